Source: an optimization exercise on an open RTL-to-GDS flow (aim: small area, a short achievable clock period and few clock cycles per item). Production flows keep margins and buffers that such runs may drop. Where RTL was checked, it was by simulation tests only, not by an equivalence proof against the original. Order is by start time. A run may have started before the one above it ended, and the first run may already hold edits. Not every run is shown, and edits may drop behaviour that the tests do not exercise. Function not checked in runs 3 to 11 and 19 to 21: the RTL went through the layout flow alone. No activity file was given, so power comes from the tool's default toggle rates.

<file path="run.sh">
#!/bin/bash
# synth_recipe.tcl (not shown) runs the flow's synth.tcl, then flattens the netlist and writes it again
# the make line also repeats each setting of config.mk as NAME=value (left out here)
make -C /OpenROAD-flow-scripts/flow DESIGN_CONFIG=/design/flow/config.mk WORK_HOME=/design/flow/orfs CLKGATE_MAP_FILE= SYNTH_SCRIPT=/design/flow/synth_recipe.tcl finish
</file>
<file path="config.mk">
export PLATFORM = sky130hd
export DESIGN_NAME = vvdiv
export DESIGN_NICKNAME = vvdiv
export VERILOG_FILES = /design/flow/design.v
export SDC_FILE = /design/flow/constraint.sdc
export NUM_CORES = 4
export LEC_CHECK = 0
export CAP_MARGIN = 20
export CORE_MARGIN = 2
export CORE_UTILIZATION = 40
export SLEW_MARGIN = 20
</file>
<file path="constraint.sdc">
create_clock -name core_clock -period 8.0 [get_ports {clock}]
set_input_delay 1.6000 -clock core_clock [delete_from_list [all_inputs] [get_ports {clock}]]
set_output_delay 1.6000 -clock core_clock [all_outputs]
set_load 0.01 [all_outputs]
</file>
<file path="design.v">
module vvdiv #(
    parameter int VECTOR_SIZE = 16,
    parameter int INT_SIZE    = 16
) (
    input  logic                                  clock,
    input  logic                                  resetn,
    input  logic                                  in_valid,
    output logic                                  in_ready,
    input  logic [VECTOR_SIZE-1:0][INT_SIZE-1:0]  a,
    input  logic [VECTOR_SIZE-1:0][INT_SIZE-1:0]  x,
    output logic                                  out_valid,
    input  logic                                  out_ready,
    output logic [VECTOR_SIZE-1:0][INT_SIZE-1:0]  q,
    output logic [VECTOR_SIZE-1:0][INT_SIZE-1:0]  r,
    output logic [VECTOR_SIZE-1:0]                dz
);
    localparam int CW = $clog2(INT_SIZE + 1);
    typedef enum logic [1:0] {IDLE, BUSY, DONE} state_t;
    state_t state;
    logic [CW-1:0] cnt;
    logic [VECTOR_SIZE-1:0][INT_SIZE-1:0] a_reg, x_reg, quo, rem;
    logic [VECTOR_SIZE-1:0][INT_SIZE-1:0] a_nxt, quo_nxt, rem_nxt;
    logic [VECTOR_SIZE-1:0] zero;
    assign in_ready = state == IDLE;
    for (genvar i = 0; i < VECTOR_SIZE; i++) begin : g_lane
        logic [INT_SIZE:0] trial;
        logic ge;
        assign trial      = {rem[i], a_reg[i][INT_SIZE-1]};
        assign ge         = trial >= {1'b0, x_reg[i]};
        assign rem_nxt[i] = ge ? trial[INT_SIZE-1:0] - x_reg[i] : trial[INT_SIZE-1:0];
        assign quo_nxt[i] = {quo[i][INT_SIZE-2:0], ge};
        assign a_nxt[i]   = {a_reg[i][INT_SIZE-2:0], 1'b0};
        assign zero[i]    = x_reg[i] == '0;
    end
    always_ff @(posedge clock or negedge resetn) begin
        if (!resetn) begin
            state     <= IDLE;
            cnt       <= '0;
            a_reg     <= '0;
            x_reg     <= '0;
            quo       <= '0;
            rem       <= '0;
            out_valid <= 1'b0;
            q         <= '0;
            r         <= '0;
            dz        <= '0;
        end else begin
            case (state)
                IDLE: if (in_valid) begin
                    a_reg <= a;
                    x_reg <= x;
                    quo   <= '0;
                    rem   <= '0;
                    cnt   <= CW'(INT_SIZE);
                    state <= BUSY;
                end
                BUSY: begin
                    a_reg <= a_nxt;
                    quo   <= quo_nxt;
                    rem   <= rem_nxt;
                    cnt   <= cnt - 1'b1;
                    if (cnt == CW'(1)) begin
                        state     <= DONE;
                        out_valid <= 1'b1;
                        q         <= quo_nxt;
                        r         <= rem_nxt;
                        dz        <= zero;
                    end
                end
                DONE: if (out_ready) begin
                    state     <= IDLE;
                    out_valid <= 1'b0;
                end
                default: state <= IDLE;
            endcase
        end
    end
endmodule
</file>
==> out/results.ini, run 1 <==
[status]
status=complete, no violations

[logic_synthesis]
synth_seq_cells=1544
synth_cell_types=96
synth_top_cell_by_area=dfrtp_1
synth-edff-count=0
synthFlopType=dfrtp_1
netlist_area_sq_um=74000
yosysSeqAreaShare_pct=52.2
synthesis.nets=9171
synth_area_leaders=dfrtp_1 (52%), nand2_1 (13%), o21ai_0 (6.1%)
synth_warnings=1
synth_top_cell_area_share_pct=52.2
synth_cells=8381
syn_avg_cell_area_sq_um=8.83
async_reset_ff_share_pct=100

[critical_path]
arrival_ps=2760
worstRegToRegCells=5
path_max_fanout=4
cp.depth=2
cp_num_buf_inv=1
max_stage_delay_ps=770
cp.required_ps=6400
path_cells=nor2_1 -> clkdlybuf4s50_1
cp-end-kind=primary output
cp-startpoint=state[0]
crit_slowest_cell=nor2_1
start_kind=flip-flop
r2r-end=quo[124]
path_class=reg -> out
rrSetupSlack_ps=4350
r2r-start=state[0]
crit_family=simple AND/OR/NAND/NOR gates

[floorplan]
io_pins=1046
chipHeight_microns=434
dieArea_sq_um=189000
initial_utilization_pct=40.3
core_area_sq_um=183000
row_count=157
die_w_microns=434

[clocking]
cts_tree=done
cts_setup_buffers=0
cts_hold_buf=0
htreeDepth=4
cts_buffer_depth=3
numCtsBuffers=169
clock-sinks=1544
clk_pin_slew_ps=60
clockRootBuffer=clkbuf_16
cts_resized=0
clock_latency_ps=850

[sta]
skew_ps=42.4
slew_viol_final=0
hold_viol_final=0
min_period_ps=4360
setup-violations-final=0
post-route-period-util_pct=54.5
fmax_mhz=229
worst_pin_slew_ps=1270
hold_ws_ps=462
setup_tns_ps=0
grt_setup_unrepaired=false
maxSlewHeadroom_pct=15.1

[global_route]
antenna_found_initial=62
grt_pass1_wl_microns=370000
grt_max_degree=261
grt_usage_pct=25.4
grt_pass1_vias=60358
grt.overflow.total=0

[min_path]
hold_path_class=reg -> reg
hp-start=quo[30]
min_delay_path_depth=2
hold_path_end=q[31]

[place]
portBuffers=1045
place_congestion=0.904
post-dp-hpwl_microns=175000

[detailed_routing]
wirelength_microns=244000
avgRoutedWirePerCell_microns=20.6
drc=0
via_count=62417
routed_via_density=5.28
final_antenna_net_count=0
dr.pass1.iters=8
drt_iter0_drc=4871

[finish]
areaGrowthSynthToFinish_pct=24.9
final_common_cell=nand2_1
final_cell_mix=nand2_1 (2584), dfrtp_1 (1544), clkdlybuf4s50_1 (1044)
nets=9973
drive_gt1_share_pct=4.16

[job]
cap_violations=0

## cells by family after synthesis
family          Yosys count  synth area share (%)
buf+inv                 807                  4.24
flops                  1544                  52.2
simple gates           3440                  18.8
compound gates         1926                  15.0
mux                     212                  2.90
fa+ha+maj               274                  4.79
xor+xnor                178                  2.11
## per-layer routing
layer	global-route usage (%)	vias up	wire [microns]
li1	-	29868	-
met1	33.1	30496	103000
met2	40.9	1570	116000
met3	4.59	449	12900
met4	12.4	34	12000
met5	0	-	199
## through the flow
stage	setup WS (ps)	instances	instance area [sq um]	utilization, %
finish	3640	11821	92500	50.4
global route	3630	11815	92400	50.4
CTS	3600	11783	92300	50.3
detailed placement	3470	11475	86600	47.2
global placement	3500	11475	86600	47.2
floorplan	4840	8381	74000	-
## Yosys cell counts (16+ instances only)
cell type and n:
ha_1 258, mux2i_1 196, o21bai_1 23, nor4_1 76
or3_1 24, nor3_1 53, buf_2 17, a21o_1 56
inv_1 333, a211oi_1 22, o21ai_1 241, nor2_1 412
a21oi_1 175, nand3_1 107, o21ai_0 905, nand2b_1 26
xor2_1 66, o21a_1 39, buf_1 16, fa_1 16
nand4_1 50, clkbuf_1 427, and3_1 24, xnor2_1 112
o211ai_1 29, dfrtp_1 1544, nor2b_1 30, nand2_1 2586
a31oi_1 274
## layout make-up
class,instances,area [sq um]
Fill cell,17356,91000
Sequential cell,1544,38600
Multi-Input combinational cell,6030,32400
Timing Repair Buffer,1105,11200
Clock buffer,248,4920
Tap cell,2464,3080
Inverter,333,1250
Clock inverter,60,862
Antenna cell,37,92.6
## worst min-delay path, cell delays in order, from the launching register on
cell,delay (ps)
dfrtp_1,340
nand2_1,50
nand2_1,50
## worst max path at each step
stage | to | slack [ps]
2_1_floorplan | rem[208] | 4840
3_3_place_gp | quo[121] | 3500
3_5_place_dp | quo[156] | 3470
4_1_cts | in_ready | 3600
5_1_grt | in_ready | 3630
6_report | in_ready | 3640
Testbench counts, summed over its fixed seeds: cycles 4,608, items 256.
Power of run 1 is not shown: the default activity estimate is doubtful for this run.
==> run 2, diff against run 1 <==
==> design.v (replaced) <==
module vvdiv #(
    parameter int VECTOR_SIZE = 16,
    parameter int INT_SIZE    = 16
) (
    input  logic                                  clock,
    input  logic                                  resetn,
    input  logic                                  in_valid,
    output logic                                  in_ready,
    input  logic [VECTOR_SIZE-1:0][INT_SIZE-1:0]  a,
    input  logic [VECTOR_SIZE-1:0][INT_SIZE-1:0]  x,
    output logic                                  out_valid,
    input  logic                                  out_ready,
    output logic [VECTOR_SIZE-1:0][INT_SIZE-1:0]  q,
    output logic [VECTOR_SIZE-1:0][INT_SIZE-1:0]  r,
    output logic [VECTOR_SIZE-1:0]                dz
);
    localparam int ITERS      = 1;
    localparam int LOAD_ITERS = 1;
    localparam int STEPS      = (INT_SIZE - LOAD_ITERS) / ITERS;
    localparam int CW         = $clog2(STEPS + 1);
    logic          busy;
    logic [CW-1:0] cnt;
    logic [VECTOR_SIZE-1:0][INT_SIZE-1:0] xr, rm, qa;
    assign in_ready = !busy && (!out_valid || out_ready);
    always_ff @(posedge clock or negedge resetn) begin
        if (!resetn) begin
            busy      <= 1'b0;
            cnt       <= '0;
            out_valid <= 1'b0;
        end else if (busy) begin
            cnt <= cnt - 1'b1;
            if (cnt == CW'(1)) begin
                busy      <= 1'b0;
                out_valid <= 1'b1;
            end
        end else if (in_ready) begin
            busy      <= in_valid;
            cnt       <= CW'(STEPS);
            out_valid <= 1'b0;
        end
    end
    for (genvar i = 0; i < VECTOR_SIZE; i++) begin : g_lane
        logic [INT_SIZE-1:0] rem_ld, qa_ld, rem_it, qa_it;
        always_comb begin
            logic [INT_SIZE:0] trial, diff;
            rem_ld = '0;
            qa_ld  = a[i];
            for (int k = 0; k < LOAD_ITERS; k++) begin
                trial  = {rem_ld, qa_ld[INT_SIZE-1]};
                diff   = trial - {1'b0, x[i]};
                rem_ld = diff[INT_SIZE] ? trial[INT_SIZE-1:0] : diff[INT_SIZE-1:0];
                qa_ld  = {qa_ld[INT_SIZE-2:0], ~diff[INT_SIZE]};
            end
            rem_it = rm[i];
            qa_it  = qa[i];
            for (int k = 0; k < ITERS; k++) begin
                trial  = {rem_it, qa_it[INT_SIZE-1]};
                diff   = trial - {1'b0, xr[i]};
                rem_it = diff[INT_SIZE] ? trial[INT_SIZE-1:0] : diff[INT_SIZE-1:0];
                qa_it  = {qa_it[INT_SIZE-2:0], ~diff[INT_SIZE]};
            end
        end
        always_ff @(posedge clock) begin
            if (busy) begin
                rm[i] <= rem_it;
                qa[i] <= qa_it;
            end else if (in_ready) begin
                xr[i] <= x[i];
                rm[i] <= rem_ld;
                qa[i] <= qa_ld;
            end
        end
        assign q[i]  = qa[i];
        assign r[i]  = rm[i];
        assign dz[i] = xr[i] == '0;
    end
endmodule
==> run 2 against run 1 <==
Effect of this change: still clean; area after synthesis fell by 39%; non-clock buffer count fell by 29; core utilization rose by 3.5 points; sequential share of layout area fell by 3.4 points; via count fell by 43%; critical path type is now in -> out; largest cell class unchanged; highest routed layer unchanged.
==> out/results.ini, run 2 <==
[critical_path]
max_stage_delay_ps=620
cp-end-kind=primary output
arrival_ps=3310
start_kind=input port
path_cells=clkdlybuf4s50_1 -> inv_1 -> a21oi_4 -> buf_4 -> clkdlybuf4s50_1
cp.required_ps=6400
crit_top_cell=clkdlybuf4s50_1
crit_slowest_cell=clkdlybuf4s50_1
path_class=in -> out
path_max_fanout=27

[place]
post-dp-hpwl_microns=118000
place_congestion=0.901
portBuffers=1045
post-place-ws_ps=3080

[global_route]
grt_pass1_vias=34868
grt_max_degree=138
grt.overflow.total=0
grt_usage_pct=25.5
grt_busiest_layer=met2
use_met1_pct=33.5
grt_use_met3_pct=5.87
grt_pass1_wl_microns=224000
grtUsageMet2_pct=42.4
antenna_found_initial=19

[logic_synthesis]
yosysSeqAreaShare_pct=51.4
synth_warnings=1
synth_top_cell_area_share_pct=51.0
syn_avg_cell_area_sq_um=11.5
netlist_area_sq_um=45200
synth_seq_cells=774
synth_cell_types=84
synth_top_cell_by_area=edfxtp_1
synthesis.nets=4746
synth.most_common_cell=edfxtp_1
yosys-top-cells-count=edfxtp_1 (768), inv_1 (383), ha_1 (290)
async_reset_ff_share_pct=0.775
synth_area_leaders=edfxtp_1 (51%), ha_1 (8.0%), mux2_2 (6.2%)
synth-edff-count=768
synth_cells=3924
synthFlopType=edfxtp_1

[clocking]
clk_pin_slew_ps=60
htreeDepth=3
clockRootBuffer=clkbuf_16
cts_setup_buffers=0
cts_tree=done
cts_hold_buf=0
numCtsBuffers=93
cts_resized=0
clock-sinks=774
clock_latency_ps=700
cts_buffer_depth=3

[detailed_routing]
routed_via_density=5.37
drt_iter0_drc=2378
final_antenna_net_count=0
dr.pass1.iters=5
wirelength_microns=152000
via_count=35267
avgRoutedWirePerCell_microns=23.2
drc=0

[sta]
fin_ws_ps=3090
setup_tns_ps=0
skew_ps=28.6
fmax_mhz=204
grt_setup_unrepaired=false
setup-violations-final=0
maxSlewHeadroom_pct=23.7
post-route-period-util_pct=61.4
min_period_ps=4910
worst_pin_slew_ps=1140
slew_viol_final=0
hold_ws_ps=473
hold_viol_final=0

[finish]
areaGrowthSynthToFinish_pct=33.8
regArea_sq_um=23200
final_util_pct=53.9
final_common_cell=clkdlybuf4s50_1
n_fill_cell=9714
final_cell_mix=clkdlybuf4s50_1 (1045), edfxtp_1 (768), inv_1 (382)
drive_gt1_share_pct=8.98
reg_top3=qa: 256 flops, rm: 256 flops, xr: 256 flops
nets=5810
multi_input_area_sq_um=20100

[power_and_ir_drop]
switching_share_pct=39.4
power_frac_seq_pct=30.5
p_sw_mw=11.0
pwr-share-clk_pct=15.4
pwr_density_cell_nw_per_um2=460
p_leak_nw=24.2
p_int_mw=16.9
ir_drop_mv=0.323
combPwrFrac_pct=54.1
p_total_mw=27.8

[floorplan]
initial_utilization_pct=40.3
io_pins=1046
dieArea_sq_um=116000
core_area_sq_um=112000
chipHeight_microns=340
die_w_microns=340
row_count=123

[job]
cap_violations=0

[min_path]
hold_path_class=reg -> reg

[status]
status=complete, no violations

==> run 2: changes by cell type after synthesis, moves of 34 or more <==
cell	delta
edfxtp_1	+768
nor2_1	-125
clkbuf_1	-355
inv_1	+50
o21ai_0	-672
nor4_1	+42
mux2_2	+239
dfrtp_1	-1538
a31oi_1	-252
o21ai_1	-229
nand2_1	-2440
xor2_1	-34
==> run 2: layout make-up <==
type	count	area share (%)
clock buffers	121	4.07
inverters	383	2.39
well taps	1500	3.10
diodes	3	0.0124
repair buffers	1076	17.8
clock inverters	50	0.964
multi-input cells	2660	33.3
flip-flops and latches	774	38.4
==> run 2: power by group through the flow <==
stage	registers [mW]	logic [mW]	clock network [mW]
2_1_floorplan	8.69	9.05	0
3_3_place_gp	8.51	14.9	0
3_5_place_dp	8.50	15.0	0
4_1_cts	8.48	15.1	4.39
5_1_grt	8.67	16.5	4.54
6_report	8.49	15.0	4.29
==> run 2: cell families (layout without fill, tap and decap cells) <==
family	count (synthesis)	after routing	synth area share (%)
flip-flops	774	774	51.4
buffers and inverters	490	1630	4.25
XOR/XNOR	178	178	3.58
adder cells (fa/ha/maj)	306	306	8.74
AO/OA/AOI/OAI	782	782	11.1
AND/OR/NAND/NOR	973	973	11.0
other	0	3	0
multiplexers	421	421	10.0
==> run 2: worst paths after layout <==
kind,start,to,slack (ps),cells past startpoint
min,cnt[3],cnt[3],470,1
min in group asynchronous,resetn,cnt[1],1150,1
min reg2reg,cnt[3],cnt[3],470,1
max reg2reg,xr[192],rm[205],4010,11
max in group asynchronous,resetn,busy,6580,1
max,out_ready,in_ready,3090,5
==> run 2: metrics by stage <==
step	std cells	area [sq um]
3_5_place_dp	6392	57400
3_3_place_gp	6391	57400
5_1_grt	6567	60500
2_1_floorplan	3924	45200
4_1_cts	6563	60500
6_report	6567	60500
==> run 2: metal layers <==
| layer | share of wire [%] | up-vias |
|---|---|---|
| li1 | - | 16811 |
| met1 | 43 | 17287 |
| met2 | 48 | 958 |
| met3 | 6.4 | 187 |
| met4 | 2.2 | 24 |
| met5 | 0.098 | - |
==> run 2: critical path: cells and delay by family <==
kind,cells,cell delay [ps]
compound gates,1,140
buf+inv,4,1540
Testbench counts for the RTL of run 2, summed over its fixed seeds: cycles 4,104, items 256.
==> run 3, diff against run 2 <==
--- a/design.v
+++ b/design.v
@@ -15,6 +15,6 @@
     output logic [VECTOR_SIZE-1:0]                dz
 );
-    localparam int ITERS      = 1;
-    localparam int LOAD_ITERS = 1;
+    localparam int ITERS      = 2;
+    localparam int LOAD_ITERS = 2;
     localparam int STEPS      = (INT_SIZE - LOAD_ITERS) / ITERS;
     localparam int CW         = $clog2(STEPS + 1);
@@ -47,8 +47,10 @@
             qa_ld  = a[i];
             for (int k = 0; k < LOAD_ITERS; k++) begin
+                logic ge;
                 trial  = {rem_ld, qa_ld[INT_SIZE-1]};
+                ge     = (x[i] >> (k + 1)) == '0 && trial[LOAD_ITERS:0] >= {1'b0, x[i][LOAD_ITERS-1:0]};
                 diff   = trial - {1'b0, x[i]};
-                rem_ld = diff[INT_SIZE] ? trial[INT_SIZE-1:0] : diff[INT_SIZE-1:0];
-                qa_ld  = {qa_ld[INT_SIZE-2:0], ~diff[INT_SIZE]};
+                rem_ld = ge ? INT_SIZE'(diff[LOAD_ITERS-1:0]) : trial[INT_SIZE-1:0];
+                qa_ld  = {qa_ld[INT_SIZE-2:0], ge};
             end
             rem_it = rm[i];
==> run 3 against run 2 <==
Effect of this change: hold slack improved by 30 ps; register-to-register slack worse by 3200 ps; flip-flop and latch count shrank 1; cell area is 26% higher; critical endpoint is now rm[179]; clock-buffer cell count shrank 8; sequential share of layout area down 8.0 points; critical path type is now reg -> reg; final cell count rose by 40%.
==> out/results.ini, run 3 <==
[status]
status=complete, no violations

[critical_path]
crit_slowest_cell=o41ai_1
path_class=reg -> reg
arrival_ps=7600
start_kind=flip-flop
cp-end-kind=flip-flop
path_max_fanout=9
max_stage_delay_ps=610
cp.required_ps=8440
path_cells=inv_1 -> ha_1 -> inv_1 -> fa_1 -> a211oi_1 -> o21a_1 -> o31ai_1 -> o41ai_1 -> mux2i_1 -> nand2_1 -> mux2_2 -> ha_1 -> nor2b_1 -> o31a_1 -> o211ai_1 -> nand2_1 -> a221oi_1 -> o21ai_0 -> o41ai_2 -> xor2_2 -> buf_4 -> mux2i_1 -> nor2_1

[sta]
skew_ps=17.4
post-route-period-util_pct=89.5
maxSlewHeadroom_pct=35.9
grt_setup_unrepaired=false
hold_viol_final=0
min_period_ps=7160
fmax_mhz=140
setup_tns_ps=0
worst_pin_slew_ps=962
setup-violations-final=0
slew_viol_final=0

[clocking]
cts_hold_buf=0
cts_buffer_depth=3
cts_resized=0
clk_pin_slew_ps=60
clockRootBuffer=clkbuf_16
clock-sinks=773
htreeDepth=3
numCtsBuffers=95
clock_latency_ps=710
cts_tree=done
cts_setup_buffers=0

[logic_synthesis]
synth_top_cell_area_share_pct=38.3
synth_area_leaders=edfxtp_1 (38%), ha_1 (12%), mux2_2 (7.3%)
synth_xor_area_share_pct=5.72
synth_cells=6054
synth_comb_area_leader=compound AO/OA/AOI/OAI gates
synthAdderAreaFrac_pct=13.1
netlist_area_sq_um=60200
yosysSeqAreaShare_pct=38.5
synth_compound_area_share_pct=15.3
muxShareOfSynthArea_pct=9.48
synth_simple_gate_area_share_pct=14.0
async_reset_ff_share_pct=0.647
synth_warnings=1
synth_top_cell_by_area=edfxtp_1
synthesis.nets=7180
synth_seq_cells=773
synth-edff-count=768
syn_avg_cell_area_sq_um=9.94
synth_cell_types=91
synthFlopType=edfxtp_1
yosys-top-cells-count=edfxtp_1 (768), ha_1 (578), inv_1 (476)
synth.most_common_cell=edfxtp_1

[detailed_routing]
wirelength_met1_microns=85800
final_antenna_net_count=0
wirelength_microns=202000
drt_iter0_drc=3060
route.met3.wl_microns=14000
via_count=50921
wl_met2_microns=96000
drc=0
avgRoutedWirePerCell_microns=21.9
dr.pass1.iters=6
routed_via_density=5.53
top_layer=met5

[finish]
final_cell_mix=clkdlybuf4s50_1 (1045), edfxtp_1 (768), ha_1 (578)
reg_top3=qa: 256 flops, rm: 256 flops, xr: 256 flops
design_area_sq_um=76300
drive_gt1_share_pct=9.16
final_common_cell=clkdlybuf4s50_1
areaGrowthSynthToFinish_pct=26.8
nets=8220
n_fill_cell=13722
final_cell_count_no_fill=9204

[floorplan]
core_area_sq_um=150000
dieArea_sq_um=154000
die_w_microns=392
initial_utilization_pct=40.2
chipHeight_microns=392
row_count=142
io_pins=1046

[min_path]
hold_path_class=reg -> reg

[global_route]
grt_pass1_wl_microns=299000
grt_usage_pct=25.2
antenna_found_initial=20
grt_pass1_vias=49848
grt_max_degree=135
grt.overflow.total=0

[place]
place_area_sq_um=73200
place_congestion=0.925
portBuffers=1045
dpl.cell_count=9013
post-dp-hpwl_microns=160000

[job]
cap_violations=0

run 3: cell count changes in the layout (fill, tap and decap cells not counted), moves of 81 or more:
cell	before	now
o21ai_0	232	314
a21o_1	52	133
nor2_1	287	444
nand2_1	146	399
inv_1	382	476
xnor2_1	140	268
ha_1	290	578
a21oi_1	182	380
mux2_2	247	391
nand3_1	80	177
run 3: layout make-up:
cell class | count | area, sq um | share of cell area (%)
tap | 2016 | 2520 | 3.31
sequential | 773 | 23200 | 30.4
multi-input combinational | 4657 | 34700 | 45.5
timing repair buffer | 1090 | 10900 | 14.3
inverter | 477 | 1800 | 2.36
clock inverter | 65 | 669 | 0.877
antenna | 13 | 32.5 | 0.0426
clock buffer | 113 | 2440 | 3.20
run 3: cell families after synthesis:
group,after synthesis
simple gates,1725
buf+inv,624
mux,521
xor+xnor,388
flops,773
compound gates,1413
fa+ha+maj,610
run 3: routing by layer:
metal,vias up,GRT usage [%]
met5,-,0
met4,6,7.85
met3,248,5.79
met2,1404,42.6
met1,24553,31.9
li1,24710,-
run 3: per-stage QoR:
step	hold WS, ps	setup WS (ps)	util [%]
2_1_floorplan	456	549	-
3_5_place_dp	495	897	48.9
4_1_cts	506	856	51.0
6_report	503	841	51.0
3_3_place_gp	477	921	48.9
5_1_grt	519	334	51.0
run 3: worst paths after layout:
check	start	slack, ps	endpoint	cells past startpoint
worst max-delay path	qa[191]	840	rm[179]	23
worst min-delay path	cnt[2]	500	cnt[2]	1
worst max register to register	qa[191]	840	rm[179]	23
worst min register to register	cnt[2]	500	cnt[2]	1
max in group asynchronous	resetn	6630	busy	1
min in group asynchronous	resetn	1130	cnt[1]	1
run 3: worst max-delay path, delay by kind of cell (launching register included):
family / cells / cell delay (ps)
xor+xnor: 1 / 550
mux: 3 / 920
flops: 1 / 420
simple gates: 4 / 580
compound gates: 9 / 3050
buf+inv: 3 / 460
fa+ha+maj: 3 / 900
Power of run 3 is left out: the tool's default activity adds up to more than one toggle a clock period on the data nets, which glitch-free logic cannot reach.
==> run 4, diff against run 3 <==
--- a/design.v
+++ b/design.v
@@ -15,6 +15,6 @@
     output logic [VECTOR_SIZE-1:0]                dz
 );
-    localparam int ITERS      = 2;
-    localparam int LOAD_ITERS = 2;
+    localparam int ITERS      = 1;
+    localparam int LOAD_ITERS = 1;
     localparam int STEPS      = (INT_SIZE - LOAD_ITERS) / ITERS;
     localparam int CW         = $clog2(STEPS + 1);
@@ -22,5 +22,5 @@
     logic [CW-1:0] cnt;
     logic [VECTOR_SIZE-1:0][INT_SIZE-1:0] xr, rm, qa;
-    assign in_ready = !busy && (!out_valid || out_ready);
+    assign in_ready = !busy && !out_valid;
     always_ff @(posedge clock or negedge resetn) begin
         if (!resetn) begin
@@ -34,5 +34,7 @@
                 out_valid <= 1'b1;
             end
-        end else if (in_ready) begin
+        end else if (out_valid) begin
+            if (out_ready) out_valid <= 1'b0;
+        end else begin
             busy      <= in_valid;
             cnt       <= CW'(STEPS);
==> run 4 against run 3 <==
Effect of this change: final cell count down 29%; flip-flop and latch count grew 1; non-clock buffer count shrank 25; cell area is 21% lower; sequential share of layout area increased by 8.2 points.
==> out/results.ini, run 4 <==
[power_and_ir_drop]
p_total_mw=28.6
ir_drop_mv=0.239
pwr_density_cell_nw_per_um2=476
p_leak_nw=23.9

[finish]
reg_top3=qa: 256 flops, rm: 256 flops, xr: 256 flops
nets=5742
final_util_pct=53.6
final_cell_mix=clkdlybuf4s50_1 (1045), edfxtp_1 (768), inv_1 (327)
final_common_cell=clkdlybuf4s50_1
areaGrowthSynthToFinish_pct=33.5
drive_gt1_share_pct=9.47

[critical_path]
rrSetupSlack_ps=3770
r2r-start=busy
path_max_fanout=2
r2r-end=rm[74]
cp-startpoint=xr[92]
start_kind=flip-flop
cp-end-kind=primary output
worstRegToRegCells=5
arrival_ps=3040
cp.required_ps=6400
path_class=reg -> out
worstSetupEndpoint=dz[5]

[logic_synthesis]
syn_avg_cell_area_sq_um=11.6
synth_warnings=1
synth_top_cell_area_share_pct=51.2
synth_seq_cells=774
synthFlopType=edfxtp_1
yosys-top-cells-count=edfxtp_1 (768), inv_1 (328), nor2_1 (310)
netlist_area_sq_um=45100
synth_cell_types=85
synth_cells=3878
async_reset_ff_share_pct=0.775
synth_area_leaders=edfxtp_1 (51%), ha_1 (7.6%), mux2_2 (6.2%)
synth.most_common_cell=edfxtp_1
synth_top_cell_by_area=edfxtp_1
yosysSeqAreaShare_pct=51.5
synth-edff-count=768
synthesis.nets=4684

[global_route]
antenna_found_initial=28
grt_pass1_vias=35055
grt_pass1_wl_microns=229000
grt_usage_pct=26.2
grt_max_degree=159
grt.overflow.total=0

[sta]
fin_ws_ps=3360
skew_ps=27.0
setup_tns_ps=0
setup-violations-final=0
min_period_ps=4640
grt_setup_unrepaired=false
worst_pin_slew_ps=1100
hold_viol_final=0
post-route-period-util_pct=58.0
fmax_mhz=215
maxSlewHeadroom_pct=26.5
slew_viol_final=0

[floorplan]
io_pins=1046
row_count=123
initial_utilization_pct=40.2
die_w_microns=340
dieArea_sq_um=115000
chipHeight_microns=340
core_area_sq_um=112000

[clocking]
cts_buffer_depth=3
cts_setup_buffers=0
numCtsBuffers=92
clockRootBuffer=clkbuf_16
htreeDepth=3
cts_tree=done
clock_latency_ps=690
clock-sinks=774
clk_pin_slew_ps=60
cts_resized=0
cts_hold_buf=0

[status]
status=complete, no violations

[detailed_routing]
wl_met2_microns=73600
wirelength_met1_microns=65800
final_antenna_net_count=0
dr.pass1.iters=5
wirelength_microns=157000
routed_via_density=5.39
avgRoutedWirePerCell_microns=24.0
drt_iter0_drc=2529
top_layer=met5
via_count=35194
route.met3.wl_microns=12000
drc=0

[min_path]
hold_path_class=reg -> reg

[place]
post-place-ws_ps=3900
post-dp-hpwl_microns=121000
place_congestion=0.920
portBuffers=1045

[job]
cap_violations=0

## run 4: logic make-up after synthesis
logic type,count (synthesis),synth area share (%)
simple gates,1036,11.6
flops,774,51.5
compound gates,737,10.8
mux,439,10.5
buf+inv,429,3.89
fa+ha+maj,290,8.31
xor+xnor,173,3.40
## run 4: per-stage QoR
stage | instances | instance area (sq um) | hold slack, ps
2_1_floorplan | 3878 | 45100 | 497
3_3_place_gp | 6341 | 57200 | 528
3_5_place_dp | 6342 | 57200 | 540
4_1_cts | 6516 | 60100 | 548
5_1_grt | 6529 | 60200 | 590
6_report | 6532 | 60200 | 550
## run 4: layout make-up
| cell class | instances | area [sq um] |
|---|---|---|
| Fill cell | 9803 | 52000 |
| Sequential cell | 774 | 23200 |
| Multi-Input combinational cell | 2675 | 20200 |
| Timing Repair Buffer | 1065 | 10700 |
| Clock buffer | 117 | 2440 |
| Tap cell | 1500 | 1880 |
| Inverter | 328 | 1240 |
| Clock inverter | 57 | 513 |
| Antenna cell | 16 | 40.0 |
## run 4: critical path, cell delays in order, from the launching register on
cell and delay (ps):
edfxtp_1 400, nor4_1 840, and4_1 310, clkdlybuf4s50_1 810
## run 4: how the worst min path moves through the flow
stage / endpoint / slack (ps) / start / cells past startpoint
after floorplan: cnt[0] / 500 / cnt[0] / 1
after global placement: cnt[0] / 530 / cnt[0] / 1
after detailed placement: cnt[0] / 540 / cnt[0] / 1
after CTS: cnt[0] / 550 / cnt[0] / 1
after global routing: cnt[0] / 590 / cnt[0] / 1
final: cnt[0] / 550 / cnt[0] / 1
## run 4: where the power goes
group          switching, mW  internal (mW)  total (mW)
Clock                   1.82           2.36        4.18
Sequential              1.42           7.26        8.68
Combinational           8.41           7.38        15.8
## run 4: per-layer routing
layer	global-route usage, %	vias up
li1	-	16680
met1	33.4	17249
met2	42.8	1023
met3	7.62	228
met4	8.66	14
met5	0	-
==> run 5, diff against run 4 <==
--- a/config.mk
+++ b/config.mk
@@ -9,3 +9,4 @@
 export CORE_MARGIN = 2
 export CORE_UTILIZATION = 40
+export SETUP_SLACK_MARGIN = 4.5
 export SLEW_MARGIN = 20
==> run 5 against run 4 <==
Effect of this change: synthesized cell count stayed put; die area did not move; flip-flop and latch count is the same; routed wire length grew 1.4%; largest power group unchanged; first-iteration DRC count fell by 14%; sequential share of layout area fell by 0.64 points; worst setup slack better by 1100 ps; still clean on timing, DRC and antenna.
==> out/results.ini, run 5 <==
[global_route]
grt_usage_pct=26.5
grt_max_degree=150
antenna_found_initial=25
grt_pass1_vias=35103
grt_pass1_wl_microns=230000
grt.overflow.total=0

[critical_path]
start_kind=flip-flop
arrival_ps=1940
max_stage_delay_ps=510
cp_num_buf_inv=1
path_max_fanout=2
crit_family=simple AND/OR/NAND/NOR gates
crit_slowest_cell=edfxtp_1
cp-end-kind=primary output
path_class=reg -> out
cp.required_ps=6400
path_cells=nor4_2 -> and4_4 -> buf_6

[logic_synthesis]
synth_area_leaders=edfxtp_1 (51%), ha_1 (7.6%), mux2_2 (6.2%)
synth_top_cell_area_share_pct=51.2
synth_simple_gate_area_share_pct=11.6
synth_compound_area_share_pct=10.8
muxShareOfSynthArea_pct=10.5
async_reset_ff_share_pct=0.775
synthFlopType=edfxtp_1
synth-edff-count=768
synth_xor_area_share_pct=3.40
synth_comb_area_leader=simple AND/OR/NAND/NOR gates
netlist_area_sq_um=45100
synth_warnings=1
synth.most_common_cell=edfxtp_1
synth_cells=3878
syn_avg_cell_area_sq_um=11.6
synthAdderAreaFrac_pct=8.31
synth_cell_types=85
synth_top_cell_by_area=edfxtp_1
synth_seq_cells=774
yosys-top-cells-count=edfxtp_1 (768), inv_1 (328), nor2_1 (310)
synthesis.nets=4684
yosysSeqAreaShare_pct=51.5

[power_and_ir_drop]
p_leak_nw=24.4
ir_drop_mv=0.266
pwr_density_cell_nw_per_um2=476

[finish]
drive_gt1_share_pct=12.2
reg_top3=qa: 256 flops, rm: 256 flops, xr: 256 flops
final_cell_mix=clkdlybuf4s50_1 (1012), edfxtp_1 (768), inv_1 (327)
nets=5816
areaGrowthSynthToFinish_pct=35.7
final_common_cell=clkdlybuf4s50_1

[detailed_routing]
avgRoutedWirePerCell_microns=24.0
drt_iter0_drc=2186
routed_via_density=5.38
final_antenna_net_count=0
drc=0
wirelength_microns=159000
dr.pass1.iters=5
via_count=35477

[clocking]
cts_hold_buf=0
htreeDepth=3
cts_tree=done
clk_pin_slew_ps=60
numCtsBuffers=93
clockRootBuffer=clkbuf_16
clock-sinks=774
clock_latency_ps=690
cts_buffer_depth=3

[floorplan]
initial_utilization_pct=40.2
chipHeight_microns=340
io_pins=1046
die_w_microns=340
dieArea_sq_um=115000
row_count=123
core_area_sq_um=112000

[sta]
hold_viol_final=0
skew_ps=23.0
min_period_ps=3540
worst_pin_slew_ps=1000
grt_setup_unrepaired=true
setup-violations-final=0
setup_tns_ps=0
fmax_mhz=283
slew_viol_final=0
hold_ws_ps=543
maxSlewHeadroom_pct=33.2
fin_ws_ps=4460
post-route-period-util_pct=44.2

[place]
place_congestion=0.920
post-dp-hpwl_microns=123000
post-place-ws_ps=3630
portBuffers=1045

[min_path]
hold_path_class=reg -> reg

[status]
status=complete, no violations

[job]
cap_violations=0

## run 5: cell counts after synthesis
No cell type changed its count.
## run 5: area by class of cell
| cell class | count | area, sq um |
|---|---|---|
| antenna | 15 | 37.5 |
| clock buffer | 110 | 2410 |
| clock inverter | 59 | 663 |
| fill | 9798 | 51000 |
| inverter | 328 | 1240 |
| multi-input combinational | 2675 | 20500 |
| sequential | 774 | 23200 |
| tap | 1500 | 1880 |
| timing repair buffer | 1138 | 11200 |
## run 5: worst paths after layout
| path | startpoint | to | slack [ps] | cells after the start |
|---|---|---|---|---|
| setup / recovery | xr[145] | dz[9] | 4460 | 3 |
| hold / removal | out_valid | cnt[1] | 540 | 1 |
| setup reg to reg | qa[95] | rm[80] | 4640 | 11 |
| hold reg to reg | out_valid | cnt[1] | 540 | 1 |
| max in group asynchronous | resetn | busy | 6560 | 1 |
| min in group asynchronous | resetn | cnt[2] | 1170 | 1 |
## run 5: cells by family after synthesis
group           after synthesis
compound gates              737
mux                         439
fa+ha+maj                   290
buf+inv                     429
simple gates               1036
flops                       774
xor+xnor                    173
## run 5: where the power goes
part,switching (mW),internal (mW),leakage [nW]
Clock,1.85,2.50,1.47
Sequential,1.38,7.25,7.83
Combinational,8.56,7.56,15.1
Total,11.8,17.3,24.4
## run 5: repair_timing
action,CTS,global route
pin swaps,32,21
gates resized for setup,137,33
cloned,0,0
setup buffers,40,32
endpoints found under the setup margin,175,125
## run 5: stage by stage
step | utilization, % | std cells | area, sq um | power [mW]
2_1_floorplan | - | 3878 | 45100 | 18.5
3_3_place_gp | 51.0 | 6343 | 57200 | 24.4
3_5_place_dp | 51.0 | 6343 | 57200 | 24.5
4_1_cts | 54.2 | 6552 | 60800 | 29.1
5_1_grt | 54.5 | 6597 | 61200 | 31.0
6_report | 54.5 | 6599 | 61200 | 29.1
## run 5: per-layer routing
layer  GRT usage, %  part of all wire, %
met1           31.8                   40
met2           45.9                   50
met3           6.30                  6.2
met4           10.4                  4.2
met5              0                0.021
==> run 6, diff against run 5 <==
--- a/design.v
+++ b/design.v
@@ -15,6 +15,6 @@
     output logic [VECTOR_SIZE-1:0]                dz
 );
-    localparam int ITERS      = 1;
-    localparam int LOAD_ITERS = 1;
+    localparam int ITERS      = 2;
+    localparam int LOAD_ITERS = 2;
     localparam int STEPS      = (INT_SIZE - LOAD_ITERS) / ITERS;
     localparam int CW         = $clog2(STEPS + 1);
@@ -22,5 +22,5 @@
     logic [CW-1:0] cnt;
     logic [VECTOR_SIZE-1:0][INT_SIZE-1:0] xr, rm, qa;
-    assign in_ready = !busy && !out_valid;
+    assign in_ready = !busy && (!out_valid || out_ready);
     always_ff @(posedge clock or negedge resetn) begin
         if (!resetn) begin
@@ -34,7 +34,5 @@
                 out_valid <= 1'b1;
             end
-        end else if (out_valid) begin
-            if (out_ready) out_valid <= 1'b0;
-        end else begin
+        end else if (in_ready) begin
             busy      <= in_valid;
             cnt       <= CW'(STEPS);
--- a/config.mk
+++ b/config.mk
@@ -9,4 +9,4 @@
 export CORE_MARGIN = 2
 export CORE_UTILIZATION = 40
-export SETUP_SLACK_MARGIN = 4.5
+export SETUP_SLACK_MARGIN = 4.0
 export SLEW_MARGIN = 20
==> run 6 against run 5 <==
Effect of this change: core utilization increased by 3.2 points; clock skew increased by 5.4 ps; area after synthesis increased by 33%; largest cell class is now multi-input gates.
==> out/results.ini, run 6 <==
[status]
status=complete, no violations

[finish]
drive_gt1_share_pct=24.1
areaGrowthSynthToFinish_pct=43.6
nets=8753
final_common_cell=clkdlybuf4s50_1
final_cell_mix=clkdlybuf4s50_1 (1034), edfxtp_1 (768), ha_1 (495)
reg_top3=qa: 256 flops, rm: 256 flops, xr: 256 flops

[clocking]
cts_tree=done
numCtsBuffers=95
clock-sinks=773
cts_hold_buf=0
clk_pin_slew_ps=60
cts_buffer_depth=3
clockRootBuffer=clkbuf_16
htreeDepth=3
clock_latency_ps=710

[logic_synthesis]
synth.most_common_cell=edfxtp_1
yosysSeqAreaShare_pct=38.5
synthFlopType=edfxtp_1
synth_area_leaders=edfxtp_1 (38%), ha_1 (12%), mux2_2 (7.3%)
syn_avg_cell_area_sq_um=9.94
synth_warnings=1
synth_seq_cells=773
synth_cells=6054
synth_simple_gate_area_share_pct=14.0
synth-edff-count=768
async_reset_ff_share_pct=0.647
synth_compound_area_share_pct=15.3
synth_top_cell_area_share_pct=38.3
netlist_area_sq_um=60200
synthAdderAreaFrac_pct=13.1
synth_xor_area_share_pct=5.72
synthesis.nets=7180
synth_cell_types=91
synth_top_cell_by_area=edfxtp_1
muxShareOfSynthArea_pct=9.48
yosys-top-cells-count=edfxtp_1 (768), ha_1 (578), inv_1 (476)
synth_comb_area_leader=compound AO/OA/AOI/OAI gates

[sta]
hold_viol_final=0
min_period_ps=5540
post-route-period-util_pct=69.2
skew_ps=28.4
slew_viol_final=0
worst_pin_slew_ps=1060
fmax_mhz=181
maxSlewHeadroom_pct=29.6
setup-violations-final=0
grt_setup_unrepaired=true
setup_tns_ps=0

[critical_path]
path_max_fanout=7
start_kind=flip-flop
cp-end-kind=flip-flop
cp.required_ps=8460
crit_slowest_cell=edfxtp_1
max_stage_delay_ps=410
arrival_ps=6000
path_class=reg -> reg

[detailed_routing]
dr.pass1.iters=6
via_count=54472
final_antenna_net_count=0
routed_via_density=5.59
drt_iter0_drc=3499
drc=0
avgRoutedWirePerCell_microns=22.7
wirelength_microns=221000

[floorplan]
chipHeight_microns=392
row_count=142
initial_utilization_pct=40.2
core_area_sq_um=150000
die_w_microns=392
dieArea_sq_um=154000
io_pins=1046

[global_route]
grt_pass1_vias=53559
grt.overflow.total=0
grt_max_degree=152
grt_usage_pct=27.2
antenna_found_initial=20
grt_pass1_wl_microns=323000

[min_path]
hold_path_class=reg -> reg

[place]
post-dp-hpwl_microns=162000
place_congestion=0.959
portBuffers=1045

[job]
cap_violations=0

==> run 6: per-stage QoR <==
step	instances	instance area, sq um	util (%)	setup slack [ps]	hold WS (ps)
finish	9736	86400	57.8	2460	500
floorplan	6054	60200	-	549	456
detailed placement	9018	73200	48.9	742	487
global route	9732	86400	57.8	2280	541
CTS	9590	83700	56.0	2390	503
global placement	9018	73200	48.9	913	476
==> run 6: final timing paths <==
check	slack, ps	depth (start not counted)	to	startpoint
worst max-delay path	2460	25	rm[160]	qa[175]
worst min-delay path	500	1	cnt[2]	cnt[2]
worst max register to register	2460	25	rm[160]	qa[175]
worst min register to register	500	1	cnt[2]	cnt[2]
max in group asynchronous	6660	1	busy	resetn
min in group asynchronous	1110	1	out_valid	resetn
==> run 6: cell type report <==
cell class                      count  area [sq um]
Antenna cell                       14          35.0
Tap cell                         2016          2520
Inverter                          477          1800
Clock buffer                      109          2460
Fill cell                       12617         63200
Sequential cell                   773         23200
Multi-Input combinational cell   4666         39500
Clock inverter                     67           776
Timing Repair Buffer             1614         16200
==> run 6: critical path, delay by kind of cell, from the launching register on <==
kind                     cells  cell delay (ps)
buffers and inverters        5              700
flip-flops                   1              410
adder cells (fa/ha/maj)      3              680
multiplexers                 3              660
XOR/XNOR                     1              170
AND/OR/NAND/NOR              1              120
AO/OA/AOI/OAI               12             2510
==> run 6: repair_timing <==
| item | CTS | global route |
|---|---|---|
| pin swaps | 356 | 254 |
| gates cloned | 29 | 6 |
| resized for setup | 942 | 314 |
| endpoints found under the setup margin | 286 | 279 |
| setup buffers | 367 | 126 |
| hold endpoints to repair | 0 | 0 |
==> run 6: kinds of logic after synthesis <==
family | after synthesis
and+or+nand+nor | 1725
AOI/OAI and AO/OA | 1413
DFF | 773
buffers and inverters | 624
adders and majority gates | 610
muxes | 521
xor gates and xnor gates | 388
==> run 6: layer usage <==
metal  global-route usage [%]  up-vias  part of all wire [%]  wire length [microns]
li1                         -    25769                     -                      -
met1                     34.4    26659                    42                  92000
met2                     45.8     1706                    48                 106000
met3                     5.72      332                   6.6                  14500
met4                     9.47        6                   3.6                   7860
met5                        0        -                 0.017                     38
Power of run 6 is not shown: default switching activity piles up to over one toggle a cycle in this logic, so the estimate is an artifact.
==> run 7, diff against run 6 <==
--- a/design.v
+++ b/design.v
@@ -15,6 +15,6 @@
     output logic [VECTOR_SIZE-1:0]                dz
 );
-    localparam int ITERS      = 2;
-    localparam int LOAD_ITERS = 2;
+    localparam int ITERS      = 1;
+    localparam int LOAD_ITERS = 1;
     localparam int STEPS      = (INT_SIZE - LOAD_ITERS) / ITERS;
     localparam int CW         = $clog2(STEPS + 1);
@@ -22,5 +22,5 @@
     logic [CW-1:0] cnt;
     logic [VECTOR_SIZE-1:0][INT_SIZE-1:0] xr, rm, qa;
-    assign in_ready = !busy && (!out_valid || out_ready);
+    assign in_ready = !busy && !out_valid;
     always_ff @(posedge clock or negedge resetn) begin
         if (!resetn) begin
@@ -34,5 +34,7 @@
                 out_valid <= 1'b1;
             end
-        end else if (in_ready) begin
+        end else if (out_valid) begin
+            if (out_ready) out_valid <= 1'b0;
+        end else begin
             busy      <= in_valid;
             cnt       <= CW'(STEPS);
==> flow/run.sh (new file) <==
#!/bin/bash
# The standard layout, with plain buffers on the ports instead of the delay
# buffers buffer_ports picks by default. Every port still gets its own buffer.
set -euo pipefail
export BUFFER_PORTS_ARGS="-buffer_cell sky130_fd_sc_hd__buf_1"
bash standard.sh > standard.log 2>&1
==> standard.sh (new file) <==
#!/bin/bash
# synth_recipe.tcl (not shown) runs the flow's synth.tcl, then flattens the netlist and writes it again
# the make line also repeats each setting of config.mk as NAME=value (left out here)
make -C /OpenROAD-flow-scripts/flow DESIGN_CONFIG=/design/flow/config.mk WORK_HOME=/design/flow/orfs CLKGATE_MAP_FILE= SYNTH_SCRIPT=/design/flow/synth_recipe.tcl "${@:-finish}"
--- a/config.mk
+++ b/config.mk
@@ -9,4 +9,3 @@
 export CORE_MARGIN = 2
 export CORE_UTILIZATION = 40
-export SETUP_SLACK_MARGIN = 4.0
 export SLEW_MARGIN = 20
removed: run.sh
==> run 7 against run 6 <==
Effect of this change: non-clock buffer count shrank 554; hold slack better by 63 ps; global-route usage shrank 2.8 points; still clean; largest cell class is now sequential cells; die area is 25% lower; area after synthesis down 25%.
==> out/results.ini, run 7 <==
[status]
status=complete, no violations

[finish]
nets=5736
n_fill_cell=10520
final_common_cell=buf_1
reg_top3=qa: 256 flops, rm: 256 flops, xr: 256 flops
areaGrowthSynthToFinish_pct=19.1
multi_input_area_sq_um=20200
final_cell_count_no_fill=6524
final_cell_mix=buf_1 (1045), edfxtp_1 (768), inv_1 (327)
drive_gt1_share_pct=9.49
regArea_sq_um=23200

[logic_synthesis]
synth_cell_types=85
synthesis.nets=4684
yosys-top-cells-count=edfxtp_1 (768), inv_1 (328), nor2_1 (310)
synth_area_leaders=edfxtp_1 (51%), ha_1 (7.6%), mux2_2 (6.2%)
synth-edff-count=768
synth_seq_cells=774
synthFlopType=edfxtp_1
synth_simple_gate_area_share_pct=11.6
synth_top_cell_by_area=edfxtp_1
synth_xor_area_share_pct=3.40
yosysSeqAreaShare_pct=51.5
synth_compound_area_share_pct=10.8
synth_comb_area_leader=simple AND/OR/NAND/NOR gates
synth_warnings=1
muxShareOfSynthArea_pct=10.5
syn_avg_cell_area_sq_um=11.6
synthAdderAreaFrac_pct=8.31
synth.most_common_cell=edfxtp_1
async_reset_ff_share_pct=0.775
synth_cells=3878
netlist_area_sq_um=45100
synth_top_cell_area_share_pct=51.2

[sta]
hold_ws_ps=564
worst_pin_slew_ps=1140
slew_viol_final=0
min_period_ps=4090
skew_ps=19.2
maxSlewHeadroom_pct=23.7
hold_viol_final=0
setup_tns_ps=0
grt_setup_unrepaired=false
fmax_mhz=245
post-route-period-util_pct=51.1
setup-violations-final=0
fin_ws_ps=3910

[global_route]
antenna_found_initial=35
grt.overflow.total=0
grt_pass1_wl_microns=215000
grt_pass1_vias=34062
grt_usage_pct=24.4
grt_max_degree=164

[clocking]
cts_setup_buffers=0
clock-sinks=774
clk_pin_slew_ps=60
cts_tree=done
cts_buffer_depth=3
numCtsBuffers=91
cts_hold_buf=0
htreeDepth=3
clock_latency_ps=680
cts_resized=0
clockRootBuffer=clkbuf_16

[power_and_ir_drop]
ir_drop_mv=0.443
p_leak_nw=21.1
p_total_mw=26.8
pwr_density_cell_nw_per_um2=500

[floorplan]
core_area_sq_um=112000
row_count=123
chipHeight_microns=340
io_pins=1046
initial_utilization_pct=40.2
dieArea_sq_um=115000
die_w_microns=340

[critical_path]
start_kind=flip-flop
path_max_fanout=2
path_class=reg -> out
arrival_ps=2490
cp.required_ps=6400
cp-end-kind=primary output

[place]
post-place-ws_ps=4340
place_congestion=0.938
dpl.cell_count=6337
post-dp-hpwl_microns=113000
portBuffers=1045

[detailed_routing]
drt_iter0_drc=2427
drc=0
via_count=35335
final_antenna_net_count=0
routed_via_density=5.42
dr.pass1.iters=5
wirelength_microns=147000
avgRoutedWirePerCell_microns=22.5

[job]
cap_violations=0

[min_path]
hold_path_class=reg -> reg

run 7: changes by cell type in the layout (fill, tap and decap cells not counted), moves of 69 or more:
cell             delta
buf_1            +1045
clkdlybuf4s50_1  -1034
buf_4             -365
ha_1              -221
nand2_1           -180
xnor2_1           -144
inv_1             -125
buf_6             -122
nor2_1            -104
mux2_2             -99
a21oi_1            -98
nor3_1             -80
a21o_1             -75
a21oi_2            -69
run 7: final cells by class:
cell class / instances / area share [%]
diodes: 18 / 0.0839
multi-input cells: 2675 / 37.6
well taps: 1500 / 3.50
repair buffers: 1060 / 7.66
inverters: 328 / 2.31
clock inverters: 63 / 1.17
flip-flops and latches: 774 / 43.2
clock buffers: 106 / 4.43
run 7: layer usage:
layer / vias up / GRT usage, % / share of wire, % / wire, microns
li1: 16671 / - / - / -
met4: 26 / 8.12 / 3.5 / 5180
met1: 17253 / 31.3 / 41 / 60900
met2: 1128 / 39.0 / 46 / 67600
met5: - / 0 / 0.11 / 161
met3: 257 / 7.77 / 8.8 / 12900
run 7: path summary, 6_finish.rpt:
kind	end	cells after the start	slack, ps	from
worst min-delay path	cnt[0]	1	560	cnt[0]
worst max-delay path	dz[5]	3	3910	xr[92]
worst min register to register	cnt[0]	1	560	cnt[0]
min in group asynchronous	busy	1	800	resetn
worst max register to register	qa[49]	4	4320	busy
max in group asynchronous	busy	1	6900	resetn
run 7: power breakdown:
group          total [mW]  internal, mW  switching, mW  leakage, nW
Combinational        13.9          5.62           8.32         11.8
Sequential           8.64          7.26           1.38         7.83
Clock                4.24          2.46           1.78         1.45
run 7: logic make-up (layout without fill, tap and decap cells):
family / Yosys count / in the layout
buffers and inverters: 429 / 1557
other: 0 / 18
adder cells (fa/ha/maj): 290 / 290
XOR/XNOR: 173 / 173
AND/OR/NAND/NOR: 1036 / 1036
flip-flops: 774 / 774
AO/OA/AOI/OAI: 737 / 737
multiplexers: 439 / 439
run 7: per-stage QoR:
| step | utilization, % | cell area, sq um |
|---|---|---|
| 5_1_grt | 47.8 | 53700 |
| 6_report | 47.8 | 53700 |
| 4_1_cts | 47.8 | 53600 |
| 2_1_floorplan | - | 45100 |
| 3_3_place_gp | 45.1 | 50600 |
| 3_5_place_dp | 45.1 | 50600 |
run 7: critical path: stages (launching register included):
cell and delay (ps):
edfxtp_1 430, nor4_1 600, and4_1 590, buf_1 200
==> run 8, diff against run 7 <==
--- a/design.v
+++ b/design.v
@@ -15,6 +15,6 @@
     output logic [VECTOR_SIZE-1:0]                dz
 );
-    localparam int ITERS      = 1;
-    localparam int LOAD_ITERS = 1;
+    localparam int ITERS      = 2;
+    localparam int LOAD_ITERS = 2;
     localparam int STEPS      = (INT_SIZE - LOAD_ITERS) / ITERS;
     localparam int CW         = $clog2(STEPS + 1);
@@ -22,5 +22,5 @@
     logic [CW-1:0] cnt;
     logic [VECTOR_SIZE-1:0][INT_SIZE-1:0] xr, rm, qa;
-    assign in_ready = !busy && !out_valid;
+    assign in_ready = !busy && (!out_valid || out_ready);
     always_ff @(posedge clock or negedge resetn) begin
         if (!resetn) begin
@@ -34,7 +34,5 @@
                 out_valid <= 1'b1;
             end
-        end else if (out_valid) begin
-            if (out_ready) out_valid <= 1'b0;
-        end else begin
+        end else if (in_ready) begin
             busy      <= in_valid;
             cnt       <= CW'(STEPS);
@@ -42,4 +40,28 @@
         end
     end
+    task automatic step(input logic [INT_SIZE-1:0] r, input logic b,
+                        input logic [INT_SIZE-1:0] xv,
+                        output logic ge, output logic [INT_SIZE-1:0] rn);
+        logic [INT_SIZE-1:0] t, g, p, gg, pp, c;
+        t = {r[INT_SIZE-2:0], b};
+        g = t & ~xv;
+        p = t | ~xv;
+        g[0] = g[0] | p[0];
+        gg = g;
+        pp = p;
+        for (int l = 0; (1 << l) < INT_SIZE; l++) begin
+            for (int j = 0; j < INT_SIZE; j++) begin
+                if ((j >> l) & 1) begin
+                    int s;
+                    s = ((j >> l) << l) - 1;
+                    gg[j] = gg[j] | (pp[j] & gg[s]);
+                    pp[j] = pp[j] & pp[s];
+                end
+            end
+        end
+        c  = {gg[INT_SIZE-2:0], 1'b1};
+        ge = r[INT_SIZE-1] | gg[INT_SIZE-1];
+        rn = ge ? (t ^ ~xv ^ c) : t;
+    endtask
     for (genvar i = 0; i < VECTOR_SIZE; i++) begin : g_lane
         logic [INT_SIZE-1:0] rem_ld, qa_ld, rem_it, qa_it;
@@ -59,8 +81,7 @@
             qa_it  = qa[i];
             for (int k = 0; k < ITERS; k++) begin
-                trial  = {rem_it, qa_it[INT_SIZE-1]};
-                diff   = trial - {1'b0, xr[i]};
-                rem_it = diff[INT_SIZE] ? trial[INT_SIZE-1:0] : diff[INT_SIZE-1:0];
-                qa_it  = {qa_it[INT_SIZE-2:0], ~diff[INT_SIZE]};
+                logic ge;
+                step(rem_it, qa_it[INT_SIZE-1], xr[i], ge, rem_it);
+                qa_it  = {qa_it[INT_SIZE-2:0], ge};
             end
         end
--- a/config.mk
+++ b/config.mk
@@ -9,3 +9,4 @@
 export CORE_MARGIN = 2
 export CORE_UTILIZATION = 40
+export SETUP_SLACK_MARGIN = 4.0
 export SLEW_MARGIN = 20
==> run 8 against run 7 <==
Effect of this change: still clean; routed wire length rose by 57%; hold slack got worse by 69 ps; area after synthesis rose by 44%; non-clock buffer count rose by 686; global-route usage rose by 2.0 points; clock-buffer cell count did not move; critical endpoint is now rm[251]; largest cell class is now multi-input gates; final cell count rose by 61%; sequential share of layout area fell by 17 points.
==> out/results.ini, run 8 <==
[finish]
final_common_cell=buf_1
reg_top3=qa: 256 flops, rm: 256 flops, xr: 256 flops
areaGrowthSynthToFinish_pct=33.7
final_cell_mix=buf_1 (1044), inv_1 (975), ha_1 (880)
nets=9830
n_fill_cell=13976
drive_gt1_share_pct=25.4

[detailed_routing]
wirelength_microns=231000
dr.pass1.iters=8
drc=0
final_antenna_net_count=0
routed_via_density=5.40
drt_iter0_drc=3831
via_count=56524
avgRoutedWirePerCell_microns=22.1

[sta]
grt_setup_unrepaired=true
worst_pin_slew_ps=1040
setup_tns_ps=0
post-route-period-util_pct=64.4
setup-violations-final=0
min_period_ps=5160
hold_viol_final=0
fin_ws_ps=2840
slew_viol_final=0
maxSlewHeadroom_pct=30.8
fmax_mhz=194
skew_ps=26.3

[global_route]
grt_usage_pct=26.4
grt_pass1_wl_microns=336000
grt.overflow.total=0
grt_pass1_vias=56467
grt_max_degree=137
antenna_found_initial=37

[logic_synthesis]
netlist_area_sq_um=64900
synth.most_common_cell=inv_1
syn_avg_cell_area_sq_um=9.98
synth_cell_types=106
synth_cells=6498
yosys-top-cells-count=inv_1 (1043), ha_1 (997), edfxtp_1 (768)
synthesis.nets=8110
synth_top_cell_area_share_pct=35.6
synth_seq_cells=773
synth_top_cell_by_area=edfxtp_1
synth_area_leaders=edfxtp_1 (36%), ha_1 (19%), inv_1 (6.0%)
async_reset_ff_share_pct=0.647
synth_warnings=1
synth-edff-count=768
yosysSeqAreaShare_pct=35.8
synthFlopType=edfxtp_1

[critical_path]
max_stage_delay_ps=490
rrSetupSlack_ps=2840
path_class=reg -> reg
crit_top_cell=buf_4
r2r-start=qa[255]
r2r-end=rm[251]
cp.required_ps=8500
worstRegToRegCells=34
arrival_ps=5660
start_kind=flip-flop
crit_slowest_cell=a2111oi_4
cp-end-kind=flip-flop
path_max_fanout=4

[min_path]
hold_path_class=reg -> reg
hold_path_end=cnt[2]
hp-start=cnt[2]
min_delay_path_depth=1

[place]
place_congestion=0.933
post-place-ws_ps=1660
post-dp-hpwl_microns=161000
portBuffers=1045

[clocking]
clk_pin_slew_ps=70
cts_buffer_depth=3
numCtsBuffers=94
clock_latency_ps=750
htreeDepth=3
cts_tree=done
clock-sinks=773
cts_hold_buf=0
clockRootBuffer=clkbuf_16

[floorplan]
row_count=147
core_area_sq_um=161000
dieArea_sq_um=165000
chipHeight_microns=407
io_pins=1046
initial_utilization_pct=40.3
die_w_microns=407

[job]
cap_violations=0

[status]
status=complete, no violations

-- run 8: changes by cell type after synthesis, sizes merged, moves of 84 or more --
cell    before   now
ha         274   997
inv        328  1044
nor2       313   610
a21oi      204   407
xor2        53   206
nand2      185   282
o21bai      17   101
-- run 8: logic make-up (layout without fill, tap and decap cells) --
logic type / count (synthesis) / count (layout) / synth area share (%)
and+or+nand+nor: 1450 / 1453 / 10.5
xor gates and xnor gates: 375 / 375 / 5.06
buffers and inverters: 1188 / 2964 / 7.03
muxes: 410 / 410 / 6.85
AOI/OAI and AO/OA: 1206 / 1225 / 12.5
other: 0 / 21 / 0
adders and majority gates: 1096 / 1096 / 22.3
DFF: 773 / 773 / 35.8
-- run 8: routing by layer --
layer  track usage [%]  vias up  wire length, microns
met5                 0        -                   182
met4              12.6       28                 12100
met3              7.03      582                 17800
met2              44.7     2051                111000
met1              30.9    27771                 89500
li1                  -    26092                     -
-- run 8: metrics by stage --
stage | area, sq um | util [%] | cells | hold WS [ps]
after floorplan | 64900 | - | 6498 | 456
after global placement | 71300 | 44.4 | 9599 | 472
after detailed placement | 71300 | 44.4 | 9599 | 487
after CTS | 83300 | 51.8 | 10286 | 495
after global routing | 86700 | 53.9 | 10470 | 524
final | 86700 | 53.9 | 10477 | 495
-- run 8: critical path: cells and delay by family, from the launching register on --
kind	cells	cell delay (ps)
buffers and inverters	25	3010
AO/OA/AOI/OAI	5	1140
flip-flops	1	420
AND/OR/NAND/NOR	4	340
-- run 8: repair_timing --
item | CTS | global route
endpoints found under the setup margin | 275 | 273
pin swaps | 423 | 311
setup buffers | 471 | 166
gates cloned | 42 | 4
gates resized for setup | 1108 | 455
-- run 8: worst max-delay path by stage --
stage / start / end / slack (ps) / cells past startpoint
floorplan: out_ready / in_ready / 550 / 2
global placement: qa[31] / rm[23] / 1850 / 24
detailed placement: qa[31] / rm[23] / 1660 / 24
CTS: qa[159] / rm[144] / 2920 / 21
global route: qa[255] / rm[242] / 2710 / 31
finish: qa[255] / rm[251] / 2840 / 34
-- run 8: cell type report --
type / instances / area [sq um] / share of cell area, %
inverters: 1044 / 3930 / 4.53
clock inverters: 68 / 613 / 0.707
well taps: 2160 / 2700 / 3.12
repair buffers: 1746 / 10800 / 12.4
diodes: 21 / 52.6 / 0.0606
clock buffers: 106 / 2480 / 2.86
multi-input cells: 4559 / 43000 / 49.6
flip-flops and latches: 773 / 23200 / 26.7
Power of run 8 is left out: the tool's default activity adds up to more than one toggle a clock period on the data nets, which glitch-free logic cannot reach.
==> run 9, diff against run 8 <==
--- a/flow/run.sh
+++ b/flow/run.sh
@@ -3,4 +3,5 @@
 # buffers buffer_ports picks by default. Every port still gets its own buffer.
 set -euo pipefail
+export ADDER_MAP_FILE=
 export BUFFER_PORTS_ARGS="-buffer_cell sky130_fd_sc_hd__buf_1"
 bash standard.sh > standard.log 2>&1
==> run 9 against run 8 <==
Effect of this change: clock-buffer cell count is 6 higher; cell area is 0.73% lower; worst setup slack worse by 95 ps; clock skew is 1.3 ps higher; via count is 7.9% higher; still clean on timing, DRC and antenna; area after synthesis is 7.6% lower; core utilization is 3.7 points higher; die area is 7.5% lower; non-clock buffer count is 367 higher; synthesized cell count is 0.68% higher; critical path depth is 13 lower.
==> out/results.ini, run 9 <==
[critical_path]
rrSetupSlack_ps=2750
crit_slowest_cell=or4_4
cp-end-kind=flip-flop
path_class=reg -> reg
start_kind=flip-flop
arrival_ps=5670
path_max_fanout=6
cp.required_ps=8420
worstRegToRegCells=21
path_cells=nand2b_4 -> maj3_2 -> o211a_1 -> o31a_1 -> or4_4 -> a22oi_2 -> xnor2_2 -> a222oi_1 -> buf_4 -> nor2_2 -> a22o_1 -> a31oi_2 -> a31oi_2 -> a21o_1 -> maj3_2 -> o21ai_4 -> buf_6 -> buf_12 -> nand2_4 -> xnor2_2 -> nor2_1
max_stage_delay_ps=490

[logic_synthesis]
synth_seq_cells=773
synth.most_common_cell=edfxtp_1
async_reset_ff_share_pct=0.647
synth_top_cell_by_area=edfxtp_1
netlist_area_sq_um=59900
synth_cells=6542
synth_top_cell_area_share_pct=38.5
synthFlopType=edfxtp_1
synth_cell_types=115
yosysSeqAreaShare_pct=38.7
synth-edff-count=768
synth_warnings=1
syn_avg_cell_area_sq_um=9.16
synthesis.nets=7058
synth_area_leaders=edfxtp_1 (38%), xnor2_1 (10%), maj3_1 (4.4%)
yosys-top-cells-count=edfxtp_1 (768), xnor2_1 (710), nor2_1 (668)

[floorplan]
chipHeight_microns=391
die_w_microns=391
dieArea_sq_um=153000
initial_utilization_pct=40.1
core_area_sq_um=149000
io_pins=1046
row_count=142

[sta]
skew_ps=27.6
fin_ws_ps=2750
min_period_ps=5250
maxSlewHeadroom_pct=28.1
grt_setup_unrepaired=true
fmax_mhz=190
setup-violations-final=0
post-route-period-util_pct=65.6
hold_viol_final=0
setup_tns_ps=0
worst_pin_slew_ps=1080
slew_viol_final=0

[place]
portBuffers=1045
post-dp-hpwl_microns=153000
post-place-ws_ps=1520
place_area_sq_um=65200
place_congestion=0.947

[detailed_routing]
wl_met2_microns=114000
dr.pass1.iters=8
via_count=60978
routed_via_density=5.81
drt_iter0_drc=5008
avgRoutedWirePerCell_microns=22.8
route.met3.wl_microns=19400
final_antenna_net_count=0
wirelength_met1_microns=91700
drc=0
wirelength_microns=240000
top_layer=met5

[global_route]
grt_usage_pct=28.7
grt_max_degree=162
grt_pass1_vias=57070
grt.overflow.total=0
grt_pass1_wl_microns=342000
antenna_found_initial=58

[clocking]
clock_latency_ps=720
clock-sinks=773
cts_tree=done
clk_pin_slew_ps=60
htreeDepth=3
cts_buffer_depth=3
numCtsBuffers=97
cts_hold_buf=0
clockRootBuffer=clkbuf_16

[job]
cap_violations=0

[finish]
nets=8942
areaGrowthSynthToFinish_pct=43.7
design_area_sq_um=86100
final_common_cell=buf_1
reg_top3=qa: 256 flops, rm: 256 flops, xr: 256 flops
drive_gt1_share_pct=33.2
final_cell_mix=buf_1 (1043), buf_4 (854), edfxtp_1 (768)

[min_path]
min_delay_path_depth=1
hold_path_class=reg -> reg

[status]
status=complete, no violations

==> run 9: cell types whose count changed after synthesis, moves of 61 or more <==
cell	previous run	this run
nand2_1	282	523
inv_1	1043	332
fa_1	99	0
nand3_1	49	110
xnor2_1	169	710
and2_1	12	74
o21ai_0	196	294
clkbuf_1	102	255
ha_1	997	0
o21bai_1	96	17
mux2i_1	137	33
maj3_1	0	266
nor2b_1	48	148
xor2_1	206	127
==> run 9: final cells by class <==
| type | instances | area (sq um) |
|---|---|---|
| Fill cell | 12407 | 63200 |
| Multi-Input combinational cell | 5097 | 42600 |
| Timing Repair Buffer | 2113 | 13200 |
| Inverter | 344 | 1320 |
| Tap cell | 1944 | 2430 |
| Clock inverter | 69 | 697 |
| Antenna cell | 41 | 103 |
| Clock buffer | 112 | 2530 |
| Sequential cell | 773 | 23200 |
==> run 9: through the flow <==
stage / util, % / hold WS [ps] / cells
after floorplan: - / 437 / 6542
after global placement: 43.7 / 452 / 9218
after detailed placement: 43.7 / 472 / 9218
after CTS: 54.0 / 478 / 10178
after global routing: 57.7 / 500 / 10485
final: 57.7 / 476 / 10493
==> run 9: repair_timing <==
item                                    4_1_cts  5_1_grt
resized for setup                          1378      648
setup buffers                               750      271
pin swaps                                   640      505
cloned                                       29        2
endpoints found under the setup margin      275      323
==> run 9: worst max-delay path, delay by kind of cell (launching register included) <==
| kind | cells | cell delay, ps |
|---|---|---|
| compound gates | 9 | 2230 |
| xor+xnor | 2 | 290 |
| fa+ha+maj | 2 | 710 |
| buf+inv | 3 | 470 |
| flops | 1 | 420 |
| simple gates | 5 | 800 |
==> run 9: kinds of logic (layout without fill, tap and decap cells) <==
logic type	Yosys count	after routing	share of synthesized area, %
AO/OA/AOI/OAI	1508	1522	17.1
XOR/XNOR	839	839	12.3
adder cells (fa/ha/maj)	279	279	4.69
buffers and inverters	691	2638	4.50
flip-flops	773	773	38.7
multiplexers	266	266	4.93
other	0	41	0
AND/OR/NAND/NOR	2186	2191	17.8
==> run 9: path summary, 6_finish.rpt <==
check	start	end
max reg2reg	qa[191]	rm[185]
max	qa[191]	rm[185]
max in group asynchronous	resetn	busy
min reg2reg	cnt[2]	cnt[2]
min	cnt[2]	cnt[2]
min in group asynchronous	resetn	cnt[0]
==> run 9: routing by layer <==
metal	GRT usage (%)	vias to the layer above
met3	6.17	742
met4	16.0	16
li1	-	27715
met2	47.3	2860
met5	0	-
met1	34.7	29645
Power of run 9 is left out for the same reason.
==> run 10, diff against run 9 <==
==> design.v (replaced) <==
module vvdiv #(
    parameter int VECTOR_SIZE = 16,
    parameter int INT_SIZE    = 16
) (
    input  logic                                  clock,
    input  logic                                  resetn,
    input  logic                                  in_valid,
    output logic                                  in_ready,
    input  logic [VECTOR_SIZE-1:0][INT_SIZE-1:0]  a,
    input  logic [VECTOR_SIZE-1:0][INT_SIZE-1:0]  x,
    output logic                                  out_valid,
    input  logic                                  out_ready,
    output logic [VECTOR_SIZE-1:0][INT_SIZE-1:0]  q,
    output logic [VECTOR_SIZE-1:0][INT_SIZE-1:0]  r,
    output logic [VECTOR_SIZE-1:0]                dz
);
    localparam int ITERS      = 1;
    localparam int LOAD_ITERS = 3;
    localparam int STEPS      = (INT_SIZE - LOAD_ITERS) / ITERS;
    localparam int CW         = $clog2(STEPS + 1);
    logic          busy;
    logic [CW-1:0] cnt;
    logic [VECTOR_SIZE-1:0][INT_SIZE-1:0] xr, rm, qa;
    logic [VECTOR_SIZE-1:0] zr;
    assign in_ready = !busy && (!out_valid || out_ready);
    always_ff @(posedge clock or negedge resetn) begin
        if (!resetn) begin
            busy      <= 1'b0;
            cnt       <= '0;
            out_valid <= 1'b0;
        end else if (busy) begin
            cnt <= cnt - 1'b1;
            if (cnt == CW'(1)) begin
                busy      <= 1'b0;
                out_valid <= 1'b1;
            end
        end else if (in_ready) begin
            busy      <= in_valid;
            cnt       <= CW'(STEPS);
            out_valid <= 1'b0;
        end
    end
    task automatic step(input logic [INT_SIZE-1:0] rv, input logic b,
                        input logic [INT_SIZE-1:0] xv,
                        output logic ge, output logic [INT_SIZE-1:0] rn);
        logic [INT_SIZE:0] trial, diff;
        trial = {rv, b};
        diff  = trial - {1'b0, xv};
        ge    = !diff[INT_SIZE];
        rn    = ge ? diff[INT_SIZE-1:0] : trial[INT_SIZE-1:0];
    endtask
    for (genvar i = 0; i < VECTOR_SIZE; i++) begin : g_lane
        logic [INT_SIZE-1:0] rem_ld, qa_ld, rem_it, qa_it;
        always_comb begin
            logic [LOAD_ITERS-1:0] top, xs, qs, rs;
            top = a[i][INT_SIZE-1 -: LOAD_ITERS];
            xs  = x[i][LOAD_ITERS-1:0];
            qs  = xs == '0 ? '1 : top / xs;
            rs  = xs == '0 ? top : top % xs;
            if ((x[i] >> LOAD_ITERS) != '0) begin
                qs = '0;
                rs = top;
            end
            rem_ld = INT_SIZE'(rs);
            qa_ld  = {a[i][INT_SIZE-LOAD_ITERS-1:0], qs};
            rem_it = rm[i];
            qa_it  = qa[i];
            for (int k = 0; k < ITERS; k++) begin
                logic ge;
                step(rem_it, qa_it[INT_SIZE-1], xr[i], ge, rem_it);
                qa_it = {qa_it[INT_SIZE-2:0], ge};
            end
        end
        always_ff @(posedge clock) begin
            if (busy) begin
                rm[i] <= rem_it;
                qa[i] <= qa_it;
            end else if (in_ready) begin
                xr[i] <= x[i];
                zr[i] <= x[i] == '0;
                rm[i] <= rem_ld;
                qa[i] <= qa_ld;
            end
        end
        assign q[i]  = qa[i];
        assign r[i]  = rm[i];
        assign dz[i] = zr[i];
    end
endmodule
--- a/flow/run.sh
+++ b/flow/run.sh
@@ -3,5 +3,4 @@
 # buffers buffer_ports picks by default. Every port still gets its own buffer.
 set -euo pipefail
-export ADDER_MAP_FILE=
 export BUFFER_PORTS_ARGS="-buffer_cell sky130_fd_sc_hd__buf_1"
 bash standard.sh > standard.log 2>&1
--- a/config.mk
+++ b/config.mk
@@ -9,4 +9,4 @@
 export CORE_MARGIN = 2
 export CORE_UTILIZATION = 40
-export SETUP_SLACK_MARGIN = 4.0
+export SETUP_SLACK_MARGIN = 4.5
 export SLEW_MARGIN = 20
==> run 10 against run 9 <==
Effect of this change: flip-flop and latch count increased by 17; synthesized cell count decreased by 31%; critical path depth is 5 lower; final cell count decreased by 28%; worst setup slack improved by 1300 ps; clock-buffer cell count shrank 3; via count fell by 33%; global-route usage is 3.8 points lower.
==> out/results.ini, run 10 <==
[detailed_routing]
dr.pass1.iters=6
final_antenna_net_count=0
via_count=40797
routed_via_density=5.44
wirelength_microns=166000
avgRoutedWirePerCell_microns=22.1
drc=0
drt_iter0_drc=3159

[finish]
design_area_sq_um=63100
areaGrowthSynthToFinish_pct=27.6
nets=6686
final_common_cell=buf_1
final_util_pct=51.6
reg_top3=qa: 256 flops, rm: 256 flops, xr: 256 flops
drive_gt1_share_pct=17.1
final_cell_mix=buf_1 (979), edfxtp_1 (784), inv_1 (437)

[place]
portBuffers=1045
place_area_sq_um=55200
place_congestion=0.947
post-dp-hpwl_microns=122000

[sta]
fmax_mhz=254
maxSlewHeadroom_pct=33.9
post-route-period-util_pct=49.3
grt_setup_unrepaired=true
setup_tns_ps=0
setup-violations-final=0
worst_pin_slew_ps=992
hold_viol_final=0
min_period_ps=3940
slew_viol_final=0
skew_ps=22.6

[critical_path]
cp_num_buf_inv=5
path_class=in -> reg
start_kind=input port
path_cells=buf_8 -> buf_4 -> buf_4 -> ha_1 -> nand2b_1 -> a21boi_2 -> o21a_1 -> mux2_4 -> inv_4 -> ha_4 -> a21o_1 -> a21oi_4 -> buf_6 -> mux2_4 -> a211oi_2 -> a21oi_1
cp.required_ps=8420
worstRegToRegCells=11
rrSetupSlack_ps=4530
cp.depth=16
arrival_ps=4360
crit_family=compound AO/OA/AOI/OAI gates
path_max_fanout=4
max_stage_delay_ps=330
crit_slowest_cell=mux2_4
cp-end-kind=flip-flop

[floorplan]
die_w_microns=356
row_count=128
chipHeight_microns=356
dieArea_sq_um=126000
core_area_sq_um=122000
io_pins=1046
initial_utilization_pct=40.4

[power_and_ir_drop]
ir_drop_mv=0.266
p_leak_nw=25.8
pwr_density_cell_nw_per_um2=455
p_total_mw=28.7

[global_route]
antenna_found_initial=26
grt.overflow.total=0
grt_pass1_wl_microns=242000
grt_pass1_vias=39523
grt_usage_pct=24.9
grt_max_degree=131

[logic_synthesis]
synth_seq_cells=790
synth_top_cell_by_area=edfxtp_1
synthFlopType=edfxtp_1
synthesis.nets=5395
netlist_area_sq_um=49400
syn_avg_cell_area_sq_um=11.0
async_reset_ff_share_pct=0.759
synth-edff-count=784
synth_cells=4493
yosys-top-cells-count=edfxtp_1 (784), inv_1 (462), nor2_1 (367)
synth.most_common_cell=edfxtp_1
synth_top_cell_area_share_pct=47.6
synth_cell_types=80
yosysSeqAreaShare_pct=47.9
synth_warnings=1
synth_area_leaders=edfxtp_1 (48%), ha_1 (9.0%), mux2_2 (5.7%)

[clocking]
cts_buffer_depth=3
clock_latency_ps=710
cts_tree=done
htreeDepth=3
clock-sinks=790
clockRootBuffer=clkbuf_16
numCtsBuffers=93
clk_pin_slew_ps=60

[min_path]
min_delay_path_depth=1
hold_path_class=reg -> reg

[job]
cap_violations=0

[status]
status=complete, no violations

[run 10: changes by cell type after synthesis, moves of 57 or more]
cell / before / now
xnor2_1: 710 / 157
ha_1: 0 / 354
nor2_1: 668 / 367
nand2_1: 523 / 233
maj3_1: 266 / 0
mux2i_1: 33 / 220
clkbuf_1: 255 / 76
inv_1: 332 / 462
o21ai_0: 294 / 179
nor2b_1: 148 / 52
nor4_1: 137 / 43
o22ai_1: 77 / 10
and2_1: 74 / 17
[run 10: path summary, 6_finish.rpt]
kind | from | endpoint
max | x[64] | rm[66]
min | cnt[3] | cnt[3]
max reg2reg | qa[191] | rm[178]
min reg2reg | cnt[3] | cnt[3]
max in group asynchronous | resetn | busy
min in group asynchronous | resetn | cnt[3]
[run 10: cell type report]
class	instances	area (sq um)
diodes	17	42.5
clock buffers	109	2520
clock inverters	63	718
fillers	10974	59100
inverters	462	1860
multi-input cells	3135	25400
flip-flops and latches	790	23700
well taps	1625	2030
repair buffers	1301	6760
repair inverters	1	5.00
[run 10: worst reg2reg max path, stage by stage, from the launching register on]
cell and delay (ps):
edfxtp_1 410, inv_1 80, ha_1 230, fa_1 410, and2b_1 270, o2111ai_1 270, a31oi_4 340, a211oi_1 150
a311oi_4 390, buf_6 270, mux2i_1 270, mux2i_1 100
[run 10: metal layers]
layer	up-vias	global-route usage, %	wire length, microns
met5	-	0	90
met4	14	10.5	7660
li1	19207	-	-
met1	19813	30.4	65300
met2	1429	41.8	80300
met3	334	6.15	12600
[run 10: per-stage QoR]
stage               setup WS (ps)  hold WS [ps]  cells
floorplan                   -1920           446   4493
global placement             2870           458   7077
detailed placement           2800           469   7077
CTS                          4220           475   7404
global route                 3960           513   7499
finish                       4060           473   7503
[run 10: what timing repair did]
item	in CTS	in global routing
gates resized for setup	504	213
hold buffers	0	0
setup endpoints to repair	458	245
setup buffers	149	81
endpoints found under the hold margin	0	0
pin swaps	174	169
gates cloned	6	1
[run 10: where the power goes]
group	internal [mW]	leakage, nW	switching (mW)	total (mW)
Combinational	6.58	15.9	8.99	15.6
Sequential	7.21	8.24	1.33	8.54
Clock	2.71	1.58	1.86	4.57
Total	16.5	25.8	12.2	28.7
[run 10: cell families after synthesis]
| logic type | after synthesis | share of synthesized area (%) |
|---|---|---|
| xor+xnor | 233 | 4.13 |
| buf+inv | 573 | 4.52 |
| simple gates | 1017 | 9.67 |
| fa+ha+maj | 386 | 10.3 |
| flops | 790 | 47.9 |
| compound gates | 1021 | 13.3 |
| mux | 473 | 10.2 |
==> run 11, diff against run 10 <==
--- a/design.v
+++ b/design.v
@@ -16,5 +16,5 @@
 );
     localparam int ITERS      = 1;
-    localparam int LOAD_ITERS = 3;
+    localparam int LOAD_ITERS = 2;
     localparam int STEPS      = (INT_SIZE - LOAD_ITERS) / ITERS;
     localparam int CW         = $clog2(STEPS + 1);
==> run 11 against run 10 <==
Effect of this change: still clean on timing, DRC and antenna; clock-buffer cell count increased by 3; first-iteration DRC count decreased by 23%; sequential power increased by 1%; routed wire length decreased by 8.9%; final cell count decreased by 7.6%; cell area decreased by 11%; global-route usage decreased by 0.85 points; combinational power decreased by 3%; non-clock buffer count decreased by 190; area after synthesis decreased by 4.4%; total power decreased by 2.8%; critical path depth decreased by 11.
==> out/results.ini, run 11 <==
[logic_synthesis]
synth_warnings=1
muxShareOfSynthArea_pct=9.90
async_reset_ff_share_pct=0.759
synth_cell_types=90
synth_top_cell_area_share_pct=49.8
synth_simple_gate_area_share_pct=11.3
yosys-top-cells-count=edfxtp_1 (784), nor2_1 (373), inv_1 (361)
synth_area_leaders=edfxtp_1 (50%), ha_1 (8.1%), mux2_2 (5.7%)
synth_top_cell_by_area=edfxtp_1
synth.most_common_cell=edfxtp_1
synth_cells=4231
syn_avg_cell_area_sq_um=11.2
synth-edff-count=784
synth_compound_area_share_pct=11.6
synthAdderAreaFrac_pct=9.46
synthesis.nets=5085
netlist_area_sq_um=47200
synth_seq_cells=790
yosysSeqAreaShare_pct=50.2
synthFlopType=edfxtp_1
synth_comb_area_leader=compound AO/OA/AOI/OAI gates
synth_xor_area_share_pct=3.52

[status]
status=complete, no violations

[sta]
skew_ps=27.9
setup_tns_ps=0
setup-violations-final=0
maxSlewHeadroom_pct=24.2
slew_viol_final=0
hold_ws_ps=479
worst_pin_slew_ps=1130
fmax_mhz=266
hold_viol_final=0
grt_setup_unrepaired=true
min_period_ps=3760
post-route-period-util_pct=47.1

[critical_path]
start_kind=input port
path_class=in -> out
crit_slowest_cell=a21oi_4
cp_num_buf_inv=4
max_stage_delay_ps=180
cp-startpoint=out_ready
worstRegToRegCells=11
arrival_ps=2160
r2r-start=qa[255]
cp.required_ps=6400
path_max_fanout=2
path_cells=buf_1 -> inv_2 -> a21oi_4 -> buf_16 -> buf_6
r2r-end=rm[251]
rrSetupSlack_ps=4690
cp-end-kind=primary output
crit_family=buffers and inverters

[floorplan]
io_pins=1046
initial_utilization_pct=40.2
row_count=126
die_w_microns=348
core_area_sq_um=118000
chipHeight_microns=348
dieArea_sq_um=121000

[detailed_routing]
drt_iter0_drc=2419
route.met3.wl_microns=8620
dr.pass1.iters=5
wl_met2_microns=74700
top_layer=met5
avgRoutedWirePerCell_microns=21.8
wirelength_microns=151000
wirelength_met1_microns=60700
via_count=37526
final_antenna_net_count=0
routed_via_density=5.42
drc=0

[clocking]
clock_latency_ps=700
cts_buffer_depth=3
cts_hold_buf=0
clockRootBuffer=clkbuf_16
cts_tree=done
htreeDepth=3
clock-sinks=790
clk_pin_slew_ps=60
numCtsBuffers=91

[min_path]
min_delay_path_depth=1
hold_path_class=reg -> reg
hp-start=cnt[3]
hold_path_end=cnt[3]

[place]
place_area_sq_um=52900
portBuffers=1045
post-dp-hpwl_microns=115000
place_congestion=0.906

[finish]
nets=6167
drive_gt1_share_pct=9.25
design_area_sq_um=56300
areaGrowthSynthToFinish_pct=19.3
reg_top3=qa: 256 flops, rm: 256 flops, xr: 256 flops
final_cell_mix=buf_1 (1044), edfxtp_1 (784), nor2_1 (373)
final_common_cell=buf_1

[global_route]
grt_pass1_wl_microns=222000
antenna_found_initial=20
grt_usage_pct=24.0
grt.overflow.total=0
grt_pass1_vias=36245
grt_max_degree=149

[job]
cap_violations=0

[power_and_ir_drop]
ir_drop_mv=0.242
p_leak_nw=22.8
pwr_density_cell_nw_per_um2=495

## run 11: changes by cell type in the layout (fill, tap and decap cells not counted), moves of 34 or more
| cell | delta |
|---|---|
| buf_6 | -54 |
| inv_1 | -77 |
| nand2_1 | +80 |
| buf_4 | -165 |
| ha_4 | -49 |
| a31oi_1 | -38 |
| a21oi_1 | +35 |
| o31ai_1 | -51 |
| nor2_1 | +35 |
| buf_1 | +65 |
| a21oi_4 | -34 |
| xnor2_1 | -60 |
## run 11: metrics by stage
step,util (%),cells,setup slack [ps],power (mW)
detailed placement,45.0,6716,3640,23.2
floorplan,-,4231,289,18.9
global route,47.9,6923,4210,29.8
global placement,44.9,6715,3600,22.9
finish,47.9,6930,4240,27.9
CTS,47.7,6902,4250,27.7
## run 11: final cells by class
class | count | area (sq um)
sequential | 790 | 23700
fill | 10980 | 61300
multi-input combinational | 2957 | 21700
antenna | 12 | 30.0
clock buffer | 112 | 2400
inverter | 362 | 1370
tap | 1536 | 1920
clock inverter | 50 | 495
timing repair buffer | 1111 | 4690
## run 11: cells by family (layout without fill, tap and decap cells)
| kind of cell | after synthesis | in the layout |
|---|---|---|
| xor+xnor | 178 | 178 |
| simple gates | 1140 | 1140 |
| mux | 436 | 436 |
| flops | 790 | 790 |
| compound gates | 865 | 865 |
| buf+inv | 484 | 1635 |
| other cells | 0 | 12 |
| fa+ha+maj | 338 | 338 |
## run 11: what timing repair did
item | CTS | global route
resized for setup | 6 | 12
cloned | 3 | 0
setup endpoints to repair | 105 | 72
pin swaps | 5 | 4
setup buffers | 21 | 16
## run 11: routing by layer
metal | up-vias | track usage (%)
li1 | 17762 | -
met2 | 1257 | 41.8
met4 | 10 | 10.1
met3 | 285 | 4.76
met5 | - | 0
met1 | 18212 | 29.0
## run 11: power breakdown
part | switching (mW) | leakage (nW) | internal [mW]
Combinational | 8.74 | 13.2 | 6.32
Sequential | 1.39 | 8.22 | 7.27
Clock | 1.78 | 1.40 | 2.39
Total | 11.9 | 22.8 | 16.0
## run 11: worst register-to-register path, cell delays in order (launching register included)
cell      delay, ps
edfxtp_1        420
inv_1           130
ha_1            240
fa_1            400
nand2b_1        180
a21oi_1         280
a21oi_2         170
o31ai_2         310
mux2i_2         250
buf_6           250
nand2b_1        250
o21ai_0         150
## run 11: how the worst max path moves through the flow
| stage | end | slack (ps) | depth (start not counted) |
|---|---|---|---|
| after floorplan | in_ready | 290 | 2 |
| after global placement | in_ready | 3600 | 5 |
| after detailed placement | in_ready | 3640 | 5 |
| after CTS | in_ready | 4250 | 5 |
| after global routing | in_ready | 4210 | 5 |
| final | in_ready | 4240 | 5 |
==> run 12, diff against run 11 <==
--- a/design.v
+++ b/design.v
@@ -23,7 +23,9 @@
     logic [VECTOR_SIZE-1:0][INT_SIZE-1:0] xr, rm, qa;
     logic [VECTOR_SIZE-1:0] zr;
-    assign in_ready = !busy && (!out_valid || out_ready);
+    logic idle;
+    assign in_ready = idle;
     always_ff @(posedge clock or negedge resetn) begin
         if (!resetn) begin
+            idle      <= 1'b1;
             busy      <= 1'b0;
             cnt       <= '0;
@@ -35,8 +37,13 @@
                 out_valid <= 1'b1;
             end
-        end else if (in_ready) begin
-            busy      <= in_valid;
-            cnt       <= CW'(STEPS);
-            out_valid <= 1'b0;
+        end else if (out_valid) begin
+            if (out_ready) begin
+                out_valid <= 1'b0;
+                idle      <= 1'b1;
+            end
+        end else if (in_valid) begin
+            idle <= 1'b0;
+            busy <= 1'b1;
+            cnt  <= CW'(STEPS);
         end
     end
@@ -44,9 +51,20 @@
                         input logic [INT_SIZE-1:0] xv,
                         output logic ge, output logic [INT_SIZE-1:0] rn);
-        logic [INT_SIZE:0] trial, diff;
-        trial = {rv, b};
-        diff  = trial - {1'b0, xv};
-        ge    = !diff[INT_SIZE];
-        rn    = ge ? diff[INT_SIZE-1:0] : trial[INT_SIZE-1:0];
+        logic [INT_SIZE-1:0] t, g, p, c;
+        t = {rv[INT_SIZE-2:0], b};
+        g = t & ~xv;
+        p = t | ~xv;
+        g[0] = t[0] | ~xv[0];
+        for (int l = 0; (1 << l) < INT_SIZE; l++) begin
+            for (int j = 0; j < INT_SIZE; j++) begin
+                if ((j >> l) & 1) begin
+                    g[j] = g[j] | (p[j] & g[((j >> l) << l) - 1]);
+                    p[j] = p[j] & p[((j >> l) << l) - 1];
+                end
+            end
+        end
+        c  = {g[INT_SIZE-2:0], 1'b1};
+        ge = rv[INT_SIZE-1] | g[INT_SIZE-1];
+        rn = ge ? (t ^ ~xv ^ c) : t;
     endtask
     for (genvar i = 0; i < VECTOR_SIZE; i++) begin : g_lane
@@ -76,5 +94,5 @@
                 rm[i] <= rem_it;
                 qa[i] <= qa_it;
-            end else if (in_ready) begin
+            end else if (idle) begin
                 xr[i] <= x[i];
                 zr[i] <= x[i] == '0;
--- a/flow/run.sh
+++ b/flow/run.sh
@@ -3,4 +3,5 @@
 # buffers buffer_ports picks by default. Every port still gets its own buffer.
 set -euo pipefail
+export ADDER_MAP_FILE=
 export BUFFER_PORTS_ARGS="-buffer_cell sky130_fd_sc_hd__buf_1"
 bash standard.sh > standard.log 2>&1
==> run 12 against run 11 <==
Effect of this change: critical path depth rose by 6; total power fell by 17%; combinational power fell by 32%; highest routed layer unchanged; global-route usage rose by 3.3 points; largest power group unchanged; routed wire length rose by 5.6%; register-to-register slack got worse by 200 ps; hold slack improved by 77 ps; still clean; non-clock buffer count rose by 5.
==> out/results.ini, run 12 <==
[finish]
final_cell_mix=buf_1 (1045), edfxtp_1 (784), a21oi_1 (273)
reg_top3=qa: 256 flops, rm: 256 flops, xr: 256 flops
final_common_cell=buf_1
nets=5341
design_area_sq_um=52600
areaGrowthSynthToFinish_pct=22.2
final_cell_count_no_fill=6329
final_util_pct=49.2
drive_gt1_share_pct=11.4

[logic_synthesis]
synth_cell_types=91
synthFlopType=edfxtp_1
synth_cells=3713
syn_avg_cell_area_sq_um=11.6
synth_seq_cells=791
async_reset_ff_share_pct=0.885
synth_top_cell_area_share_pct=54.7
yosysSeqAreaShare_pct=55.1
synth_top_cell_by_area=edfxtp_1
yosys-top-cells-count=edfxtp_1 (784), a21oi_1 (280), inv_1 (255)
synthesis.nets=4229
synth.most_common_cell=edfxtp_1
synth_warnings=1
netlist_area_sq_um=43000
synth_area_leaders=edfxtp_1 (55%), mux2_2 (5.9%), xnor2_1 (4.3%)
synth-edff-count=784

[clocking]
cts_tree=done
cts_hold_buf=0
numCtsBuffers=91
cts_buffer_depth=3
clk_pin_slew_ps=60
clock_latency_ps=680
clock-sinks=791
htreeDepth=3
clockRootBuffer=clkbuf_16

[sta]
maxSlewHeadroom_pct=26.5
fin_ws_ps=4490
grt_setup_unrepaired=true
skew_ps=22.6
min_period_ps=3510
slew_viol_final=0
setup_tns_ps=0
hold_ws_ps=555
post-route-period-util_pct=43.9
setup-violations-final=0
hold_viol_final=0
worst_pin_slew_ps=1090
fmax_mhz=285

[min_path]
hold_path_class=reg -> reg
hp-start=qa[224]
min_delay_path_depth=2

[place]
dpl.cell_count=6073
post-dp-hpwl_microns=118000
place_congestion=0.943
place_area_sq_um=48500
post-place-ws_ps=4010
portBuffers=1045

[power_and_ir_drop]
pwr_density_cell_nw_per_um2=441
p_leak_nw=18.3
p_total_mw=23.2
ir_drop_mv=0.240

[floorplan]
row_count=120
initial_utilization_pct=40.3
io_pins=1046
chipHeight_microns=332
dieArea_sq_um=110000
die_w_microns=332
core_area_sq_um=107000

[critical_path]
start_kind=flip-flop
crit_top_cell=a211oi_4
path_max_fanout=8
crit_family=compound AO/OA/AOI/OAI gates
r2r-start=xr[0]
worstRegToRegCells=11
cp-end-kind=flip-flop
cp-startpoint=xr[0]
cp.required_ps=8490
cp.depth=11
crit_slowest_cell=o41ai_4
cp_num_buf_inv=1
max_stage_delay_ps=510
path_cells=nor2b_1 -> maj3_2 -> a221oi_2 -> o21ai_2 -> a211oi_4 -> a211oi_4 -> o41ai_4 -> buf_4 -> a31oi_4 -> or3_1 -> a21oi_1
arrival_ps=4000
path_class=reg -> reg

[detailed_routing]
dr.pass1.iters=6
final_antenna_net_count=0
via_count=35985
drt_iter0_drc=3132
wirelength_microns=160000
routed_via_density=5.69
drc=0
avgRoutedWirePerCell_microns=25.2

[global_route]
grt.overflow.total=0
grt_usage_pct=27.3
grt_pass1_wl_microns=224000
grt_max_degree=172
grt_pass1_vias=32754
antenna_found_initial=43

[status]
status=complete, no violations

[job]
cap_violations=0

## run 12: changes by cell type after synthesis, sizes merged, moves of 107 or more
cell,previous run,this run
ha,306,0
nor2,375,126
maj3,0,155
mux2i,191,45
or3,10,137
xnor2,98,210
inv,362,255
## run 12: final cells by class
cell class                 instances  area, sq um
antenna                           26         65.1
clock buffer                     109         2390
clock inverter                    59          572
fill                            9861        54300
inverter                         258          976
multi-input combinational       2567        18500
sequential                       791        23700
tap                             1403         1760
timing repair buffer            1116         4630
## run 12: routing by layer
metal / share of wire [%] / global-route usage, % / vias up / wire length, microns
li1: - / - / 16367 / -
met1: 40 / 34.6 / 17726 / 64100
met2: 47 / 44.1 / 1523 / 74500
met3: 8.1 / 6.76 / 351 / 12900
met4: 5.1 / 12.2 / 18 / 8070
met5: 0.072 / 0 / - / 115
## run 12: power by group
part,internal [mW],total [mW],switching [mW]
registers,6.97,8.71,1.74
clock network,2.43,4.25,1.82
logic,4.07,10.2,6.18
total,13.5,23.2,9.73
## run 12: what timing repair did
action,4_1_cts,5_1_grt
pin swaps,8,34
setup buffers,13,36
resized for setup,21,61
gates cloned,3,8
setup endpoints to repair,375,233
## run 12: kinds of logic (layout without fill, tap and decap cells)
logic type                 after synthesis  in the layout  share of synthesized area [%]
other                                    0             26                              0
and+or+nand+nor                       1006           1008                           12.6
adders and majority gates              155            155                           3.66
DFF                                    791            791                           55.1
xor gates and xnor gates               249            249                           5.07
AOI/OAI and AO/OA                      879            885                           13.4
muxes                                  270            270                           6.93
buffers and inverters                  363           1542                           3.26
## run 12: worst paths after layout
| kind | to | slack (ps) |
|---|---|---|
| min in group asynchronous | cnt[1] | 840 |
| setup reg to reg | rm[12] | 4490 |
| setup / recovery | rm[12] | 4490 |
| hold reg to reg | qa[225] | 560 |
| max in group asynchronous | idle | 6850 |
| hold / removal | qa[225] | 560 |
## run 12: tightest hold or removal path: cells and delay by family (launching register included)
kind             cells  cell delay (ps)
AND/OR/NAND/NOR      1               60
flip-flops           1              350
AO/OA/AOI/OAI        1               50
Testbench counts for the RTL of run 12, summed over its fixed seeds: cycles 4,096, items 256.
==> run 13, diff against run 12 <==
--- a/design.v
+++ b/design.v
@@ -15,5 +15,5 @@
     output logic [VECTOR_SIZE-1:0]                dz
 );
-    localparam int ITERS      = 1;
+    localparam int ITERS      = 2;
     localparam int LOAD_ITERS = 2;
     localparam int STEPS      = (INT_SIZE - LOAD_ITERS) / ITERS;
@@ -23,9 +23,7 @@
     logic [VECTOR_SIZE-1:0][INT_SIZE-1:0] xr, rm, qa;
     logic [VECTOR_SIZE-1:0] zr;
-    logic idle;
-    assign in_ready = idle;
+    assign in_ready = !busy && (!out_valid || out_ready);
     always_ff @(posedge clock or negedge resetn) begin
         if (!resetn) begin
-            idle      <= 1'b1;
             busy      <= 1'b0;
             cnt       <= '0;
@@ -37,13 +35,8 @@
                 out_valid <= 1'b1;
             end
-        end else if (out_valid) begin
-            if (out_ready) begin
-                out_valid <= 1'b0;
-                idle      <= 1'b1;
-            end
-        end else if (in_valid) begin
-            idle <= 1'b0;
-            busy <= 1'b1;
-            cnt  <= CW'(STEPS);
+        end else if (in_ready) begin
+            busy      <= in_valid;
+            cnt       <= CW'(STEPS);
+            out_valid <= 1'b0;
         end
     end
@@ -51,23 +44,15 @@
                         input logic [INT_SIZE-1:0] xv,
                         output logic ge, output logic [INT_SIZE-1:0] rn);
-        logic [INT_SIZE-1:0] t, g, p, c;
-        t = {rv[INT_SIZE-2:0], b};
-        g = t & ~xv;
-        p = t | ~xv;
-        g[0] = t[0] | ~xv[0];
-        for (int l = 0; (1 << l) < INT_SIZE; l++) begin
-            for (int j = 0; j < INT_SIZE; j++) begin
-                if ((j >> l) & 1) begin
-                    g[j] = g[j] | (p[j] & g[((j >> l) << l) - 1]);
-                    p[j] = p[j] & p[((j >> l) << l) - 1];
-                end
-            end
-        end
-        c  = {g[INT_SIZE-2:0], 1'b1};
-        ge = rv[INT_SIZE-1] | g[INT_SIZE-1];
-        rn = ge ? (t ^ ~xv ^ c) : t;
+        logic [INT_SIZE:0] trial, diff;
+        trial = {rv, b};
+        diff  = trial - {1'b0, xv};
+        ge    = !diff[INT_SIZE];
+        rn    = ge ? diff[INT_SIZE-1:0] : trial[INT_SIZE-1:0];
     endtask
     for (genvar i = 0; i < VECTOR_SIZE; i++) begin : g_lane
         logic [INT_SIZE-1:0] rem_ld, qa_ld, rem_it, qa_it;
+        logic [INT_SIZE+1:0] x3, t4;
+        logic [INT_SIZE+2:0] d1, d2, d3;
+        assign x3 = {2'b0, xr[i]} + {1'b0, xr[i], 1'b0};
         always_comb begin
             logic [LOAD_ITERS-1:0] top, xs, qs, rs;
@@ -82,10 +67,17 @@
             rem_ld = INT_SIZE'(rs);
             qa_ld  = {a[i][INT_SIZE-LOAD_ITERS-1:0], qs};
-            rem_it = rm[i];
-            qa_it  = qa[i];
-            for (int k = 0; k < ITERS; k++) begin
-                logic ge;
-                step(rem_it, qa_it[INT_SIZE-1], xr[i], ge, rem_it);
-                qa_it = {qa_it[INT_SIZE-2:0], ge};
+            t4    = {rm[i], qa[i][INT_SIZE-1:INT_SIZE-2]};
+            d1    = {1'b0, t4} - {3'b0, xr[i]};
+            d2    = {1'b0, t4} - {2'b0, xr[i], 1'b0};
+            d3    = {1'b0, t4} - {1'b0, x3};
+            qa_it = {qa[i][INT_SIZE-3:0], 2'b00};
+            if (!d3[INT_SIZE+2]) begin
+                rem_it = d3[INT_SIZE-1:0]; qa_it[1:0] = 2'd3;
+            end else if (!d2[INT_SIZE+2]) begin
+                rem_it = d2[INT_SIZE-1:0]; qa_it[1:0] = 2'd2;
+            end else if (!d1[INT_SIZE+2]) begin
+                rem_it = d1[INT_SIZE-1:0]; qa_it[1:0] = 2'd1;
+            end else begin
+                rem_it = t4[INT_SIZE-1:0];
             end
         end
@@ -94,5 +86,5 @@
                 rm[i] <= rem_it;
                 qa[i] <= qa_it;
-            end else if (idle) begin
+            end else if (in_ready) begin
                 xr[i] <= x[i];
                 zr[i] <= x[i] == '0;
--- a/flow/run.sh
+++ b/flow/run.sh
@@ -3,5 +3,4 @@
 # buffers buffer_ports picks by default. Every port still gets its own buffer.
 set -euo pipefail
-export ADDER_MAP_FILE=
 export BUFFER_PORTS_ARGS="-buffer_cell sky130_fd_sc_hd__buf_1"
 bash standard.sh > standard.log 2>&1
==> run 13 against run 12 <==
Effect of this change: still clean; critical path depth grew 3; cell area grew 79%; via count grew 95%; fmax shrank 6.7%; sequential share of layout area shrank 20 points; critical path type unchanged; highest routed layer unchanged.
==> out/results.ini, run 13 <==
[status]
status=complete, no violations

[logic_synthesis]
synth_top_cell_by_area=edfxtp_1
netlist_area_sq_um=78000
synth_seq_cells=789
synth_area_leaders=edfxtp_1 (30%), ha_1 (14%), fa_1 (7.4%)
synth-edff-count=784
synth_cell_types=97
synthFlopType=edfxtp_1
synth.most_common_cell=ha_1
synth_top_cell_area_share_pct=30.2
synth_warnings=1
syn_avg_cell_area_sq_um=9.57
async_reset_ff_share_pct=0.634
yosys-top-cells-count=ha_1 (900), edfxtp_1 (784), inv_1 (728)
synth_cells=8151
yosysSeqAreaShare_pct=30.3
synthesis.nets=9855

[min_path]
hp-start=cnt[2]
hold_path_end=cnt[2]
hold_path_class=reg -> reg
min_delay_path_depth=1

[sta]
hold_viol_final=0
slew_viol_final=0
skew_ps=25.4
min_period_ps=3770
fmax_mhz=266
grt_setup_unrepaired=true
maxSlewHeadroom_pct=28.2
setup-violations-final=0
hold_ws_ps=502
worst_pin_slew_ps=1060
setup_tns_ps=0
post-route-period-util_pct=47.1

[floorplan]
core_area_sq_um=194000
row_count=162
die_w_microns=446
dieArea_sq_um=199000
chipHeight_microns=446
initial_utilization_pct=40.1
io_pins=1046

[detailed_routing]
routed_via_density=5.74
via_count=70126
avgRoutedWirePerCell_microns=22.2
dr.pass1.iters=6
final_antenna_net_count=0
drc=0
drt_iter0_drc=4882
wirelength_microns=272000

[critical_path]
cp-end-kind=flip-flop
crit_slowest_cell=fa_1
cp.required_ps=8520
path_class=reg -> reg
worstRegToRegCells=14
crit_top_cell=o21ai_4
max_stage_delay_ps=570
path_cells=fa_1 -> inv_2 -> ha_4 -> a211oi_4 -> o21bai_2 -> o41ai_2 -> buf_4 -> o21ai_4 -> a221o_1 -> a31oi_4 -> o21ai_4 -> buf_12 -> or3_1 -> a31o_2
r2r-end=rm[208]
path_max_fanout=4
crit_family=compound AO/OA/AOI/OAI gates
arrival_ps=4280
rrSetupSlack_ps=4230
r2r-start=xr[209]
start_kind=flip-flop
cp_num_buf_inv=3

[clocking]
cts_tree=done
clock-sinks=789
cts_hold_buf=0
numCtsBuffers=102
htreeDepth=3
clock_latency_ps=760
cts_buffer_depth=3
clockRootBuffer=clkbuf_16
clk_pin_slew_ps=60

[place]
place_congestion=0.944
portBuffers=1045
post-dp-hpwl_microns=204000

[finish]
drive_gt1_share_pct=14.6
n_fill_cell=18248
final_cell_mix=buf_1 (1043), ha_1 (860), edfxtp_1 (784)
final_common_cell=buf_1
nets=11253
areaGrowthSynthToFinish_pct=21.0
reg_top3=qa: 256 flops, rm: 256 flops, xr: 256 flops

[job]
cap_violations=0

[global_route]
grt_max_degree=145
grt_usage_pct=25.7
grt_pass1_wl_microns=402000
grt_pass1_vias=68371
grt.overflow.total=0
antenna_found_initial=35

run 13: changes by cell type in the layout (fill, tap and decap cells not counted), sizes merged, moves of 156 or more:
cell / change
ha: +900
o21ai: +294
a21o: +156
o21a: +161
nor2: +443
buf: +345
inv: +473
a21oi: +320
fa: +288
nand2: +256
run 13: stage by stage:
step / utilization (%) / instances / area (sq um) / worst slack [ps]
2_1_floorplan: - / 8151 / 78000 / 301
3_3_place_gp: 43.7 / 11612 / 84900 / 3480
3_5_place_dp: 43.7 / 11612 / 84900 / 3450
4_1_cts: 46.9 / 11992 / 91100 / 4240
5_1_grt: 48.5 / 12206 / 94300 / 4100
6_report: 48.5 / 12208 / 94300 / 4230
run 13: kinds of logic (layout without fill, tap and decap cells):
family                     Yosys count  in the layout  share of synthesized area, %
AOI/OAI and AO/OA                 2424           2427                          20.4
adders and majority gates         1188           1188                          21.8
buffers and inverters              906           2379                          4.41
muxes                              359            359                          5.05
and+or+nand+nor                   1966           1972                          12.1
other                                0             33                             0
xor gates and xnor gates           519            519                          5.83
DFF                                789            789                          30.3
run 13: metal layers:
layer	up-vias	routed length [microns]	GRT usage [%]
met5	-	92	0
met4	14	15500	13.3
met3	550	14500	3.87
met2	2107	130000	43.4
met1	34237	111000	31.7
li1	33218	-	-
run 13: how the worst max path moves through the flow:
stage                     slack (ps)      start  cells after the start  endpoint
after global routing            4100    xr[209]                     14   rm[208]
after detailed placement        3450      x[82]                      7    rm[81]
after CTS                       4240    rm[208]                     15   rm[208]
final                           4230    xr[209]                     14   rm[208]
after global placement          3480      x[82]                      7    rm[81]
after floorplan                  300  out_ready                      2  in_ready
run 13: layout make-up:
cell class / count / area (sq um) / share of cell area, %
multi-input combinational: 6465 / 53700 / 56.9
clock buffer: 116 / 2610 / 2.76
clock inverter: 72 / 726 / 0.769
sequential: 789 / 23700 / 25.1
tap: 2542 / 3180 / 3.37
timing repair buffer: 1463 / 7610 / 8.07
inverter: 728 / 2740 / 2.91
antenna: 33 / 82.6 / 0.0875
run 13: timing repair:
| action | 4_1_cts | 5_1_grt |
|---|---|---|
| gates cloned | 14 | 13 |
| endpoints found under the setup margin | 289 | 349 |
| resized for setup | 312 | 400 |
| pin swaps | 92 | 189 |
| setup buffers | 178 | 170 |
Testbench counts for the RTL of run 13, summed over its fixed seeds: cycles 2,056, items 256.
Power of run 13 is left out: the tool's default activity adds up to more than one toggle a clock period on the data nets, which glitch-free logic cannot reach.
==> run 14, diff against run 13 <==
--- a/config.mk
+++ b/config.mk
@@ -8,5 +8,5 @@
 export CAP_MARGIN = 20
 export CORE_MARGIN = 2
-export CORE_UTILIZATION = 40
+export CORE_UTILIZATION = 60
 export SETUP_SLACK_MARGIN = 4.5
 export SLEW_MARGIN = 20
==> run 14 against run 13 <==
Effect of this change: still clean on timing, DRC and antenna; non-clock buffer count up 25; cell area down 0.50%; final cell count down 6.3%; worst setup slack better by 42 ps; global-route usage up 12 points; critical path depth down 9; flip-flop and latch count unchanged; die area down 33%; critical endpoint is now in_ready; largest cell class unchanged.
==> out/results.ini, run 14 <==
[status]
status=complete, no violations

[sta]
fmax_mhz=269
setup-violations-final=0
worst_pin_slew_ps=1330
post-route-period-util_pct=46.5
hold_viol_final=0
hold_ws_ps=503
slew_viol_final=0
skew_ps=31.2
min_period_ps=3720
setup_tns_ps=0
grt_setup_unrepaired=true
fin_ws_ps=4280
maxSlewHeadroom_pct=11.3

[logic_synthesis]
synth-edff-count=784
syn_avg_cell_area_sq_um=9.57
synthesis.nets=9855
synthFlopType=edfxtp_1
synth_warnings=1
synth_top_cell_area_share_pct=30.2
synth_cells=8151
yosysSeqAreaShare_pct=30.3
synth_seq_cells=789
async_reset_ff_share_pct=0.634
synth_top_cell_by_area=edfxtp_1
netlist_area_sq_um=78000
synth_cell_types=97
synth.most_common_cell=ha_1
yosys-top-cells-count=ha_1 (900), edfxtp_1 (784), inv_1 (728)
synth_area_leaders=edfxtp_1 (30%), ha_1 (14%), fa_1 (7.4%)

[clocking]
cts_hold_buf=0
numCtsBuffers=99
clock-sinks=789
htreeDepth=3
cts_tree=done
clk_pin_slew_ps=60
cts_buffer_depth=3
clock_latency_ps=750
clockRootBuffer=clkbuf_16

[critical_path]
start_kind=input port
max_stage_delay_ps=150
cp-end-kind=primary output
cp.required_ps=6400
crit_family=buffers and inverters
crit_slowest_cell=a21oi_4
path_max_fanout=2
arrival_ps=2120
path_cells=buf_1 -> inv_2 -> a21oi_4 -> buf_12 -> buf_8
cp_num_buf_inv=4
path_class=in -> out

[global_route]
grt_max_degree=148
grt_usage_pct=37.8
grt_pass1_wl_microns=392000
antenna_found_initial=35
grt.overflow.total=0
grt_pass1_vias=68002

[detailed_routing]
dr.pass1.iters=6
routed_via_density=6.34
final_antenna_net_count=0
drc=0
via_count=72449
wirelength_microns=268000
drt_iter0_drc=7098
avgRoutedWirePerCell_microns=23.4

[floorplan]
die_w_microns=365
io_pins=1046
row_count=132
core_area_sq_um=129000
dieArea_sq_um=133000
initial_utilization_pct=60.3
chipHeight_microns=365

[place]
portBuffers=1045
post-dp-hpwl_microns=196000
place_congestion=0.996
post-place-ws_ps=3380

[finish]
areaGrowthSynthToFinish_pct=20.4
nets=11284
final_cell_mix=buf_1 (1043), ha_1 (852), edfxtp_1 (784)
drive_gt1_share_pct=15.0
final_common_cell=buf_1
reg_top3=qa: 256 flops, rm: 256 flops, xr: 256 flops
n_fill_cell=9882

[min_path]
hold_path_class=reg -> reg

[job]
cap_violations=0

==> run 14: cell counts after synthesis <==
No cell type changed its count.
==> run 14: worst paths after layout <==
| kind | start | to | slack, ps | depth (start not counted) |
|---|---|---|---|---|
| min in group asynchronous | resetn | cnt[0] | 700 | 1 |
| min reg2reg | cnt[2] | cnt[2] | 500 | 1 |
| min | cnt[2] | cnt[2] | 500 | 1 |
| max | out_ready | in_ready | 4280 | 5 |
| max in group asynchronous | resetn | busy | 7050 | 1 |
| max reg2reg | xr[209] | rm[208] | 4320 | 13 |
==> run 14: area by class of cell <==
type / instances / area (sq um) / area share, %
Sequential cell: 789 / 23700 / 25.2
Inverter: 728 / 2760 / 2.94
Tap cell: 1742 / 2180 / 2.32
Timing Repair Buffer: 1488 / 7870 / 8.38
Clock inverter: 71 / 915 / 0.974
Antenna cell: 29 / 72.6 / 0.0773
Multi-Input combinational cell: 6474 / 53800 / 57.3
Clock buffer: 112 / 2590 / 2.76
==> run 14: cells by family (layout without fill, tap and decap cells) <==
group                    Yosys count  after routing  share of synthesized area [%]
buffers and inverters            906           2399                           4.41
multiplexers                     359            359                           5.05
other                              0             29                              0
XOR/XNOR                         519            519                           5.83
flip-flops                       789            789                           30.3
adder cells (fa/ha/maj)         1188           1188                           21.8
AO/OA/AOI/OAI                   2424           2433                           20.4
AND/OR/NAND/NOR                 1966           1975                           12.1
==> run 14: timing repair <==
action | in CTS | in global routing
setup buffers | 183 | 199
setup endpoints to repair | 406 | 333
pin swaps | 101 | 216
gates resized for setup | 283 | 456
cloned | 17 | 14
==> run 14: stage by stage <==
step           cells  cell area [sq um]  utilization [%]
2_1_floorplan   8151              78000                -
3_3_place_gp   10808              83900             64.9
3_5_place_dp   10808              83900             64.9
4_1_cts        11191              90200             69.7
5_1_grt        11423              93800             72.6
6_report       11433              93900             72.6
==> run 14: layer usage <==
metal	share of wire (%)	global-route usage (%)	wire [microns]	up-vias
met2	46	60.7	124000	3376
li1	-	-	-	33269
met3	9.6	9.08	25900	758
met1	38	47.6	103000	35028
met4	5.8	19.1	15500	18
met5	0.051	0	138	-
Power of run 14 is left out for the same reason.
==> run 15, diff against run 14 <==
--- a/config.mk
+++ b/config.mk
@@ -8,5 +8,5 @@
 export CAP_MARGIN = 20
 export CORE_MARGIN = 2
-export CORE_UTILIZATION = 60
-export SETUP_SLACK_MARGIN = 4.5
+export CORE_UTILIZATION = 55
+export SETUP_SLACK_MARGIN = 5.0
 export SLEW_MARGIN = 20
==> run 15 against run 14 <==
Effect of this change: synthesized cell count did not move; register-to-register slack got worse by 70 ps; still clean on timing, DRC and antenna; core utilization increased by 2.1 points; fmax fell by 0.75%; first-iteration DRC count decreased by 14%; critical path depth shrank 1; non-clock buffer count is 656 higher; area after synthesis stayed put; critical endpoint unchanged; global-route usage decreased by 0.060 points; cell area rose by 12%.
==> out/results.ini, run 15 <==
[status]
status=complete, no violations

[clocking]
clockRootBuffer=clkbuf_16
htreeDepth=3
cts_hold_buf=0
cts_buffer_depth=3
numCtsBuffers=98
clk_pin_slew_ps=60
clock_latency_ps=750
clock-sinks=789
cts_tree=done

[global_route]
grt_max_degree=151
antenna_found_initial=27
grt_pass1_wl_microns=431000
grt.overflow.total=0
grt_pass1_vias=73958
grt_usage_pct=37.8

[critical_path]
worstRegToRegCells=13
start_kind=input port
r2r-end=rm[208]
cp.required_ps=6400
cp-end-kind=primary output
r2r-start=xr[209]
path_max_fanout=2
path_class=in -> out
rrSetupSlack_ps=4250
cp-startpoint=out_ready
arrival_ps=2150

[detailed_routing]
routed_via_density=6.18
wirelength_microns=290000
via_count=75655
final_antenna_net_count=0
dr.pass1.iters=6
drt_iter0_drc=6129
drc=0
avgRoutedWirePerCell_microns=23.7

[sta]
maxSlewHeadroom_pct=24.9
hold_viol_final=0
post-route-period-util_pct=46.9
grt_setup_unrepaired=true
min_period_ps=3750
setup_tns_ps=0
setup-violations-final=0
fmax_mhz=267
slew_viol_final=0
worst_pin_slew_ps=1130
skew_ps=32.3

[floorplan]
initial_utilization_pct=55.3
dieArea_sq_um=145000
row_count=138
io_pins=1046
chipHeight_microns=381
die_w_microns=381
core_area_sq_um=141000

[finish]
areaGrowthSynthToFinish_pct=35.2
n_fill_cell=10137
regArea_sq_um=23700
final_cell_mix=buf_1 (809), ha_1 (807), edfxtp_1 (784)
nets=11944
final_common_cell=buf_1
design_area_sq_um=105000
multi_input_area_sq_um=57300
reg_top3=qa: 256 flops, rm: 256 flops, xr: 256 flops
drive_gt1_share_pct=28.2

[logic_synthesis]
synth_cells=8151
synth_seq_cells=789
synthFlopType=edfxtp_1
synth_area_leaders=edfxtp_1 (30%), ha_1 (14%), fa_1 (7.4%)
syn_avg_cell_area_sq_um=9.57
synth-edff-count=784
yosysSeqAreaShare_pct=30.3
synth.most_common_cell=ha_1
async_reset_ff_share_pct=0.634
yosys-top-cells-count=ha_1 (900), edfxtp_1 (784), inv_1 (728)
synth_warnings=1
synthesis.nets=9855
synth_cell_types=97
synth_top_cell_area_share_pct=30.2
netlist_area_sq_um=78000
synth_top_cell_by_area=edfxtp_1

[place]
portBuffers=1045
place_area_sq_um=84100
place_congestion=0.954
post-dp-hpwl_microns=197000

[min_path]
hp-start=cnt[0]
hold_path_class=reg -> reg
min_delay_path_depth=1
hold_path_end=cnt[0]

[job]
cap_violations=0

run 15: cell types whose count changed in the layout (fill, tap and decap cells not counted), moves of 31 or more:
| cell | delta |
|---|---|
| buf_6 | +452 |
| buf_4 | +346 |
| buf_1 | -234 |
| o21ai_0 | -119 |
| o21ai_2 | +72 |
| a21oi_1 | -71 |
| inv_1 | -64 |
| a21oi_2 | +60 |
| inv_2 | +59 |
| ha_1 | -45 |
| o21ai_1 | +39 |
| ha_4 | +33 |
| nand2_1 | -31 |
run 15: stage by stage:
stage	hold WS [ps]	cells	utilization [%]	setup slack [ps]
after floorplan	456	8151	-	301
after global routing	549	12229	74.7	4120
after global placement	476	10959	59.6	3580
after detailed placement	491	10959	59.6	3430
final	508	12241	74.7	4250
after CTS	506	11999	71.7	4190
run 15: kinds of logic after synthesis:
group           share of synthesized area, %
xor+xnor                                5.83
buf+inv                                 4.41
flops                                   30.3
simple gates                            12.1
fa+ha+maj                               21.8
compound gates                          20.4
mux                                     5.05
run 15: how the worst max path moves through the flow:
stage | to | slack [ps] | cells after the start
after floorplan | in_ready | 300 | 2
after global placement | rm[112] | 3580 | 13
after detailed placement | rm[112] | 3430 | 13
after CTS | rm[208] | 4190 | 14
after global routing | rm[208] | 4120 | 13
final | in_ready | 4250 | 4
run 15: critical path: stages:
cell and delay [ps]:
buf_1 90, inv_2 50, a21oi_4 230, buf_6 170
run 15: per-layer routing:
layer / part of all wire [%] / up-vias / GRT usage (%)
met1: 39 / 36882 / 47.5
met5: 0.025 / - / 0
met4: 5.6 / 10 / 18.4
li1: - / 34621 / -
met2: 47 / 3353 / 61.7
met3: 8.4 / 789 / 7.97
run 15: layout make-up:
cell class                 instances  area share [%]
clock inverter                    79           0.888
antenna                           25          0.0594
clock buffer                     107            2.40
inverter                         728            2.63
tap                             1890            2.24
multi-input combinational       6479            54.4
sequential                       789            22.5
timing repair buffer            2144            14.9
run 15: timing repair:
| action | CTS | global route |
|---|---|---|
| pin swaps | 508 | 305 |
| endpoints found under the setup margin | 829 | 722 |
| setup buffers | 810 | 213 |
| gates resized for setup | 1897 | 615 |
| cloned | 44 | 4 |
Power of run 15 is left out for the same reason.
==> run 16, diff against run 15 <==
==> design.v: back to that of run 12 <==
--- a/flow/run.sh
+++ b/flow/run.sh
@@ -3,4 +3,5 @@
 # buffers buffer_ports picks by default. Every port still gets its own buffer.
 set -euo pipefail
+export ADDER_MAP_FILE=
 export BUFFER_PORTS_ARGS="-buffer_cell sky130_fd_sc_hd__buf_1"
 bash standard.sh > standard.log 2>&1
--- a/config.mk
+++ b/config.mk
@@ -6,7 +6,8 @@
 export NUM_CORES = 4
 export LEC_CHECK = 0
+export ABC_AREA = 1
 export CAP_MARGIN = 20
 export CORE_MARGIN = 2
-export CORE_UTILIZATION = 55
+export CORE_UTILIZATION = 40
 export SETUP_SLACK_MARGIN = 5.0
 export SLEW_MARGIN = 20
==> run 16 against run 15 <==
Effect of this change: final cell count fell by 29%; hold slack got worse by 41 ps; global-route usage fell by 13 points; still clean; non-clock buffer count fell by 1043; via count fell by 43%; critical path type is now reg -> out; critical path depth fell by 3; fmax rose by 24%; flip-flop and latch count rose by 2; cell area fell by 47%.
==> out/results.ini, run 16 <==
[status]
status=complete, no violations

[sta]
post-route-period-util_pct=37.8
grt_setup_unrepaired=true
skew_ps=30.7
setup_tns_ps=0
maxSlewHeadroom_pct=19.0
hold_viol_final=0
setup-violations-final=0
fmax_mhz=331
min_period_ps=3030
worst_pin_slew_ps=1220
slew_viol_final=0

[critical_path]
cp_num_buf_inv=1
path_cells=clkbuf_2
max_stage_delay_ps=560
worstSetupEndpoint=q[129]
cp-end-kind=primary output
cp.required_ps=6400
start_kind=flip-flop
cp.depth=1
r2r-end=zr[0]
crit_slowest_cell=edfxtp_1
r2r-start=idle
path_class=reg -> out
rrSetupSlack_ps=5200
worstRegToRegCells=4
crit_family=flip-flops
path_max_fanout=2
cp-startpoint=qa[129]
arrival_ps=1430

[logic_synthesis]
synthesis.nets=6463
synth_top_cell_by_area=edfxtp_1
netlist_area_sq_um=46800
yosys-top-cells-count=nand2_1 (2171), edfxtp_1 (784), inv_1 (770)
synthFlopType=edfxtp_1
synth_cell_types=42
synth_area_leaders=edfxtp_1 (50%), nand2_1 (17%), inv_1 (6.2%)
synth_seq_cells=791
synth_warnings=1
synth_top_cell_area_share_pct=50.3
yosysSeqAreaShare_pct=50.7
syn_avg_cell_area_sq_um=7.86
synth-edff-count=784
async_reset_ff_share_pct=0.885
synth.most_common_cell=nand2_1
synth_cells=5947

[detailed_routing]
drc=0
final_antenna_net_count=0
wirelength_microns=157000
avgRoutedWirePerCell_microns=18.2
drt_iter0_drc=3210
via_count=42959
dr.pass1.iters=6
routed_via_density=4.97

[finish]
nets=7535
final_cell_count_no_fill=8635
drive_gt1_share_pct=8.59
areaGrowthSynthToFinish_pct=18.8
n_fill_cell=11507
reg_top3=qa: 256 flops, rm: 256 flops, xr: 256 flops
final_util_pct=47.9
final_common_cell=nand2_1
final_cell_mix=nand2_1 (2170), buf_1 (970), edfxtp_1 (784)

[power_and_ir_drop]
pwr_density_cell_nw_per_um2=467
ir_drop_mv=0.246
p_leak_nw=26.4

[global_route]
grt_busiest_layer=met2
grt.overflow.total=0
grtUsageMet2_pct=42.9
grt_max_degree=176
use_met1_pct=31.0
grt_use_met3_pct=4.61
grt_pass1_wl_microns=234000
antenna_found_initial=23
grt_pass1_vias=39545
grt_usage_pct=25.2

[clocking]
clock-sinks=791
htreeDepth=3
clockRootBuffer=clkbuf_16
cts_buffer_depth=3
numCtsBuffers=92
cts_tree=done
clock_latency_ps=670
clk_pin_slew_ps=60
cts_hold_buf=0

[floorplan]
io_pins=1046
chipHeight_microns=346
die_w_microns=346
core_area_sq_um=116000
initial_utilization_pct=40.3
dieArea_sq_um=120000
row_count=125

[job]
cap_violations=0

[min_path]
hold_path_class=reg -> reg

[place]
portBuffers=1045
post-dp-hpwl_microns=117000
place_congestion=0.959
dpl.cell_count=8405

run 16: changes by cell type in the layout (fill, tap and decap cells not counted), sizes merged, moves of 288 or more:
cell,delta
a21oi,-416
o21ai,-310
ha,-900
nand2,+1847
fa,-288
buf,-1026
run 16: report_power, final:
| group | internal, mW | switching (mW) | leakage, nW |
|---|---|---|---|
| clock | 2.43 | 1.77 | 1.42 |
| combinational | 4.12 | 8.96 | 17.1 |
| sequential | 7.29 | 1.39 | 7.96 |
run 16: cells by family after synthesis:
| family | Yosys count | synth area share [%] |
|---|---|---|
| DFF | 791 | 50.7 |
| and+or+nand+nor | 3570 | 32.4 |
| buffers and inverters | 995 | 8.57 |
| xor gates and xnor gates | 112 | 2.10 |
| AOI/OAI and AO/OA | 479 | 6.21 |
run 16: stage by stage:
step,hold slack (ps),cell area [sq um],power (mW),worst slack [ps]
after floorplan,435,46800,17.7,2750
after global placement,458,52100,21.3,4270
after detailed placement,467,52100,21.5,4370
after CTS,475,55500,26.1,4930
after global routing,507,55500,28.1,4940
final,467,55600,26.0,4970
run 16: timing repair:
| action | CTS | global route |
|---|---|---|
| endpoints found under the setup margin | 504 | 194 |
| pin swaps | 1 | 0 |
| gates resized for setup | 78 | 11 |
| setup buffers | 37 | 5 |
| gates cloned | 2 | 0 |
| hold endpoints to repair | 0 | 0 |
run 16: how the worst min path moves through the flow:
| stage | start | to | slack [ps] | cells after the start |
|---|---|---|---|---|
| floorplan | cnt[3] | cnt[3] | 440 | 1 |
| global placement | cnt[3] | cnt[3] | 460 | 1 |
| detailed placement | cnt[3] | cnt[3] | 470 | 1 |
| CTS | cnt[3] | cnt[3] | 480 | 1 |
| global route | cnt[3] | cnt[3] | 510 | 1 |
| finish | cnt[3] | cnt[3] | 470 | 1 |
run 16: final cells by class:
class	instances	area, sq um	share of cell area, %
tap	1524	1910	3.43
clock buffer	111	2420	4.35
antenna	20	50.0	0.0901
clock inverter	55	517	0.930
timing repair buffer	1101	4590	8.25
multi-input combinational	4163	19100	34.4
sequential	791	23700	42.7
inverter	870	3280	5.90
run 16: routing by layer:
| layer | vias up | wire (microns) |
|---|---|---|
| met5 | - | 47 |
| met4 | 8 | 7600 |
| met3 | 281 | 9610 |
| met2 | 1437 | 75900 |
| met1 | 20049 | 63600 |
| li1 | 21184 | - |
Testbench counts for the RTL of run 16, summed over its fixed seeds: cycles 4,096, items 256.
==> run 17, diff against run 16 <==
--- a/config.mk
+++ b/config.mk
@@ -9,5 +9,5 @@
 export CAP_MARGIN = 20
 export CORE_MARGIN = 2
-export CORE_UTILIZATION = 40
+export CORE_UTILIZATION = 60
 export SETUP_SLACK_MARGIN = 5.0
 export SLEW_MARGIN = 20
==> run 17 against run 16 <==
Effect of this change: the run now fails in I/O pin placement (3_2_place_iop); area after synthesis unchanged; synthesized cell count unchanged.
==> out/results.ini, run 17 <==
[logic_synthesis]
synth.most_common_cell=nand2_1
synth-edff-count=784
yosysSeqAreaShare_pct=50.7
synth_seq_cells=791
syn_avg_cell_area_sq_um=7.86
synth_cells=5947
synth_top_cell_area_share_pct=50.3
synth_area_leaders=edfxtp_1 (50%), nand2_1 (17%), inv_1 (6.2%)
synthFlopType=edfxtp_1
yosys-top-cells-count=nand2_1 (2171), edfxtp_1 (784), inv_1 (770)
async_reset_ff_share_pct=0.885
synthesis.nets=6463
synth_cell_types=42
synth_warnings=1
synth_top_cell_by_area=edfxtp_1
netlist_area_sq_um=46800

[floorplan]
row_count=102
chipHeight_microns=283
die_w_microns=283
initial_utilization_pct=60.5

[status]
error_line=[ERROR PPL-0024] Number of IO pins (1046) exceeds maximum number of available positions (1020). Increase the die perimeter from 1132.72um to 1422.56um.
status=did not finish
lastStage=I/O pin placement (3_2_place_iop)

==> run 17: cell counts after synthesis <==
No cell type changed its count.
==> run 17: cells by family after synthesis <==
group | share of synthesized area (%)
compound gates | 6.21
xor+xnor | 2.10
buf+inv | 8.57
flops | 50.7
simple gates | 32.4
==> run 18, diff against run 17 <==
--- a/config.mk
+++ b/config.mk
@@ -10,4 +10,6 @@
 export CORE_MARGIN = 2
 export CORE_UTILIZATION = 60
+export CTS_CLUSTER_DIAMETER = 100
+export CTS_CLUSTER_SIZE = 30
 export SETUP_SLACK_MARGIN = 5.0
 export SLEW_MARGIN = 20
==> run 18 against run 17 <==
Effect of this change: the flow again stops in I/O pin placement (3_2_place_iop); area after synthesis did not move; synthesized cell count did not move.
==> out/results.ini, run 18 <==
[logic_synthesis]
netlist_area_sq_um=46800
synthesis.nets=6463
synth-edff-count=784
synth_comb_area_leader=simple AND/OR/NAND/NOR gates
synth_xor_area_share_pct=2.10
synth_top_cell_area_share_pct=50.3
synth_compound_area_share_pct=6.21
async_reset_ff_share_pct=0.885
synth_simple_gate_area_share_pct=32.4
muxShareOfSynthArea_pct=0
yosys-top-cells-count=nand2_1 (2171), edfxtp_1 (784), inv_1 (770)
synth_top_cell_by_area=edfxtp_1
synth_area_leaders=edfxtp_1 (50%), nand2_1 (17%), inv_1 (6.2%)
syn_avg_cell_area_sq_um=7.86
synth_seq_cells=791
synthFlopType=edfxtp_1
synth_cells=5947
synthAdderAreaFrac_pct=0
synth_warnings=1
synth.most_common_cell=nand2_1
yosysSeqAreaShare_pct=50.7
synth_cell_types=42

[status]
error_line=[ERROR PPL-0024] Number of IO pins (1046) exceeds maximum number of available positions (1020). Increase the die perimeter from 1132.72um to 1422.56um.
lastStage=I/O pin placement (3_2_place_iop)
status=did not finish

[floorplan]
row_count=102
initial_utilization_pct=60.5
die_w_microns=283
chipHeight_microns=283

-- run 18: cell counts after synthesis --
Identical to the previous run, type by type.
-- run 18: logic make-up after synthesis --
| family | after synthesis |
|---|---|
| XOR/XNOR | 112 |
| flip-flops | 791 |
| buffers and inverters | 995 |
| AND/OR/NAND/NOR | 3570 |
| AO/OA/AOI/OAI | 479 |
==> run 19, diff against run 18 <==
--- a/design.v
+++ b/design.v
@@ -91,12 +91,11 @@
         end
         always_ff @(posedge clock) begin
-            if (busy) begin
-                rm[i] <= rem_it;
-                qa[i] <= qa_it;
-            end else if (idle) begin
+            if (!out_valid) begin
+                rm[i] <= busy ? rem_it : rem_ld;
+                qa[i] <= busy ? qa_it : qa_ld;
+            end
+            if (idle) begin
                 xr[i] <= x[i];
                 zr[i] <= x[i] == '0;
-                rm[i] <= rem_ld;
-                qa[i] <= qa_ld;
             end
         end
--- a/config.mk
+++ b/config.mk
@@ -9,5 +9,5 @@
 export CAP_MARGIN = 20
 export CORE_MARGIN = 2
-export CORE_UTILIZATION = 60
+export CORE_UTILIZATION = 40
 export CTS_CLUSTER_DIAMETER = 100
 export CTS_CLUSTER_SIZE = 30
==> run 19 against run 18 <==
Effect of this change: the run now finishes clean; area after synthesis grew 0.18%; synthesized cell count is essentially flat.
==> out/results.ini, run 19 <==
[sta]
worst_pin_slew_ps=1150
hold_viol_final=0
maxSlewHeadroom_pct=23.0
skew_ps=43.1
grt_setup_unrepaired=true
post-route-period-util_pct=38.8
setup_tns_ps=0
slew_viol_final=0
fmax_mhz=322
setup-violations-final=0
min_period_ps=3100

[critical_path]
worstRegToRegCells=3
path_class=reg -> out
cp.depth=1
arrival_ps=1500
cp.required_ps=6400
r2r-start=idle
start_kind=flip-flop
r2r-end=xr[201]
path_max_fanout=2
path_cells=buf_8
crit_slowest_cell=dfstp_4
crit_family=flip-flops
rrSetupSlack_ps=5300
max_stage_delay_ps=680
cp_num_buf_inv=1
cp-end-kind=primary output

[logic_synthesis]
synth_top_cell_area_share_pct=50.2
synthFlopType=edfxtp_1
synth_compound_area_share_pct=6.20
synthAdderAreaFrac_pct=0
synth_cell_types=41
synth_area_leaders=edfxtp_1 (50%), nand2_1 (17%), inv_1 (6.0%)
synthesis.nets=6458
synth_warnings=1
synth-edff-count=784
syn_avg_cell_area_sq_um=7.88
async_reset_ff_share_pct=0.885
synth.most_common_cell=nand2_1
synth_seq_cells=791
synth_top_cell_by_area=edfxtp_1
synth_simple_gate_area_share_pct=32.2
muxShareOfSynthArea_pct=0
synth_xor_area_share_pct=2.30
netlist_area_sq_um=46900
synth_cells=5942
yosysSeqAreaShare_pct=50.6
yosys-top-cells-count=nand2_1 (2171), edfxtp_1 (784), inv_1 (746)
synth_comb_area_leader=simple AND/OR/NAND/NOR gates

[clocking]
clk_pin_slew_ps=90
cts_tree=done
clockRootBuffer=clkbuf_16
clock-sinks=791
htreeDepth=2
numCtsBuffers=42
cts_buffer_depth=3
cts_hold_buf=0
clock_latency_ps=680

[detailed_routing]
dr.pass1.iters=6
avgRoutedWirePerCell_microns=21.1
final_antenna_net_count=0
wirelength_microns=181000
drt_iter0_drc=3793
routed_via_density=5.04
drc=0
via_count=43327

[place]
dpl.cell_count=8404
post-dp-hpwl_microns=142000
place_congestion=0.962
portBuffers=1045
place_area_sq_um=52100

[floorplan]
chipHeight_microns=346
row_count=125
initial_utilization_pct=40.3
core_area_sq_um=116000
die_w_microns=346
io_pins=1046
dieArea_sq_um=120000

[finish]
nets=7548
n_fill_cell=11564
drive_gt1_share_pct=11.3
final_common_cell=nand2_1
final_cell_mix=nand2_1 (2171), buf_1 (870), edfxtp_1 (784)
design_area_sq_um=55000
areaGrowthSynthToFinish_pct=17.3
reg_top3=qa: 256 flops, rm: 256 flops, xr: 256 flops
final_cell_count_no_fill=8602

[status]
status=complete, no violations

[global_route]
antenna_found_initial=33
grt_pass1_vias=39588
grt_usage_pct=29.1
grt_pass1_wl_microns=259000
grt_max_degree=181
grt.overflow.total=0

[min_path]
hold_path_class=reg -> reg
hold_path_end=cnt[3]
hp-start=cnt[3]
min_delay_path_depth=1

[job]
cap_violations=0

-- run 19: cell count changes after synthesis, sizes merged, moves of 6 or more --
cell	delta
xor2	+22
o211ai	-6
clkinv	-9
nand3b	+16
o21ai	+16
xnor2	-11
nand2	+21
inv	+21
nor4	-6
nand3	-21
nand4	-22
nor2	-26
-- run 19: what timing repair did --
action | CTS | global route
pin swaps | 0 | 0
gates cloned | 0 | 0
endpoints found under the hold margin | 0 | 0
setup buffers | 93 | 15
setup endpoints to repair | 283 | 57
resized for setup | 216 | 14
-- run 19: layout make-up --
class	count	area [sq um]	share of cell area (%)
flip-flops and latches	791	23700	43.2
multi-input cells	4145	19100	34.7
repair buffers	1170	5410	9.84
inverters	882	3320	6.04
well taps	1524	1910	3.47
clock buffers	44	1080	1.96
clock inverters	30	393	0.715
diodes	16	40.0	0.0728
-- run 19: cells by family (layout without fill, tap and decap cells) --
family                    count (synthesis)  after routing
AOI/OAI and AO/OA                       486            486
xor gates and xnor gates                123            123
buffers and inverters                  1006           2126
DFF                                     791            791
other                                     0             16
and+or+nand+nor                        3536           3536
-- run 19: worst reg2reg max path: stages (launching register included) --
cell	delay, ps
dfstp_4	680
buf_4	320
buf_4	690
buf_6	620
-- run 19: worst max path at each step --
| stage | startpoint | end | slack [ps] |
|---|---|---|---|
| after floorplan | out_valid | qa[0] | -520 |
| after global placement | x[189] | rm[176] | 4400 |
| after detailed placement | x[189] | rm[177] | 4410 |
| after CTS | idle | in_ready | 4820 |
| after global routing | idle | in_ready | 4860 |
| final | idle | in_ready | 4900 |
-- run 19: per-layer routing --
metal / global-route usage [%] / part of all wire [%]
met5: 0 / 0.092
met4: 17.4 / 6.8
met3: 6.23 / 8.1
met2: 47.0 / 46
met1: 35.8 / 39
-- run 19: metrics by stage --
step,hold slack (ps),utilization [%],setup WS [ps]
after global routing,530,47.3,4860
after detailed placement,479,44.9,4410
after global placement,466,44.9,4400
final,493,47.3,4900
after floorplan,443,-,-516
after CTS,493,47.1,4820
Power of run 19 is not shown: the default activity estimate is doubtful for this run.
==> run 20, diff against run 19 <==
--- a/config.mk
+++ b/config.mk
@@ -10,6 +10,4 @@
 export CORE_MARGIN = 2
 export CORE_UTILIZATION = 40
-export CTS_CLUSTER_DIAMETER = 100
-export CTS_CLUSTER_SIZE = 30
 export SETUP_SLACK_MARGIN = 5.0
 export SLEW_MARGIN = 20
==> run 20 against run 19 <==
Effect of this change: cell area is 3.3% higher; highest routed layer unchanged; still clean on timing, DRC and antenna; critical endpoint unchanged; sequential share of layout area is 1.4 points lower; register-to-register slack worse by 190 ps.
==> out/results.ini, run 20 <==
[finish]
final_cell_count_no_fill=8701
final_common_cell=nand2_1
drive_gt1_share_pct=12.3
reg_top3=qa: 256 flops, rm: 256 flops, xr: 256 flops
n_fill_cell=11386
design_area_sq_um=56800
areaGrowthSynthToFinish_pct=21.2
final_cell_mix=nand2_1 (2171), buf_1 (860), edfxtp_1 (784)
nets=7602

[clocking]
cts_hold_buf=0
clk_pin_slew_ps=60
numCtsBuffers=94
htreeDepth=3
clockRootBuffer=clkbuf_16
clock-sinks=791
clock_latency_ps=700
cts_tree=done
cts_buffer_depth=3

[power_and_ir_drop]
p_leak_nw=27.5
ir_drop_mv=0.240
p_total_mw=29.1
pwr_density_cell_nw_per_um2=513

[sta]
hold_viol_final=0
min_period_ps=3110
post-route-period-util_pct=38.8
slew_viol_final=0
maxSlewHeadroom_pct=26.6
setup_tns_ps=0
fmax_mhz=322
worst_pin_slew_ps=1090
setup-violations-final=0
grt_setup_unrepaired=true
skew_ps=33.9

[place]
place_area_sq_um=52100
place_congestion=0.962
post-dp-hpwl_microns=142000
portBuffers=1045
dpl.cell_count=8404

[logic_synthesis]
yosysSeqAreaShare_pct=50.6
synthesis.nets=6458
synth_cell_types=41
synth_top_cell_area_share_pct=50.2
yosys-top-cells-count=nand2_1 (2171), edfxtp_1 (784), inv_1 (746)
async_reset_ff_share_pct=0.885
synthFlopType=edfxtp_1
synth.most_common_cell=nand2_1
synth_area_leaders=edfxtp_1 (50%), nand2_1 (17%), inv_1 (6.0%)
synth_cells=5942
synth_warnings=1
synth-edff-count=784
syn_avg_cell_area_sq_um=7.88
synth_seq_cells=791
netlist_area_sq_um=46900
synth_top_cell_by_area=edfxtp_1

[critical_path]
cp-end-kind=primary output
worstRegToRegCells=3
crit_family=flip-flops
path_cells=buf_8
arrival_ps=1510
path_class=reg -> out
cp.depth=1
crit_slowest_cell=dfstp_4
path_max_fanout=2
max_stage_delay_ps=660
start_kind=flip-flop
cp.required_ps=6400
cp_num_buf_inv=1

[global_route]
grt_max_degree=181
grt_pass1_vias=40206
antenna_found_initial=36
grt_usage_pct=29.5
grt_pass1_wl_microns=261000
grt.overflow.total=0

[floorplan]
dieArea_sq_um=120000
die_w_microns=346
row_count=125
io_pins=1046
initial_utilization_pct=40.3
chipHeight_microns=346
core_area_sq_um=116000

[job]
cap_violations=0

[detailed_routing]
avgRoutedWirePerCell_microns=21.1
via_count=43859
drc=0
dr.pass1.iters=7
final_antenna_net_count=0
routed_via_density=5.04
drt_iter0_drc=3731
wirelength_microns=184000

[min_path]
hold_path_class=reg -> reg
min_delay_path_depth=1

[status]
status=complete, no violations

run 20: path summary, 6_finish.rpt:
check	from	endpoint	slack [ps]
max	idle	in_ready	4890
min	cnt[3]	cnt[3]	490
max reg2reg	idle	xr[205]	5110
min reg2reg	cnt[3]	cnt[3]	490
max in group asynchronous	resetn	busy	6840
min in group asynchronous	resetn	cnt[0]	820
run 20: timing repair:
item                                    in CTS  in global routing
endpoints found under the setup margin     260                 68
endpoints found under the hold margin        0                  0
setup buffers                               91                 19
gates resized for setup                    230                 20
cloned                                       0                  0
run 20: cell families after synthesis:
family,count (synthesis),share of synthesized area (%)
xor gates and xnor gates,123,2.30
DFF,791,50.6
buffers and inverters,1006,8.65
and+or+nand+nor,3536,32.2
AOI/OAI and AO/OA,486,6.20
run 20: routing by layer:
layer / GRT usage (%) / part of all wire [%]
met4: 17.5 / 6.9
met2: 47.4 / 45
met3: 7.12 / 8.2
met5: 0 / 0.11
met1: 36.0 / 39
run 20: cell type report:
cell class                 instances  area, sq um  share of cell area (%)
sequential                       791        23700                    41.8
multi-input combinational       4145        19100                    33.6
timing repair buffer            1172         5470                    9.64
inverter                         882         3320                    5.85
clock buffer                     109         2450                    4.32
tap                             1524         1910                    3.36
clock inverter                    62          762                    1.34
antenna                           16         40.0                  0.0705
run 20: power by group:
group | total (mW) | internal [mW] | switching (mW)
Clock | 4.59 | 2.68 | 1.90
Sequential | 9.05 | 7.50 | 1.55
Combinational | 15.5 | 4.96 | 10.5
run 20: per-stage QoR:
stage	util, %	hold slack, ps	setup slack (ps)
floorplan	-	443	-516
global route	48.8	525	4850
global placement	44.9	466	4400
CTS	48.7	488	4830
detailed placement	44.9	479	4410
finish	48.8	490	4890
==> run 21, diff against run 20 <==
--- a/design.v
+++ b/design.v
@@ -16,5 +16,5 @@
 );
     localparam int ITERS      = 1;
-    localparam int LOAD_ITERS = 2;
+    localparam int LOAD_ITERS = 4;
     localparam int STEPS      = (INT_SIZE - LOAD_ITERS) / ITERS;
     localparam int CW         = $clog2(STEPS + 1);
@@ -91,11 +91,12 @@
         end
         always_ff @(posedge clock) begin
-            if (!out_valid) begin
-                rm[i] <= busy ? rem_it : rem_ld;
-                qa[i] <= busy ? qa_it : qa_ld;
-            end
-            if (idle) begin
+            if (busy) begin
+                rm[i] <= rem_it;
+                qa[i] <= qa_it;
+            end else if (idle) begin
                 xr[i] <= x[i];
                 zr[i] <= x[i] == '0;
+                rm[i] <= rem_ld;
+                qa[i] <= qa_ld;
             end
         end
==> run 21 against run 20 <==
Effect of this change: total power decreased by 10%; die area increased by 2.4%; synthesized cell count up 1.9%; global-route usage fell by 2.3 points; clock skew down 11 ps; sequential power is 4.9% lower; flip-flop and latch count stayed put; register-to-register slack got worse by 110 ps.
==> out/results.ini, run 21 <==
[logic_synthesis]
synth_warnings=1
synthesis.nets=6568
synth_cell_types=62
yosys-top-cells-count=nand2_1 (1884), inv_1 (836), edfxtp_1 (784)
yosysSeqAreaShare_pct=49.4
synthFlopType=edfxtp_1
syn_avg_cell_area_sq_um=7.93
synth_seq_cells=791
synth-edff-count=784
synth.most_common_cell=nand2_1
netlist_area_sq_um=48000
synth_top_cell_by_area=edfxtp_1
synth_area_leaders=edfxtp_1 (49%), nand2_1 (15%), inv_1 (6.5%)
synth_top_cell_area_share_pct=49.0
async_reset_ff_share_pct=0.885
synth_cells=6052

[global_route]
grt_pass1_vias=43398
grt_usage_pct=27.2
grt.overflow.total=0
grt_max_degree=208
grt_pass1_wl_microns=256000
antenna_found_initial=41

[finish]
final_util_pct=53.4
final_cell_mix=nand2_1 (1652), buf_1 (799), inv_1 (786)
nets=7943
n_fill_cell=11155
final_common_cell=nand2_1
areaGrowthSynthToFinish_pct=32.9
reg_top3=qa: 256 flops, rm: 256 flops, xr: 256 flops
final_cell_count_no_fill=9151
drive_gt1_share_pct=20.7

[critical_path]
arrival_ps=3680
cp-startpoint=x[66]
cp.required_ps=8450
cp-end-kind=flip-flop
worstRegToRegCells=5
crit_top_cell=nand2_1
start_kind=input port
crit_slowest_cell=a21oi_2
r2r-end=qa[147]
path_class=in -> reg
rrSetupSlack_ps=5000
path_cells=buf_12 -> nor2_4 -> o221ai_4 -> o21ai_2 -> nand2_1 -> a21oi_2 -> nand2_2 -> nand2_4 -> inv_4 -> o21ai_4 -> nand2_2 -> a21oi_4 -> inv_2 -> nand2_4 -> nand2_8 -> nand3_2 -> nand2_1 -> nand3_1 -> nand2_1
path_max_fanout=6
worstSetupEndpoint=rm[64]
r2r-start=busy
max_stage_delay_ps=190

[power_and_ir_drop]
p_leak_nw=28.3
power_frac_seq_pct=32.9
p_sw_mw=11.8
combPwrFrac_pct=49.8
switching_share_pct=45.1
pwr-share-clk_pct=17.3
pwr_density_cell_nw_per_um2=410
p_int_mw=14.3
ir_drop_mv=0.291

[detailed_routing]
dr.pass1.iters=6
routed_via_density=5.18
final_antenna_net_count=0
drt_iter0_drc=3471
avgRoutedWirePerCell_microns=19.9
wirelength_microns=182000
drc=0
via_count=47373

[min_path]
hold_path_class=reg -> reg

[floorplan]
row_count=127
core_area_sq_um=119000
dieArea_sq_um=123000
die_w_microns=350
io_pins=1046
initial_utilization_pct=40.2
chipHeight_microns=350

[clocking]
htreeDepth=3
clock_latency_ps=710
clockRootBuffer=clkbuf_16
cts_tree=done
clk_pin_slew_ps=60
cts_buffer_depth=3
clock-sinks=791
numCtsBuffers=96

[sta]
post-route-period-util_pct=40.3
min_period_ps=3230
skew_ps=23.3
setup-violations-final=0
setup_tns_ps=0
slew_viol_final=0
hold_viol_final=0
grt_setup_unrepaired=true
fmax_mhz=310
maxSlewHeadroom_pct=25.7
worst_pin_slew_ps=1110
hold_ws_ps=479

[job]
cap_violations=0

[place]
portBuffers=1045
place_congestion=0.947
dpl.cell_count=8600
post-dp-hpwl_microns=129000

[status]
status=complete, no violations

==> run 21: changes by cell type after synthesis, moves of 45 or more <==
cell and change:
a21oi_1 +132, o21ai_0 +206, inv_1 +90, nor2_1 -45, nand2_4 -45, xnor2_1 +45, inv_2 -99, nand2_1 -287
==> run 21: how the worst min path moves through the flow <==
stage | startpoint | endpoint | slack, ps | cells past startpoint
after floorplan | cnt[3] | cnt[3] | 440 | 1
after global placement | cnt[3] | cnt[3] | 460 | 1
after detailed placement | cnt[3] | cnt[3] | 470 | 1
after CTS | cnt[3] | cnt[3] | 480 | 1
after global routing | cnt[3] | cnt[3] | 520 | 1
final | cnt[3] | cnt[3] | 480 | 1
==> run 21: final cells by class <==
type	instances	area, sq um	area share, %
Multi-Input combinational cell	4276	23600	37.0
Tap cell	1612	2020	3.16
Timing Repair inverter	3	26.3	0.0412
Clock buffer	117	2500	3.92
Inverter	867	3430	5.38
Timing Repair Buffer	1392	7770	12.2
Antenna cell	31	77.6	0.122
Clock inverter	62	663	1.04
Sequential cell	791	23700	37.2
==> run 21: critical path: cells and delay by family <==
family          cells  cell delay, ps
simple gates       11            1020
compound gates      5             840
buf+inv             3             210
==> run 21: cell families (layout without fill, tap and decap cells) <==
logic type | after synthesis | after routing | share of synthesized area [%]
other | 0 | 31 | 0
AND/OR/NAND/NOR | 3134 | 3146 | 27.1
AO/OA/AOI/OAI | 918 | 918 | 11.5
flip-flops | 791 | 791 | 49.4
XOR/XNOR | 212 | 212 | 3.88
buffers and inverters | 997 | 2441 | 8.16
==> run 21: what timing repair did <==
item / 4_1_cts / 5_1_grt
cloned: 7 / 9
setup buffers: 193 / 132
hold buffers: 0 / 0
resized for setup: 599 / 762
pin swaps: 212 / 347
setup endpoints to repair: 836 / 343
==> run 21: power by group through the flow <==
stage / Sequential (mW) / Combinational, mW / Clock (mW)
floorplan: 8.99 / 7.14 / 0
global placement: 8.68 / 11.2 / 0
detailed placement: 8.69 / 11.4 / 0
CTS: 8.58 / 12.2 / 4.58
global route: 8.77 / 14.3 / 4.72
finish: 8.61 / 13.0 / 4.52
==> run 21: per-layer routing <==
metal | wire [microns] | track usage (%) | vias to the layer above
li1 | - | - | 22697
met1 | 69700 | 32.0 | 22394
met2 | 86900 | 45.3 | 1782
met3 | 12600 | 5.93 | 484
met4 | 13000 | 17.2 | 16
met5 | 108 | 0 | -
==> run 21: stage by stage <==
| stage | power [mW] | setup WS, ps | cell area (sq um) |
|---|---|---|---|
| after floorplan | 16.1 | 2780 | 48100 |
| after global placement | 19.9 | 3810 | 53600 |
| after detailed placement | 20.1 | 3800 | 53600 |
| after CTS | 25.3 | 4850 | 59900 |
| after global routing | 27.8 | 4650 | 63800 |
| final | 26.1 | 4770 | 63800 |
==> run 22, diff against run 21 <==
--- a/design.v
+++ b/design.v
@@ -16,5 +16,5 @@
 );
     localparam int ITERS      = 1;
-    localparam int LOAD_ITERS = 4;
+    localparam int LOAD_ITERS = 3;
     localparam int STEPS      = (INT_SIZE - LOAD_ITERS) / ITERS;
     localparam int CW         = $clog2(STEPS + 1);
==> run 22 against run 21 <==
Effect of this change: clock-buffer cell count shrank 8; fmax grew 6.0%; non-clock buffer count shrank 289.
==> out/results.ini, run 22 <==
[finish]
final_cell_mix=nand2_1 (1909), buf_1 (923), inv_1 (784), edfxtp_1 (784), nor2_1 (661)
nets=7497
drive_gt1_share_pct=7.74
design_area_sq_um=56600
reg_top3=qa: 256 flops, rm: 256 flops, xr: 256 flops
final_util_pct=48.1
areaGrowthSynthToFinish_pct=19.6
final_common_cell=nand2_1

[clocking]
numCtsBuffers=96
clk_pin_slew_ps=60
clock_latency_ps=700
clockRootBuffer=clkbuf_16
htreeDepth=3
cts_buffer_depth=3
cts_hold_buf=0
clock-sinks=791
cts_tree=done

[sta]
worst_pin_slew_ps=1210
setup-violations-final=0
skew_ps=23.0
setup_tns_ps=0
fmax_mhz=328
slew_viol_final=0
post-route-period-util_pct=38.1
grt_setup_unrepaired=true
hold_viol_final=0
min_period_ps=3050
maxSlewHeadroom_pct=19.3

[detailed_routing]
final_antenna_net_count=0
dr.pass1.iters=5
drc=0
routed_via_density=5.10
wirelength_microns=166000
drt_iter0_drc=3587
avgRoutedWirePerCell_microns=19.3
via_count=43973

[logic_synthesis]
synth_top_cell_by_area=edfxtp_1
async_reset_ff_share_pct=0.885
synth_seq_cells=791
syn_avg_cell_area_sq_um=8.00
yosys-top-cells-count=nand2_1 (1910), edfxtp_1 (784), inv_1 (784)
synthesis.nets=6429
synthFlopType=edfxtp_1
netlist_area_sq_um=47300
synth_top_cell_area_share_pct=49.8
synth-edff-count=784
yosysSeqAreaShare_pct=50.1
synth_warnings=1
synth_area_leaders=edfxtp_1 (50%), nand2_1 (15%), inv_1 (6.2%)
synth_cell_types=54
synth.most_common_cell=nand2_1
synth_cells=5913

[floorplan]
die_w_microns=348
initial_utilization_pct=40.2
dieArea_sq_um=121000
io_pins=1046
row_count=126
core_area_sq_um=118000
chipHeight_microns=348

[global_route]
antenna_found_initial=43
grt_busiest_layer=met2
grt_use_met3_pct=4.91
use_met1_pct=32.5
grt_max_degree=178
grtUsageMet2_pct=43.0
grt.overflow.total=0
grt_usage_pct=26.3
grt_pass1_wl_microns=242000
grt_pass1_vias=40188

[power_and_ir_drop]
combPwrFrac_pct=48.7
p_int_mw=13.7
power_frac_seq_pct=33.5
pwr-share-clk_pct=17.8
pwr_density_cell_nw_per_um2=444
p_sw_mw=11.4
switching_share_pct=45.3
p_leak_nw=25.6
ir_drop_mv=0.279

[critical_path]
path_class=reg -> out
max_stage_delay_ps=560
arrival_ps=1450
start_kind=flip-flop
cp.required_ps=6400
path_max_fanout=2
cp_num_buf_inv=1
cp-end-kind=primary output
crit_family=flip-flops
crit_slowest_cell=edfxtp_1
path_cells=buf_1

[status]
status=complete, no violations

[place]
place_congestion=0.950
post-dp-hpwl_microns=125000
place_area_sq_um=52600
portBuffers=1045

[job]
cap_violations=0

[min_path]
hold_path_class=reg -> reg

-- run 22: changes by cell type after synthesis, sizes merged, moves of 17 or more --
cell    change
a21oi     -114
nand4      +19
nand3      +60
o221ai     -23
a31oi      -29
inv        -66
or2        +31
o31ai      +17
o211ai     +22
o21bai     -18
xnor2      -44
-- run 22: power by group through the flow --
| stage | logic (mW) | registers [mW] | clock network, mW |
|---|---|---|---|
| 5_1_grt | 13.6 | 8.59 | 4.70 |
| 4_1_cts | 12.2 | 8.41 | 4.56 |
| 6_report | 12.2 | 8.43 | 4.48 |
| 3_5_place_dp | 11.7 | 8.56 | 0 |
| 3_3_place_gp | 11.5 | 8.57 | 0 |
| 2_1_floorplan | 7.68 | 8.88 | 0 |
-- run 22: repair_timing --
action,CTS,global route
gates cloned,1,0
setup buffers,35,7
endpoints found under the setup margin,746,242
gates resized for setup,164,23
pin swaps,1,0
-- run 22: final cells by class --
class / instances / area, sq um
Timing Repair Buffer: 1103 / 4790
Clock buffer: 109 / 2470
Inverter: 803 / 3030
Fill cell: 11634 / 61000
Multi-Input combinational cell: 4186 / 19900
Clock inverter: 62 / 648
Antenna cell: 39 / 97.6
Tap cell: 1536 / 1920
Sequential cell: 791 / 23700
-- run 22: metrics by stage --
stage	cells	hold slack [ps]	total power [mW]	setup WS, ps
detailed placement	8376	464	20.3	4300
floorplan	5913	440	16.6	2790
finish	8629	478	25.1	4950
CTS	8583	474	25.2	4870
global route	8622	503	26.9	4900
global placement	8376	465	20.1	4320
-- run 22: per-layer routing --
layer / vias up / wire length (microns)
met3: 354 / 11200
met1: 20487 / 67200
met4: 6 / 10000
met5: - / 41
met2: 1512 / 78000
li1: 21614 / -
-- run 22: worst paths after layout --
kind | from | endpoint | slack, ps | cells after the start
max in group asynchronous | resetn | busy | 6750 | 1
setup reg to reg | idle | xr[198] | 5090 | 4
hold / removal | cnt[3] | cnt[3] | 480 | 1
hold reg to reg | cnt[3] | cnt[3] | 480 | 1
min in group asynchronous | resetn | busy | 860 | 1
setup / recovery | qa[130] | q[130] | 4950 | 1
-- run 22: kinds of logic (layout without fill, tap and decap cells) --
group / Yosys count / count (layout) / synth area share (%)
xor+xnor: 153 / 153 / 2.83
compound gates: 788 / 788 / 9.81
simple gates: 3244 / 3245 / 29.2
flops: 791 / 791 / 50.1
other cells: 0 / 39 / 0
buf+inv: 937 / 2077 / 7.99
Testbench counts for the RTL of run 22, summed over its fixed seeds: cycles 3,840, items 256.
==> run 23, diff against run 22 <==
--- a/config.mk
+++ b/config.mk
@@ -10,4 +10,5 @@
 export CORE_MARGIN = 2
 export CORE_UTILIZATION = 40
+export CTS_BUF_LIST = sky130_fd_sc_hd__clkbuf_8
 export SETUP_SLACK_MARGIN = 5.0
 export SLEW_MARGIN = 20
==> run 23 against run 22 <==
Effect of this change: non-clock buffer count increased by 406; global-route usage increased by 0.70 points; critical path type unchanged; core utilization increased by 4.0 points; still clean on timing, DRC and antenna; final cell count increased by 5.7%; register-to-register slack about the same.
==> out/results.ini, run 23 <==
[status]
status=complete, no violations

[logic_synthesis]
netlist_area_sq_um=47300
yosysSeqAreaShare_pct=50.1
synth-edff-count=784
synth_top_cell_by_area=edfxtp_1
syn_avg_cell_area_sq_um=8.00
synthesis.nets=6429
async_reset_ff_share_pct=0.885
yosys-top-cells-count=nand2_1 (1910), edfxtp_1 (784), inv_1 (784)
synth_seq_cells=791
synth_cells=5913
synth_cell_types=54
synth_top_cell_area_share_pct=49.8
synth_area_leaders=edfxtp_1 (50%), nand2_1 (15%), inv_1 (6.2%)
synth.most_common_cell=nand2_1
synth_warnings=1
synthFlopType=edfxtp_1

[clocking]
clk_pin_slew_ps=60
cts_buffer_depth=3
clock_latency_ps=880
clock-sinks=791
numCtsBuffers=150
htreeDepth=4
clockRootBuffer=clkbuf_8
cts_tree=done

[sta]
min_period_ps=3230
worst_pin_slew_ps=1040
hold_ws_ps=478
slew_viol_final=0
hold_viol_final=0
maxSlewHeadroom_pct=30.7
setup_tns_ps=0
fmax_mhz=309
post-route-period-util_pct=40.4
skew_ps=49.9
setup-violations-final=0
grt_setup_unrepaired=true
fin_ws_ps=4770

[finish]
reg_top3=qa: 256 flops, rm: 256 flops, xr: 256 flops
drive_gt1_share_pct=18.1
regArea_sq_um=23700
final_common_cell=nand2_1
areaGrowthSynthToFinish_pct=29.5
multi_input_area_sq_um=19900
n_fill_cell=11242
nets=7957
final_cell_mix=nand2_1 (1909), inv_1 (817), edfxtp_1 (784)

[critical_path]
r2r-start=rm[233]
max_stage_delay_ps=570
cp-end-kind=primary output
path_cells=buf_1
crit_slowest_cell=edfxtp_1
crit_family=flip-flops
rrSetupSlack_ps=5080
worstRegToRegCells=12
start_kind=flip-flop
cp.required_ps=6400
path_max_fanout=2
cp_num_buf_inv=1
path_class=reg -> out
r2r-end=rm[226]
cp-startpoint=qa[175]
arrival_ps=1630

[place]
post-place-ws_ps=4300
place_congestion=0.950
portBuffers=1045
post-dp-hpwl_microns=125000

[detailed_routing]
wirelength_microns=172000
final_antenna_net_count=0
avgRoutedWirePerCell_microns=18.9
routed_via_density=5.04
via_count=46013
drc=0
dr.pass1.iters=6
drt_iter0_drc=3450

[floorplan]
core_area_sq_um=118000
chipHeight_microns=348
row_count=126
dieArea_sq_um=121000
initial_utilization_pct=40.2
io_pins=1046
die_w_microns=348

[global_route]
grt_max_degree=178
grt_usage_pct=27.0
grt_pass1_vias=42111
grt.overflow.total=0
antenna_found_initial=44
grt_pass1_wl_microns=248000

[min_path]
hold_path_class=reg -> reg
hold_path_end=cnt[3]
hp-start=cnt[3]
min_delay_path_depth=1

[power_and_ir_drop]
p_leak_nw=29.2
pwr_density_cell_nw_per_um2=443
power_frac_seq_pct=30.7
ir_drop_mv=0.266
p_sw_mw=12.0
switching_share_pct=44.1
p_int_mw=15.2
pwr-share-clk_pct=14.1
combPwrFrac_pct=55.2

[job]
cap_violations=0

-- run 23: cell families after synthesis --
| group | synth area share (%) |
|---|---|
| AOI/OAI and AO/OA | 9.81 |
| xor gates and xnor gates | 2.83 |
| buffers and inverters | 7.99 |
| DFF | 50.1 |
| and+or+nand+nor | 29.2 |
-- run 23: power by group through the flow --
stage | clock [mW] | combinational, mW | sequential, mW
final | 3.84 | 15.0 | 8.34
after global routing | 4.07 | 16.5 | 8.46
after CTS | 3.91 | 14.1 | 8.27
after detailed placement | 0 | 11.7 | 8.56
after global placement | 0 | 11.5 | 8.57
after floorplan | 0 | 7.68 | 8.88
-- run 23: how the worst max path moves through the flow --
stage,endpoint,slack (ps),cells past startpoint
floorplan,xr[0],2790,4
global placement,rm[162],4320,6
detailed placement,rm[130],4300,6
CTS,q[130],4700,1
global route,q[175],4720,1
finish,q[175],4770,1
-- run 23: repair_timing --
action	4_1_cts	5_1_grt
endpoints found under the setup margin	1151	629
cloned	2	0
resized for setup	744	266
setup buffers	302	145
endpoints found under the hold margin	0	0
pin swaps	1	0
hold buffers	0	0
-- run 23: stage by stage --
| stage | cells | power (mW) | area, sq um | utilization, % |
|---|---|---|---|---|
| 5_1_grt | 9116 | 29.0 | 61200 | 52.1 |
| 3_5_place_dp | 8376 | 20.3 | 52600 | 44.7 |
| 2_1_floorplan | 5913 | 16.6 | 47300 | - |
| 6_report | 9124 | 27.1 | 61200 | 52.1 |
| 4_1_cts | 8940 | 26.3 | 59500 | 50.6 |
| 3_3_place_gp | 8376 | 20.1 | 52600 | 44.7 |
-- run 23: area by class of cell --
class,count,area share (%)
inverters,803,4.94
flip-flops and latches,791,38.7
diodes,39,0.159
repair buffers,1509,16.1
clock buffers,153,3.44
multi-input cells,4186,32.5
clock inverters,107,0.999
well taps,1536,3.14
-- run 23: metal layers --
| layer | share of wire, % | vias up | global-route usage (%) |
|---|---|---|---|
| li1 | - | 22533 | - |
| met1 | 40 | 21393 | 32.6 |
| met2 | 47 | 1673 | 44.6 |
| met3 | 7.3 | 404 | 5.73 |
| met4 | 5.8 | 10 | 15.3 |
| met5 | 0.040 | - | 0 |
==> run 24, diff against run 23 <==
--- a/config.mk
+++ b/config.mk
@@ -10,5 +10,5 @@
 export CORE_MARGIN = 2
 export CORE_UTILIZATION = 40
-export CTS_BUF_LIST = sky130_fd_sc_hd__clkbuf_8
+export CTS_BUF_LIST = sky130_fd_sc_hd__clkbuf_4
 export SETUP_SLACK_MARGIN = 5.0
 export SLEW_MARGIN = 20
==> run 24 against run 23 <==
Effect of this change: first-iteration DRC count fell by 0.61%; total power down 0.15%; non-clock buffer count decreased by 1.
==> out/results.ini, run 24 <==
[status]
status=complete, no violations

[detailed_routing]
drc=0
wirelength_microns=173000
final_antenna_net_count=0
via_count=46432
avgRoutedWirePerCell_microns=18.7
routed_via_density=5.01
drt_iter0_drc=3429
dr.pass1.iters=6

[floorplan]
chipHeight_microns=348
core_area_sq_um=118000
initial_utilization_pct=40.2
row_count=126
dieArea_sq_um=121000
io_pins=1046
die_w_microns=348

[sta]
grt_setup_unrepaired=true
min_period_ps=3580
fmax_mhz=280
setup_tns_ps=0
maxSlewHeadroom_pct=15.6
setup-violations-final=0
slew_viol_final=0
worst_pin_slew_ps=1270
post-route-period-util_pct=44.7
skew_ps=79.4
hold_viol_final=0

[critical_path]
start_kind=flip-flop
cp-end-kind=primary output
max_stage_delay_ps=560
cp-startpoint=qa[175]
worstSetupEndpoint=q[175]
path_class=reg -> out
worstRegToRegCells=12
rrSetupSlack_ps=5120
arrival_ps=1980
cp.depth=1
crit_family=flip-flops
cp_num_buf_inv=1
r2r-end=rm[226]
r2r-start=rm[233]
cp.required_ps=6400
crit_slowest_cell=edfxtp_1
path_max_fanout=2
path_cells=buf_1

[power_and_ir_drop]
p_int_mw=15.1
pwr-share-clk_pct=14.1
pwr_density_cell_nw_per_um2=442
switching_share_pct=44.1
power_frac_seq_pct=30.7
p_leak_nw=29.3
ir_drop_mv=0.263
combPwrFrac_pct=55.2
p_sw_mw=12.0

[clocking]
clk_pin_slew_ps=70
clockRootBuffer=clkbuf_4
htreeDepth=4
cts_buffer_depth=3
clock-sinks=791
cts_tree=done
numCtsBuffers=225
clock_latency_ps=1240

[finish]
final_common_cell=nand2_1
final_cell_mix=nand2_1 (1909), inv_1 (784), edfxtp_1 (784)
nets=8031
final_cell_count_no_fill=9264
areaGrowthSynthToFinish_pct=29.7
drive_gt1_share_pct=19.8
reg_top3=qa: 256 flops, rm: 256 flops, xr: 256 flops

[logic_synthesis]
synth.most_common_cell=nand2_1
synth_seq_cells=791
netlist_area_sq_um=47300
synth_area_leaders=edfxtp_1 (50%), nand2_1 (15%), inv_1 (6.2%)
synth_warnings=1
synth_top_cell_area_share_pct=49.8
synth_cell_types=54
async_reset_ff_share_pct=0.885
synthesis.nets=6429
syn_avg_cell_area_sq_um=8.00
synthAdderAreaFrac_pct=0
synth_cells=5913
synthFlopType=edfxtp_1
yosysSeqAreaShare_pct=50.1
muxShareOfSynthArea_pct=0
synth_compound_area_share_pct=9.81
synth_simple_gate_area_share_pct=29.2
synth_top_cell_by_area=edfxtp_1
synth_xor_area_share_pct=2.83
synth-edff-count=784
yosys-top-cells-count=nand2_1 (1910), edfxtp_1 (784), inv_1 (784)
synth_comb_area_leader=simple AND/OR/NAND/NOR gates

[global_route]
grt_pass1_vias=42860
grt_pass1_wl_microns=250000
grt.overflow.total=0
grt_usage_pct=27.1
grt_max_degree=178
antenna_found_initial=44

[place]
portBuffers=1045
post-dp-hpwl_microns=125000
dpl.cell_count=8376
place_congestion=0.950

[job]
cap_violations=0

[min_path]
hold_path_class=in -> async

run 24: cell counts after synthesis:
No cell type changed its count.
run 24: logic make-up after synthesis:
logic type,Yosys count
buf+inv,937
flops,791
compound gates,788
simple gates,3244
xor+xnor,153
run 24: layer usage:
metal	vias to the layer above	share of wire, %	GRT usage, %
met2	1754	47	44.5
met3	434	8.1	6.51
met5	-	0.047	0
met1	21405	39	32.3
met4	12	6.1	16.1
li1	22827	-	-
run 24: power by group through the flow:
stage	registers [mW]	clock network (mW)	logic (mW)
after floorplan	8.88	0	7.68
after global placement	8.57	0	11.5
after CTS	8.26	3.90	14.1
after global routing	8.46	4.11	16.5
after detailed placement	8.56	0	11.7
final	8.33	3.81	15.0
run 24: worst min path at each step:
| stage | endpoint | slack, ps | cells after the start | start |
|---|---|---|---|---|
| after floorplan | cnt[3] | 440 | 1 | cnt[3] |
| after global placement | cnt[3] | 470 | 1 | cnt[3] |
| after CTS | cnt[1] | 240 | 1 | resetn |
| after global routing | cnt[1] | 270 | 1 | resetn |
| final | cnt[1] | 360 | 1 | resetn |
| after detailed placement | cnt[3] | 460 | 1 | cnt[3] |
run 24: layout make-up:
cell class	instances	area [sq um]
antenna	45	113
clock buffer	323	2420
clock inverter	72	358
fill	11323	56300
inverter	803	3030
multi-input combinational	4186	19900
sequential	791	23700
tap	1536	1920
timing repair buffer	1508	9860
run 24: per-stage QoR:
stage               power, mW  util [%]  hold slack (ps)  setup WS, ps  area [sq um]
floorplan                16.6         -              440          2790         47300
global placement         20.1      44.7              465          4320         52600
detailed placement       20.3      44.7              464          4300         52600
CTS                      26.3      50.6              236          4310         59500
global route             29.0      52.1              274          4250         61300
finish                   27.1      52.1              364          4420         61300
run 24: repair_timing:
item / 4_1_cts / 5_1_grt
gates resized for setup: 738 / 278
setup buffers: 295 / 151
pin swaps: 1 / 0
gates cloned: 2 / 0
hold buffers: 0 / 0
endpoints found under the setup margin: 1102 / 698
==> run 25, diff against run 24 <==
--- a/config.mk
+++ b/config.mk
@@ -10,5 +10,5 @@
 export CORE_MARGIN = 2
 export CORE_UTILIZATION = 40
-export CTS_BUF_LIST = sky130_fd_sc_hd__clkbuf_4
+export PLACE_DENSITY = 0.75
 export SETUP_SLACK_MARGIN = 5.0
 export SLEW_MARGIN = 20
==> run 25 against run 24 <==
Effect of this change: synthesized cell count is the same; critical path type unchanged; critical path depth unchanged; worst setup slack better by 510 ps; clock skew decreased by 40 ps.
==> out/results.ini, run 25 <==
[power_and_ir_drop]
p_total_mw=25.6
pwr_density_cell_nw_per_um2=449
p_leak_nw=25.9
ir_drop_mv=0.311

[detailed_routing]
avgRoutedWirePerCell_microns=20.0
routed_via_density=5.30
drc=0
wirelength_microns=173000
dr.pass1.iters=7
drt_iter0_drc=5000
final_antenna_net_count=0
via_count=45865

[critical_path]
cp_num_buf_inv=1
crit_slowest_cell=edfxtp_1
path_class=reg -> out
cp.required_ps=6400
rrSetupSlack_ps=5090
path_cells=buf_1
arrival_ps=1460
start_kind=flip-flop
max_stage_delay_ps=560
crit_family=flip-flops
cp-end-kind=primary output
path_max_fanout=2

[clocking]
cts_buffer_depth=3
clockRootBuffer=clkbuf_16
cts_hold_buf=0
clock-sinks=791
htreeDepth=3
clk_pin_slew_ps=60
clock_latency_ps=720
cts_tree=done
numCtsBuffers=95

[sta]
maxSlewHeadroom_pct=16.7
worst_pin_slew_ps=1250
setup-violations-final=0
grt_setup_unrepaired=true
hold_viol_final=0
min_period_ps=3060
fmax_mhz=327
post-route-period-util_pct=38.3
skew_ps=39.3
setup_tns_ps=0
slew_viol_final=0

[finish]
final_cell_mix=nand2_1 (1909), buf_1 (905), inv_1 (784), edfxtp_1 (784), nor2_1 (661)
areaGrowthSynthToFinish_pct=20.4
drive_gt1_share_pct=8.41
nets=7528
reg_top3=qa: 256 flops, rm: 256 flops, xr: 256 flops
final_common_cell=nand2_1

[place]
post-dp-hpwl_microns=131000
place_congestion=1.03
portBuffers=1045

[logic_synthesis]
synth_seq_cells=791
synth_area_leaders=edfxtp_1 (50%), nand2_1 (15%), inv_1 (6.2%)
synth_top_cell_by_area=edfxtp_1
netlist_area_sq_um=47300
yosysSeqAreaShare_pct=50.1
syn_avg_cell_area_sq_um=8.00
synth.most_common_cell=nand2_1
synthesis.nets=6429
synth_cell_types=54
yosys-top-cells-count=nand2_1 (1910), edfxtp_1 (784), inv_1 (784)
synth-edff-count=784
synth_cells=5913
synth_warnings=1
synthFlopType=edfxtp_1
async_reset_ff_share_pct=0.885
synth_top_cell_area_share_pct=49.8

[min_path]
hold_path_class=reg -> reg

[floorplan]
dieArea_sq_um=121000
core_area_sq_um=118000
chipHeight_microns=348
row_count=126
io_pins=1046
initial_utilization_pct=40.2
die_w_microns=348

[job]
cap_violations=0

[global_route]
antenna_found_initial=31
grt_usage_pct=27.2
grt.overflow.total=0
grt_pass1_wl_microns=250000
grt_pass1_vias=41672
grt_max_degree=159

[status]
status=complete, no violations

run 25: what timing repair did:
action / 4_1_cts / 5_1_grt
cloned: 0 / 1
setup endpoints to repair: 647 / 499
setup buffers: 65 / 9
gates resized for setup: 177 / 32
pin swaps: 0 / 1
run 25: area by class of cell:
cell class	instances	area (sq um)
clock buffers	106	2440
multi-input cells	4186	19900
repair buffers	1135	5140
clock inverters	69	754
flip-flops and latches	791	23700
diodes	21	52.6
fillers	11064	60700
inverters	803	3030
well taps	1536	1920
run 25: routing by layer:
metal	up-vias	track usage [%]	part of all wire, %	routed length, microns
met4	12	17.2	6.9	11900
met5	-	0	0.046	80
met3	465	7.12	10	17800
li1	21670	-	-	-
met1	21440	33.5	38	65700
met2	2278	42.4	45	77300
run 25: path summary, 6_finish.rpt:
| kind | from | endpoint | depth (start not counted) |
|---|---|---|---|
| setup / recovery | qa[239] | q[239] | 1 |
| hold / removal | cnt[3] | cnt[3] | 1 |
| setup reg to reg | idle | xr[61] | 4 |
| hold reg to reg | cnt[3] | cnt[3] | 1 |
| max in group asynchronous | resetn | idle | 1 |
| min in group asynchronous | resetn | busy | 1 |
run 25: where the power goes:
group          switching (mW)  internal, mW
Sequential               1.27          7.15
Combinational            8.48          4.10
Clock                    1.92          2.63
Total                    11.7          13.9
run 25: metrics by stage:
| stage | area [sq um] | hold WS (ps) | utilization [%] | instances | worst slack, ps |
|---|---|---|---|---|---|
| 3_3_place_gp | 52600 | 456 | 44.7 | 8376 | 4090 |
| 4_1_cts | 56700 | 477 | 48.2 | 8616 | 4790 |
| 3_5_place_dp | 52600 | 469 | 44.7 | 8376 | 4090 |
| 6_report | 56900 | 477 | 48.4 | 8647 | 4940 |
| 2_1_floorplan | 47300 | 440 | - | 5913 | 2790 |
| 5_1_grt | 56900 | 504 | 48.4 | 8638 | 4900 |
run 25: cells by family after synthesis:
family	after synthesis	share of synthesized area (%)
buffers and inverters	937	7.99
AND/OR/NAND/NOR	3244	29.2
XOR/XNOR	153	2.83
AO/OA/AOI/OAI	788	9.81
flip-flops	791	50.1
==> run 26, diff against run 25 <==
--- a/config.mk
+++ b/config.mk
@@ -10,5 +10,5 @@
 export CORE_MARGIN = 2
 export CORE_UTILIZATION = 40
-export PLACE_DENSITY = 0.75
+export PLACE_DENSITY = 0.45
 export SETUP_SLACK_MARGIN = 5.0
 export SLEW_MARGIN = 20
==> run 26 against run 25 <==
Effect of this change: still clean; routed wire length increased by 3.6%; final cell count decreased by 0.21%; critical path depth unchanged; hold slack improved by 3.5 ps; core utilization decreased by 0.25 points; die area unchanged; non-clock buffer count decreased by 38; sequential power about the same; critical endpoint is now q[175].
==> out/results.ini, run 26 <==
[job]
cap_violations=0

[clocking]
cts_hold_buf=0
clockRootBuffer=clkbuf_16
clock-sinks=791
cts_tree=done
clk_pin_slew_ps=60
clock_latency_ps=690
cts_buffer_depth=3
numCtsBuffers=97
htreeDepth=3

[critical_path]
cp_num_buf_inv=1
arrival_ps=1450
path_max_fanout=2
path_cells=clkbuf_2
path_class=reg -> out
cp-end-kind=primary output
crit_slowest_cell=edfxtp_1
cp.required_ps=6400
crit_family=flip-flops
max_stage_delay_ps=550
start_kind=flip-flop

[detailed_routing]
via_count=43688
drt_iter0_drc=3143
avgRoutedWirePerCell_microns=20.7
drc=0
final_antenna_net_count=0
dr.pass1.iters=6
routed_via_density=5.06
wirelength_microns=179000

[logic_synthesis]
async_reset_ff_share_pct=0.885
synth_warnings=1
synth_top_cell_area_share_pct=49.8
syn_avg_cell_area_sq_um=8.00
synth_area_leaders=edfxtp_1 (50%), nand2_1 (15%), inv_1 (6.2%)
yosysSeqAreaShare_pct=50.1
synthFlopType=edfxtp_1
synthesis.nets=6429
netlist_area_sq_um=47300
yosys-top-cells-count=nand2_1 (1910), edfxtp_1 (784), inv_1 (784)
synth.most_common_cell=nand2_1
synth_seq_cells=791
synth_cell_types=54
synth_top_cell_by_area=edfxtp_1
synth-edff-count=784
synth_cells=5913

[floorplan]
io_pins=1046
initial_utilization_pct=40.2
chipHeight_microns=348
dieArea_sq_um=121000
core_area_sq_um=118000
die_w_microns=348
row_count=126

[place]
post-dp-hpwl_microns=136000
place_area_sq_um=52600
portBuffers=1045
place_congestion=0.922

[sta]
setup-violations-final=0
setup_tns_ps=0
maxSlewHeadroom_pct=34.5
worst_pin_slew_ps=981
slew_viol_final=0
hold_viol_final=0
post-route-period-util_pct=38.1
hold_ws_ps=481
min_period_ps=3050
grt_setup_unrepaired=true
fmax_mhz=328
skew_ps=24.3

[power_and_ir_drop]
p_int_mw=13.7
pwr-share-clk_pct=17.6
ir_drop_mv=0.267
combPwrFrac_pct=49.0
switching_share_pct=45.6
p_leak_nw=25.7
pwr_density_cell_nw_per_um2=445
p_sw_mw=11.5
power_frac_seq_pct=33.4
p_total_mw=25.2

[status]
status=complete, no violations

[finish]
nets=7493
areaGrowthSynthToFinish_pct=19.7
final_util_pct=48.2
design_area_sq_um=56600
n_fill_cell=11870
reg_top3=qa: 256 flops, rm: 256 flops, xr: 256 flops
drive_gt1_share_pct=7.96
final_common_cell=nand2_1
final_cell_mix=nand2_1 (1909), buf_1 (893), inv_1 (784), edfxtp_1 (784), nor2_1 (660)

[global_route]
grt.overflow.total=0
antenna_found_initial=52
grt_usage_pct=28.7
grt_pass1_wl_microns=259000
grt_max_degree=181
grt_pass1_vias=40211

[min_path]
hold_path_class=reg -> reg

==> run 26: worst paths after layout <==
| path | slack [ps] | end | cells past startpoint | from |
|---|---|---|---|---|
| min in group asynchronous | 810 | busy | 1 | resetn |
| hold reg to reg | 480 | cnt[3] | 1 | cnt[3] |
| setup / recovery | 4950 | q[175] | 1 | qa[175] |
| max in group asynchronous | 6870 | idle | 1 | resetn |
| hold / removal | 480 | cnt[3] | 1 | cnt[3] |
| setup reg to reg | 5170 | qa[176] | 6 | busy |
==> run 26: repair_timing <==
action | 4_1_cts | 5_1_grt
pin swaps | 2 | 0
gates cloned | 3 | 1
resized for setup | 180 | 21
endpoints found under the setup margin | 1011 | 185
endpoints found under the hold margin | 0 | 0
setup buffers | 30 | 3
==> run 26: cell families (layout without fill, tap and decap cells) <==
| kind of cell | count (synthesis) | count (layout) | synth area share (%) |
|---|---|---|---|
| buffers and inverters | 937 | 2079 | 7.99 |
| other | 0 | 36 | 0 |
| AO/OA/AOI/OAI | 788 | 788 | 9.81 |
| flip-flops | 791 | 791 | 50.1 |
| XOR/XNOR | 153 | 153 | 2.83 |
| AND/OR/NAND/NOR | 3244 | 3246 | 29.2 |
==> run 26: cell type report <==
type | count | area (sq um) | share of cell area (%)
flip-flops and latches | 791 | 23700 | 41.9
multi-input cells | 4187 | 19900 | 35.1
repair buffers | 1097 | 4860 | 8.59
inverters | 803 | 3030 | 5.35
clock buffers | 113 | 2490 | 4.39
well taps | 1536 | 1920 | 3.39
clock inverters | 66 | 626 | 1.10
diodes | 36 | 90.1 | 0.159
==> run 26: power groups by stage <==
stage	clock network (mW)	registers, mW	logic (mW)
after floorplan	0	8.88	7.68
after global placement	0	8.60	11.8
after detailed placement	0	8.58	11.9
after CTS	4.54	8.42	12.4
after global routing	4.68	8.59	13.9
final	4.44	8.41	12.4
==> run 26: layer usage <==
metal  global-route usage (%)  up-vias  wire length, microns
met5                        0        -                   151
met4                     15.9       22                 11500
met3                     6.06      377                 11700
met2                     48.3     1381                 85200
met1                     34.3    20308                 70500
li1                         -    21600                     -
==> run 26: per-stage QoR <==
step,setup WS [ps],cells
2_1_floorplan,2790,5913
5_1_grt,4930,8612
3_3_place_gp,4300,8376
3_5_place_dp,4310,8376
6_report,4950,8629
4_1_cts,4920,8588
==> run 27, diff against run 26 <==
--- a/config.mk
+++ b/config.mk
@@ -10,5 +10,6 @@
 export CORE_MARGIN = 2
 export CORE_UTILIZATION = 40
-export PLACE_DENSITY = 0.45
+export CTS_CLUSTER_DIAMETER = 60
+export CTS_CLUSTER_SIZE = 20
 export SETUP_SLACK_MARGIN = 5.0
 export SLEW_MARGIN = 20
==> run 27 against run 26 <==
Effect of this change: total power grew 1.2%; sequential power hardly changed; sequential share of layout area fell by 0.40 points; synthesized cell count unchanged; worst setup slack got worse by 32 ps; routed wire length fell by 6.6%; area after synthesis stayed put; via count increased by 1.0%; flip-flop and latch count did not move; register-to-register slack barely moved; global-route usage down 2.4 points; critical endpoint unchanged; largest cell class unchanged.
==> out/results.ini, run 27 <==
[clocking]
numCtsBuffers=95
htreeDepth=3
cts_hold_buf=0
clock_latency_ps=720
clockRootBuffer=clkbuf_16
clock-sinks=791
clk_pin_slew_ps=70
cts_buffer_depth=3
cts_tree=done

[sta]
slew_viol_final=0
post-route-period-util_pct=38.5
fmax_mhz=325
min_period_ps=3080
grt_setup_unrepaired=true
maxSlewHeadroom_pct=31.1
fin_ws_ps=4920
setup_tns_ps=0
hold_viol_final=0
worst_pin_slew_ps=1030
skew_ps=30.2
setup-violations-final=0

[floorplan]
dieArea_sq_um=121000
initial_utilization_pct=40.2
row_count=126
io_pins=1046
chipHeight_microns=348
die_w_microns=348
core_area_sq_um=118000

[logic_synthesis]
synth.most_common_cell=nand2_1
yosys-top-cells-count=nand2_1 (1910), edfxtp_1 (784), inv_1 (784)
synth_seq_cells=791
netlist_area_sq_um=47300
synth_warnings=1
synth_top_cell_area_share_pct=49.8
synthFlopType=edfxtp_1
async_reset_ff_share_pct=0.885
synth_top_cell_by_area=edfxtp_1
synth-edff-count=784
yosysSeqAreaShare_pct=50.1
synth_cell_types=54
syn_avg_cell_area_sq_um=8.00
synth_area_leaders=edfxtp_1 (50%), nand2_1 (15%), inv_1 (6.2%)
synthesis.nets=6429
synth_cells=5913

[power_and_ir_drop]
power_frac_seq_pct=32.8
switching_share_pct=45.6
p_int_mw=13.9
p_total_mw=25.5
p_sw_mw=11.6
combPwrFrac_pct=48.8
ir_drop_mv=0.279
p_leak_nw=26.0
pwr-share-clk_pct=18.4
pwr_density_cell_nw_per_um2=447

[critical_path]
crit_slowest_cell=edfxtp_1
max_stage_delay_ps=570
cp-end-kind=primary output
path_max_fanout=2
worstRegToRegCells=5
cp_num_buf_inv=1
path_class=reg -> out
path_cells=buf_1
start_kind=flip-flop
crit_family=flip-flops
cp.depth=1
arrival_ps=1480
cp.required_ps=6400

[detailed_routing]
dr.pass1.iters=5
routed_via_density=5.10
drc=0
final_antenna_net_count=0
avgRoutedWirePerCell_microns=19.3
via_count=44141
drt_iter0_drc=3391
wirelength_microns=167000

[finish]
final_common_cell=nand2_1
reg_top3=qa: 256 flops, rm: 256 flops, xr: 256 flops
nets=7526
drive_gt1_share_pct=9.06
final_cell_mix=nand2_1 (1909), buf_1 (883), inv_1 (784), edfxtp_1 (784), nor2_1 (661)
areaGrowthSynthToFinish_pct=20.9
n_fill_cell=11559

[min_path]
hold_path_class=reg -> reg
min_delay_path_depth=1

[global_route]
grt_pass1_vias=40414
grt_usage_pct=26.4
antenna_found_initial=41
grt_pass1_wl_microns=243000
grt_max_degree=178
grt.overflow.total=0

[job]
cap_violations=0

[place]
portBuffers=1045
post-place-ws_ps=4300
post-dp-hpwl_microns=125000
place_congestion=0.950

[status]
status=complete, no violations

run 27: cell counts after synthesis:
No cell type changed its count.
run 27: final timing paths:
path / startpoint / end / slack [ps]
max: qa[175] / q[175] / 4920
min: cnt[3] / cnt[3] / 480
max reg2reg: busy / rm[39] / 5160
min reg2reg: cnt[3] / cnt[3] / 480
max in group asynchronous: resetn / busy / 6770
min in group asynchronous: resetn / cnt[2] / 830
run 27: final cells by class:
| class | count | area [sq um] | area share (%) |
|---|---|---|---|
| Tap cell | 1536 | 1920 | 3.36 |
| Antenna cell | 37 | 92.6 | 0.162 |
| Clock buffer | 101 | 2440 | 4.27 |
| Multi-Input combinational cell | 4186 | 19900 | 34.8 |
| Timing Repair Buffer | 1133 | 5180 | 9.06 |
| Inverter | 803 | 3030 | 5.30 |
| Sequential cell | 791 | 23700 | 41.5 |
| Clock inverter | 76 | 908 | 1.59 |
run 27: kinds of logic after synthesis:
logic type             after synthesis  share of synthesized area, %
AO/OA/AOI/OAI                      788                          9.81
XOR/XNOR                           153                          2.83
buffers and inverters              937                          7.99
flip-flops                         791                          50.1
AND/OR/NAND/NOR                   3244                          29.2
run 27: timing repair:
| item | 4_1_cts | 5_1_grt |
|---|---|---|
| endpoints found under the setup margin | 791 | 208 |
| cloned | 2 | 0 |
| pin swaps | 1 | 0 |
| resized for setup | 219 | 36 |
| setup buffers | 54 | 17 |
run 27: power groups by stage:
stage | logic (mW) | registers (mW) | clock network, mW
after global placement | 11.5 | 8.57 | 0
after global routing | 13.9 | 8.55 | 4.91
after CTS | 12.4 | 8.37 | 4.77
final | 12.5 | 8.38 | 4.69
after detailed placement | 11.7 | 8.56 | 0
after floorplan | 7.68 | 8.88 | 0
run 27: through the flow:
step | hold slack (ps) | area, sq um | utilization (%) | std cells
6_report | 479 | 57200 | 48.6 | 8663
5_1_grt | 505 | 57200 | 48.6 | 8656
4_1_cts | 476 | 56900 | 48.3 | 8609
3_5_place_dp | 464 | 52600 | 44.7 | 8376
3_3_place_gp | 465 | 52600 | 44.7 | 8376
2_1_floorplan | 440 | 47300 | - | 5913
run 27: layer usage:
metal	share of wire, %	GRT usage [%]	up-vias
met2	47	43.1	1535
met3	7.2	5.54	368
li1	-	-	21674
met4	6.1	15.1	10
met5	0.041	0	-
met1	40	32.2	20554
==> run 28, diff against run 27 <==
--- a/config.mk
+++ b/config.mk
@@ -10,6 +10,6 @@
 export CORE_MARGIN = 2
 export CORE_UTILIZATION = 40
-export CTS_CLUSTER_DIAMETER = 60
-export CTS_CLUSTER_SIZE = 20
+export CTS_CLUSTER_DIAMETER = 50
+export CTS_CLUSTER_SIZE = 16
 export SETUP_SLACK_MARGIN = 5.0
 export SLEW_MARGIN = 20
==> run 28 against run 27 <==
Effect of this change: non-clock buffer count up 43; cell area rose by 1.8%; worst setup slack worse by 22 ps; critical path depth stayed put; register-to-register slack worse by 20 ps; area after synthesis did not move; synthesized cell count unchanged.
==> out/results.ini, run 28 <==
[status]
status=complete, no violations

[sta]
min_period_ps=3100
hold_ws_ps=477
worst_pin_slew_ps=1100
setup-violations-final=0
post-route-period-util_pct=38.8
setup_tns_ps=0
fin_ws_ps=4900
hold_viol_final=0
fmax_mhz=322
skew_ps=35.9
grt_setup_unrepaired=true
maxSlewHeadroom_pct=26.6
slew_viol_final=0

[place]
portBuffers=1045
post-place-ws_ps=4300
place_congestion=0.950
post-dp-hpwl_microns=125000
place_area_sq_um=52600

[logic_synthesis]
synth_seq_cells=791
yosys-top-cells-count=nand2_1 (1910), edfxtp_1 (784), inv_1 (784)
yosysSeqAreaShare_pct=50.1
async_reset_ff_share_pct=0.885
synth_warnings=1
syn_avg_cell_area_sq_um=8.00
synth_cells=5913
netlist_area_sq_um=47300
synth.most_common_cell=nand2_1
synthFlopType=edfxtp_1
synth-edff-count=784
synth_top_cell_area_share_pct=49.8
synthesis.nets=6429
synth_area_leaders=edfxtp_1 (50%), nand2_1 (15%), inv_1 (6.2%)
synth_top_cell_by_area=edfxtp_1
synth_cell_types=54

[global_route]
grt_pass1_wl_microns=244000
grt_busiest_layer=met2
antenna_found_initial=41
grt.overflow.total=0
grt_pass1_vias=40696
grt_max_degree=178
use_met1_pct=32.5
grtUsageMet2_pct=43.6
grt_use_met3_pct=5.16
grt_usage_pct=26.4

[critical_path]
max_stage_delay_ps=570
start_kind=flip-flop
cp-end-kind=primary output
path_cells=buf_1
cp.required_ps=6400
cp_num_buf_inv=1
crit_slowest_cell=edfxtp_1
arrival_ps=1500
crit_family=flip-flops
path_class=reg -> out
path_max_fanout=2

[detailed_routing]
drt_iter0_drc=3393
drc=0
via_count=44347
dr.pass1.iters=6
routed_via_density=5.07
final_antenna_net_count=0
avgRoutedWirePerCell_microns=19.1
wirelength_microns=167000

[finish]
drive_gt1_share_pct=10.3
areaGrowthSynthToFinish_pct=23.1
n_fill_cell=11481
nets=7590
final_common_cell=nand2_1
final_cell_mix=nand2_1 (1909), buf_1 (860), inv_1 (784), edfxtp_1 (784), nor2_1 (661)
design_area_sq_um=58200
reg_top3=qa: 256 flops, rm: 256 flops, xr: 256 flops

[clocking]
clk_pin_slew_ps=60
cts_buffer_depth=3
numCtsBuffers=116
clock-sinks=791
htreeDepth=3
clockRootBuffer=clkbuf_16
clock_latency_ps=740
cts_tree=done

[floorplan]
row_count=126
die_w_microns=348
dieArea_sq_um=121000
core_area_sq_um=118000
initial_utilization_pct=40.2
chipHeight_microns=348
io_pins=1046

[power_and_ir_drop]
p_total_mw=26.4
ir_drop_mv=0.281
p_leak_nw=26.6
pwr_density_cell_nw_per_um2=453

[min_path]
hold_path_class=reg -> reg

[job]
cap_violations=0

==> run 28: layer usage <==
metal  wire length, microns  up-vias
met2                  78400     1545
met3                  11800      358
met1                  67200    20610
li1                       -    21828
met4                  10000        6
met5                     41        -
==> run 28: path summary, 6_finish.rpt <==
| check | slack [ps] | end | start | cells after the start |
|---|---|---|---|---|
| worst min-delay path | 480 | cnt[3] | cnt[3] | 1 |
| worst min register to register | 480 | cnt[3] | cnt[3] | 1 |
| worst max register to register | 5140 | rm[210] | busy | 6 |
| max in group asynchronous | 6790 | busy | resetn | 1 |
| min in group asynchronous | 820 | cnt[2] | resetn | 1 |
| worst max-delay path | 4900 | q[175] | qa[175] | 1 |
==> run 28: area by class of cell <==
class / count / area, sq um / share of cell area (%)
Sequential cell: 791 / 23700 / 40.8
Multi-Input combinational cell: 4186 / 19900 / 34.2
Timing Repair Buffer: 1176 / 5570 / 9.56
Inverter: 803 / 3030 / 5.21
Clock buffer: 127 / 2990 / 5.13
Tap cell: 1536 / 1920 / 3.30
Clock inverter: 92 / 1000 / 1.72
Antenna cell: 39 / 97.6 / 0.168
==> run 28: cells by family after synthesis <==
family	after synthesis	share of synthesized area (%)
flops	791	50.1
compound gates	788	9.81
simple gates	3244	29.2
buf+inv	937	7.99
xor+xnor	153	2.83
==> run 28: per-stage QoR <==
stage	util [%]	instances
6_report	49.5	8750
5_1_grt	49.5	8742
3_5_place_dp	44.7	8376
2_1_floorplan	-	5913
4_1_cts	49.2	8692
3_3_place_gp	44.7	8376
==> run 28: power by group <==
part	switching, mW	total (mW)	internal, mW
sequential	1.18	8.34	7.16
clock	2.22	5.32	3.10
combinational	8.42	12.7	4.29
total	11.8	26.4	14.5
==> run 28: timing repair <==
| action | in CTS | in global routing |
|---|---|---|
| endpoints found under the setup margin | 829 | 454 |
| gates cloned | 1 | 0 |
| gates resized for setup | 259 | 38 |
| setup buffers | 96 | 19 |
| pin swaps | 1 | 0 |
| hold buffers | 0 | 0 |
==> run 29, diff against run 28 <==
--- a/config.mk
+++ b/config.mk
@@ -9,7 +9,5 @@
 export CAP_MARGIN = 20
 export CORE_MARGIN = 2
-export CORE_UTILIZATION = 40
-export CTS_CLUSTER_DIAMETER = 50
-export CTS_CLUSTER_SIZE = 16
+export CORE_UTILIZATION = 46
 export SETUP_SLACK_MARGIN = 5.0
 export SLEW_MARGIN = 20
==> run 29 against run 28 <==
Effect of this change: non-clock buffer count decreased by 85; sequential power increased by 2%; clock-buffer cell count decreased by 21.
==> out/results.ini, run 29 <==
[logic_synthesis]
netlist_area_sq_um=47300
synthAdderAreaFrac_pct=0
yosysSeqAreaShare_pct=50.1
synthFlopType=edfxtp_1
syn_avg_cell_area_sq_um=8.00
muxShareOfSynthArea_pct=0
synth_top_cell_area_share_pct=49.8
synth.most_common_cell=nand2_1
synth_area_leaders=edfxtp_1 (50%), nand2_1 (15%), inv_1 (6.2%)
synth_xor_area_share_pct=2.83
synth_simple_gate_area_share_pct=29.2
synth_compound_area_share_pct=9.81
synth-edff-count=784
async_reset_ff_share_pct=0.885
synthesis.nets=6429
synth_comb_area_leader=simple AND/OR/NAND/NOR gates
synth_top_cell_by_area=edfxtp_1
synth_cell_types=54
yosys-top-cells-count=nand2_1 (1910), edfxtp_1 (784), inv_1 (784)
synth_warnings=1
synth_cells=5913
synth_seq_cells=791

[floorplan]
die_w_microns=325
initial_utilization_pct=46.4
io_pins=1046
dieArea_sq_um=105000
row_count=117
core_area_sq_um=102000
chipHeight_microns=325

[sta]
setup-violations-final=0
maxSlewHeadroom_pct=14.1
min_period_ps=3010
post-route-period-util_pct=37.6
skew_ps=28.2
hold_viol_final=0
worst_pin_slew_ps=1290
setup_tns_ps=0
slew_viol_final=0
fmax_mhz=333
grt_setup_unrepaired=true

[finish]
drive_gt1_share_pct=7.07
n_fill_cell=9715
reg_top3=qa: 256 flops, rm: 256 flops, xr: 256 flops
areaGrowthSynthToFinish_pct=18.9
final_cell_mix=nand2_1 (1909), buf_1 (953), inv_1 (784), edfxtp_1 (784), nor2_1 (661)
multi_input_area_sq_um=19900
final_common_cell=nand2_1
regArea_sq_um=23700
nets=7481

[global_route]
antenna_found_initial=47
grt_usage_pct=32.3
grt_pass1_vias=40582
grt_pass1_wl_microns=256000
grt_max_degree=191
grt.overflow.total=0

[critical_path]
path_class=reg -> out
worstRegToRegCells=5
cp.required_ps=6400
path_max_fanout=2
cp_num_buf_inv=1
arrival_ps=1410
rrSetupSlack_ps=5010
r2r-end=qa[98]
max_stage_delay_ps=530
crit_slowest_cell=edfxtp_1
cp.depth=1
path_cells=buf_6
r2r-start=busy
cp-end-kind=primary output
start_kind=flip-flop
crit_family=flip-flops
worstSetupEndpoint=q[226]
cp-startpoint=qa[226]

[clocking]
cts_buffer_depth=3
clock_latency_ps=680
htreeDepth=3
cts_hold_buf=0
clockRootBuffer=clkbuf_16
clock-sinks=791
clk_pin_slew_ps=60
cts_tree=done
numCtsBuffers=92

[detailed_routing]
drt_iter0_drc=3926
final_antenna_net_count=0
via_count=44541
route.met3.wl_microns=13500
wirelength_met1_microns=70500
drc=0
dr.pass1.iters=5
wl_met2_microns=79800
top_layer=met5
wirelength_microns=176000
routed_via_density=5.27
avgRoutedWirePerCell_microns=20.9

[place]
place_congestion=0.950
post-dp-hpwl_microns=136000
portBuffers=1045

[power_and_ir_drop]
pwr_density_cell_nw_per_um2=450
p_total_mw=25.3
ir_drop_mv=0.249
p_leak_nw=25.5

[min_path]
hold_path_class=reg -> reg
min_delay_path_depth=1

[status]
status=complete, no violations

[job]
cap_violations=0

## run 29: cell count changes in the layout (fill, tap and decap cells not counted), sizes merged
cell,before,now
buf,1161,1088
inv,842,803
clkbuf,142,109
clkinvlp,10,5
clkinv,33,43
bufinv,10,17
diode,39,34
## run 29: worst min-delay path by stage
stage	from	to	slack, ps
6_report	cnt[3]	cnt[3]	480
5_1_grt	cnt[3]	cnt[3]	480
4_1_cts	cnt[3]	cnt[3]	480
3_5_place_dp	cnt[3]	cnt[3]	470
3_3_place_gp	cnt[3]	cnt[3]	460
2_1_floorplan	cnt[3]	cnt[3]	440
## run 29: cell type report
type / count / area share (%)
clock buffers: 106 / 4.26
well taps: 1368 / 3.04
inverters: 803 / 5.39
repair buffers: 1091 / 8.25
diodes: 34 / 0.151
clock inverters: 65 / 1.41
multi-input cells: 4186 / 35.3
flip-flops and latches: 791 / 42.2
## run 29: timing repair
item | 4_1_cts | 5_1_grt
setup buffers | 29 | 1
resized for setup | 115 | 20
pin swaps | 1 | 0
endpoints found under the setup margin | 690 | 91
gates cloned | 1 | 0
## run 29: cell families (layout without fill, tap and decap cells)
| kind of cell | after synthesis | after routing |
|---|---|---|
| flip-flops | 791 | 791 |
| XOR/XNOR | 153 | 153 |
| buffers and inverters | 937 | 2065 |
| AO/OA/AOI/OAI | 788 | 788 |
| AND/OR/NAND/NOR | 3244 | 3245 |
| other | 0 | 34 |
## run 29: per-layer routing
metal / vias up / global-route usage [%]
met3: 424 / 6.49
met4: 12 / 20.5
met2: 1695 / 51.2
met1: 20849 / 40.5
li1: 21561 / -
met5: - / 0
## run 29: stage by stage
step | utilization [%] | cell area (sq um) | std cells | setup slack [ps] | hold WS (ps)
2_1_floorplan | - | 47300 | 5913 | 2790 | 440
3_3_place_gp | 51.4 | 52400 | 8208 | 4090 | 458
3_5_place_dp | 51.4 | 52400 | 8208 | 4040 | 469
4_1_cts | 55.0 | 56100 | 8409 | 4940 | 477
5_1_grt | 55.2 | 56200 | 8435 | 4950 | 485
6_report | 55.2 | 56300 | 8444 | 4990 | 480
## run 29: power breakdown
group / leakage [nW] / internal, mW / switching [mW]
Combinational: 16.0 / 3.90 / 8.38
Sequential: 7.96 / 7.15 / 1.32
Clock: 1.55 / 2.70 / 1.84
Total: 25.5 / 13.8 / 11.5
==> run 30, diff against run 29 <==
--- a/flow/run.sh
+++ b/flow/run.sh
@@ -3,5 +3,4 @@
 # buffers buffer_ports picks by default. Every port still gets its own buffer.
 set -euo pipefail
-export ADDER_MAP_FILE=
 export BUFFER_PORTS_ARGS="-buffer_cell sky130_fd_sc_hd__buf_1"
 bash standard.sh > standard.log 2>&1
--- a/config.mk
+++ b/config.mk
@@ -9,5 +9,5 @@
 export CAP_MARGIN = 20
 export CORE_MARGIN = 2
-export CORE_UTILIZATION = 46
+export CORE_UTILIZATION = 40
 export SETUP_SLACK_MARGIN = 5.0
 export SLEW_MARGIN = 20
==> run 30 against run 29 <==
Effect of this change: hold slack improved by 12 ps; die area increased by 32%; non-clock buffer count up 353; critical path type is now in -> reg; largest power group unchanged; highest routed layer unchanged.
==> out/results.ini, run 30 <==
[power_and_ir_drop]
pwr-share-clk_pct=15.9
p_int_mw=15.2
p_sw_mw=13.0
power_frac_seq_pct=30.3
switching_share_pct=46.1
pwr_density_cell_nw_per_um2=395
combPwrFrac_pct=53.8
p_leak_nw=34.6
ir_drop_mv=0.263
p_total_mw=28.2

[floorplan]
row_count=135
core_area_sq_um=136000
die_w_microns=374
chipHeight_microns=374
initial_utilization_pct=40.3
io_pins=1046
dieArea_sq_um=140000

[finish]
nets=9164
reg_top3=qa: 256 flops, rm: 256 flops, xr: 256 flops
final_common_cell=nand2_1
areaGrowthSynthToFinish_pct=30.4
drive_gt1_share_pct=18.7
final_cell_count_no_fill=9894
final_cell_mix=nand2_1 (1831), inv_1 (1091), buf_1 (813)

[logic_synthesis]
netlist_area_sq_um=54700
synth_seq_cells=791
synthFlopType=edfxtp_1
syn_avg_cell_area_sq_um=8.31
async_reset_ff_share_pct=0.885
synthesis.nets=7737
synth.most_common_cell=nand2_1
synth_cell_types=37
yosysSeqAreaShare_pct=43.4
synth_top_cell_area_share_pct=43.1
synth-edff-count=784
yosys-top-cells-count=nand2_1 (1949), inv_1 (1151), edfxtp_1 (784)
synth_cells=6579
synth_area_leaders=edfxtp_1 (43%), nand2_1 (13%), ha_1 (13%)
synth_top_cell_by_area=edfxtp_1
synth_warnings=1

[detailed_routing]
top_layer=met5
route.met3.wl_microns=11200
drc=0
drt_iter0_drc=3470
avgRoutedWirePerCell_microns=18.8
via_count=49007
routed_via_density=4.95
wl_met2_microns=89200
final_antenna_net_count=0
dr.pass1.iters=6
wirelength_met1_microns=73700
wirelength_microns=186000

[global_route]
grt_max_degree=153
grt.overflow.total=0
grt_usage_pct=25.0
antenna_found_initial=34
grt_pass1_vias=46687
grt_pass1_wl_microns=271000

[clocking]
cts_hold_buf=0
clock-sinks=791
numCtsBuffers=96
cts_tree=done
clk_pin_slew_ps=60
clock_latency_ps=710
cts_buffer_depth=3
clockRootBuffer=clkbuf_16
htreeDepth=3

[sta]
setup_tns_ps=0
min_period_ps=3530
fmax_mhz=283
grt_setup_unrepaired=true
post-route-period-util_pct=44.1
maxSlewHeadroom_pct=30.2
hold_ws_ps=492
setup-violations-final=0
worst_pin_slew_ps=1050
skew_ps=33.1
slew_viol_final=0
hold_viol_final=0

[place]
portBuffers=1045
dpl.cell_count=9303
post-dp-hpwl_microns=132000
place_congestion=0.995

[critical_path]
cp.required_ps=8440
path_class=in -> reg
path_max_fanout=4
start_kind=input port
arrival_ps=3970
cp-end-kind=flip-flop

[status]
status=complete, no violations

[job]
cap_violations=0

[min_path]
hold_path_class=reg -> reg

-- run 30: cell count changes in the layout (fill, tap and decap cells not counted), sizes merged, moves of 62 or more --
cell / before / now
o21ai: 409 / 176
ha: 0 / 562
nand2: 1962 / 2024
buf: 1088 / 1420
fa: 0 / 80
a21oi: 201 / 274
inv: 803 / 1227
-- run 30: critical path: stages --
cell and delay, ps:
buf_8 100, inv_6 50, ha_4 200, o21ai_4 210, nand2_2 100, o21ai_4 90
ha_4 240, nand3_2 80, nand3_2 60, nand2_2 90, inv_2 50, nand3_2 90
nand2_2 70, ha_4 280, a21oi_4 160, nand3_4 120, inv_4 90, nand3_2 50
nand2_1 50, nand2_1 50, nand2_1 60, nand2_1 60
-- run 30: timing repair --
| action | in CTS | in global routing |
|---|---|---|
| pin swaps | 375 | 329 |
| resized for setup | 894 | 417 |
| setup endpoints to repair | 609 | 198 |
| setup buffers | 255 | 125 |
| gates cloned | 2 | 4 |
-- run 30: power groups by stage --
stage	clock network [mW]	registers (mW)	logic, mW
floorplan	0	9.10	8.74
global placement	0	8.70	13.0
detailed placement	0	8.72	13.3
CTS	4.56	8.54	14.5
global route	4.71	8.70	17.0
finish	4.48	8.53	15.2
-- run 30: through the flow --
stage	utilization, %	worst slack, ps	area [sq um]
3_5_place_dp	44.5	3150	60400
5_1_grt	52.5	4360	71300
3_3_place_gp	44.5	3150	60400
4_1_cts	50.6	4570	68600
2_1_floorplan	-	2800	54700
6_report	52.6	4470	71300
-- run 30: layout make-up --
type                    count  area, sq um
well taps                1781         2230
flip-flops and latches    791        23700
clock inverters            56          599
inverters                1223         4720
multi-input cells        4450        29100
diodes                     30         75.1
clock buffers             119         2540
fillers                 12412        64300
repair buffers           1444         8270
-- run 30: logic make-up (layout without fill, tap and decap cells) --
| family | Yosys count | after routing | share of synthesized area (%) |
|---|---|---|---|
| and+or+nand+nor | 3240 | 3245 | 24.7 |
| other | 0 | 30 | 0 |
| xor gates and xnor gates | 94 | 94 | 1.51 |
| adders and majority gates | 642 | 642 | 15.8 |
| buffers and inverters | 1343 | 2842 | 9.68 |
| DFF | 791 | 791 | 43.4 |
| AOI/OAI and AO/OA | 469 | 469 | 4.95 |
-- run 30: layer usage --
| layer | vias up | track usage [%] |
|---|---|---|
| li1 | 23742 | - |
| met5 | - | 0 |
| met1 | 23173 | 29.9 |
| met3 | 468 | 4.75 |
| met2 | 1614 | 42.1 |
| met4 | 10 | 14.2 |
-- run 30: worst paths after layout --
kind	slack [ps]	cells after the start	from	endpoint
min reg2reg	490	2	cnt[1]	cnt[1]
max in group asynchronous	6860	1	resetn	busy
max reg2reg	5060	12	xr[0]	rm[1]
max	4470	22	x[144]	rm[146]
min in group asynchronous	810	1	resetn	out_valid
min	490	2	cnt[1]	cnt[1]
==> run 31, diff against run 30 <==
==> flow/run.sh (replaced) <==
#!/bin/bash
# The standard layout, with plain buffers on the ports instead of the delay
# buffers buffer_ports picks by default (every port still gets its own buffer),
# no adder cells in synthesis, and timing repair aimed below a 2.6 ns period.
set -euo pipefail
export ADDER_MAP_FILE=
export BUFFER_PORTS_ARGS="-buffer_cell sky130_fd_sc_hd__buf_1"
bash standard.sh SETUP_SLACK_MARGIN=5.4 finish > standard.log 2>&1
--- a/config.mk
+++ b/config.mk
@@ -9,5 +9,4 @@
 export CAP_MARGIN = 20
 export CORE_MARGIN = 2
-export CORE_UTILIZATION = 40
-export SETUP_SLACK_MARGIN = 5.0
+export CORE_UTILIZATION = 50
 export SLEW_MARGIN = 20
==> run 31 against run 30 <==
Effect of this change: still clean on timing, DRC and antenna; fmax up 17%; cell area down 13%; hold slack worse by 8.2 ps; total power up 0.72%; sequential power down 2.5%; via count down 2.4%; routed wire length up 3.7%; area after synthesis down 13%; final cell count down 11%; critical path depth down 20; clock power down 8.5%; register-to-register slack better by 420 ps; critical endpoint is now q[210].
==> out/results.ini, run 31 <==
[clocking]
cts_hold_buf=0
clock_latency_ps=700
cts_buffer_depth=3
cts_tree=done
clk_pin_slew_ps=60
htreeDepth=3
clock-sinks=791
numCtsBuffers=91
clockRootBuffer=clkbuf_16

[min_path]
hold_path_class=reg -> reg
hp-start=cnt[3]

[floorplan]
dieArea_sq_um=97100
io_pins=1046
chipHeight_microns=312
initial_utilization_pct=50.6
row_count=112
core_area_sq_um=93500
die_w_microns=312

[logic_synthesis]
synth_cell_types=54
synth-edff-count=784
synth.most_common_cell=nand2_1
synthesis.nets=6429
syn_avg_cell_area_sq_um=8.00
yosys-top-cells-count=nand2_1 (1910), edfxtp_1 (784), inv_1 (784)
synth_top_cell_by_area=edfxtp_1
synth_warnings=1
yosysSeqAreaShare_pct=50.1
synth_cells=5913
synth_top_cell_area_share_pct=49.8
async_reset_ff_share_pct=0.885
synth_area_leaders=edfxtp_1 (50%), nand2_1 (15%), inv_1 (6.2%)
synthFlopType=edfxtp_1
synth_seq_cells=791
netlist_area_sq_um=47300

[finish]
nets=7948
final_cell_mix=nand2_1 (1891), edfxtp_1 (784), inv_1 (763)
areaGrowthSynthToFinish_pct=31.7
drive_gt1_share_pct=20.3
multi_input_area_sq_um=20700
regArea_sq_um=23700
n_fill_cell=8159
reg_top3=qa: 256 flops, rm: 256 flops, xr: 256 flops
final_common_cell=nand2_1

[detailed_routing]
drc=0
avgRoutedWirePerCell_microns=21.9
wirelength_microns=193000
drt_iter0_drc=4761
routed_via_density=5.43
final_antenna_net_count=0
via_count=47840
dr.pass1.iters=9

[global_route]
grt_usage_pct=37.1
grt_pass1_vias=42308
grt_pass1_wl_microns=268000
antenna_found_initial=61
grt.overflow.total=0
grt_max_degree=132

[sta]
maxSlewHeadroom_pct=36.6
hold_viol_final=0
slew_viol_final=0
fin_ws_ps=4980
min_period_ps=3020
worst_pin_slew_ps=951
setup-violations-final=0
fmax_mhz=331
skew_ps=21.7
post-route-period-util_pct=37.8
setup_tns_ps=0
grt_setup_unrepaired=true

[power_and_ir_drop]
pwr_density_cell_nw_per_um2=456
ir_drop_mv=0.280
p_total_mw=28.4
p_leak_nw=29.6

[critical_path]
cp-end-kind=primary output
path_class=reg -> out
start_kind=flip-flop
cp.required_ps=6400
cp-startpoint=qa[210]
r2r-start=busy
path_max_fanout=2
rrSetupSlack_ps=5480
arrival_ps=1420

[status]
status=complete, no violations

[job]
cap_violations=0

[place]
post-place-ws_ps=4280
post-dp-hpwl_microns=139000
portBuffers=1045
place_congestion=1.11

-- run 31: kinds of logic (layout without fill, tap and decap cells) --
group,Yosys count,after routing,synth area share [%]
DFF,791,791,50.1
AOI/OAI and AO/OA,788,788,9.81
other,0,47,0
and+or+nand+nor,3244,3265,29.2
buffers and inverters,937,2511,7.99
xor gates and xnor gates,153,153,2.83
-- run 31: worst paths after layout --
check,endpoint,cells after the start
worst max-delay path,q[210],2
worst min-delay path,cnt[3],1
worst max register to register,rm[52],3
worst min register to register,cnt[3],1
max in group asynchronous,busy,1
min in group asynchronous,cnt[1],1
-- run 31: metal layers --
metal  vias up  global-route usage [%]  routed length [microns]
met4        38                    23.4                    14400
met3       581                    10.6                    18900
met5         -                       0                      259
met1     22456                    45.5                    73200
met2      2168                    57.7                    86100
li1      22597                       -                        -
-- run 31: report_power, final --
part | internal [mW] | total (mW) | switching [mW] | leakage (nW)
combinational | 6.44 | 16.0 | 9.53 | 20.3
sequential | 7.15 | 8.32 | 1.17 | 7.96
clock | 2.26 | 4.10 | 1.84 | 1.39
-- run 31: layout make-up --
class                   instances  area share, %
repair inverters                1         0.0141
clock inverters                62          0.777
well taps                    1254           2.52
diodes                         47          0.189
multi-input cells            4206           33.2
clock buffers                 107           3.75
inverters                     803           4.91
flip-flops and latches        791           38.1
repair buffers               1538           16.6
-- run 31: critical path: stages, from the launching register on --
cell      delay, ps
edfxtp_1        420
buf_12          170
buf_6           120
-- run 31: metrics by stage --
step	utilization [%]	hold slack (ps)	cell area, sq um	cells
final	66.7	484	62300	8809
after global routing	66.6	505	62300	8783
after CTS	64.0	479	59800	8581
after detailed placement	55.9	468	52200	8093
after global placement	55.9	461	52200	8093
after floorplan	-	440	47300	5913
-- run 31: repair_timing --
action / 4_1_cts / 5_1_grt
gates resized for setup: 870 / 409
cloned: 4 / 21
setup buffers: 315 / 160
hold endpoints to repair: 0 / 0
endpoints found under the setup margin: 1452 / 778
pin swaps: 1 / 24
==> run 32, diff against run 31 <==
==> flow/run.sh (replaced) <==
#!/bin/bash
# The standard layout, with plain buffers on the ports instead of the delay
# buffers buffer_ports picks by default. Every port still gets its own buffer.
set -euo pipefail
export ADDER_MAP_FILE=
export BUFFER_PORTS_ARGS="-buffer_cell sky130_fd_sc_hd__buf_1"
bash standard.sh > standard.log 2>&1
--- a/config.mk
+++ b/config.mk
@@ -10,3 +10,4 @@
 export CORE_MARGIN = 2
 export CORE_UTILIZATION = 50
+export SETUP_SLACK_MARGIN = 4.85
 export SLEW_MARGIN = 20
==> run 32 against run 31 <==
Effect of this change: still clean; total power shrank 13%; sequential share of layout area grew 4.8 points; final cell count shrank 5.5%; clock skew is essentially flat; clock power is essentially flat; hold slack lost 6.8 ps; clock-buffer cell count is the same; highest routed layer unchanged.
==> out/results.ini, run 32 <==
[status]
status=complete, no violations

[critical_path]
r2r-start=busy
crit_slowest_cell=edfxtp_1
max_stage_delay_ps=640
cp_num_buf_inv=1
start_kind=flip-flop
cp.required_ps=6400
cp-end-kind=primary output
path_max_fanout=3
path_class=reg -> out
cp-startpoint=qa[223]
crit_family=flip-flops
r2r-end=rm[66]
path_cells=buf_1
arrival_ps=1530
worstRegToRegCells=6
rrSetupSlack_ps=5040

[floorplan]
die_w_microns=312
core_area_sq_um=93500
io_pins=1046
chipHeight_microns=312
dieArea_sq_um=97100
row_count=112
initial_utilization_pct=50.6

[power_and_ir_drop]
p_int_mw=13.1
switching_share_pct=46.8
p_leak_nw=24.9
pwr_density_cell_nw_per_um2=446
pwr-share-clk_pct=16.6
combPwrFrac_pct=48.9
ir_drop_mv=0.231
p_sw_mw=11.5
power_frac_seq_pct=34.5

[global_route]
grt_pass1_vias=40242
grt_usage_pct=36.0
antenna_found_initial=62
grt.overflow.total=0
grt_pass1_wl_microns=260000
grt_max_degree=132

[detailed_routing]
wl_met2_microns=80600
drc=0
wirelength_microns=181000
via_count=45038
dr.pass1.iters=6
avgRoutedWirePerCell_microns=21.7
final_antenna_net_count=0
drt_iter0_drc=4266
top_layer=met5
wirelength_met1_microns=70400
routed_via_density=5.41
route.met3.wl_microns=17700

[min_path]
hold_path_class=reg -> reg
hp-start=cnt[3]
min_delay_path_depth=1
hold_path_end=cnt[3]

[finish]
reg_top3=qa: 256 flops, rm: 256 flops, xr: 256 flops
nets=7456
design_area_sq_um=55400
final_common_cell=nand2_1
regArea_sq_um=23700
drive_gt1_share_pct=5.40
multi_input_area_sq_um=19800
final_cell_mix=nand2_1 (1909), buf_1 (1037), inv_1 (784), edfxtp_1 (784), nor2_1 (661)
n_fill_cell=8851
areaGrowthSynthToFinish_pct=17.0

[sta]
slew_viol_final=0
fin_ws_ps=4870
maxSlewHeadroom_pct=34.6
min_period_ps=3130
grt_setup_unrepaired=false
hold_viol_final=0
post-route-period-util_pct=39.1
worst_pin_slew_ps=981
fmax_mhz=319
setup-violations-final=0
setup_tns_ps=0
skew_ps=21.9

[clocking]
clk_pin_slew_ps=60
cts_hold_buf=0
numCtsBuffers=91
cts_buffer_depth=3
cts_tree=done
htreeDepth=3
clock_latency_ps=700
clock-sinks=791
clockRootBuffer=clkbuf_16

[logic_synthesis]
synth_seq_cells=791
synth_top_cell_by_area=edfxtp_1
synth.most_common_cell=nand2_1
synthFlopType=edfxtp_1
synth_warnings=1
async_reset_ff_share_pct=0.885
netlist_area_sq_um=47300
yosys-top-cells-count=nand2_1 (1910), edfxtp_1 (784), inv_1 (784)
synth_cells=5913
synth_area_leaders=edfxtp_1 (50%), nand2_1 (15%), inv_1 (6.2%)
synth_cell_types=54
syn_avg_cell_area_sq_um=8.00
yosysSeqAreaShare_pct=50.1
synth-edff-count=784
synthesis.nets=6429
synth_top_cell_area_share_pct=49.8

[place]
portBuffers=1045
post-place-ws_ps=4280
post-dp-hpwl_microns=139000
place_area_sq_um=52200
place_congestion=1.11

[job]
cap_violations=0

run 32: cell count changes in the layout (fill, tap and decap cells not counted), sizes merged, moves of 3 or more:
cell and change:
diode +6, clkinvlp -3, buf -278, nand3b -11, clkbuf -192, nand3 -9
run 32: metal layers:
layer,vias to the layer above,global-route usage [%]
met3,460,10.0
met5,-,0
met2,1946,55.9
met1,21053,45.2
met4,28,20.6
li1,21551,-
run 32: kinds of logic (layout without fill, tap and decap cells):
family / count (synthesis) / after routing / share of synthesized area, %
buffers and inverters: 937 / 2039 / 7.99
DFF: 791 / 791 / 50.1
xor gates and xnor gates: 153 / 153 / 2.83
AOI/OAI and AO/OA: 788 / 788 / 9.81
other: 0 / 53 / 0
and+or+nand+nor: 3244 / 3245 / 29.2
run 32: final cells by class:
cell class,instances,area share [%]
clock buffer,107,4.22
antenna,53,0.240
inverter,803,5.47
tap,1254,2.83
sequential,791,42.9
multi-input combinational,4186,35.8
timing repair buffer,1067,7.67
clock inverter,62,0.875
run 32: through the flow:
stage | util, % | std cells | power [mW] | hold slack [ps]
finish | 59.2 | 8323 | 24.7 | 477
global route | 59.1 | 8290 | 26.3 | 505
detailed placement | 55.9 | 8093 | 20.4 | 468
global placement | 55.9 | 8093 | 20.2 | 461
floorplan | - | 5913 | 16.6 | 440
CTS | 59.0 | 8269 | 24.6 | 479
run 32: worst max-delay path by stage:
stage	to	cells after the start
floorplan	xr[0]	4
global placement	rm[66]	6
detailed placement	qa[130]	5
CTS	r[29]	1
global route	q[223]	1
finish	q[223]	1
run 32: what timing repair did:
action / CTS / global route
setup buffers: 5 / 1
setup endpoints to repair: 564 / 8
pin swaps: 1 / 0
cloned: 2 / 0
gates resized for setup: 14 / 4
run 32: power by group through the flow:
stage	logic [mW]	clock network (mW)	registers [mW]
after floorplan	7.68	0	8.88
after global placement	11.6	0	8.57
after detailed placement	11.8	0	8.57
after CTS	12.0	4.12	8.48
after global routing	13.4	4.27	8.66
final	12.1	4.09	8.51
==> run 33, diff against run 32 <==
--- a/config.mk
+++ b/config.mk
@@ -10,4 +10,4 @@
 export CORE_MARGIN = 2
 export CORE_UTILIZATION = 50
-export SETUP_SLACK_MARGIN = 4.85
+export SETUP_SLACK_MARGIN = 4.7
 export SLEW_MARGIN = 20
==> run 33 against run 32 <==
Effect of this change: total power fell by 0.27%; die area did not move; final cell count barely moved; routed wire length barely moved; critical path type unchanged.
==> out/results.ini, run 33 <==
[logic_synthesis]
synth_top_cell_by_area=edfxtp_1
netlist_area_sq_um=47300
synth.most_common_cell=nand2_1
muxShareOfSynthArea_pct=0
synth_warnings=1
async_reset_ff_share_pct=0.885
synth_xor_area_share_pct=2.83
synth_area_leaders=edfxtp_1 (50%), nand2_1 (15%), inv_1 (6.2%)
synth-edff-count=784
yosysSeqAreaShare_pct=50.1
synth_cells=5913
synth_simple_gate_area_share_pct=29.2
synthesis.nets=6429
synth_comb_area_leader=simple AND/OR/NAND/NOR gates
synthFlopType=edfxtp_1
synth_cell_types=54
synthAdderAreaFrac_pct=0
yosys-top-cells-count=nand2_1 (1910), edfxtp_1 (784), inv_1 (784)
syn_avg_cell_area_sq_um=8.00
synth_compound_area_share_pct=9.81
synth_seq_cells=791
synth_top_cell_area_share_pct=49.8

[critical_path]
start_kind=flip-flop
path_cells=buf_1
max_stage_delay_ps=670
path_max_fanout=3
cp.required_ps=6400
crit_family=flip-flops
cp-end-kind=primary output
arrival_ps=1670
cp.depth=1
rrSetupSlack_ps=4890
crit_slowest_cell=edfxtp_1
cp_num_buf_inv=1
worstRegToRegCells=6
path_class=reg -> out

[clocking]
clockRootBuffer=clkbuf_16
htreeDepth=3
clk_pin_slew_ps=60
cts_setup_buffers=0
cts_buffer_depth=3
cts_hold_buf=0
cts_tree=done
clock-sinks=791
numCtsBuffers=91
clock_latency_ps=700

[finish]
n_fill_cell=8872
regArea_sq_um=23700
nets=7450
final_common_cell=nand2_1
drive_gt1_share_pct=5.21
final_cell_mix=nand2_1 (1909), buf_1 (1045), inv_1 (784), edfxtp_1 (784), nor2_1 (661)
multi_input_area_sq_um=19800
reg_top3=qa: 256 flops, rm: 256 flops, xr: 256 flops
areaGrowthSynthToFinish_pct=16.8

[floorplan]
io_pins=1046
dieArea_sq_um=97100
core_area_sq_um=93500
chipHeight_microns=312
row_count=112
initial_utilization_pct=50.6
die_w_microns=312

[detailed_routing]
via_count=45030
final_antenna_net_count=0
routed_via_density=5.41
wirelength_microns=181000
dr.pass1.iters=6
drt_iter0_drc=4272
avgRoutedWirePerCell_microns=21.7
drc=0

[sta]
fmax_mhz=306
grt_setup_unrepaired=true
skew_ps=25.1
slew_viol_final=0
worst_pin_slew_ps=966
maxSlewHeadroom_pct=35.6
min_period_ps=3270
setup_tns_ps=0
fin_ws_ps=4730
post-route-period-util_pct=40.9
hold_viol_final=0
setup-violations-final=0

[place]
place_congestion=1.11
portBuffers=1045
post-dp-hpwl_microns=139000
post-place-ws_ps=4280

[global_route]
grt_pass1_vias=40211
antenna_found_initial=62
grt_pass1_wl_microns=260000
grt.overflow.total=0
grt_usage_pct=36.0
grt_max_degree=132

[status]
status=complete, no violations

[power_and_ir_drop]
ir_drop_mv=0.229
p_leak_nw=24.8
pwr_density_cell_nw_per_um2=445

[job]
cap_violations=0

[min_path]
hold_path_class=reg -> reg
min_delay_path_depth=1

==> run 33: changes by cell type in the layout (fill, tap and decap cells not counted), sizes merged <==
cell	previous run	this run
clkbuf	108	107
buf	1065	1060
==> run 33: cells by family (layout without fill, tap and decap cells) <==
kind of cell / after synthesis / count (layout)
buffers and inverters: 937 / 2033
and+or+nand+nor: 3244 / 3245
other: 0 / 53
xor gates and xnor gates: 153 / 153
DFF: 791 / 791
AOI/OAI and AO/OA: 788 / 788
==> run 33: worst paths after layout <==
kind                              start      to
min in group asynchronous        resetn  cnt[1]
worst max register to register     busy  rm[66]
worst min register to register   cnt[3]  cnt[3]
worst max-delay path            qa[127]  q[127]
worst min-delay path             cnt[3]  cnt[3]
max in group asynchronous        resetn    busy
==> run 33: metal layers <==
metal	global-route usage (%)	routed length, microns	vias to the layer above
met2	55.6	80600	1938
met3	10.2	18000	454
li1	-	-	21538
met4	21.3	12100	24
met1	45.1	70000	21076
met5	0	171	-
==> run 33: cell type report <==
cell class / instances / share of cell area (%)
flip-flops and latches: 791 / 42.9
multi-input cells: 4186 / 35.9
repair buffers: 1061 / 7.50
inverters: 803 / 5.47
clock buffers: 107 / 4.23
well taps: 1254 / 2.84
clock inverters: 62 / 0.876
diodes: 53 / 0.240
==> run 33: repair_timing <==
action,CTS,global route
hold endpoints to repair,0,0
pin swaps,1,0
gates cloned,2,0
resized for setup,5,0
endpoints found under the setup margin,300,2
==> run 33: metrics by stage <==
stage	hold slack [ps]	cells	total power [mW]	instance area, sq um	utilization (%)
final	476	8317	24.6	55200	59.1
after global placement	461	8093	20.2	52200	55.9
after detailed placement	468	8093	20.4	52200	55.9
after global routing	505	8286	26.3	55200	59.0
after floorplan	440	5913	16.6	47300	-
after CTS	479	8264	24.6	55100	59.0
==> run 33: report_power, final <==
group / switching (mW) / leakage [nW] / internal (mW)
Combinational: 8.30 / 15.5 / 3.66
Clock: 1.83 / 1.39 / 2.26
Sequential: 1.40 / 7.96 / 7.16
Total: 11.5 / 24.8 / 13.1
==> run 34, diff against run 33 <==
--- a/config.mk
+++ b/config.mk
@@ -10,4 +10,4 @@
 export CORE_MARGIN = 2
 export CORE_UTILIZATION = 50
-export SETUP_SLACK_MARGIN = 4.7
+export SETUP_SLACK_MARGIN = 5.0
 export SLEW_MARGIN = 20
==> run 34 against run 33 <==
Effect of this change: still clean on timing, DRC and antenna; first-iteration DRC count rose by 0.49%; sequential power down 2%; cell area is 1.1% higher; non-clock buffer count grew 28; combinational power increased by 3%; die area unchanged; clock skew is 3.7 ps lower; routed wire length up 0.33%; register-to-register slack gained 250 ps; worst setup slack better by 260 ps; critical path type unchanged; largest power group unchanged.
==> out/results.ini, run 34 <==
[finish]
areaGrowthSynthToFinish_pct=18.0
final_common_cell=nand2_1
reg_top3=qa: 256 flops, rm: 256 flops, xr: 256 flops
final_util_pct=59.7
final_cell_mix=nand2_1 (1909), buf_1 (908), inv_1 (784), edfxtp_1 (784), nor2_1 (661)
nets=7478
drive_gt1_share_pct=7.53

[logic_synthesis]
synth_cell_types=54
synth_cells=5913
netlist_area_sq_um=47300
async_reset_ff_share_pct=0.885
synthFlopType=edfxtp_1
synth-edff-count=784
synth_seq_cells=791
synth_top_cell_area_share_pct=49.8
yosysSeqAreaShare_pct=50.1
synth_warnings=1
synth_area_leaders=edfxtp_1 (50%), nand2_1 (15%), inv_1 (6.2%)
syn_avg_cell_area_sq_um=8.00
yosys-top-cells-count=nand2_1 (1910), edfxtp_1 (784), inv_1 (784)
synth.most_common_cell=nand2_1
synthesis.nets=6429
synth_top_cell_by_area=edfxtp_1

[detailed_routing]
dr.pass1.iters=6
wirelength_microns=181000
routed_via_density=5.41
avgRoutedWirePerCell_microns=21.7
drc=0
final_antenna_net_count=0
drt_iter0_drc=4293
via_count=45169

[clocking]
cts_tree=done
cts_buffer_depth=3
clock-sinks=791
htreeDepth=3
clk_pin_slew_ps=60
clock_latency_ps=700
clockRootBuffer=clkbuf_16
cts_hold_buf=0
numCtsBuffers=91

[critical_path]
r2r-start=qa[175]
crit_slowest_cell=edfxtp_1
cp_num_buf_inv=1
start_kind=flip-flop
path_class=reg -> out
cp.required_ps=6400
path_max_fanout=2
r2r-end=rm[174]
crit_family=flip-flops
path_cells=buf_1
worstRegToRegCells=15
cp-startpoint=qa[94]
rrSetupSlack_ps=5140
arrival_ps=1410
max_stage_delay_ps=530
cp-end-kind=primary output

[sta]
setup-violations-final=0
hold_viol_final=0
fmax_mhz=332
fin_ws_ps=4990
slew_viol_final=0
grt_setup_unrepaired=true
skew_ps=21.4
maxSlewHeadroom_pct=37.8
worst_pin_slew_ps=933
min_period_ps=3010
post-route-period-util_pct=37.6
setup_tns_ps=0

[place]
place_congestion=1.11
post-place-ws_ps=4280
portBuffers=1045
post-dp-hpwl_microns=139000

[global_route]
grt_usage_pct=36.1
grt_pass1_wl_microns=260000
grt_max_degree=132
antenna_found_initial=67
grt_pass1_vias=40368
grt.overflow.total=0

[power_and_ir_drop]
ir_drop_mv=0.238
p_leak_nw=25.4
pwr_density_cell_nw_per_um2=446

[floorplan]
row_count=112
die_w_microns=312
chipHeight_microns=312
core_area_sq_um=93500
io_pins=1046
initial_utilization_pct=50.6
dieArea_sq_um=97100

[min_path]
hp-start=cnt[3]
hold_path_end=cnt[3]
hold_path_class=reg -> reg
min_delay_path_depth=1

[job]
cap_violations=0

[status]
status=complete, no violations

-- run 34: cell counts after synthesis --
No cell type changed its count.
-- run 34: kinds of logic after synthesis --
logic type / count (synthesis) / synth area share [%]
XOR/XNOR: 153 / 2.83
AO/OA/AOI/OAI: 788 / 9.81
buffers and inverters: 937 / 7.99
flip-flops: 791 / 50.1
AND/OR/NAND/NOR: 3244 / 29.2
-- run 34: per-layer routing --
metal / global-route usage (%) / share of wire [%] / up-vias
li1: - / - / 21595
met1: 45.2 / 38 / 21055
met2: 55.9 / 44 / 2004
met3: 10.0 / 10 / 487
met4: 20.7 / 7.1 / 28
met5: 1.48 / 0.21 / -
-- run 34: worst max-delay path by stage --
stage                          to  slack, ps  cells past startpoint
after global placement     rm[66]       4300                      6
after detailed placement  qa[130]       4280                      5
final                       q[94]       4990                      1
after CTS                   q[94]       4960                      1
after global routing       q[210]       4960                      2
after floorplan             xr[0]       2790                      4
-- run 34: report_power, final --
group	internal [mW]	switching (mW)	leakage (nW)
logic	3.92	8.48	16.1
clock network	2.26	1.83	1.39
registers	7.15	1.27	7.96
total	13.3	11.6	25.4
-- run 34: cell type report --
| type | count | area (sq um) |
|---|---|---|
| fillers | 8825 | 37600 |
| clock buffers | 107 | 2340 |
| multi-input cells | 4186 | 19900 |
| inverters | 803 | 3030 |
| repair buffers | 1089 | 4700 |
| flip-flops and latches | 791 | 23700 |
| clock inverters | 62 | 484 |
| well taps | 1254 | 1570 |
| diodes | 54 | 135 |
-- run 34: metrics by stage --
stage | total power, mW | hold WS (ps) | cell area [sq um] | instances
2_1_floorplan | 16.6 | 440 | 47300 | 5913
3_3_place_gp | 20.2 | 461 | 52200 | 8093
3_5_place_dp | 20.4 | 468 | 52200 | 8093
4_1_cts | 24.8 | 479 | 55600 | 8288
5_1_grt | 26.6 | 505 | 55800 | 8315
6_report | 24.9 | 477 | 55800 | 8346
-- run 34: what timing repair did --
action | 4_1_cts | 5_1_grt
cloned | 2 | 0
endpoints found under the setup margin | 747 | 235
setup buffers | 24 | 4
resized for setup | 156 | 25
pin swaps | 1 | 0
==> run 35, diff against run 34 <==
--- a/config.mk
+++ b/config.mk
@@ -9,5 +9,5 @@
 export CAP_MARGIN = 20
 export CORE_MARGIN = 2
-export CORE_UTILIZATION = 50
+export CORE_UTILIZATION = 55
 export SETUP_SLACK_MARGIN = 5.0
 export SLEW_MARGIN = 20
==> run 35 against run 34 <==
Effect of this change: still clean; sequential share of layout area is essentially flat; register-to-register slack barely moved; synthesized cell count unchanged; first-iteration DRC count increased by 17%; global-route usage up 4.8 points; critical endpoint is now q[175]; largest power group unchanged.
==> out/results.ini, run 35 <==
[sta]
hold_viol_final=0
fmax_mhz=325
skew_ps=19.8
setup_tns_ps=0
maxSlewHeadroom_pct=29.0
slew_viol_final=0
worst_pin_slew_ps=1070
fin_ws_ps=4920
grt_setup_unrepaired=true
min_period_ps=3080
setup-violations-final=0
post-route-period-util_pct=38.5

[critical_path]
cp-end-kind=primary output
r2r-end=qa[172]
path_max_fanout=2
start_kind=flip-flop
max_stage_delay_ps=570
cp_num_buf_inv=1
path_cells=clkbuf_2
cp-startpoint=qa[175]
arrival_ps=1480
crit_slowest_cell=edfxtp_1
crit_family=flip-flops
path_class=reg -> out
worstRegToRegCells=4
r2r-start=busy
rrSetupSlack_ps=5150
cp.required_ps=6400

[finish]
final_cell_mix=nand2_1 (1909), buf_1 (926), inv_1 (784), edfxtp_1 (784), nor2_1 (659)
final_common_cell=nand2_1
reg_top3=qa: 256 flops, rm: 256 flops, xr: 256 flops
areaGrowthSynthToFinish_pct=18.0
nets=7480
drive_gt1_share_pct=7.46

[detailed_routing]
routed_via_density=5.59
dr.pass1.iters=8
final_antenna_net_count=0
avgRoutedWirePerCell_microns=22.8
via_count=46098
drc=0
drt_iter0_drc=5035
wirelength_microns=188000

[floorplan]
core_area_sq_um=85100
dieArea_sq_um=88400
row_count=107
chipHeight_microns=297
initial_utilization_pct=55.6
io_pins=1046
die_w_microns=297

[global_route]
grt_max_degree=181
grt_usage_pct=40.9
grt_pass1_vias=40982
grt_pass1_wl_microns=266000
antenna_found_initial=83
grt.overflow.total=0

[clocking]
clk_pin_slew_ps=60
numCtsBuffers=90
clock-sinks=791
cts_tree=done
cts_hold_buf=0
clockRootBuffer=clkbuf_16
htreeDepth=3
clock_latency_ps=680
cts_buffer_depth=3

[min_path]
hp-start=cnt[3]
hold_path_class=reg -> reg
hold_path_end=cnt[3]
min_delay_path_depth=1

[logic_synthesis]
synth_seq_cells=791
synth.most_common_cell=nand2_1
synthFlopType=edfxtp_1
synth_warnings=1
synth_top_cell_by_area=edfxtp_1
synthesis.nets=6429
synth-edff-count=784
synth_cells=5913
synth_top_cell_area_share_pct=49.8
synth_cell_types=54
synth_area_leaders=edfxtp_1 (50%), nand2_1 (15%), inv_1 (6.2%)
syn_avg_cell_area_sq_um=8.00
netlist_area_sq_um=47300
yosys-top-cells-count=nand2_1 (1910), edfxtp_1 (784), inv_1 (784)
yosysSeqAreaShare_pct=50.1
async_reset_ff_share_pct=0.885

[power_and_ir_drop]
pwr-share-clk_pct=16.7
p_sw_mw=11.9
p_leak_nw=25.4
switching_share_pct=47.0
pwr_density_cell_nw_per_um2=454
p_int_mw=13.4
power_frac_seq_pct=33.4
ir_drop_mv=0.287
combPwrFrac_pct=49.9

[place]
place_congestion=1.02
post-dp-hpwl_microns=146000
post-place-ws_ps=4250
portBuffers=1045

[status]
status=complete, no violations

[job]
cap_violations=0

[run 35: cell counts after synthesis]
Identical to the previous run, type by type.
[run 35: cell families after synthesis]
| group | after synthesis | synth area share (%) |
|---|---|---|
| simple gates | 3244 | 29.2 |
| buf+inv | 937 | 7.99 |
| flops | 791 | 50.1 |
| compound gates | 788 | 9.81 |
| xor+xnor | 153 | 2.83 |
[run 35: how the worst max path moves through the flow]
stage / to / cells after the start / slack (ps)
6_report: q[175] / 1 / 4920
5_1_grt: q[175] / 1 / 4950
4_1_cts: q[223] / 1 / 4920
3_5_place_dp: rm[18] / 8 / 4250
3_3_place_gp: rm[18] / 8 / 4270
2_1_floorplan: xr[0] / 4 / 2790
[run 35: power by group through the flow]
stage	logic [mW]	registers [mW]	clock network [mW]
floorplan	7.68	8.88	0
global placement	11.7	8.59	0
detailed placement	12.0	8.60	0
CTS	12.4	8.42	4.26
global route	13.9	8.60	4.40
finish	12.6	8.48	4.24
[run 35: cell type report]
| cell class | instances | area, sq um |
|---|---|---|
| Antenna cell | 59 | 148 |
| Clock buffer | 109 | 2340 |
| Clock inverter | 59 | 612 |
| Fill cell | 7507 | 29300 |
| Inverter | 803 | 3020 |
| Multi-Input combinational cell | 4185 | 19900 |
| Sequential cell | 791 | 23700 |
| Tap cell | 1144 | 1430 |
| Timing Repair Buffer | 1093 | 4690 |
[run 35: stage by stage]
stage               instance area (sq um)  power, mW  std cells  hold slack, ps  utilization, %
global route                        55700       26.9       8208             496            65.5
finish                              55800       25.4       8243             490            65.6
detailed placement                  52100       20.6       7986             478            61.2
global placement                    52100       20.3       7986             457            61.2
CTS                                 55500       25.1       8180             484            65.2
floorplan                           47300       16.6       5913             440               -
[run 35: what timing repair did]
| action | in CTS | in global routing |
|---|---|---|
| gates resized for setup | 136 | 27 |
| setup endpoints to repair | 232 | 54 |
| cloned | 0 | 1 |
| setup buffers | 26 | 2 |
[run 35: layer usage]
metal,up-vias,track usage [%],wire length [microns],part of all wire (%)
li1,21602,-,-,-
met1,21500,51.4,69300,37
met2,2388,60.6,80100,43
met3,564,13.1,23600,13
met4,44,26.7,14700,7.8
met5,-,0,291,0.15
==> run 36, diff against run 35 <==
--- a/config.mk
+++ b/config.mk
@@ -9,5 +9,7 @@
 export CAP_MARGIN = 20
 export CORE_MARGIN = 2
-export CORE_UTILIZATION = 55
+export CORE_UTILIZATION = 50
+export CTS_CLUSTER_DIAMETER = 100
+export CTS_CLUSTER_SIZE = 30
 export SETUP_SLACK_MARGIN = 5.0
 export SLEW_MARGIN = 20
==> run 36 against run 35 <==
Effect of this change: register-to-register slack about the same; critical path type unchanged; cell area shrank 3.3%; sequential power fell by 0.8%; fmax up 2.8%; flip-flop and latch count stayed put; via count fell by 3.1%; still clean; non-clock buffer count decreased by 13; sequential share of layout area grew 1.5 points; total power down 8.8%; synthesized cell count unchanged.
==> out/results.ini, run 36 <==
[clocking]
cts_tree=done
numCtsBuffers=37
cts_buffer_depth=3
clockRootBuffer=clkbuf_16
clock-sinks=791
clk_pin_slew_ps=110
clock_latency_ps=630
htreeDepth=2
cts_hold_buf=0

[status]
status=complete, no violations

[floorplan]
row_count=112
initial_utilization_pct=50.6
dieArea_sq_um=97100
io_pins=1046
die_w_microns=312
chipHeight_microns=312
core_area_sq_um=93500

[critical_path]
cp.required_ps=6400
path_class=reg -> out
path_cells=buf_1
rrSetupSlack_ps=5140
r2r-end=xr[107]
r2r-start=busy
crit_slowest_cell=edfxtp_1
start_kind=flip-flop
crit_family=flip-flops
cp.depth=1
arrival_ps=1390
worstSetupEndpoint=r[87]
max_stage_delay_ps=420
worstRegToRegCells=3
cp_num_buf_inv=1
cp-end-kind=primary output
path_max_fanout=3
cp-startpoint=rm[87]

[logic_synthesis]
async_reset_ff_share_pct=0.885
synth_cell_types=54
synthesis.nets=6429
synth_warnings=1
synth_top_cell_area_share_pct=49.8
netlist_area_sq_um=47300
synthFlopType=edfxtp_1
synth_top_cell_by_area=edfxtp_1
synth.most_common_cell=nand2_1
synth_area_leaders=edfxtp_1 (50%), nand2_1 (15%), inv_1 (6.2%)
synth_seq_cells=791
synth-edff-count=784
synth_cells=5913
yosys-top-cells-count=nand2_1 (1910), edfxtp_1 (784), inv_1 (784)
syn_avg_cell_area_sq_um=8.00
yosysSeqAreaShare_pct=50.1

[power_and_ir_drop]
pwr_density_cell_nw_per_um2=428
ir_drop_mv=0.237
p_leak_nw=24.3

[global_route]
grt_usage_pct=35.4
grt_pass1_vias=39413
grt_pass1_wl_microns=256000
grt.overflow.total=0
grt_max_degree=132
antenna_found_initial=67

[place]
portBuffers=1045
post-dp-hpwl_microns=139000
dpl.cell_count=8093
place_congestion=1.11

[sta]
setup_tns_ps=0
hold_viol_final=0
slew_viol_final=0
min_period_ps=2990
skew_ps=34.7
setup-violations-final=0
post-route-period-util_pct=37.4
maxSlewHeadroom_pct=35.1
worst_pin_slew_ps=974
grt_setup_unrepaired=false
fmax_mhz=334

[detailed_routing]
final_antenna_net_count=0
drc=0
avgRoutedWirePerCell_microns=21.8
drt_iter0_drc=4399
dr.pass1.iters=6
via_count=44677
wirelength_microns=179000
routed_via_density=5.43

[min_path]
hold_path_class=reg -> reg

[job]
cap_violations=0

[finish]
drive_gt1_share_pct=5.24
nets=7415
final_common_cell=nand2_1
final_cell_mix=nand2_1 (1908), buf_1 (996), inv_1 (784), edfxtp_1 (784), nor2_1 (661)
n_fill_cell=8947
reg_top3=qa: 256 flops, rm: 256 flops, xr: 256 flops
areaGrowthSynthToFinish_pct=14.1
final_cell_count_no_fill=8229

-- run 36: worst min path at each step --
stage / start / cells past startpoint / slack, ps / to
6_report: cnt[3] / 1 / 490 / cnt[3]
5_1_grt: cnt[3] / 1 / 510 / cnt[3]
4_1_cts: cnt[3] / 1 / 490 / cnt[3]
3_5_place_dp: cnt[3] / 1 / 470 / cnt[3]
3_3_place_gp: cnt[3] / 1 / 460 / cnt[3]
2_1_floorplan: cnt[3] / 1 / 440 / cnt[3]
-- run 36: layout make-up --
| cell class | instances | area, sq um | area share (%) |
|---|---|---|---|
| flip-flops and latches | 791 | 23700 | 43.9 |
| well taps | 1254 | 1570 | 2.91 |
| inverters | 803 | 3030 | 5.61 |
| diodes | 54 | 135 | 0.250 |
| multi-input cells | 4186 | 19900 | 36.8 |
| clock inverters | 21 | 280 | 0.519 |
| repair buffers | 1080 | 4430 | 8.21 |
| clock buffers | 40 | 937 | 1.74 |
-- run 36: per-stage QoR --
stage	hold WS [ps]	power [mW]	utilization (%)	instance area, sq um	setup WS (ps)
3_5_place_dp	468	20.4	55.9	52200	4280
3_3_place_gp	461	20.2	55.9	52200	4300
2_1_floorplan	440	16.6	-	47300	2790
4_1_cts	486	23.0	57.5	53700	5000
6_report	488	23.1	57.8	54000	5010
5_1_grt	513	24.8	57.7	53900	5000
-- run 36: worst reg2reg max path: cells and delay by family, from the launching register on --
family                 cells  cell delay (ps)
buffers and inverters      2             1330
AND/OR/NAND/NOR            1              190
flip-flops                 1              750
-- run 36: cell families after synthesis --
logic type / Yosys count / share of synthesized area (%)
xor+xnor: 153 / 2.83
compound gates: 788 / 9.81
flops: 791 / 50.1
simple gates: 3244 / 29.2
buf+inv: 937 / 7.99
-- run 36: per-layer routing --
layer  GRT usage, %  wire (microns)
met4           19.7           12100
met1           45.2           70500
met5              0             165
met3           8.47           16800
met2           55.4           79900
-- run 36: timing repair --
item | 4_1_cts | 5_1_grt
gates cloned | 2 | 0
endpoints found under the hold margin | 0 | 0
pin swaps | 1 | 0
resized for setup | 49 | 22
endpoints found under the setup margin | 657 | 332
setup buffers | 16 | 3
-- run 36: power by group --
part / internal [mW] / switching (mW) / total, mW
logic: 3.79 / 8.43 / 12.2
clock network: 1.02 / 1.46 / 2.48
registers: 7.13 / 1.28 / 8.41
total: 11.9 / 11.2 / 23.1
==> run 37, diff against run 36 <==
--- a/config.mk
+++ b/config.mk
@@ -10,6 +10,6 @@
 export CORE_MARGIN = 2
 export CORE_UTILIZATION = 50
-export CTS_CLUSTER_DIAMETER = 100
-export CTS_CLUSTER_SIZE = 30
+export CTS_CLUSTER_DIAMETER = 80
+export CTS_CLUSTER_SIZE = 24
 export SETUP_SLACK_MARGIN = 5.0
 export SLEW_MARGIN = 20
==> run 37 against run 36 <==
Effect of this change: still clean; sequential power hardly changed; sequential share of layout area is 0.62 points lower; via count is 0.26% higher; clock power is 19% higher; first-iteration DRC count is 5.1% lower; die area stayed put; critical path type unchanged; largest cell class unchanged; highest routed layer unchanged.
==> out/results.ini, run 37 <==
[power_and_ir_drop]
p_int_mw=12.5
p_total_mw=23.8
combPwrFrac_pct=52.3
ir_drop_mv=0.257
pwr-share-clk_pct=12.4
p_leak_nw=24.9
p_sw_mw=11.3
switching_share_pct=47.5
power_frac_seq_pct=35.3
pwr_density_cell_nw_per_um2=434

[finish]
n_fill_cell=8845
nets=7441
areaGrowthSynthToFinish_pct=15.8
final_cell_count_no_fill=8266
final_util_pct=58.6
final_common_cell=nand2_1
design_area_sq_um=54800
reg_top3=qa: 256 flops, rm: 256 flops, xr: 256 flops
regArea_sq_um=23700
drive_gt1_share_pct=7.08
final_cell_mix=nand2_1 (1909), buf_1 (902), inv_1 (784), edfxtp_1 (784), nor2_1 (661)
multi_input_area_sq_um=19900

[critical_path]
max_stage_delay_ps=540
path_max_fanout=2
start_kind=flip-flop
path_cells=buf_1
rrSetupSlack_ps=5190
cp.required_ps=6400
cp_num_buf_inv=1
arrival_ps=1410
crit_family=flip-flops
cp-end-kind=primary output
crit_slowest_cell=edfxtp_1
path_class=reg -> out

[place]
place_congestion=1.11
post-place-ws_ps=4280
dpl.cell_count=8093
post-dp-hpwl_microns=139000
portBuffers=1045
place_area_sq_um=52200

[clocking]
clockRootBuffer=clkbuf_16
clk_pin_slew_ps=100
clock_latency_ps=680
htreeDepth=2
cts_tree=done
cts_hold_buf=0
clock-sinks=791
cts_buffer_depth=3
numCtsBuffers=47

[logic_synthesis]
netlist_area_sq_um=47300
syn_avg_cell_area_sq_um=8.00
synth_top_cell_by_area=edfxtp_1
yosys-top-cells-count=nand2_1 (1910), edfxtp_1 (784), inv_1 (784)
synth_cell_types=54
synth_warnings=1
synth-edff-count=784
synth_area_leaders=edfxtp_1 (50%), nand2_1 (15%), inv_1 (6.2%)
synthFlopType=edfxtp_1
synth_seq_cells=791
synth.most_common_cell=nand2_1
synth_cells=5913
synthesis.nets=6429
yosysSeqAreaShare_pct=50.1
synth_top_cell_area_share_pct=49.8
async_reset_ff_share_pct=0.885

[min_path]
hold_path_class=reg -> reg

[sta]
hold_viol_final=0
fmax_mhz=332
hold_ws_ps=489
skew_ps=27.5
setup-violations-final=0
grt_setup_unrepaired=true
slew_viol_final=0
min_period_ps=3010
fin_ws_ps=4990
maxSlewHeadroom_pct=38.5
setup_tns_ps=0
post-route-period-util_pct=37.6
worst_pin_slew_ps=923

[global_route]
grt_pass1_vias=39845
grt.overflow.total=0
grt_pass1_wl_microns=258000
antenna_found_initial=66
grt_usage_pct=35.7
grt_max_degree=132

[job]
cap_violations=0

[floorplan]
chipHeight_microns=312
die_w_microns=312
initial_utilization_pct=50.6
dieArea_sq_um=97100
core_area_sq_um=93500
io_pins=1046
row_count=112

[status]
status=complete, no violations

[detailed_routing]
avgRoutedWirePerCell_microns=21.8
drt_iter0_drc=4173
via_count=44791
routed_via_density=5.42
dr.pass1.iters=6
wirelength_microns=180000
drc=0
final_antenna_net_count=0

==> run 37: cell counts after synthesis <==
No cell type changed its count.
==> run 37: final timing paths <==
check / startpoint / to / depth (start not counted)
max: qa[94] / q[94] / 1
max in group asynchronous: resetn / idle / 1
min reg2reg: cnt[3] / cnt[3] / 1
max reg2reg: qa[143] / rm[141] / 15
min: cnt[3] / cnt[3] / 1
min in group asynchronous: resetn / busy / 1
==> run 37: cell type report <==
type	instances	area share, %
Multi-Input combinational cell	4186	36.3
Antenna cell	53	0.242
Inverter	803	5.53
Sequential cell	791	43.3
Timing Repair Buffer	1096	8.74
Tap cell	1254	2.87
Clock inverter	31	0.747
Clock buffer	52	2.26
==> run 37: cell families (layout without fill, tap and decap cells) <==
family	Yosys count	count (layout)	synth area share [%]
and+or+nand+nor	3244	3245	29.2
buffers and inverters	937	1982	7.99
AOI/OAI and AO/OA	788	788	9.81
other	0	53	0
xor gates and xnor gates	153	153	2.83
DFF	791	791	50.1
==> run 37: power by group through the flow <==
stage	clock network [mW]	registers (mW)	logic (mW)
after floorplan	0	8.88	7.68
after global placement	0	8.57	11.6
after detailed placement	0	8.57	11.8
after CTS	2.97	8.37	12.3
after global routing	3.11	8.55	13.8
final	2.94	8.39	12.4
==> run 37: repair_timing <==
action | 4_1_cts | 5_1_grt
setup buffers | 31 | 4
cloned | 2 | 0
setup endpoints to repair | 762 | 245
pin swaps | 1 | 0
resized for setup | 168 | 26
==> run 37: metal layers <==
metal | vias to the layer above | GRT usage (%) | wire (microns)
met3 | 451 | 10.4 | 17500
li1 | 21466 | - | -
met5 | - | 0 | 188
met4 | 30 | 19.5 | 12300
met1 | 20967 | 44.7 | 70100
met2 | 1877 | 55.8 | 79700

static timing again, ports no longer ideal:
No port has a modelled driver above. Below, the same layouts with a new extraction and two added sets of constraints. Step 1 sets driving cells, clkbuf_16 on the clock port and buf_2 on the other inputs (assumed; they add their load-dependent delay and slew). Step 2 times the ports against the registers' clock, not the clock port: input delays grow and output delays shrink by t, the midpoint of the rising clock arrivals with the driver on. Slacks: ideal / step 1 / step 2; pairs: ideal / step 1.
run	shift t [ns]	setup slack, ns	cell pins on the clock port's net
run 1	0.909	3.638 / 3.554 / 3.437	1
run 2	0.756	3.086 / 3.063 / 3.063	1
run 3	0.779	0.841 / 0.841 / 0.841	1
run 4	0.750	3.360 / 3.284 / 3.768	1
run 5	0.752	4.461 / 4.387 / 3.929	1
run 6	0.782	2.461 / 2.461 / 2.461	1
run 7	0.746	3.912 / 3.833 / 4.321	1
run 8	0.827	2.844 / 2.844 / 2.771	1
run 9	0.792	2.749 / 2.749 / 2.749	1
run 10	0.778	4.059 / 4.046 / 3.268	1
run 11	0.758	4.236 / 4.212 / 4.006	1
run 12	0.743	4.487 / 4.487 / 4.122	1
run 13	0.845	4.234 / 4.219 / 3.782	1
run 14	0.818	4.276 / 4.253 / 3.773	1
run 15	0.827	4.248 / 4.225 / 3.977	1
run 16	0.728	4.975 / 4.900 / 4.476	1
run 19	0.735	4.899 / 4.821 / 4.340	1
run 20	0.762	4.894 / 4.814 / 4.395	1
run 21	0.774	4.773 / 4.767 / 3.993	1
run 22	0.764	4.955 / 4.876 / 4.409	1
run 23	0.930	4.767 / 4.694 / 4.359	1
run 24	1.268	4.425 / 4.354 / 4.328	1
run 25	0.771	4.938 / 4.860 / 4.416	1
run 26	0.763	4.952 / 4.869 / 4.474	1
run 27	0.784	4.920 / 4.841 / 4.347	1
run 28	0.797	4.898 / 4.820 / 4.388	1
run 29	0.740	4.994 / 4.924 / 4.339	1
run 30	0.770	4.469 / 4.505 / 3.735	1
run 31	0.770	4.977 / 4.895 / 4.609	1
run 32	0.766	4.870 / 4.788 / 4.305	1
run 33	0.764	4.729 / 4.651 / 4.322	1
run 34	0.764	4.988 / 4.908 / 4.318	1
run 35	0.748	4.923 / 4.848 / 4.353	1
run 36	0.686	5.007 / 4.932 / 4.458	1
run 37	0.744	4.989 / 4.911 / 4.411	1
After both steps every run listed still meets setup and hold. For run 10, which loses most, drivers alone change the setup slack by -0.013 ns; drivers and shift together by -0.791 ns.
